Context: an optimization exercise on an open-source flow, tuned for small area, a short achievable clock period and few clock cycles per item. The choices shown serve that exercise and are no tape-out recipe. RTL that was checked went through simulation tests only; none was proved equivalent to the original. Runs are listed by start time; runs that overlapped did not see each other's results, and the first one shown may already differ from the original design. The series may have gaps, and a smaller design here may also do less where the tests do not look. For runs 2, 4 to 10 and 12, only the layout was checked, not whether the RTL still works. Power is estimated from default activity; no workload was simulated.

==> flow/design.v <==
`timescale 1ns / 1ps
package sia_pkg;
    localparam logic [2:0] ACT_READ  = 3'd0;
    localparam logic [2:0] ACT_WRITE = 3'd1;
    localparam logic [2:0] ACT_ADD   = 3'd2;
    localparam logic [2:0] ACT_PREINC = 3'd3;
    localparam logic [2:0] ACT_POSTINC = 3'd4;
    localparam logic STAT_DONE = 1'b0;
    localparam logic STAT_FULL = 1'b1;
    typedef struct packed {
        logic        used;
        logic [31:0] index;
        logic [31:0] value;
    } entry_t;
    localparam int ENTRY_W = 1 + 32 + 32;   
    typedef struct packed {
        logic hit;
        logic free;
    } scan_flags_t;
    typedef enum logic [4:0] {
        ST_CLEAR  = 5'b00001,
        ST_IDLE   = 5'b00010,
        ST_SCAN   = 5'b00100,
        ST_DRAIN  = 5'b01000,
        ST_COMMIT = 5'b10000
    } state_t;
endpackage
`timescale 1ns / 1ps
module sia_ram #(
    parameter int WIDTH = 8,
    parameter int DEPTH = 16
) (
    input  logic                                   clk,
    input  logic                                   we,
    input  logic [(DEPTH > 1 ? $clog2(DEPTH) : 1)-1:0] waddr,
    input  logic [WIDTH-1:0]                       wdata,
    input  logic                                   re,
    input  logic [(DEPTH > 1 ? $clog2(DEPTH) : 1)-1:0] raddr,
    output logic [WIDTH-1:0]                       rdata
);
    logic [WIDTH-1:0] mem [DEPTH];
    always_ff @(posedge clk)
    begin
        if (we)
        begin
            mem[waddr] <= wdata;
        end
    end
    always_ff @(posedge clk)
    begin
        if (re)
        begin
            rdata <= mem[raddr];
        end
    end
endmodule
`timescale 1ns / 1ps
module sia_scan
#(
    parameter int AW = 4
) (
    input  logic               clk,
    input  logic               rst_n,
    input  logic               start,
    input  logic               chk_valid,
    input  logic [AW-1:0]      chk_addr,
    input  logic [sia_pkg::ENTRY_W-1:0] rd_data,
    input  logic [31:0]        key,
    output logic [1:0]         flags,
    output logic [AW-1:0]      hit_slot,
    output logic [AW-1:0]      free_slot,
    output logic [31:0]        hit_value
);
    sia_pkg::entry_t      ent;
    sia_pkg::scan_flags_t flags_reg;
    logic        match;
    logic        take_free;
    logic [AW-1:0] hit_slot_reg;
    logic [AW-1:0] free_slot_reg;
    logic [31:0]   hit_value_reg;
    assign ent       = sia_pkg::entry_t'(rd_data);
    assign match     = chk_valid && ent.used && (ent.index == key) && !flags_reg.hit;
    assign take_free = chk_valid && !ent.used && !flags_reg.free;
    always_ff @(posedge clk or negedge rst_n)
    begin
        if (!rst_n)
        begin
            flags_reg <= '0;
        end
        else if (start)
        begin
            flags_reg <= '0;
        end
        else
        begin
            if (match)
            begin
                flags_reg.hit <= 1'b1;
            end
            if (take_free)
            begin
                flags_reg.free <= 1'b1;
            end
        end
    end
    always_ff @(posedge clk)
    begin
        if (match)
        begin
            hit_slot_reg  <= chk_addr;
            hit_value_reg <= ent.value;
        end
        if (take_free)
        begin
            free_slot_reg <= chk_addr;
        end
    end
    assign flags     = flags_reg;
    assign hit_slot  = hit_slot_reg;
    assign free_slot = free_slot_reg;
    assign hit_value = hit_value_reg;
endmodule
`timescale 1ns / 1ps
module sparse_int_array_store
#(
    parameter int ENTRIES = 16
) (
    input  logic        clk,
    input  logic        rst_n,
    input  logic        req_valid,
    output logic        req_ready,
    input  logic [2:0]  req_action,
    input  logic [31:0] req_index,
    input  logic [31:0] req_operand,
    output logic        rsp_valid,
    input  logic        rsp_ready,
    output logic [31:0] rsp_result_value,
    output logic        rsp_status
);
    localparam int N = ENTRIES;
    logic [N-1:0] used;
    logic [31:0]  tidx [N];
    logic [31:0]  tval [N];
    logic         ready_q;
    logic         v0;
    logic [2:0]   act0;
    logic [31:0]  idx0;
    logic [31:0]  opnd0;
    logic         v1;
    logic [31:0]  idx1;
    logic [31:0]  add1;
    logic [31:0]  old1;
    logic         hit1;
    logic [N-1:0] match1;
    logic         same1;
    logic         store1;
    logic         write1;
    logic         resold1;
    logic         unused1;
    logic         wwe;
    logic         wexists;
    logic [31:0]  wval;
    logic [N-1:0] wslot;
    logic         hv, tv;
    logic [31:0]  hval, tval_q;
    logic         hst, tst;
    logic [N-1:0] match;
    logic [N-1:0] wsel;
    logic [31:0]  tabval;
    logic         hitm;
    logic         hitw;
    logic [31:0]  oldm;
    logic         samem;
    logic [31:0]  addm;
    assign wsel = wslot & {N{wwe}};
    always_comb
    begin
        for (int s = 0; s < N; s++)
            match[s] = used[s] && (tidx[s] == idx0);
        tabval = '0;
        for (int s = 0; s < N; s++)
            tabval = tabval | (tval[s] & {32{match[s] && !wsel[s]}});
        hitm  = |match;
        hitw  = |(match & wsel);
        oldm  = tabval | (wval & {32{hitw}});
        samem = v1 && (idx0 == idx1);
        case (act0)
            3'd1, 3'd2: addm = opnd0;
            3'd3, 3'd4: addm = 32'd1;
            default:    addm = 32'd0;
        endcase
    end
    logic         selw, selm;
    logic [31:0]  olde;
    logic [31:0]  sum;
    logic         zero;
    logic         nz;
    logic         hitc;
    logic [N-1:0] hslot;
    logic [N-1:0] fslot;
    logic         full;
    logic         fail;
    logic [N-1:0] slotc;
    logic         upd;
    logic [31:0]  res;
    logic         commit;
    logic         space1;
    logic         mv01;
    assign selw = same1 && wexists && !write1;
    assign selm = !same1 && !write1;
    assign olde = (wval & {32{selw}}) | (old1 & {32{selm}});
    assign sum  = olde + add1;
    always_comb
    begin
        logic [31:0] x, c;
        x = olde ^ add1;
        c = {olde[30:0] | add1[30:0], 1'b0};
        zero = &(~(x ^ c));
    end
    assign nz = !zero;
    assign hitc  = same1 ? wexists : hit1;
    assign hslot = same1 ? wslot : match1;
    assign full  = &used;
    always_comb
    begin
        fslot = '0;
        for (int s = N - 1; s >= 0; s--)
            if (!used[s])
                fslot = N'(1) << s;
    end
    assign fail  = store1 && nz && !hitc && full;
    assign slotc = hitc ? hslot : fslot;
    assign upd   = commit && store1 && !fail;
    assign res   = (unused1 || fail) ? 32'd0 : (resold1 ? olde : sum);
    logic pop;
    logic v0_n, v1_n, hv_n, tv_n;
    assign commit = v1 && !tv;
    assign space1 = !v1 || commit;
    assign mv01   = v0 && space1;
    assign pop    = hv && rsp_ready;
    always_comb
    begin
        v0_n = ready_q ? req_valid : v0;
        v1_n = mv01 || (v1 && !commit);
        if (tv)
        begin
            hv_n = 1'b1;
            tv_n = !pop;
        end
        else if (hv)
        begin
            hv_n = !pop || commit;
            tv_n = !pop && commit;
        end
        else
        begin
            hv_n = commit;
            tv_n = 1'b0;
        end
    end
    always_ff @(posedge clk or negedge rst_n)
    begin
        if (!rst_n)
        begin
            ready_q <= 1'b1;
            v0      <= 1'b0;
            v1      <= 1'b0;
            hv      <= 1'b0;
            tv      <= 1'b0;
            wwe     <= 1'b0;
            used    <= '0;
        end
        else
        begin
            ready_q <= !v0_n || !v1_n || !tv_n;
            v0      <= v0_n;
            v1      <= v1_n;
            hv      <= hv_n;
            tv      <= tv_n;
            if (commit)
                wwe <= store1 && !fail;
            for (int s = 0; s < N; s++)
                if (upd && slotc[s])
                    used[s] <= nz;
        end
    end
    always_ff @(posedge clk)
    begin
        if (ready_q)
        begin
            act0  <= req_action;
            idx0  <= req_index;
            opnd0 <= req_operand;
        end
        if (mv01)
        begin
            idx1    <= idx0;
            add1    <= addm;
            old1    <= oldm;
            hit1    <= hitm;
            match1  <= match;
            same1   <= samem;
            store1  <= (act0 >= 3'd1) && (act0 <= 3'd4);
            write1  <= (act0 == 3'd1);
            resold1 <= (act0 == 3'd0) || (act0 == 3'd4);
            unused1 <= (act0 >= 3'd5);
        end
        if (commit)
        begin
            wval    <= sum;
            wslot   <= slotc;
            wexists <= store1 ? (nz && !fail) : hitc;
        end
        for (int s = 0; s < N; s++)
        begin
            if (upd && slotc[s])
                tidx[s] <= idx1;
            if (wsel[s])
                tval[s] <= wval;
        end
        if (commit)
        begin
            tval_q <= res;
            tst    <= fail;
        end
        if (!hv || pop)
        begin
            if (tv)
            begin
                hval <= tval_q;
                hst  <= tst;
            end
            else
            begin
                hval <= res;
                hst  <= fail;
            end
        end
    end
    assign req_ready        = ready_q;
    assign rsp_valid        = hv;
    assign rsp_result_value = hval;
    assign rsp_status       = hst;
endmodule
==> flow/run.sh <==
#!/bin/bash
# synth_recipe.tcl (not shown) runs the flow's synth.tcl, then flattens the netlist and writes it again
# the make line also repeats each setting of config.mk as NAME=value (left out here)
make -C /OpenROAD-flow-scripts/flow DESIGN_CONFIG=/design/flow/config.mk WORK_HOME=/design/flow/orfs CLKGATE_MAP_FILE= SYNTH_SCRIPT=/design/flow/synth_recipe.tcl finish
==> flow/config.mk <==
export PLATFORM = sky130hd
export DESIGN_NAME = sparse_int_array_store
export DESIGN_NICKNAME = sparse_int_array_store
export VERILOG_FILES = /design/flow/design.v
export SDC_FILE = /design/flow/constraint.sdc
export NUM_CORES = 4
export LEC_CHECK = 0
export CAP_MARGIN = 20
export CORE_MARGIN = 2
export CORE_UTILIZATION = 40
export SLEW_MARGIN = 20
==> flow/constraint.sdc <==
create_clock -name core_clock -period 9.0 [get_ports {clk}]
set_input_delay 1.8000 -clock core_clock [delete_from_list [all_inputs] [get_ports {clk}]]
set_output_delay 1.8000 -clock core_clock [all_outputs]
set_load 0.01 [all_outputs]
==> notes.md, run 1 <==
minimum clock period 5.98 ns; CTS tree done; worst r2r src same1; CP endpoint kind flop; Congestion Overflow GR 0; Bufs on Longest Clock Path 3; status finished clean; # rows between 100 and 150; FF-to-FF End used[15]; Resize count post-CTS 0; clk slew on worst S/H paths 0.06 ns; # hold bufs at CTS 0; Final nets 3713; Post-synth EDFFs around 1300; Worst Hold Launch idx0[2]; design area 0.0631 sq mm; Tightest Hold Check Type flop to flop; hold path depth 0; initial antenna violation count 4; #FFs+latches synth 1346; Worst EP arrival about 6.6 ns; reg-to-reg slack, setup 3.02 ns; Layout area overhead 13.9%; Pwr Density around 290 mW/mm^2; CP max FO 33; Vias/cell between 5 and 6; die area 0.141 sq mm; maximum clock rate roughly 170 MHz; PnR Total Power around 18 mW; Cells after Synth between 3000 and 4000; CTS H-tree lvls 4; Synth Area per Inst 16.3 sq um; mapped cell area between 0.05 and 0.06 sq mm; worst vdd ir 0.170 mV; Die Ht ~380 microns; Setup Total Neg Slack 0 ns; DR pass1 iterations 6; vias in the first global route just under 30000; Inserted Diodes 0; setup violators final 0; DIE WIDTH 376 microns; Setup CP Type flop to flop; Routed WL 167000 microns; fin. max-slew vios 0; max cap viols 0; met3 Use GR between 3 and 4%; GRT Util Overall a little under a quarter; core area ~0.14 sq mm; Synth Net Count approximately 3500; Synth cell types 73; crit path launch type flop; Worst Path Required slightly below 10 ns; Worst Max-Slew Pin Slew 1.13 ns; LEAKAGE around 21 nW; Num CTS Buffers ~140; share of layout cells above drive strength 1 between 10% and 20%; Worst Hold End idx1[2]; DR DRC count 0; Initial Util between 40% and 50%; clk sinks ~1300; WL per Instance a little over 30 microns; DR iter-0 viols 4222; global-route met1 utilization between 30% and 40%; GP Congestion between 0.8 and 0.9; Routed Antenna Nets 0; Main synth FF type edfxtp_1; # Post-CTS Setup Buffers 0; Area after DPL ~0.06 sq mm; IO Count 106; global-route wire length before repair 230000 microns; synth warn 3; count of input and output buffers around 110; worst r2r path cells 15; Hold WS approximately 0.47 ns; Async S/R FF share, synth ~1.6%; Post-DP HPWL 89200 microns; met2 usage in global routing a little under two fifths; sequential-to-total area share from yosys stat between 70% and 80%; pin count of the biggest net entering global routing 63; Top Usage Layer GRT met2; Root Driver clkbuf_16; Relative slew margins 24.5%; clock latency (worst-skew pair) about 0.8 ns; DR vias roughly 32000; final hold viol count 0; final period utilization between 60% and 70%; clk_skew just over 0.03 ns; RSZ-0062 raised after global routing false
routing by layer:
layer	up-vias	share of wire [%]
met4	0	2.8
met5	-	0
met2	1644	48
met1	16400	41
li1	13400	-
met3	261	7.7
synthesized netlist by cell type (4+ instances only):
cell type,count,area (sq um)
nand2_1,71,267
nor2_2,4,25.0
nand4_1,73,457
o2111ai_1,35,307
a22oi_1,73,548
and2_1,53,332
buf_4,32,240
buf_2,58,290
or4_1,5,37.5
or3_1,4,25.0
clkbuf_1,40,150
nor2_4,5,56.3
nor4_1,81,507
nand3_1,37,185
nor2b_1,24,150
nor3_1,27,135
o31ai_1,16,120
clkbuf_2,6,30.0
o21a_1,5,37.5
o22ai_1,4,25.0
a22o_1,128,1120
o21ai_0,32,160
ha_1,62,776
dfrtp_1,21,526
a21oi_1,57,285
a211oi_1,7,52.6
or4_4,6,67.6
and3_1,38,238
buf_6,28,315
mux2i_1,31,310
o211ai_1,9,67.6
edfxtp_1,1324,39800
a221oi_1,96,841
nor2_1,81,304
inv_1,131,492
xnor2_1,295,2580
xor2_1,307,2690
nand2b_1,8,50.1
a21o_1,13,97.6
mux2_2,14,158
report_power, final:
group	leakage, nW	internal [mW]	switching (mW)
Combinational	6.24	0.945	2.26
Clock	2.14	3.19	2.45
Sequential	12.6	8.66	0.799
worst max-delay path by stage:
stage / end / start / slack, ns
after floorplan: tidx[0][0] / tv / 1.69
after global placement: used[15] / same1 / 3.14
after detailed placement: used[15] / same1 / 3.08
after CTS: used[15] / same1 / 3.06
after global routing: used[15] / same1 / 2.74
final: used[15] / same1 / 3.02
kinds of logic after synthesis:
group / after synthesis / share of synthesized area, %
flip-flops: 1346 / 72.8
XOR/XNOR: 603 / 9.56
AND/OR/NAND/NOR: 535 / 5.50
AO/OA/AOI/OAI: 503 / 7.09
buffers and inverters: 295 / 2.74
adder cells (fa/ha/maj): 63 / 1.44
multiplexers: 46 / 0.886
placed cells by master, fill, tap and decap left out, drive strengths merged, types with 10 or more instances in the layout:
master / Yosys / layout
a21o: 13 / 13
a21oi: 57 / 57
a221oi: 97 / 97
a22o: 128 / 128
a22oi: 73 / 73
and2: 54 / 54
and3: 38 / 38
buf: 118 / 110
bufinv: 0 / 12
clkbuf: 46 / 168
clkdlybuf4s50: 0 / 104
clkinv: 0 / 50
dfrtp: 21 / 21
edfxtp: 1324 / 1324
ha: 62 / 62
inv: 131 / 141
mux2: 14 / 14
mux2i: 32 / 32
nand2: 71 / 71
nand3: 37 / 37
nand4: 75 / 75
nor2: 90 / 90
nor2b: 24 / 24
nor3: 29 / 29
nor4: 83 / 83
o2111ai: 35 / 35
o211ai: 10 / 10
o21ai: 32 / 32
o31ai: 17 / 17
or4: 11 / 11
xnor2: 295 / 295
xor2: 307 / 307
per-stage QoR:
step                setup WS [ns]  cells  utilization, %
floorplan                    1.69   3391               -
global placement             3.14   5235            42.7
detailed placement           3.08   5235            42.7
CTS                          3.06   5478            45.9
global route                 2.74   5478            45.9
finish                       3.02   5478            45.9
registers in the layout (all words and copies together) (netlist names), 3 cells and up:
name    flops
tidx      512
tval      512
add1       32
hval       32
idx0       32
idx1       32
old1       32
opnd0      32
tval_q     32
wval       32
match1     16
used       16
wslot      16
act0        3
worst max-delay path: stages, from the launching register on:
cell and delay [ns]:
edfxtp_1 0.94, and2_0 0.36, nor2b_2 0.19, buf_4 0.38
a22o_1 0.25, inv_1 0.06, ha_1 0.49, xnor2_1 0.15
nor4_1 0.40, nand4_1 0.25, nor3_4 0.22, buf_4 0.43
o211ai_4 0.12, buf_4 0.33, nor2b_4 0.80, mux2_2 0.42
cell type report:
cell class / instances / area, sq um
inverters: 131 / 492
clock buffers: 168 / 3570
multi-input cells: 1750 / 13800
repair buffers: 214 / 1860
flip-flops and latches: 1346 / 40300
fillers: 11900 / 74400
clock inverters: 75 / 797
well taps: 1794 / 2240
Testbench counts, summed over its fixed seeds: cycles 8,024, items 8,000.
==> run 2, diff against run 1 <==
--- a/flow/design.v
+++ b/flow/design.v
@@ -201,7 +201,6 @@
     logic         full;
     logic         fail;
     logic [N-1:0] slotc;
-    logic         upd;
     logic [31:0]  res;
     logic         commit;
     logic         space1;
@@ -230,7 +229,6 @@
     end
     assign fail  = store1 && nz && !hitc && full;
     assign slotc = hitc ? hslot : fslot;
-    assign upd   = commit && store1 && !fail;
     assign res   = (unused1 || fail) ? 32'd0 : (resold1 ? olde : sum);
     logic pop;
     logic v0_n, v1_n, hv_n, tv_n;
@@ -280,7 +278,7 @@
             if (commit)
                 wwe <= store1 && !fail;
             for (int s = 0; s < N; s++)
-                if (upd && slotc[s])
+                if (commit && store1 && slotc[s])
                     used[s] <= nz;
         end
     end
@@ -313,7 +311,7 @@
         end
         for (int s = 0; s < N; s++)
         begin
-            if (upd && slotc[s])
+            if (fslot[s])
                 tidx[s] <= idx1;
             if (wsel[s])
                 tval[s] <= wval;
--- a/flow/config.mk
+++ b/flow/config.mk
@@ -8,4 +8,5 @@
 export CAP_MARGIN = 20
 export CORE_MARGIN = 2
 export CORE_UTILIZATION = 40
+export SETUP_SLACK_MARGIN = 5
 export SLEW_MARGIN = 20
==> run 2 against run 1 <==
Critical path type unchanged. Sequential share of layout area is 1.2 points lower. Register-to-register slack better by 2.0 ns. Still clean on timing, DRC and antenna. Critical endpoint is now hval[16]. Fmax is 50% higher. Global-route usage is 0.060 points higher. Die area is 0.38% higher. Clock skew is 0.0040 ns lower. Via count is 1.7% higher.
==> notes.md, run 2 <==
vias in the first global route 30900 (+3.7%); Cell Count, Final, Fillers Out 5568 (+1.6%); max cap viols 0 (unchanged); Root Driver clkbuf_16; final hold viol count 0 (unchanged); clock latency (worst-skew pair) 0.77 ns (about the same); Post-DP HPWL 92900 microns (+4.1%); Area contributors post-synth edfxtp_1 72%, xor2_1 7.5%, a22o_1 2.0%, xnor2_1 1.8%, a221oi_1 1.5%; Worst Max-Slew Pin Slew 1.12 ns (-0.0173 ns); Inserted Diodes 0 (unchanged); Yosys top cell by area edfxtp_1; post-synth top area share 71.5% (-0.28 points); Cells after Synth 3438 (+1.4%); clk slew on worst S/H paths 0.07 ns (about the same); Final nets 3806 (+2.5%); worst vdd ir 0.171 mV (+0.70%); placed insts 5290 (+1.1%); Post-synth EDFFs 1324 (unchanged); Setup Total Neg Slack 0 ns (unchanged); mapped cell area 0.0556 sq mm (+0.39%); GRT Util Overall 23.3% (+0.060 points); Vias/cell 5.78 (about the same); LEAKAGE 21.8 nW (+3.9%); met2 usage in global routing 38.0% (-0.19 points); Die Ht 377 microns (+0.19%); final period utilization 44.2% (-22 points); Setup CP Type flop to flop; Worst EP arrival 4.51 ns (-2.12 ns); Congestion Overflow GR 0 (unchanged); commonest non-fill, non-tap cell in the layout edfxtp_1; share of layout cells above drive strength 1 12.7% (+2.0 points); Hold WS 0.451 ns (-0.0166 ns); WL per Instance 30.1 microns (-1.2%); Tightest Hold Check Type flop to flop; DR DRC count 0 (unchanged); global-route met1 utilization 32.4% (+0.40 points); # rows 136 (unchanged); minimum clock period 3.98 ns (-2.00 ns); status finished clean; Area after DPL 0.0591 sq mm (+0.69%); Synth Net Count 3572 (+1.3%); sequential-to-total area share from yosys stat 72.5% (-0.28 points); post-route setup slack 5.02 ns (+2.00 ns); # hold bufs at CTS 0 (unchanged); top post-synthesis cells by count 1324 x edfxtp_1, 476 x xor2_1, 129 x inv_1; Worst Path Required 9.53 ns (-0.12 ns); crit path launch type flop; DIE WIDTH 377 microns (+0.19%); top flop regs tidx x512, tval x512; Bufs on Longest Clock Path 3 (unchanged); count of input and output buffers 105 (unchanged); Top Usage Layer GRT met2; Async S/R FF share, synth 1.63% (unchanged); CP endpoint kind flop; clk_skew 0.0264 ns (-0.00398 ns); most frequent cells in the layout 1324 x edfxtp_1, 474 x xor2_1, 144 x buf_4, 139 x clkbuf_16, 126 x inv_1; RSZ-0062 raised after global routing true; DR pass1 iterations 5 (-1); setup violators final 0 (unchanged); initial antenna violation count 8 (+4); Layout area overhead 15.6%; Synth cell types 76 (+4.1%); met3 Use GR 3.41% (+0.35 points); Initial Util 40.4% (+0.11 points); top-count cell post-synth edfxtp_1; CTS H-tree lvls 4 (unchanged); Relative slew margins 25.5% (+0.98 points); setup slack at placement 4.21 ns (+1.12 ns); Routed Antenna Nets 0 (unchanged); Main synth FF type edfxtp_1; clk sinks 1346 (unchanged); GP Congestion 0.898 (+4.2%); Num CTS Buffers 135 (-0.74%); IO Count 106 (unchanged); synth warn 3 (unchanged); die area 0.142 sq mm (+0.38%); Pwr Density 297 mW/mm^2 (+2.3%); #FFs+latches synth 1346 (unchanged); DR vias 32200 (+1.7%); fin. max-slew vios 0 (unchanged); CP max FO 8 (-76%); design area 0.0643 sq mm (+1.9%); core area 0.138 sq mm (+0.12%); Synth Area per Inst 16.2 sq um (-0.99%); pin count of the biggest net entering global routing 63 (unchanged); CTS tree done; global-route wire length before repair 233000 microns (+1.3%); maximum clock rate 251 MHz (+50%); Routed WL 167000 microns (+0.41%); DR iter-0 viols 3914 (-7.3%)
[run 2: cell count changes after synthesis, moves of 15 or more]
| cell | previous run | this run |
|---|---|---|
| a31oi_1 | 3 | 21 |
| buf_4 | 32 | 49 |
| buf_6 | 28 | 13 |
| nand4_1 | 73 | 44 |
| nor2b_1 | 24 | 8 |
| nor3_1 | 27 | 45 |
| nor4_1 | 81 | 112 |
| xnor2_1 | 295 | 113 |
| xor2_1 | 307 | 476 |
[run 2: cell families (layout without fill, tap and decap cells)]
group | after synthesis | in the layout | share of synthesized area (%)
flip-flops | 1346 | 1346 | 72.5
XOR/XNOR | 590 | 590 | 9.32
AND/OR/NAND/NOR | 553 | 554 | 5.70
AO/OA/AOI/OAI | 545 | 547 | 7.60
buffers and inverters | 298 | 631 | 2.65
adder cells (fa/ha/maj) | 63 | 63 | 1.43
multiplexers | 43 | 43 | 0.792
[run 2: layout make-up]
type                            count  area [sq um]
Fill cell                       11800         73400
Sequential cell                  1346         40300
Multi-Input combinational cell   1797         14600
Clock buffer                      174          3610
Timing Repair Buffer              263          2430
Tap cell                         1794          2240
Clock inverter                     65           616
Inverter                          129           484
[run 2: worst paths after layout]
check | start | endpoint | slack, ns | cells past startpoint
setup / recovery | same1 | hval[16] | 5.02 | 17
hold / removal | idx0[4] | idx1[4] | 0.45 | 0
setup reg to reg | same1 | hval[16] | 5.02 | 17
hold reg to reg | idx0[4] | idx1[4] | 0.45 | 0
max in group asynchronous | rst_n | ready_q | 7.26 | 2
min in group asynchronous | rst_n | hv | 1.44 | 2
[run 2: power breakdown]
group          leakage [nW]  internal [mW]  switching [mW]  total (mW)
logic                  7.14           1.15            2.65        3.80
clock network          2.05           3.06            2.41        5.47
registers              12.6           8.96           0.861        9.82
total                  21.8           13.2            5.92        19.1
[run 2: metrics by stage]
stage / total power [mW] / utilization [%]
floorplan: 11.7 / -
global placement: 13.4 / 42.9
detailed placement: 13.5 / 43.0
CTS: 19.0 / 46.3
global route: 19.7 / 46.7
finish: 19.1 / 46.7
[run 2: timing repair]
item	in CTS	in global routing
endpoints found under the setup margin	97	64
gates cloned	5	1
pin swaps	9	19
setup buffers	16	15
resized for setup	31	68
[run 2: critical path, stage by stage, from the launching register on]
cell,delay (ns)
edfxtp_1,0.43
buf_12,0.17
and3b_2,0.24
buf_12,0.17
a22oi_2,0.25
inv_2,0.08
ha_4,0.16
inv_1,0.07
fa_2,0.21
nor2b_1,0.06
o31a_1,0.36
o31ai_4,0.32
buf_4,0.18
a31oi_2,0.12
o21ai_0,0.34
a211o_1,0.19
a31oi_1,0.13
mux2_2,0.29
[run 2: layer usage]
layer	vias up	share of wire (%)
met2	1448	48
met5	-	0.0072
li1	13700	-
met1	16800	42
met3	249	7.6
met4	2	2.9
==> run 3, diff against run 2 <==
--- a/flow/design.v
+++ b/flow/design.v
@@ -201,6 +201,7 @@
     logic         full;
     logic         fail;
     logic [N-1:0] slotc;
+    logic         upd;
     logic [31:0]  res;
     logic         commit;
     logic         space1;
@@ -229,6 +230,7 @@
     end
     assign fail  = store1 && nz && !hitc && full;
     assign slotc = hitc ? hslot : fslot;
+    assign upd   = commit && store1 && !fail;
     assign res   = (unused1 || fail) ? 32'd0 : (resold1 ? olde : sum);
     logic pop;
     logic v0_n, v1_n, hv_n, tv_n;
@@ -278,7 +280,7 @@
             if (commit)
                 wwe <= store1 && !fail;
             for (int s = 0; s < N; s++)
-                if (commit && store1 && slotc[s])
+                if (upd && slotc[s])
                     used[s] <= nz;
         end
     end
@@ -311,7 +313,7 @@
         end
         for (int s = 0; s < N; s++)
         begin
-            if (fslot[s])
+            if (upd && slotc[s])
                 tidx[s] <= idx1;
             if (wsel[s])
                 tval[s] <= wval;
==> run 3 against run 2 <==
First-iteration DRC count is 7.9% higher. Fmax up 0.76%. Sequential power fell by 3.9%. Total power is 2.5% lower. Routed wire length grew 1.2%. Critical endpoint is now tidx[12][18]. Final area increased by 1.5%. Flip-flop and latch count did not move. Clock skew rose by 0.0054 ns. Synthesized cell count is 1.4% lower. Non-clock buffer count grew 44. Clock power barely moved. Largest power group unchanged. Still clean.
==> notes.md, run 3 <==
status finished clean; clk sinks 1346 (unchanged); CP endpoint kind flop; Worst Path Required 9.49 ns (-0.04 ns); top-count cell post-synth edfxtp_1; die area 0.141 sq mm (-0.38%); most frequent cells in the layout 1324 x edfxtp_1, 307 x xor2_1, 290 x xnor2_1, 148 x buf_4, 139 x clkbuf_16; vias in the first global route 31100 (+0.73%); share of layout cells above drive strength 1 15.6% (+2.9 points); crit path launch type flop; Synth Net Count 3525 (-1.3%); pin count of the biggest net entering global routing 63 (unchanged); #FFs+latches synth 1346 (unchanged); final hold viol count 0 (unchanged); Cells after Synth 3391 (-1.4%); LEAKAGE 21.8 nW (+0.13%); Tightest Hold Check Type flop to flop; WL per Instance 30.3 microns (+0.78%); core area 0.137 sq mm (-0.12%); CP max FO 14 (+6); top post-synthesis cells by count 1324 x edfxtp_1, 307 x xor2_1, 295 x xnor2_1; DR iter-0 viols 4225 (+7.9%); Yosys top cell by area edfxtp_1; IO Count 106 (unchanged); count of input and output buffers 105 (unchanged); Layout area overhead 17.9%; minimum clock period 3.95 ns (-0.0301 ns); worst vdd ir 0.183 mV (+7.1%); clk slew on worst S/H paths 0.06 ns (about the same); Final nets 3822 (+0.42%); Routed Antenna Nets 0 (unchanged); Area contributors post-synth edfxtp_1 72%, xor2_1 4.9%, xnor2_1 4.7%, a22o_1 2.0%, a221oi_1 1.5%; clock latency (worst-skew pair) 0.79 ns (+0.02 ns); GRT Util Overall 23.6% (+0.31 points); DR vias 32300 (+0.19%); DIE WIDTH 376 microns (-0.19%); slowest cell on the critical path edfxtp_1; max cap viols 0 (unchanged); Bufs on Longest Clock Path 3 (unchanged); Hold WS 0.513 ns (+0.0615 ns); Synth Area per Inst 16.3 sq um (+1.0%); final period utilization 43.9% (-0.33 points); Setup Total Neg Slack 0 ns (unchanged); # rows 136 (unchanged); commonest non-fill, non-tap cell in the layout edfxtp_1; design area 0.0653 sq mm (+1.5%); sequential-to-total area share from yosys stat 72.8% (+0.28 points); Initial Util 40.3% (-0.11 points); initial antenna violation count 8 (unchanged); crit-path cells buf_6 > and2_4 > nor2b_4 > buf_12 > a22o_4 > inv_1 > ha_4 > xnor2_1 > nor4_2 > nand4_1 > nor3_4 > buf_12 > o211ai_4 > buf_12 > buf_16 > nor2b_4 > bufbuf_16; mapped cell area 0.0554 sq mm (-0.38%); synth warn 3 (unchanged); clk_skew 0.0318 ns (+0.00540 ns); Post-DP HPWL 88400 microns (-4.8%); Congestion Overflow GR 0 (unchanged); post-synth top area share 71.8% (+0.28 points); DR pass1 iterations 5 (unchanged); GP Congestion 0.861 (-4.1%); # hold bufs at CTS 0 (unchanged); RSZ-0062 raised after global routing true; fin. max-slew vios 0 (unchanged); Die Ht 376 microns (-0.19%); setup violators final 0 (unchanged); Worst EP arrival 4.44 ns (-0.07 ns); global-route wire length before repair 235000 microns (+0.72%); Num CTS Buffers 135 (unchanged); Max stage delay on crit path 0.45 ns (+0.02 ns); DR DRC count 0 (unchanged); Relative slew margins 16.0% (-9.5 points); Area after DPL 0.0587 sq mm (-0.68%); Main synth FF type edfxtp_1; most used cell, CP buf_12; Vias/cell 5.77 (-0.27%); Synth cell types 73 (-3.9%); maximum clock rate 253 MHz (+0.76%); Async S/R FF share, synth 1.63% (unchanged); Root Driver clkbuf_16; top flop regs tidx x512, tval x512; CTS tree done; Post-synth EDFFs 1324 (unchanged); Setup CP Type flop to flop; Worst Max-Slew Pin Slew 1.25 ns (+0.132 ns); PnR Total Power 18.6 mW (-2.5%); Util after Layout 47.5% (+0.78 points); CTS H-tree lvls 4 (unchanged); Routed WL 169000 microns (+1.2%); Pwr Density 285 mW/mm^2 (-4.0%)
[run 3: metrics by stage]
step	setup WS, ns	cells
3_5_place_dp	2.94	5235
6_report	5.05	5594
3_3_place_gp	2.98	5235
4_1_cts	5.00	5571
2_1_floorplan	4.78	3391
5_1_grt	4.93	5593
[run 3: kinds of logic (layout without fill, tap and decap cells)]
group                    count (synthesis)  count (layout)  synth area share (%)
XOR/XNOR                               603             603                  9.56
adder cells (fa/ha/maj)                 63              63                  1.44
multiplexers                            46              46                 0.886
flip-flops                            1346            1346                  72.8
AND/OR/NAND/NOR                        535             552                  5.50
AO/OA/AOI/OAI                          503             503                  7.09
other                                    0               1                     0
buffers and inverters                  295             686                  2.74
[run 3: worst paths after layout]
path                       start      endpoint  slack [ns]  cells after the start
min                           v0            v1        0.51                      1
max reg2reg                same1  tidx[12][18]        5.05                     17
min reg2reg                   v0            v1        0.51                      1
min in group asynchronous  rst_n      used[13]        1.13                      1
max in group asynchronous  rst_n       used[3]        7.32                      1
max                        same1  tidx[12][18]        5.05                     17
[run 3: worst max-delay path, delay by kind of cell, from the launching register on]
kind | cells | cell delay (ns)
AOI/OAI and AO/OA | 2 | 0.36
xor gates and xnor gates | 1 | 0.15
DFF | 1 | 0.45
adders and majority gates | 1 | 0.23
buffers and inverters | 7 | 1.20
and+or+nand+nor | 6 | 1.26
[run 3: layout make-up]
type | instances | area (sq um)
diodes | 1 | 2.50
repair buffers | 307 | 3180
flip-flops and latches | 1346 | 40300
inverters | 131 | 494
clock buffers | 181 | 3670
fillers | 11700 | 72200
multi-input cells | 1767 | 14800
well taps | 1794 | 2240
clock inverters | 67 | 582
[run 3: per-layer routing]
metal	vias up	part of all wire (%)	track usage, %
li1	13600	-	-
met1	16600	40	32.0
met2	1663	47	38.1
met3	348	8.5	3.66
met4	4	4.0	9.31
met5	-	0.018	0
[run 3: power by group]
group          leakage (nW)  switching (mW)  internal (mW)  total (mW)
clock                  2.08            2.42           3.04        5.47
sequential             12.6           0.786           8.65        9.44
combinational          7.15            2.45           1.25        3.70
[run 3: repair_timing]
item / 4_1_cts / 5_1_grt
gates resized for setup: 82 / 105
pin swaps: 9 / 31
setup buffers: 66 / 18
setup endpoints to repair: 634 / 572
cloned: 22 / 3
Testbench counts for the RTL of run 3, summed over its fixed seeds: cycles 8,024, items 8,000.
==> run 4, diff against run 3 <==
--- a/flow/design.v
+++ b/flow/design.v
@@ -190,8 +190,6 @@
             default:    addm = 32'd0;
         endcase
     end
-    logic         selw, selm;
-    logic [31:0]  olde;
     logic [31:0]  sum;
     logic         zero;
     logic         nz;
@@ -199,22 +197,19 @@
     logic [N-1:0] hslot;
     logic [N-1:0] fslot;
     logic         full;
+    logic         failx;
     logic         fail;
     logic [N-1:0] slotc;
-    logic         upd;
     logic [31:0]  res;
     logic         commit;
     logic         space1;
     logic         mv01;
-    assign selw = same1 && wexists && !write1;
-    assign selm = !same1 && !write1;
-    assign olde = (wval & {32{selw}}) | (old1 & {32{selm}});
-    assign sum  = olde + add1;
+    assign sum = old1 + add1;
     always_comb
     begin
         logic [31:0] x, c;
-        x = olde ^ add1;
-        c = {olde[30:0] | add1[30:0], 1'b0};
+        x = old1 ^ add1;
+        c = {old1[30:0] | add1[30:0], 1'b0};
         zero = &(~(x ^ c));
     end
     assign nz = !zero;
@@ -228,10 +223,10 @@
             if (!used[s])
                 fslot = N'(1) << s;
     end
-    assign fail  = store1 && nz && !hitc && full;
+    assign failx = store1 && !hitc && full;
+    assign fail  = failx && nz;
     assign slotc = hitc ? hslot : fslot;
-    assign upd   = commit && store1 && !fail;
-    assign res   = (unused1 || fail) ? 32'd0 : (resold1 ? olde : sum);
+    assign res   = (unused1 || fail) ? 32'd0 : (resold1 ? old1 : sum);
     logic pop;
     logic v0_n, v1_n, hv_n, tv_n;
     assign commit = v1 && !tv;
@@ -280,7 +275,7 @@
             if (commit)
                 wwe <= store1 && !fail;
             for (int s = 0; s < N; s++)
-                if (upd && slotc[s])
+                if (commit && store1 && slotc[s])
                     used[s] <= nz;
         end
     end
@@ -296,7 +291,12 @@
         begin
             idx1    <= idx0;
             add1    <= addm;
-            old1    <= oldm;
+            if (act0 == 3'd1)
+                old1 <= 32'd0;
+            else if (samem)
+                old1 <= sum & {32{!failx}};
+            else
+                old1 <= oldm;
             hit1    <= hitm;
             match1  <= match;
             same1   <= samem;
@@ -313,7 +313,7 @@
         end
         for (int s = 0; s < N; s++)
         begin
-            if (upd && slotc[s])
+            if (fslot[s])
                 tidx[s] <= idx1;
             if (wsel[s])
                 tval[s] <= wval;
==> flow/flow/run.sh (new file) <==
#!/bin/bash
set -euo pipefail
MARGIN=$(cat flow/margin.txt)
bash standard.sh synth > synth.log 2>&1
bash standard.sh SETUP_SLACK_MARGIN="$MARGIN" finish > layout.log 2>&1
==> flow/flow/margin.txt (new file) <==
6.0
==> flow/standard.sh (new file) <==
#!/bin/bash
# synth_recipe.tcl (not shown) runs the flow's synth.tcl, then flattens the netlist and writes it again
# the make line also repeats each setting of config.mk as NAME=value (left out here)
make -C /OpenROAD-flow-scripts/flow DESIGN_CONFIG=/design/flow/config.mk WORK_HOME=/design/flow/orfs CLKGATE_MAP_FILE= SYNTH_SCRIPT=/design/flow/synth_recipe.tcl "${@:-finish}"
--- a/flow/config.mk
+++ b/flow/config.mk
@@ -8,5 +8,4 @@
 export CAP_MARGIN = 20
 export CORE_MARGIN = 2
 export CORE_UTILIZATION = 40
-export SETUP_SLACK_MARGIN = 5
 export SLEW_MARGIN = 20
removed: flow/run.sh
==> run 4 against run 3 <==
Critical path depth shrank 16. Hold slack lost 0.053 ns. Utilization up 2.7 points. First-iteration DRC count rose by 11%. Count of clock-buffer cells in the layout down 4. Sequential share of layout area fell by 3.4 points. Critical endpoint is now req_ready. Largest cell class unchanged. Highest routed layer unchanged.
==> notes.md, run 4 <==
Vias/cell 5.93 (+2.7%); crit-path cells buf_6; Inserted Diodes 0 (-1); slowest cell on the critical path dfstp_4; CP endpoint kind output port; Setup CP Type flop to output port; clock latency (worst-skew pair) 0.80 ns (about the same); synth warn 3 (unchanged); count of input and output buffers 105 (unchanged); CTS H-tree lvls 4 (unchanged); commonest non-fill, non-tap cell in the layout edfxtp_1; design area 0.0690 sq mm (+5.8%); status finished clean; max cap viols 0 (unchanged); GRT Util Overall 25.6% (+2.1 points); top post-synthesis cells by count 1323 x edfxtp_1, 324 x xor2_1, 264 x xnor2_1; worst vdd ir 0.179 mV (-2.5%); DR DRC count 0 (unchanged); CP top delay family flip-flops; Main synth FF type edfxtp_1; CP startpoint ready_q; fin. max-slew vios 0 (unchanged); Bufs on Longest Clock Path 3 (unchanged); initial antenna violation count 7 (-1); minimum clock period 3.45 ns (-0.498 ns); Setup Total Neg Slack 0 ns (unchanged); Tightest Hold Check Type flop to flop; Area contributors post-synth edfxtp_1 71%, xor2_1 5.1%, xnor2_1 4.2%, a22oi_1 2.5%, ha_1 1.4%; Die Ht 377 microns (+0.19%); Pwr Density 279 mW/mm^2 (-2.3%); DR pass1 iterations 7 (+2); Synth Area per Inst 16.1 sq um (-1.6%); DR vias 34400 (+6.6%); LEAKAGE 23.6 nW (+8.1%); final hold viol count 0 (unchanged); die area 0.142 sq mm (+0.37%); top-count cell post-synth edfxtp_1; Worst EP arrival 1.65 ns (-2.79 ns); Buffers & Inverters on Critical Path 1 (-6); CP max FO 2 (-12); Congestion Overflow GR 0 (unchanged); Hold WS 0.460 ns (-0.0531 ns); Num CTS Buffers 143 (+5.9%); Initial Util 40.4% (+0.10 points); Max stage delay on crit path 0.72 ns (+0.27 ns); pin count of the biggest net entering global routing 118 (+87%); Util after Layout 50.2% (+2.7 points); share of layout cells above drive strength 1 24.9% (+9.4 points); clk_skew 0.0434 ns (+0.0115 ns); top flop regs tidx x512, tval x512; DIE WIDTH 377 microns (+0.19%); Synth cell types 73 (unchanged); DR iter-0 viols 4698 (+11%); crit path launch type flop; Area after DPL 0.0590 sq mm (+0.43%); Routed WL 187000 microns (+10%); # rows 136 (unchanged); setup violators final 0 (unchanged); #FFs+latches synth 1345 (-0.074%); Root Driver clkbuf_16; mapped cell area 0.0556 sq mm (+0.38%); core area 0.138 sq mm (+0.12%); global-route wire length before repair 255000 microns (+8.5%); # hold bufs at CTS 0 (unchanged); GP Congestion 0.885 (+2.8%); Yosys top cell by area edfxtp_1; Post-synth EDFFs 1323 (-0.076%); clk slew on worst S/H paths 0.06 ns (about the same); CTS tree done; RSZ-0062 raised after global routing true; Worst Max-Slew Pin Slew 1.31 ns (+0.0609 ns); worst r2r src idx0[26]; Async S/R FF share, synth 1.64% (about the same); Final nets 4033 (+5.5%); most frequent cells in the layout 1323 x edfxtp_1, 291 x xor2_1, 240 x xnor2_1, 201 x buf_4, 183 x a22oi_1; Routed Antenna Nets 0 (unchanged); IO Count 106 (unchanged); WL per Instance 32.2 microns (+6.4%); Worst Path Required 7.20 ns (-2.29 ns); Cells after Synth 3460 (+2.0%); sequential-to-total area share from yosys stat 72.5% (-0.33 points); Relative slew margins 12.8% (-3.2 points); maximum clock rate 290 MHz (+14%); clk sinks 1345 (-0.074%); post-synth top area share 71.5% (-0.32 points); final period utilization 38.3% (-5.5 points); Synth Net Count 3594 (+2.0%); Worst Hold Launch idx1[7]; vias in the first global route 32900 (+5.8%); Post-DP HPWL 95400 microns (+8.0%); Layout area overhead 24.2%
run 4: cell types whose count changed after synthesis, moves of 28 or more:
| cell | delta |
|---|---|
| a22o_1 | -111 |
| a22oi_1 | +112 |
| and3_1 | -33 |
| a221oi_1 | -65 |
| inv_1 | -28 |
| xnor2_1 | -31 |
| o2111ai_1 | -32 |
| nand2_1 | +72 |
run 4: area by class of cell:
class,instances,area [sq um]
timing repair buffer,469,5180
clock buffer,177,3810
fill,11300,68600
inverter,104,393
multi-input combinational,1836,16400
clock inverter,78,736
tap,1794,2240
sequential,1345,40300
run 4: metal layers:
| layer | GRT usage [%] | vias to the layer above | routed length, microns |
|---|---|---|---|
| met2 | 41.1 | 2090 | 87500 |
| li1 | - | 14100 | - |
| met5 | 0 | - | 47 |
| met4 | 9.91 | 6 | 7510 |
| met3 | 5.19 | 413 | 18900 |
| met1 | 34.3 | 17800 | 73000 |
run 4: through the flow:
stage	setup WS (ns)	std cells	total power, mW
4_1_cts	5.48	5758	18.9
3_3_place_gp	4.48	5302	12.5
5_1_grt	5.47	5803	19.8
6_report	5.55	5803	19.2
2_1_floorplan	5.20	3460	11.0
3_5_place_dp	4.47	5303	12.5
run 4: worst paths after layout:
| kind | to | slack [ns] | cells after the start |
|---|---|---|---|
| worst min register to register | tidx[8][7] | 0.46 | 0 |
| worst min-delay path | tidx[8][7] | 0.46 | 0 |
| max in group asynchronous | wwe | 7.15 | 2 |
| worst max-delay path | req_ready | 5.55 | 1 |
| min in group asynchronous | hv | 1.42 | 2 |
| worst max register to register | old1[0] | 5.56 | 12 |
run 4: power breakdown:
part	internal [mW]	leakage, nW	switching [mW]
combinational	1.36	8.77	2.65
clock	3.35	2.21	2.47
sequential	8.64	12.6	0.749
total	13.4	23.6	5.87
run 4: kinds of logic (layout without fill, tap and decap cells):
family                     after synthesis  count (layout)  share of synthesized area, %
AOI/OAI and AO/OA                      505             505                          6.93
xor gates and xnor gates               588             588                          9.26
adders and majority gates               64              64                          1.45
buffers and inverters                  282             828                          2.86
DFF                                   1345            1345                          72.5
muxes                                   45              45                         0.846
and+or+nand+nor                        631             634                          6.20
run 4: timing repair:
item,in CTS,in global routing
setup buffers,184,37
setup endpoints to repair,191,134
gates cloned,16,7
gates resized for setup,631,158
pin swaps,131,84
==> run 5, diff against run 4 <==
==> flow/flow/margin.txt (replaced) <==
6.4
==> run 5 against run 4 <==
Hold slack improved by 0.058 ns. Non-clock buffer count increased by 12. Area after synthesis unchanged. Final area increased by 0.31%. Routed wire length decreased by 0.34%. Sequential share of layout area decreased by 0.18 points. Utilization increased by 0.16 points. Flip-flop and latch count unchanged. Critical path type is now flop to flop. Largest cell class unchanged.
==> notes.md, run 5 <==
status finished clean; initial antenna violation count 4 (-3); DIE WIDTH 377 microns (unchanged); commonest non-fill, non-tap cell in the layout edfxtp_1; # rows 136 (unchanged); Max stage delay on crit path 0.52 ns (-0.20 ns); Synth Area per Inst 16.1 sq um (unchanged); top post-synthesis cells by count 1323 x edfxtp_1, 324 x xor2_1, 264 x xnor2_1; clk_skew 0.0437 ns (+0.000343 ns); top-count cell post-synth edfxtp_1; slowest cell on the critical path edfxtp_1; Worst EP arrival 3.98 ns (+2.33 ns); crit-path cells buf_4 > buf_6 > ha_4 > a211o_1 > a211oi_4 > buf_4 > or3_4 > a211oi_4 > o31ai_4 > o21ai_4 > a221oi_4 > xor2_2 > buf_6 > o22ai_1; die area 0.142 sq mm (unchanged); Pwr Density 277 mW/mm^2 (-0.44%); GRT Util Overall 25.7% (+0.061 points); DR DRC count 0 (unchanged); sw frac 31.1% (+0.57 points); Bufs on Longest Clock Path 3 (unchanged); setup slack at placement 4.59 ns (+0.124 ns); RSZ-0062 raised after global routing true; Tightest Hold Check Type flop to flop; fin. max-slew vios 0 (unchanged); post-synth top area share 71.5% (unchanged); Gate power share 22.1% (+1.2 points); Root Driver clkbuf_16; core area 0.138 sq mm (unchanged); Yosys top cell by area edfxtp_1; sequential-to-total area share from yosys stat 72.5% (unchanged); worst vdd ir 0.200 mV (+12%); synth warn 3 (unchanged); maximum clock rate 287 MHz (-1.2%); CP top delay family compound AO/OA/AOI/OAI gates; reg-to-reg slack, setup 5.51 ns (-0.05 ns); DR iter-0 viols 4524 (-3.7%); Die Ht 377 microns (unchanged); Clock Power Share 29.0% (-1.3 points); Initial Util 40.4% (unchanged); Cells after Synth 3460 (unchanged); Worst Path Required 9.49 ns (+2.29 ns); setup violators final 0 (unchanged); Main synth FF type edfxtp_1; Setup Total Neg Slack 0 ns (unchanged); CP max FO 4 (+2); Routed WL 186000 microns (-0.34%); CTS tree done; CTS H-tree lvls 4 (unchanged); DR pass1 iterations 7 (unchanged); DR vias 34300 (-0.34%); Filler Cell Count 11200 (-0.75%); top flop regs tidx x512, tval x512; mapped cell area 0.0556 sq mm (unchanged); Worst Max-Slew Pin Slew 1.13 ns (-0.173 ns); Setup CP Type flop to flop; sw power 5.97 mW (+1.7%); global-route wire length before repair 255000 microns (about the same); count of input and output buffers 105 (unchanged); Reg power frac 48.8% (about the same); Synth cell types 73 (unchanged); minimum clock period 3.49 ns (+0.0404 ns); Synth Net Count 3594 (unchanged); clock latency (worst-skew pair) 0.80 ns (about the same); Buffers & Inverters on Critical Path 4 (+3); Post-synth EDFFs 1323 (unchanged); internal power 13.2 mW (-0.94%); Async S/R FF share, synth 1.64% (unchanged); final hold viol count 0 (unchanged); IO Count 106 (unchanged); WL per Instance 32.1 microns (-0.49%); clk sinks 1345 (unchanged); pin count of the biggest net entering global routing 64 (-46%); clk slew on worst S/H paths 0.06 ns (about the same); crit path launch type flop; vias in the first global route 33300 (+1.0%); Post-DP HPWL 96700 microns (+1.4%); share of layout cells above drive strength 1 26.2% (+1.3 points); CP endpoint kind flop; Final nets 4045 (+0.30%); Num CTS Buffers 144 (+0.70%); Routed Antenna Nets 0 (unchanged); Area contributors post-synth edfxtp_1 71%, xor2_1 5.1%, xnor2_1 4.2%, a22oi_1 2.5%, ha_1 1.4%; Relative slew margins 23.9% (+11 points); max cap viols 0 (unchanged); Congestion Overflow GR 0 (unchanged); final period utilization 38.8% (+0.45 points); Vias/cell 5.90 (-0.49%); LEAKAGE 23.6 nW (about the same); post-route setup slack 5.51 ns (-0.0404 ns); GP Congestion 0.853 (-3.7%); PnR Total Power 19.2 mW (-0.13%); most frequent cells in the layout 1323 x edfxtp_1, 299 x xor2_1, 234 x xnor2_1, 212 x buf_4, 176 x a22oi_1; Layout area overhead 24.6%; #FFs+latches synth 1345 (unchanged)
## run 5: layout make-up
type | instances | area [sq um] | area share (%)
antenna | 2 | 5.00 | 0.00723
clock buffer | 185 | 3880 | 5.60
sequential | 1345 | 40300 | 58.2
clock inverter | 66 | 458 | 0.661
multi-input combinational | 1835 | 16700 | 24.2
inverter | 104 | 399 | 0.576
timing repair buffer | 481 | 5240 | 7.56
tap | 1794 | 2240 | 3.24
## run 5: path summary, 6_finish.rpt
path,from,cells past startpoint,to
worst max-delay path,add1[1],14,old1[29]
worst min-delay path,opnd0[20],1,add1[20]
worst max register to register,add1[1],14,old1[29]
worst min register to register,opnd0[20],1,add1[20]
max in group asynchronous,rst_n,2,used[1]
min in group asynchronous,rst_n,2,hv
## run 5: stage by stage
step / util [%] / instance area [sq um] / hold WS, ns / std cells
floorplan: - / 56200 / 0.428 / 3460
global placement: 43.1 / 59300 / 0.476 / 5306
detailed placement: 43.1 / 59400 / 0.492 / 5310
CTS: 49.5 / 68100 / 0.517 / 5754
global route: 50.3 / 69300 / 0.527 / 5810
finish: 50.3 / 69300 / 0.518 / 5812
## run 5: worst register-to-register path: stages (launching register included)
cell,delay [ns]
edfxtp_1,0.52
buf_4,0.21
buf_6,0.12
ha_4,0.17
a211o_1,0.33
a211oi_4,0.30
buf_4,0.16
or3_4,0.17
a211oi_4,0.10
o31ai_4,0.31
o21ai_4,0.11
a221oi_4,0.30
xor2_2,0.17
buf_6,0.15
o22ai_1,0.09
## run 5: power groups by stage
stage	Sequential [mW]	Clock, mW	Combinational (mW)
4_1_cts	9.35	5.61	3.94
3_5_place_dp	9.48	0	3.13
6_report	9.38	5.58	4.25
2_1_floorplan	9.28	0	1.75
5_1_grt	9.48	5.87	4.39
3_3_place_gp	9.44	0	3.12
## run 5: timing repair
item	CTS	global route
pin swaps	151	109
setup endpoints to repair	489	200
hold buffers	0	0
gates cloned	17	3
gates resized for setup	656	139
setup buffers	176	53
## run 5: kinds of logic after synthesis
logic type | synth area share [%]
AO/OA/AOI/OAI | 6.93
XOR/XNOR | 9.26
adder cells (fa/ha/maj) | 1.45
multiplexers | 0.846
buffers and inverters | 2.86
flip-flops | 72.5
AND/OR/NAND/NOR | 6.20
## run 5: per-layer routing
| metal | up-vias | global-route usage [%] | wire, microns |
|---|---|---|---|
| met2 | 1973 | 42.4 | 89800 |
| met3 | 414 | 3.95 | 16400 |
| met4 | 4 | 10.7 | 8550 |
| met1 | 17700 | 33.8 | 71500 |
| met5 | - | 0 | 19 |
| li1 | 14200 | - | - |
==> run 6, diff against run 5 <==
--- a/flow/design.v
+++ b/flow/design.v
@@ -141,7 +141,8 @@
     logic [N-1:0] used;
     logic [31:0]  tidx [N];
     logic [31:0]  tval [N];
-    logic         ready_q;
+    logic         ready_q;       
+    logic         busy_q;        
     logic         v0;
     logic [2:0]   act0;
     logic [31:0]  idx0;
@@ -149,40 +150,31 @@
     logic         v1;
     logic [31:0]  idx1;
     logic [31:0]  add1;
-    logic [31:0]  old1;
+    logic [31:0]  old1;          
     logic         hit1;
     logic [N-1:0] match1;
     logic         same1;
     logic         store1;
-    logic         write1;
     logic         resold1;
     logic         unused1;
-    logic         wwe;
-    logic         wexists;
-    logic [31:0]  wval;
-    logic [N-1:0] wslot;
+    logic         lexists;
+    logic [N-1:0] lslot;
     logic         hv, tv;
     logic [31:0]  hval, tval_q;
     logic         hst, tst;
     logic [N-1:0] match;
-    logic [N-1:0] wsel;
-    logic [31:0]  tabval;
-    logic         hitm;
-    logic         hitw;
     logic [31:0]  oldm;
+    logic         hitm;
     logic         samem;
     logic [31:0]  addm;
-    assign wsel = wslot & {N{wwe}};
     always_comb
     begin
         for (int s = 0; s < N; s++)
             match[s] = used[s] && (tidx[s] == idx0);
-        tabval = '0;
+        oldm = '0;
         for (int s = 0; s < N; s++)
-            tabval = tabval | (tval[s] & {32{match[s] && !wsel[s]}});
+            oldm = oldm | (tval[s] & {32{match[s]}});
         hitm  = |match;
-        hitw  = |(match & wsel);
-        oldm  = tabval | (wval & {32{hitw}});
         samem = v1 && (idx0 == idx1);
         case (act0)
             3'd1, 3'd2: addm = opnd0;
@@ -204,7 +196,25 @@
     logic         commit;
     logic         space1;
     logic         mv01;
-    assign sum = old1 + add1;
+    always_comb
+    begin
+        logic [31:0] g, p, gn, pn;
+        g = old1 & add1;
+        p = old1 ^ add1;
+        for (int d = 1; d < 32; d = d * 2)
+        begin
+            gn = g;
+            pn = p;
+            for (int i = d; i < 32; i++)
+            begin
+                gn[i] = g[i] | (p[i] & g[i-d]);
+                pn[i] = p[i] & p[i-d];
+            end
+            g = gn;
+            p = pn;
+        end
+        sum = (old1 ^ add1) ^ {g[30:0], 1'b0};
+    end
     always_comb
     begin
         logic [31:0] x, c;
@@ -213,8 +223,8 @@
         zero = &(~(x ^ c));
     end
     assign nz = !zero;
-    assign hitc  = same1 ? wexists : hit1;
-    assign hslot = same1 ? wslot : match1;
+    assign hitc  = same1 ? lexists : hit1;
+    assign hslot = same1 ? lslot : match1;
     assign full  = &used;
     always_comb
     begin
@@ -228,7 +238,7 @@
     assign slotc = hitc ? hslot : fslot;
     assign res   = (unused1 || fail) ? 32'd0 : (resold1 ? old1 : sum);
     logic pop;
-    logic v0_n, v1_n, hv_n, tv_n;
+    logic v0_n, v1_n, hv_n, tv_n, ready_n;
     assign commit = v1 && !tv;
     assign space1 = !v1 || commit;
     assign mv01   = v0 && space1;
@@ -252,28 +262,28 @@
             hv_n = commit;
             tv_n = 1'b0;
         end
+        ready_n = !v0_n || !v1_n || !tv_n;
     end
     always_ff @(posedge clk or negedge rst_n)
     begin
         if (!rst_n)
         begin
             ready_q <= 1'b1;
+            busy_q  <= 1'b0;
             v0      <= 1'b0;
             v1      <= 1'b0;
             hv      <= 1'b0;
             tv      <= 1'b0;
-            wwe     <= 1'b0;
             used    <= '0;
         end
         else
         begin
-            ready_q <= !v0_n || !v1_n || !tv_n;
+            ready_q <= ready_n;
+            busy_q  <= !ready_n;
             v0      <= v0_n;
             v1      <= v1_n;
             hv      <= hv_n;
             tv      <= tv_n;
-            if (commit)
-                wwe <= store1 && !fail;
             for (int s = 0; s < N; s++)
                 if (commit && store1 && slotc[s])
                     used[s] <= nz;
@@ -291,32 +301,30 @@
         begin
             idx1    <= idx0;
             add1    <= addm;
-            if (act0 == 3'd1)
-                old1 <= 32'd0;
-            else if (samem)
-                old1 <= sum & {32{!failx}};
-            else
-                old1 <= oldm;
             hit1    <= hitm;
             match1  <= match;
             same1   <= samem;
             store1  <= (act0 >= 3'd1) && (act0 <= 3'd4);
-            write1  <= (act0 == 3'd1);
             resold1 <= (act0 == 3'd0) || (act0 == 3'd4);
             unused1 <= (act0 >= 3'd5);
+            if (act0 == 3'd1)
+                old1 <= 32'd0;
+            else if (samem)
+                old1 <= sum & {32{!failx}};
+            else
+                old1 <= oldm;
         end
         if (commit)
         begin
-            wval    <= sum;
-            wslot   <= slotc;
-            wexists <= store1 ? (nz && !fail) : hitc;
+            lslot   <= slotc;
+            lexists <= store1 ? (nz && !fail) : hitc;
         end
         for (int s = 0; s < N; s++)
         begin
             if (fslot[s])
                 tidx[s] <= idx1;
-            if (wsel[s])
-                tval[s] <= wval;
+            if (commit && store1 && slotc[s])
+                tval[s] <= sum;
         end
         if (commit)
         begin
@@ -337,7 +345,7 @@
             end
         end
     end
-    assign req_ready        = ready_q;
+    assign req_ready        = !busy_q;
     assign rsp_valid        = hv;
     assign rsp_result_value = hval;
     assign rsp_status       = hst;
==> flow/flow/margin.txt (replaced) <==
6.0
--- a/flow/config.mk
+++ b/flow/config.mk
@@ -7,5 +7,5 @@
 export LEC_CHECK = 0
 export CAP_MARGIN = 20
 export CORE_MARGIN = 2
-export CORE_UTILIZATION = 40
+export CORE_UTILIZATION = 60
 export SLEW_MARGIN = 20
==> run 6 against run 5 <==
Synthesized cell count decreased by 4.9%. Final area decreased by 2.7%. Sequential power decreased by 5.7%. Via count decreased by 1.6%. Clock skew decreased by 0.017 ns. Largest cell class unchanged.
==> notes.md, run 6 <==
Vias/cell 6.62 (+12%); DR vias 33700 (-1.6%); CTS H-tree lvls 4 (unchanged); mapped cell area 0.0537 sq mm (-3.4%); Setup Total Neg Slack 0 ns (unchanged); Cells after Synth 3289 (-4.9%); Num CTS Buffers 135 (-6.3%); Bufs on Longest Clock Path 3 (unchanged); Worst Path Required 9.57 ns (+0.08 ns); initial antenna violation count 5 (+1); Async S/R FF share, synth 1.68% (+0.040 points); Post-DP HPWL 92000 microns (-4.8%); Worst EP arrival 4.09 ns (+0.11 ns); vias in the first global route 31700 (-4.7%); reg-to-reg slack, setup 5.48 ns (-0.03 ns); Congestion Overflow GR 0 (unchanged); Main synth FF type edfxtp_1; share of layout cells above drive strength 1 26.1% (-0.098 points); DIE WIDTH 303 microns (-20%); Synth Net Count 3423 (-4.8%); maximum clock rate 284 MHz (-0.89%); multiplexer share of the synthesized area 1.21% (+0.36 points); Initial Util 60.7% (+20 points); Root Driver clkbuf_16; worst r2r path cells 15 (+1); Relative slew margins 14.3% (-9.6 points); #FFs+latches synth 1313 (-2.4%); Routed Antenna Nets 0 (unchanged); Setup CP Type flop to flop; minimum clock period 3.52 ns (+0.0313 ns); pin count of the biggest net entering global routing 69 (+7.8%); PnR Total Power 19.4 mW (+1.0%); commonest non-fill, non-tap cell in the layout edfxtp_1; global-route wire length before repair 236000 microns (-7.5%); setup violators final 0 (unchanged); CP endpoint kind flop; Tightest Hold Check Type flop to flop; # hold bufs at CTS 0 (unchanged); Post-synth EDFFs 1291 (-2.4%); fin. max-slew vios 0 (unchanged); Die Ht 303 microns (-20%); RSZ-0062 raised after global routing true; final hold viol count 0 (unchanged); Worst Max-Slew Pin Slew 1.29 ns (+0.151 ns); main combinational cell family by area after synthesis XOR/XNOR gates; LEAKAGE 23.6 nW (-0.12%); worst vdd ir 0.210 mV (+4.8%); count of input and output buffers 105 (unchanged); most frequent cells in the layout 1291 x edfxtp_1, 467 x xor2_1, 252 x buf_4, 149 x clkbuf_16, 112 x xnor2_1; post-synthesis simple-gate area fraction 5.72% (-0.48 points); Worst Hold End v1; post-synthesis compound-gate area fraction 6.42% (-0.51 points); Routed WL 174000 microns (-6.4%); synth warn 3 (unchanged); top post-synthesis cells by count 1291 x edfxtp_1, 476 x xor2_1, 124 x xnor2_1; clk_skew 0.0269 ns (-0.0168 ns); DR iter-0 viols 5065 (+12%); Util after Layout 76.1% (+26 points); max cap viols 0 (unchanged); clk slew on worst S/H paths 0.06 ns (about the same); Synth cell types 75 (+2.7%); GP Congestion 0.907 (+6.4%); FF-to-FF End old1[9]; Adder-Cell Fraction of Synth Area 1.50% (+0.050 points); clock latency (worst-skew pair) 0.75 ns (-0.05 ns); crit path launch type flop; hold path depth 2 (+1); top-count cell post-synth edfxtp_1; Final nets 3948 (-2.4%); IO Count 106 (unchanged); final period utilization 39.1% (+0.35 points); Layout area overhead 25.4%; Area contributors post-synth edfxtp_1 72%, xor2_1 7.8%, xnor2_1 2.0%, ha_1 1.4%, nor4_1 1.4%; CP max FO 5 (+1); core area 0.0885 sq mm (-36%); worst r2r src idx0[6]; post-synth top area share 72.2% (+0.70 points); Worst Hold Launch v0; Synth Area per Inst 16.3 sq um (+1.7%); DR pass1 iterations 6 (-1); Pwr Density 288 mW/mm^2 (+3.8%); die area 0.0919 sq mm (-35%); sequential-to-total area share from yosys stat 73.2% (+0.73 points); clk sinks 1313 (-2.4%); status finished clean; # rows 109 (-20%); CTS tree done; GRT Util Overall 37.2% (+12 points); post-synthesis xor/xnor area fraction 9.78% (+0.52 points); top flop regs tidx x512, tval x512; DR DRC count 0 (unchanged); Yosys top cell by area edfxtp_1; WL per Instance 34.3 microns (+6.9%)
## run 6: changes by cell type in the layout (fill, tap and decap cells not counted), sizes merged, moves of 37 or more
cell | before | now
nand4 | 100 | 51
xnor2 | 264 | 124
a22o | 17 | 72
xor2 | 324 | 476
nand3 | 47 | 84
buf | 406 | 472
nand2 | 143 | 85
a22oi | 185 | 89
## run 6: worst max-delay path by stage
stage,end,startpoint,slack (ns)
after CTS,old1[15],idx0[0],5.46
after global routing,old1[9],idx0[6],5.39
after floorplan,used[2],used[0],5.72
after detailed placement,hval[23],old1[2],4.47
after global placement,old1[15],idx1[11],4.21
final,old1[9],idx0[6],5.48
## run 6: layout make-up
| type | instances | area (sq um) |
|---|---|---|
| well taps | 1165 | 1460 |
| clock inverters | 71 | 598 |
| inverters | 84 | 319 |
| fillers | 5130 | 21100 |
| flip-flops and latches | 1313 | 39300 |
| repair buffers | 555 | 6140 |
| multi-input cells | 1725 | 15900 |
| clock buffers | 172 | 3670 |
| diodes | 4 | 10.0 |
## run 6: stage by stage
| step | instances | area (sq um) | hold WS, ns | worst slack [ns] |
|---|---|---|---|---|
| after floorplan | 3289 | 54100 | 0.421 | 5.72 |
| after global placement | 4522 | 56900 | 0.485 | 4.21 |
| after detailed placement | 4524 | 56900 | 0.504 | 4.47 |
| after CTS | 4946 | 64500 | 0.522 | 5.46 |
| after global routing | 5085 | 67400 | 0.547 | 5.39 |
| final | 5089 | 67400 | 0.521 | 5.48 |
## run 6: report_power, final
part	switching, mW	internal, mW	leakage [nW]	total [mW]
Clock	2.31	3.15	2.10	5.45
Combinational	3.21	1.88	9.29	5.09
Sequential	0.473	8.38	12.2	8.85
## run 6: critical path, cell delays in order (launching register included)
cell	delay, ns
edfxtp_1	0.41
buf_12	0.15
buf_12	0.14
xor2_4	0.19
nor4_4	0.34
nand4_1	0.25
or4_4	0.63
nor4_4	0.21
buf_12	0.16
buf_12	0.13
buf_12	0.10
buf_16	0.15
a221oi_4	0.08
nand3_2	0.14
a2111oi_4	0.04
nor3_1	0.20
## run 6: logic make-up after synthesis
kind of cell               Yosys count
AOI/OAI and AO/OA                  454
xor gates and xnor gates           600
adders and majority gates           64
buffers and inverters              254
DFF                               1313
muxes                               63
and+or+nand+nor                    541
## run 6: routing by layer
layer  track usage (%)  vias up  wire (microns)
met5                 0        -              20
met4              8.67        2            4270
met3              12.8      323           27200
met2              52.7     2578           75500
met1              55.9    17100           67600
li1                  -    13700               -
## run 6: repair_timing
item / 4_1_cts / 5_1_grt
endpoints found under the setup margin: 1053 / 532
pin swaps: 98 / 134
resized for setup: 466 / 317
gates cloned: 18 / 11
setup buffers: 161 / 128
==> run 7, diff against run 6 <==
--- a/flow/config.mk
+++ b/flow/config.mk
@@ -7,5 +7,5 @@
 export LEC_CHECK = 0
 export CAP_MARGIN = 20
 export CORE_MARGIN = 2
-export CORE_UTILIZATION = 60
+export CORE_UTILIZATION = 40
 export SLEW_MARGIN = 20
==> run 7 against run 6 <==
Final area increased by 1.6%. Die area is 49% higher. Hold slack worse by 0.0077 ns. Count of clock-buffer cells in the layout grew 11. First-iteration DRC count down 19%. Register-to-register slack improved by 0.20 ns. Via count is 1.9% lower.
==> notes.md, run 7 <==
vias in the first global route 31300 (-1.2%); DIE WIDTH 370 microns (+22%); CP max FO 8 (+3); mapped cell area 0.0537 sq mm (unchanged); global-route wire length before repair 241000 microns (+2.4%); crit-path cells buf_12 > buf_12 > buf_4 > buf_4 > xnor2_2 > nand4_1 > or4_4 > nor4_4 > buf_6 > buf_4 > buf_16 > a22oi_1 > nand3_1 > a2111oi_4 > nor3_2; GRT Util Overall 25.1% (-12 points); Setup CP Type flop to flop; clk slew on worst S/H paths 0.06 ns (about the same); LEAKAGE 23.6 nW (about the same); clk sinks 1313 (unchanged); count of input and output buffers 105 (unchanged); final period utilization 36.9% (-2.3 points); Num CTS Buffers 140 (+3.7%); Vias/cell 5.83 (-12%); WL per Instance 31.1 microns (-9.3%); Synth cell types 75 (unchanged); CTS tree done; IO Count 106 (unchanged); Initial Util 40.3% (-20 points); Setup Total Neg Slack 0 ns (unchanged); CTS H-tree lvls 4 (unchanged); Layout area overhead 27.4%; Area contributors post-synth edfxtp_1 72%, xor2_1 7.8%, xnor2_1 2.0%, ha_1 1.4%, nor4_1 1.4%; placed insts 5121 (+13%); pin count of the biggest net entering global routing 70 (+1.4%); RSZ-0062 raised after global routing true; final hold viol count 0 (unchanged); maximum clock rate 301 MHz (+6.1%); Routed WL 176000 microns (+1.0%); Area after DPL 0.0576 sq mm (+1.1%); Routed Antenna Nets 0 (unchanged); Filler Cell Count 10800 (+110%); CP endpoint kind flop; Async S/R FF share, synth 1.68% (unchanged); Worst Max-Slew Pin Slew 1.23 ns (-0.0594 ns); hold path depth 2 (unchanged); fin. max-slew vios 0 (unchanged); FF-to-FF End old1[14]; Multi-input gate area 0.0161 sq mm (+1.3%); core area 0.133 sq mm (+51%); Tightest Hold Check Type flop to flop; commonest non-fill, non-tap cell in the layout edfxtp_1; initial antenna violation count 0 (-5); top flop regs tidx x512, tval x512; clk_skew 0.0329 ns (+0.00597 ns); Yosys top cell by area edfxtp_1; Worst Hold End v1; # rows 134 (+23%); Bufs on Longest Clock Path 3 (unchanged); clock latency (worst-skew pair) 0.80 ns (+0.05 ns); DR DRC count 0 (unchanged); reg-to-reg slack, setup 5.68 ns (+0.20 ns); synth warn 3 (unchanged); Worst EP arrival 3.94 ns (-0.15 ns); most frequent cells in the layout 1291 x edfxtp_1, 449 x xor2_1, 248 x buf_4, 151 x clkbuf_16, 109 x xnor2_1; sequential-to-total area share from yosys stat 73.2% (unchanged); Synth Net Count 3423 (unchanged); Relative slew margins 18.3% (+4.0 points); Cell Count, Final, Fillers Out 5670 (+11%); top post-synthesis cells by count 1291 x edfxtp_1, 476 x xor2_1, 124 x xnor2_1; most used cell, CP buf_4; design area 0.0685 sq mm (+1.6%); worst r2r path cells 15 (unchanged); Congestion Overflow GR 0 (unchanged); minimum clock period 3.32 ns (-0.203 ns); Worst Hold Launch v0; Root Driver clkbuf_16; DR vias 33100 (-1.9%); Final nets 3928 (-0.51%); share of layout cells above drive strength 1 26.9% (+0.77 points); DR iter-0 viols 4123 (-19%); Die Ht 370 microns (+22%); die area 0.137 sq mm (+49%); status finished clean; #FFs+latches synth 1313 (unchanged); Hold WS 0.513 ns (-0.00767 ns); Seq. cell area 0.0393 sq mm (about the same); Pwr Density 284 mW/mm^2 (-1.4%); Main synth FF type edfxtp_1; worst r2r src idx0[7]; worst vdd ir 0.208 mV (-0.76%); Post-DP HPWL 91400 microns (-0.71%); crit path launch type flop; # hold bufs at CTS 0 (unchanged); setup violators final 0 (unchanged); Cells after Synth 3289 (unchanged); DR pass1 iterations 8 (+2); PnR Total Power 19.4 mW (+0.17%); slowest cell on the critical path or4_4; Worst Path Required 9.63 ns (+0.06 ns); top-count cell post-synth edfxtp_1; max cap viols 0 (unchanged); Post-synth EDFFs 1291 (unchanged); Max stage delay on crit path 0.62 ns (about the same); Synth Area per Inst 16.3 sq um (unchanged); post-synth top area share 72.2% (unchanged); GP Congestion 0.899 (-0.90%)
==> run 7: logic make-up (layout without fill, tap and decap cells) <==
| kind of cell | Yosys count | in the layout | share of synthesized area (%) |
|---|---|---|---|
| flip-flops | 1313 | 1313 | 73.2 |
| XOR/XNOR | 600 | 600 | 9.78 |
| AND/OR/NAND/NOR | 541 | 543 | 5.72 |
| AO/OA/AOI/OAI | 454 | 454 | 6.42 |
| buffers and inverters | 254 | 864 | 2.18 |
| adder cells (fa/ha/maj) | 64 | 64 | 1.50 |
| multiplexers | 63 | 63 | 1.21 |
| other | 0 | 1 | 0 |
==> run 7: repair_timing <==
| action | 4_1_cts | 5_1_grt |
|---|---|---|
| pin swaps | 126 | 101 |
| gates cloned | 26 | 7 |
| setup buffers | 178 | 88 |
| endpoints found under the setup margin | 1004 | 569 |
| gates resized for setup | 606 | 206 |
==> run 7: through the flow <==
step	util [%]	worst slack [ns]
2_1_floorplan	-	5.72
3_3_place_gp	43.1	4.46
3_5_place_dp	43.1	4.42
4_1_cts	49.8	5.74
5_1_grt	51.3	5.53
6_report	51.3	5.68
==> run 7: layer usage <==
layer / routed length [microns] / global-route usage [%] / up-vias / share of wire, %
li1: - / - / 13700 / -
met1: 70100 / 34.8 / 17100 / 40
met2: 82500 / 39.9 / 1981 / 47
met3: 18100 / 5.32 / 347 / 10
met4: 5620 / 7.45 / 0 / 3.2
met5: 0 / 0 / - / 0
==> run 7: critical path, delay by kind of cell (launching register included) <==
family	cells	cell delay, ns
AO/OA/AOI/OAI	2	0.16
buffers and inverters	7	1.03
XOR/XNOR	1	0.14
flip-flops	1	0.43
AND/OR/NAND/NOR	5	1.38
==> run 7: how the worst max path moves through the flow <==
stage	cells past startpoint	slack (ns)	endpoint	start
floorplan	6	5.72	used[2]	used[0]
global placement	10	4.46	old1[25]	idx0[9]
detailed placement	11	4.42	old1[24]	idx0[9]
CTS	13	5.74	old1[24]	idx0[15]
global route	14	5.53	old1[13]	idx0[9]
finish	15	5.68	old1[14]	idx0[7]
==> run 7: final cells by class <==
cell class	instances	share of cell area, %
Multi-Input combinational cell	1724	23.4
Sequential cell	1313	57.5
Antenna cell	1	0.00365
Inverter	84	0.466
Clock inverter	66	1.14
Timing Repair Buffer	531	8.73
Clock buffer	183	5.54
Tap cell	1768	3.23
==> run 7: where the power goes <==
group	internal, mW	total [mW]	leakage (nW)	switching (mW)
logic	1.74	4.82	9.19	3.08
registers	8.38	8.83	12.2	0.449
clock network	3.36	5.78	2.20	2.42
total	13.5	19.4	23.6	5.96
==> run 8, diff against run 7 <==
--- a/flow/design.v
+++ b/flow/design.v
@@ -147,6 +147,8 @@
     logic [2:0]   act0;
     logic [31:0]  idx0;
     logic [31:0]  opnd0;
+    logic [N-1:0] match0;
+    logic         near0;
     logic         v1;
     logic [31:0]  idx1;
     logic [31:0]  add1;
@@ -162,6 +164,14 @@
     logic         hv, tv;
     logic [31:0]  hval, tval_q;
     logic         hst, tst;
+    logic [N-1:0] match_in;
+    logic         near_in;
+    always_comb
+    begin
+        for (int s = 0; s < N; s++)
+            match_in[s] = used[s] && (tidx[s] == req_index);
+        near_in = v1 && (req_index == idx1);
+    end
     logic [N-1:0] match;
     logic [31:0]  oldm;
     logic         hitm;
@@ -169,8 +179,7 @@
     logic [31:0]  addm;
     always_comb
     begin
-        for (int s = 0; s < N; s++)
-            match[s] = used[s] && (tidx[s] == idx0);
+        match = near0 ? (lslot & {N{lexists}}) : match0;
         oldm = '0;
         for (int s = 0; s < N; s++)
             oldm = oldm | (tval[s] & {32{match[s]}});
@@ -296,6 +305,8 @@
             act0  <= req_action;
             idx0  <= req_index;
             opnd0 <= req_operand;
+            match0 <= match_in;
+            near0 <= near_in;
         end
         if (mv01)
         begin
==> run 8 against run 7 <==
Area after synthesis is 1.9% higher. Flip-flop and latch count is 17 higher. Still clean on timing, DRC and antenna. Die area is 1.8% higher. Non-clock buffer count is 89 higher. Count of clock-buffer cells in the layout is 1 higher. Critical path depth stayed put. Clock skew is 0.0073 ns higher. Combinational power is 39% higher.
==> notes.md, run 8 <==
status finished clean; GP Congestion 0.856 (-4.8%); Initial Util 40.3% (+0.092 points); Synth Net Count 3569 (+4.3%); sw frac 32.6% (+2.0 points); CTS H-tree lvls 4 (unchanged); Vias/cell 5.73 (-1.8%); final hold viol count 0 (unchanged); share of layout cells above drive strength 1 26.7% (-0.19 points); Post-synth EDFFs 1308 (+1.3%); Area contributors post-synth edfxtp_1 72%, xnor2_1 8.1%, a22o_1 2.0%, a221oi_1 2.0%, xor2_1 1.9%; setup violators final 0 (unchanged); commonest non-fill, non-tap cell in the layout edfxtp_1; PnR Total Power 21.5 mW (+11%); top-count cell post-synth edfxtp_1; Final nets 4164 (+6.0%); count of input and output buffers 105 (unchanged); LEAKAGE 23.6 nW (+0.19%); WL per Instance 29.6 microns (-4.9%); Routed Antenna Nets 0 (unchanged); Gate power share 31.1% (+6.3 points); FF-to-FF End tval[0][24]; Clock Power Share 25.5% (-4.3 points); hold path depth 0 (-2); Bufs on Longest Clock Path 3 (unchanged); global-route wire length before repair 242000 microns (about the same); max cap viols 0 (unchanged); reg-to-reg slack, setup 5.60 ns (-0.09 ns); Main synth FF type edfxtp_1; # rows 135 (+0.75%); Relative slew margins 21.4% (+3.1 points); Layout area overhead 27.2%; Routed WL 175000 microns (-0.66%); Reg power frac 43.4% (-2.0 points); Congestion Overflow GR 0 (unchanged); top flop regs tidx x512, tval x512; clk slew on worst S/H paths 0.07 ns (about the same); RSZ-0062 raised after global routing true; Cell Count, Final, Fillers Out 5922 (+4.4%); Worst Hold End idx1[4]; Synth cell types 75 (unchanged); Synth Area per Inst 15.9 sq um (-2.5%); initial antenna violation count 6 (+6); fin. max-slew vios 0 (unchanged); sequential-to-total area share from yosys stat 72.8% (-0.41 points); met2 usage in global routing 39.7% (-0.21 points); sw power 7.01 mW (+18%); die area 0.140 sq mm (+1.8%); Worst Max-Slew Pin Slew 1.18 ns (-0.0500 ns); Tightest Hold Check Type flop to flop; maximum clock rate 294 MHz (-2.5%); met3 Use GR 4.05% (-1.3 points); Worst EP arrival 3.93 ns (about the same); Setup CP Type flop to flop; worst vdd ir 0.217 mV (+4.3%); global-route met1 utilization 32.9% (-1.9 points); internal power 14.5 mW (+7.5%); Top Usage Layer GRT met2; Async S/R FF share, synth 1.65% (-0.021 points); CTS tree done; Die Ht 374 microns (+0.92%); Pwr Density 309 mW/mm^2 (+8.8%); mapped cell area 0.0547 sq mm (+1.9%); Setup Total Neg Slack 0 ns (unchanged); clock latency (worst-skew pair) 0.79 ns (about the same); core area 0.136 sq mm (+1.6%); Post-DP HPWL 91900 microns (+0.59%); Yosys top cell by area edfxtp_1; clk sinks 1330 (+1.3%); most frequent cells in the layout 1308 x edfxtp_1, 445 x xnor2_1, 323 x buf_4, 153 x nand4_1, 143 x clkbuf_16; GRT Util Overall 24.3% (-0.84 points); clk_skew 0.0401 ns (+0.00728 ns); Cells after Synth 3435 (+4.4%); DIE WIDTH 374 microns (+0.92%); Worst Hold Launch idx0[4]; DR DRC count 0 (unchanged); crit path launch type flop; synth warn 3 (unchanged); pin count of the biggest net entering global routing 68 (-2.9%); Num CTS Buffers 141 (+0.71%); vias in the first global route 32100 (+2.5%); # hold bufs at CTS 0 (unchanged); final period utilization 37.8% (+0.95 points); placed insts 5283 (+3.2%); IO Count 106 (unchanged); worst r2r src old1[0]; DR pass1 iterations 6 (-2); post-synth top area share 71.8% (-0.39 points); DR vias 33900 (+2.6%); top post-synthesis cells by count 1308 x edfxtp_1, 504 x xnor2_1, 153 x nand4_1; worst r2r path cells 15 (unchanged); CP max FO 8 (unchanged); minimum clock period 3.40 ns (+0.0856 ns); Worst Path Required 9.53 ns (-0.10 ns); DR iter-0 viols 4083 (-0.97%); #FFs+latches synth 1330 (+1.3%); Root Driver clkbuf_16; CP endpoint kind flop
[run 8: worst max path at each step]
stage | depth (start not counted) | from | end | slack, ns
after floorplan | 8 | used[2] | used[12] | 5.47
after global placement | 6 | req_index[23] | match0[8] | 4.25
after detailed placement | 7 | req_index[23] | match0[15] | 4.22
after CTS | 12 | old1[0] | old1[28] | 5.66
after global routing | 15 | old1[0] | tval[2][24] | 5.53
final | 15 | old1[0] | tval[0][24] | 5.60
[run 8: critical path: stages, from the launching register on]
cell	delay [ns]
edfxtp_1	0.49
ha_4	0.22
fa_2	0.38
a211oi_2	0.22
o211ai_1	0.14
a22o_1	0.25
buf_6	0.13
a41o_4	0.23
buf_6	0.13
a21oi_4	0.15
o21bai_1	0.11
a21oi_2	0.19
xor2_2	0.17
buf_6	0.15
buf_12	0.13
inv_6	0.04
[run 8: final cells by class]
class / count / area [sq um]
Fill cell: 10900 / 66000
Sequential cell: 1330 / 39800
Multi-Input combinational cell: 1821 / 16200
Timing Repair Buffer: 620 / 6570
Clock buffer: 184 / 3700
Tap cell: 1781 / 2230
Clock inverter: 68 / 587
Inverter: 113 / 449
Timing Repair inverter: 3 / 23.8
Antenna cell: 2 / 5.00
[run 8: kinds of logic (layout without fill, tap and decap cells)]
group,after synthesis,count (layout),share of synthesized area [%]
DFF,1330,1330,72.8
xor gates and xnor gates,623,623,9.97
and+or+nand+nor,571,575,5.70
AOI/OAI and AO/OA,504,504,6.89
buffers and inverters,288,988,2.13
adders and majority gates,64,64,1.47
muxes,55,55,1.06
other,0,2,0
[run 8: timing repair]
action	4_1_cts	5_1_grt
resized for setup	625	251
pin swaps	102	109
setup buffers	271	96
cloned	16	2
setup endpoints to repair	817	581
[run 8: through the flow]
step                      area (sq um)  util [%]  worst slack (ns)  hold slack, ns
final                            69600      51.3              5.60           0.459
after CTS                        67700      49.9              5.66           0.459
after global placement           58800      43.4              4.25           0.450
after global routing             69600      51.3              5.53           0.467
after floorplan                  55200         -              5.47           0.447
after detailed placement         58900      43.4              4.22           0.456
[run 8: power groups by stage]
stage	combinational, mW	sequential [mW]	clock (mW)
finish	6.69	9.32	5.49
global route	7.04	9.40	5.77
CTS	6.14	9.30	5.54
detailed placement	4.87	9.45	0
global placement	4.79	9.42	0
floorplan	2.80	9.37	0
[run 8: per-layer routing]
metal,vias up,wire length (microns)
met5,-,31
met4,4,6260
li1,14400,-
met3,331,15200
met2,1832,83900
met1,17400,69700
==> run 9, diff against run 8 <==
--- a/flow/design.v
+++ b/flow/design.v
@@ -151,8 +151,9 @@
     logic         near0;
     logic         v1;
     logic [31:0]  idx1;
-    logic [31:0]  add1;
-    logic [31:0]  old1;          
+    logic [31:0]  p1;            
+    logic [31:0]  g1;            
+    logic         postinc1;
     logic         hit1;
     logic [N-1:0] match1;
     logic         same1;
@@ -177,6 +178,7 @@
     logic         hitm;
     logic         samem;
     logic [31:0]  addm;
+    logic [31:0]  oldv;
     always_comb
     begin
         match = near0 ? (lslot & {N{lexists}}) : match0;
@@ -190,6 +192,12 @@
             3'd3, 3'd4: addm = 32'd1;
             default:    addm = 32'd0;
         endcase
+        if (act0 == 3'd1)
+            oldv = 32'd0;
+        else if (samem)
+            oldv = sum & {32{!failx}};
+        else
+            oldv = oldm;
     end
     logic [31:0]  sum;
     logic         zero;
@@ -208,8 +216,8 @@
     always_comb
     begin
         logic [31:0] g, p, gn, pn;
-        g = old1 & add1;
-        p = old1 ^ add1;
+        g = g1;
+        p = p1;
         for (int d = 1; d < 32; d = d * 2)
         begin
             gn = g;
@@ -222,13 +230,13 @@
             g = gn;
             p = pn;
         end
-        sum = (old1 ^ add1) ^ {g[30:0], 1'b0};
+        sum = p1 ^ {g[30:0], 1'b0};
     end
     always_comb
     begin
         logic [31:0] x, c;
-        x = old1 ^ add1;
-        c = {old1[30:0] | add1[30:0], 1'b0};
+        x = p1;
+        c = {p1[30:0] | g1[30:0], 1'b0};
         zero = &(~(x ^ c));
     end
     assign nz = !zero;
@@ -245,7 +253,7 @@
     assign failx = store1 && !hitc && full;
     assign fail  = failx && nz;
     assign slotc = hitc ? hslot : fslot;
-    assign res   = (unused1 || fail) ? 32'd0 : (resold1 ? old1 : sum);
+    assign res   = (unused1 || fail) ? 32'd0 : (resold1 ? (p1 ^ {31'd0, postinc1}) : sum);
     logic pop;
     logic v0_n, v1_n, hv_n, tv_n, ready_n;
     assign commit = v1 && !tv;
@@ -311,19 +319,15 @@
         if (mv01)
         begin
             idx1    <= idx0;
-            add1    <= addm;
             hit1    <= hitm;
             match1  <= match;
             same1   <= samem;
             store1  <= (act0 >= 3'd1) && (act0 <= 3'd4);
             resold1 <= (act0 == 3'd0) || (act0 == 3'd4);
+            postinc1 <= (act0 == 3'd4);
+            p1      <= oldv ^ addm;
+            g1      <= oldv & addm;
             unused1 <= (act0 >= 3'd5);
-            if (act0 == 3'd1)
-                old1 <= 32'd0;
-            else if (samem)
-                old1 <= sum & {32{!failx}};
-            else
-                old1 <= oldm;
         end
         if (commit)
         begin
==> run 9 against run 8 <==
Flip-flop and latch count unchanged. Total power decreased by 0.72%. Area after synthesis about the same. Combinational power is about 10% lower. Via count up 1.9%. Global-route usage up 1.2 points. Critical path type unchanged. Critical endpoint is now p1[2]. Largest power group unchanged.
==> notes.md, run 9 <==
crit-path cells buf_12 > xor2_2 > or4_1 > or4_4 > or3_4 > nand4_1 > o21ai_1 > nor2_1 > ha_1; Root Driver clkbuf_16; IO Count 106 (unchanged); Area contributors post-synth edfxtp_1 72%, xnor2_1 8.8%, nand4_1 1.7%, a221oi_1 1.6%, a22o_1 1.5%; DR DRC count 0 (unchanged); maximum clock rate 303 MHz (+3.1%); Worst Max-Slew Pin Slew 1.22 ns (+0.0487 ns); setup violators final 0 (unchanged); top post-synthesis cells by count 1308 x edfxtp_1, 547 x xnor2_1, 150 x nand4_1; placed insts 5296 (+0.25%); Setup Total Neg Slack 0 ns (unchanged); GRT Util Overall 25.5% (+1.2 points); Gate power share 28.1% (-3.0 points); Layout area overhead 26.9%; fin. max-slew vios 0 (unchanged); most frequent cells in the layout 1308 x edfxtp_1, 479 x xnor2_1, 317 x buf_4, 150 x nand4_1, 146 x clkbuf_16; Worst EP arrival 3.83 ns (-0.10 ns); Worst Path Required 9.52 ns (about the same); top-count cell post-synth edfxtp_1; CTS H-tree lvls 4 (unchanged); clk_skew 0.0347 ns (-0.00549 ns); Yosys top cell by area edfxtp_1; worst vdd ir 0.212 mV (-2.4%); CP max FO 7 (-1); synth warn 3 (unchanged); Worst Hold Launch idx0[3]; Util after Layout 51.2% (-0.13 points); global-route wire length before repair 253000 microns (+4.6%); Inserted Diodes 0 (-2); Bufs on Longest Clock Path 3 (unchanged); clk slew on worst S/H paths 0.06 ns (about the same); core area 0.136 sq mm (unchanged); sequential-to-total area share from yosys stat 72.8% (about the same); Synth Net Count 3562 (-0.20%); status finished clean; Final nets 4121 (-1.0%); # hold bufs at CTS 0 (unchanged); final hold viol count 0 (unchanged); # rows 135 (unchanged); #FFs+latches synth 1330 (unchanged); Synth cell types 75 (unchanged); RSZ-0062 raised after global routing true; max cap viols 0 (unchanged); DR vias 34600 (+1.9%); DR iter-0 viols 4508 (+10%); WL per Instance 31.1 microns (+5.3%); internal power 14.2 mW (-1.7%); Routed Antenna Nets 0 (unchanged); sw frac 33.3% (+0.67 points); Initial Util 40.3% (about the same); final period utilization 36.7% (-1.1 points); DR pass1 iterations 8 (+2); DIE WIDTH 374 microns (about the same); Setup CP Type flop to flop; minimum clock period 3.30 ns (-0.102 ns); LEAKAGE 23.1 nW (-2.1%); Reg power frac 44.7% (+1.3 points); slowest cell on the critical path or4_1; Post-DP HPWL 99400 microns (+8.1%); Pwr Density 307 mW/mm^2 (-0.48%); mapped cell area 0.0547 sq mm (about the same); CP top delay family simple AND/OR/NAND/NOR gates; Async S/R FF share, synth 1.65% (unchanged); CP endpoint kind flop; pin count of the biggest net entering global routing 66 (-2.9%); Synth Area per Inst 15.8 sq um (-0.76%); post-synth top area share 71.8% (about the same); Main synth FF type edfxtp_1; CP startpoint idx1[27]; Tightest Hold Check Type flop to flop; Max stage delay on crit path 0.50 ns (about the same); Relative slew margins 18.3% (-3.0 points); vias in the first global route 32800 (+2.3%); Die Ht 374 microns (about the same); CTS tree done; Congestion Overflow GR 0 (unchanged); share of layout cells above drive strength 1 26.2% (-0.47 points); Vias/cell 5.85 (+2.1%); Cells after Synth 3459 (+0.70%); Cell Count, Final, Fillers Out 5910 (-0.20%); top flop regs tidx x512, tval x512; Routed WL 184000 microns (+5.1%); worst r2r src idx1[27]; count of input and output buffers 105 (unchanged); reg-to-reg slack, setup 5.70 ns (+0.10 ns); initial antenna violation count 5 (-1); clock latency (worst-skew pair) 0.78 ns (about the same); Num CTS Buffers 143 (+1.4%); crit path launch type flop; Post-synth EDFFs 1308 (unchanged); clk sinks 1330 (unchanged); sw power 7.10 mW (+1.3%); die area 0.140 sq mm (about the same); GP Congestion 0.894 (+4.4%); Buffers & Inverters on Critical Path 1 (-4); commonest non-fill, non-tap cell in the layout edfxtp_1; Clock Power Share 27.2% (+1.7 points); Hold WS 0.466 ns (+0.00732 ns)
run 9: what timing repair did:
item,4_1_cts,5_1_grt
pin swaps,121,111
endpoints found under the setup margin,929,479
gates resized for setup,605,206
setup buffers,247,96
cloned,11,3
run 9: worst register-to-register path: cells and delay by family, from the launching register on:
kind / cells / cell delay, ns
flip-flops: 1 / 0.42
adder cells (fa/ha/maj): 1 / 0.23
buffers and inverters: 1 / 0.15
AO/OA/AOI/OAI: 1 / 0.12
AND/OR/NAND/NOR: 5 / 1.91
XOR/XNOR: 1 / 0.22
run 9: per-stage QoR:
stage	power [mW]	instance area [sq um]	setup slack (ns)
2_1_floorplan	12.2	55200	5.44
3_3_place_gp	14.5	58800	4.29
3_5_place_dp	14.6	58900	4.21
4_1_cts	20.9	67600	5.66
5_1_grt	22.0	69400	5.68
6_report	21.3	69400	5.70
run 9: final timing paths:
path,depth (start not counted),end
max,9,p1[2]
min,0,idx1[3]
max reg2reg,9,p1[2]
min reg2reg,0,idx1[3]
max in group asynchronous,2,used[1]
min in group asynchronous,2,v1
run 9: cell families (layout without fill, tap and decap cells):
kind of cell | Yosys count | count (layout) | synth area share [%]
DFF | 1330 | 1330 | 72.8
adders and majority gates | 32 | 32 | 0.732
buffers and inverters | 232 | 898 | 1.72
xor gates and xnor gates | 640 | 640 | 10.2
and+or+nand+nor | 650 | 653 | 6.45
muxes | 41 | 41 | 0.794
AOI/OAI and AO/OA | 534 | 535 | 7.23
run 9: final cells by class:
type,instances,area (sq um)
Tap cell,1781,2230
Multi-Input combinational cell,1901,16400
Sequential cell,1330,39800
Inverter,44,165
Fill cell,11000,66200
Clock inverter,79,842
Clock buffer,177,3750
Timing Repair Buffer,598,6200
run 9: routing by layer:
metal  wire length (microns)  track usage (%)  vias up
li1                        -                -    14500
met1                   71300             33.3    17700
met2                   87000             41.8     1962
met3                   16500             4.82      426
met4                    9290             10.9        2
met5                      13                0        -
run 9: power groups by stage:
stage                     Sequential [mW]  Clock (mW)  Combinational [mW]
final                                9.54        5.80                6.00
after global routing                 9.63        6.10                6.28
after CTS                            9.52        5.84                5.57
after detailed placement             9.67           0                4.90
after global placement               9.65           0                4.84
after floorplan                      9.41           0                2.83
==> run 10, diff against run 9 <==
--- a/flow/config.mk
+++ b/flow/config.mk
@@ -8,4 +8,6 @@
 export CAP_MARGIN = 20
 export CORE_MARGIN = 2
 export CORE_UTILIZATION = 40
+export CTS_CLUSTER_DIAMETER = 80
+export CTS_CLUSTER_SIZE = 24
 export SLEW_MARGIN = 20
==> run 10 against run 9 <==
Sequential power about the same. Global-route usage decreased by 0.39 points. Via count decreased by 2.6%. Final area down 3.6%. Flip-flop and latch count did not move. Synthesized cell count unchanged. Register-to-register slack worse by 0.10 ns. Final cell count shrank 2.9%. Still clean. Count of clock-buffer cells in the layout down 95. Utilization shrank 1.8 points. Sequential share of layout area up 2.1 points. Clock power is 38% lower.
==> notes.md, run 10 <==
status finished clean; Setup Total Neg Slack 0 ns (unchanged); top flop regs tidx x512, tval x512; multiplexer share of the synthesized area 0.794% (unchanged); GP Congestion 0.894 (unchanged); Post-DP HPWL 99400 microns (unchanged); Setup CP Type flop to flop; CP endpoint kind flop; Max stage delay on crit path 0.58 ns (+0.08 ns); Async S/R FF share, synth 1.65% (unchanged); crit path launch type flop; Final nets 4020 (-2.5%); Top Usage Layer GRT met2; Congestion Overflow GR 0 (unchanged); clk slew on worst S/H paths 0.10 ns (+0.04 ns); design area 0.0670 sq mm (-3.6%); minimum clock period 3.40 ns (+0.100 ns); pin count of the biggest net entering global routing 66 (unchanged); worst vdd ir 0.152 mV (-28%); #FFs+latches synth 1330 (unchanged); PnR Total Power 19.1 mW (-10%); CP startpoint idx1[5]; top post-synthesis cells by count 1308 x edfxtp_1, 547 x xnor2_1, 150 x nand4_1; # rows 135 (unchanged); max cap viols 0 (unchanged); post-synthesis xor/xnor area fraction 10.2% (unchanged); mapped cell area 0.0547 sq mm (unchanged); Yosys top cell by area edfxtp_1; count of input and output buffers 105 (unchanged); reg-to-reg slack, setup 5.60 ns (-0.10 ns); Clock Power Share 18.9% (-8.3 points); Buffers & Inverters on Critical Path 2 (+1); IO Count 106 (unchanged); Synth Area per Inst 15.8 sq um (unchanged); Routed WL 181000 microns (-1.9%); final hold viol count 0 (unchanged); maximum clock rate 294 MHz (-2.9%); top-count cell post-synth edfxtp_1; # hold bufs at CTS 0 (unchanged); Worst Max-Slew Pin Slew 1.08 ns (-0.149 ns); setup violators final 0 (unchanged); internal power 12.4 mW (-13%); sw power 6.67 mW (-6.1%); met3 Use GR 4.39% (-0.44 points); Util after Layout 49.4% (-1.8 points); most frequent cells in the layout 1308 x edfxtp_1, 466 x xnor2_1, 291 x buf_4, 150 x nand4_1; Pwr Density 285 mW/mm^2 (-7.2%); worst r2r src idx1[5]; fin. max-slew vios 0 (unchanged); CP max FO 18 (+11); CP top delay family simple AND/OR/NAND/NOR gates; Area contributors post-synth edfxtp_1 72%, xnor2_1 8.8%, nand4_1 1.7%, a221oi_1 1.6%, a22o_1 1.5%; Synth Net Count 3562 (unchanged); DR vias 33700 (-2.6%); main combinational cell family by area after synthesis XOR/XNOR gates; commonest non-fill, non-tap cell in the layout edfxtp_1; Num CTS Buffers 71 (-50%); DR iter-0 viols 4490 (-0.40%); Initial Util 40.3% (unchanged); DR DRC count 0 (unchanged); Worst Path Required 9.45 ns (-0.07 ns); Die Ht 374 microns (unchanged); met2 usage in global routing 41.4% (-0.35 points); clk sinks 1330 (unchanged); Routed Antenna Nets 0 (unchanged); LEAKAGE 21.9 nW (-5.3%); global-route met1 utilization 33.3% (+0.036 points); Post-synth EDFFs 1308 (unchanged); DIE WIDTH 374 microns (unchanged); Adder-Cell Fraction of Synth Area 0.732% (unchanged); Worst Hold Launch idx0[6]; synth warn 3 (unchanged); CTS tree done; Reg power frac 49.8% (+5.1 points); Layout area overhead 22.4%; Gate power share 31.3% (+3.2 points); RSZ-0062 raised after global routing true; clk_skew 0.0503 ns (+0.0156 ns); crit-path cells buf_4 > xor2_1 > nor4_1 > nand3_1 > or3_4 > buf_12 > nand4_1 > and3_4 > ha_4; post-synth top area share 71.8% (unchanged); Root Driver clkbuf_16; Relative slew margins 27.9% (+9.5 points); final period utilization 37.8% (+1.1 points); clock latency (worst-skew pair) 0.70 ns (-0.08 ns); Worst EP arrival 3.85 ns (+0.02 ns); Tightest Hold Check Type flop to flop; Area after DPL 0.0589 sq mm (unchanged); Vias/cell 5.87 (+0.38%); DR pass1 iterations 6 (-2); vias in the first global route 31900 (-2.9%); Cells after Synth 3459 (unchanged); share of layout cells above drive strength 1 24.5% (-1.7 points); post-synthesis compound-gate area fraction 7.23% (unchanged); die area 0.140 sq mm (unchanged); initial antenna violation count 3 (-2); WL per Instance 31.5 microns (+1.0%); Main synth FF type edfxtp_1; CTS H-tree lvls 3 (-1); sw frac 34.9% (+1.6 points); Bufs on Longest Clock Path 3 (unchanged); slowest cell on the critical path or3_4; Synth cell types 75 (unchanged); post-synthesis simple-gate area fraction 6.45% (unchanged); global-route wire length before repair 249000 microns (-1.4%); sequential-to-total area share from yosys stat 72.8% (unchanged); GRT Util Overall 25.1% (-0.39 points); core area 0.136 sq mm (unchanged)
==> run 10: worst paths after layout <==
check / end / depth (start not counted)
max: p1[1] / 9
min: idx1[6] / 0
max reg2reg: p1[1] / 9
min reg2reg: idx1[6] / 0
max in group asynchronous: used[9] / 2
min in group asynchronous: busy_q / 2
==> run 10: timing repair <==
action	4_1_cts	5_1_grt
endpoints found under the hold margin	0	0
gates resized for setup	617	215
setup endpoints to repair	929	441
pin swaps	122	124
setup buffers	248	64
cloned	15	1
==> run 10: cell families (layout without fill, tap and decap cells) <==
group / after synthesis / count (layout)
AOI/OAI and AO/OA: 534 / 535
xor gates and xnor gates: 640 / 640
adders and majority gates: 32 / 32
buffers and inverters: 232 / 724
DFF: 1330 / 1330
muxes: 41 / 41
other: 0 / 1
and+or+nand+nor: 650 / 652
==> run 10: routing by layer <==
metal,share of wire (%),vias up
met1,39,17500
met3,8.5,330
met4,4.3,0
li1,-,14200
met2,48,1698
met5,0,-
==> run 10: power groups by stage <==
stage	Sequential, mW	Clock (mW)	Combinational [mW]
2_1_floorplan	9.41	0	2.83
3_3_place_gp	9.65	0	4.84
3_5_place_dp	9.67	0	4.90
4_1_cts	9.49	3.62	5.61
5_1_grt	9.61	3.84	6.25
6_report	9.52	3.61	5.97
==> run 10: final cells by class <==
type,instances,area [sq um]
Tap cell,1781,2230
Sequential cell,1330,39800
Clock buffer,82,1820
Multi-Input combinational cell,1900,16500
Timing Repair Buffer,570,6020
Antenna cell,1,2.50
Clock inverter,28,327
Inverter,44,165
Fill cell,11200,68700
==> run 10: metrics by stage <==
stage	std cells	worst slack [ns]	hold slack [ns]
3_5_place_dp	5296	4.21	0.455
4_1_cts	5669	5.64	0.478
6_report	5736	5.60	0.483
3_3_place_gp	5295	4.29	0.450
5_1_grt	5735	5.65	0.493
2_1_floorplan	3459	5.44	0.447
==> run 10: worst reg2reg max path, delay by kind of cell, from the launching register on <==
| family | cells | cell delay [ns] |
|---|---|---|
| and+or+nand+nor | 5 | 1.87 |
| DFF | 1 | 0.38 |
| buffers and inverters | 2 | 0.44 |
| adders and majority gates | 1 | 0.19 |
| xor gates and xnor gates | 1 | 0.26 |
==> run 11, diff against run 10 <==
--- a/flow/design.v
+++ b/flow/design.v
@@ -149,6 +149,7 @@
     logic [31:0]  opnd0;
     logic [N-1:0] match0;
     logic         near0;
+    logic         same0;
     logic         v1;
     logic [31:0]  idx1;
     logic [31:0]  p1;            
@@ -167,11 +168,13 @@
     logic         hst, tst;
     logic [N-1:0] match_in;
     logic         near_in;
+    logic         same_in;
     always_comb
     begin
         for (int s = 0; s < N; s++)
             match_in[s] = used[s] && (tidx[s] == req_index);
         near_in = v1 && (req_index == idx1);
+        same_in = v0 ? (req_index == idx0) : (v1 && !commit && (req_index == idx1));
     end
     logic [N-1:0] match;
     logic [31:0]  oldm;
@@ -186,7 +189,7 @@
         for (int s = 0; s < N; s++)
             oldm = oldm | (tval[s] & {32{match[s]}});
         hitm  = |match;
-        samem = v1 && (idx0 == idx1);
+        samem = same0;
         case (act0)
             3'd1, 3'd2: addm = opnd0;
             3'd3, 3'd4: addm = 32'd1;
@@ -315,6 +318,7 @@
             opnd0 <= req_operand;
             match0 <= match_in;
             near0 <= near_in;
+            same0 <= same_in;
         end
         if (mv01)
         begin
--- a/flow/config.mk
+++ b/flow/config.mk
@@ -8,6 +8,4 @@
 export CAP_MARGIN = 20
 export CORE_MARGIN = 2
 export CORE_UTILIZATION = 40
-export CTS_CLUSTER_DIAMETER = 80
-export CTS_CLUSTER_SIZE = 24
 export SLEW_MARGIN = 20
==> run 11 against run 10 <==
Sequential power decreased by 0.5%. Count of clock-buffer cells in the layout increased by 106. Global-route usage increased by 1.0 points. Register-to-register slack improved by 0.02 ns. Critical path type unchanged. Critical endpoint is now p1[29]. Critical path depth increased by 3. Largest power group unchanged.
==> notes.md, run 11 <==
count of input and output buffers 105 (unchanged); crit path launch type flop; top-count cell post-synth edfxtp_1; Bufs on Longest Clock Path 3 (unchanged); Worst Max-Slew Pin Slew 1.10 ns (+0.0229 ns); clock latency (worst-skew pair) 0.80 ns (+0.10 ns); Die Ht 373 microns (-0.33%); post-synth top area share 72.4% (+0.54 points); final hold viol count 0 (unchanged); WL per Instance 32.0 microns (+1.6%); met3 Use GR 4.00% (-0.39 points); top flop regs tidx x512, tval x512; Routed Antenna Nets 0 (unchanged); clk sinks 1331 (+0.075%); Seq. cell area 0.0399 sq mm (about the same); GP Congestion 0.875 (-2.1%); DR iter-0 viols 4948 (+10%); pin count of the biggest net entering global routing 63 (-4.5%); maximum clock rate 296 MHz (+0.73%); global-route wire length before repair 254000 microns (+2.0%); share of layout cells above drive strength 1 28.3% (+3.9 points); Yosys top cell by area edfxtp_1; DR DRC count 0 (unchanged); Final nets 4057 (+0.92%); DR pass1 iterations 6 (unchanged); top post-synthesis cells by count 1309 x edfxtp_1, 551 x xnor2_1, 158 x a22oi_1; Post-DP HPWL 99200 microns (-0.22%); Area contributors post-synth edfxtp_1 72%, xnor2_1 8.9%, a22oi_1 2.2%, nand4_1 1.8%, xor2_1 1.4%; Area after DPL 0.0583 sq mm (-0.92%); Top Usage Layer GRT met2; Num CTS Buffers 140 (+97%); Multi-input gate area 0.0162 sq mm (-1.8%); clk slew on worst S/H paths 0.06 ns (-0.04 ns); most frequent cells in the layout 1309 x edfxtp_1, 490 x xnor2_1, 348 x buf_4, 152 x nand4_1, 149 x clkbuf_16; IO Count 106 (unchanged); Filler Cell Count 11000 (-2.6%); final period utilization 37.5% (-0.28 points); placed insts 5213 (-1.6%); Pwr Density 303 mW/mm^2 (+6.1%); Cell Count, Final, Fillers Out 5841 (+1.8%); design area 0.0694 sq mm (+3.7%); minimum clock period 3.38 ns (-0.0248 ns); Setup Total Neg Slack 0 ns (unchanged); Initial Util 40.2% (-0.12 points); CTS H-tree lvls 4 (+1); Worst Path Required 9.55 ns (+0.10 ns); CP endpoint kind flop; Layout area overhead 27.8%; commonest non-fill, non-tap cell in the layout edfxtp_1; DIE WIDTH 373 microns (-0.33%); fin. max-slew vios 0 (unchanged); setup violators final 0 (unchanged); Synth cell types 69 (-8.0%); Main synth FF type edfxtp_1; CP max FO 8 (-10); Tightest Hold Check Type flop to flop; Root Driver clkbuf_16; Worst EP arrival 3.92 ns (+0.07 ns); Setup CP Type flop to flop; max cap viols 0 (unchanged); GRT Util Overall 26.1% (+1.0 points); vias in the first global route 33100 (+3.9%); Synth Area per Inst 16.1 sq um (+2.0%); Congestion Overflow GR 0 (unchanged); RSZ-0062 raised after global routing true; # rows 135 (unchanged); status finished clean; Post-synth EDFFs 1309 (+0.076%); Vias/cell 5.96 (+1.5%); synth warn 3 (unchanged); DR vias 34800 (+3.4%); sequential-to-total area share from yosys stat 73.4% (+0.55 points); #FFs+latches synth 1331 (+0.075%); initial antenna violation count 2 (-1); CTS tree done; die area 0.139 sq mm (-0.66%); clk_skew 0.0387 ns (-0.0116 ns); Async S/R FF share, synth 1.65% (about the same); core area 0.135 sq mm (-0.37%); worst vdd ir 0.205 mV (+36%); Cells after Synth 3370 (-2.6%); global-route met1 utilization 34.8% (+1.5 points); LEAKAGE 23.1 nW (+5.5%); Routed WL 187000 microns (+3.4%); Relative slew margins 26.7% (-1.2 points); Synth Net Count 3473 (-2.5%); mapped cell area 0.0543 sq mm (-0.67%); met2 usage in global routing 42.7% (+1.3 points)
## run 11: changes by cell type after synthesis, sizes merged, moves of 25 or more
cell,change
a2111oi,+33
a221oi,-75
a222oi,+30
a22o,-56
a22oi,+84
nand2,-28
nor2,-39
nor3,+35
o21ai,-40
o31ai,-25
## run 11: path summary, 6_finish.rpt
| path | start | endpoint | slack, ns | cells after the start |
|---|---|---|---|---|
| max | near0 | p1[29] | 5.62 | 12 |
| min | idx0[17] | idx1[17] | 0.47 | 0 |
| max reg2reg | near0 | p1[29] | 5.62 | 12 |
| min reg2reg | idx0[17] | idx1[17] | 0.47 | 0 |
| max in group asynchronous | rst_n | used[2] | 7.25 | 2 |
| min in group asynchronous | rst_n | used[8] | 1.41 | 2 |
## run 11: layout make-up
cell class | count | share of cell area (%)
diodes | 1 | 0.00360
clock buffers | 188 | 5.40
clock inverters | 59 | 0.993
inverters | 22 | 0.124
multi-input cells | 1842 | 23.4
flip-flops and latches | 1331 | 57.4
well taps | 1781 | 3.21
repair buffers | 617 | 9.44
## run 11: worst max-delay path, cell delays in order (launching register included)
cell	delay, ns
edfxtp_1	0.52
clkinvlp_4	0.23
buf_6	0.16
buf_16	0.14
a22o_4	0.30
buf_12	0.17
a22oi_2	0.15
nand4_1	0.16
a2111oi_4	0.55
nor2_2	0.13
and2_1	0.17
a22o_1	0.22
ha_4	0.21
## run 11: through the flow
step	utilization (%)	hold slack [ns]	total power [mW]	setup slack (ns)
after floorplan	-	0.424	11.9	5.04
after global placement	43.2	0.450	14.1	4.14
after detailed placement	43.2	0.456	14.1	4.11
after CTS	50.1	0.466	20.6	5.65
after global routing	51.4	0.477	21.6	5.59
final	51.4	0.465	21.0	5.62
## run 11: per-layer routing
metal / routed length [microns] / vias up
li1: - / 14300
met1: 71500 / 17900
met2: 89100 / 2105
met3: 16800 / 432
met4: 9380 / 0
met5: 0 / -
## run 11: power by group
| part | switching [mW] | internal, mW | total (mW) |
|---|---|---|---|
| Clock | 2.47 | 3.18 | 5.65 |
| Combinational | 3.72 | 2.17 | 5.89 |
| Sequential | 0.687 | 8.79 | 9.47 |
| Total | 6.87 | 14.1 | 21.0 |
## run 11: cells by family (layout without fill, tap and decap cells)
family / count (synthesis) / count (layout) / synth area share, %
multiplexers: 54 / 54 / 1.07
XOR/XNOR: 639 / 639 / 10.3
buffers and inverters: 208 / 886 / 1.51
other: 0 / 1 / 0
AND/OR/NAND/NOR: 617 / 626 / 6.41
flip-flops: 1331 / 1331 / 73.4
adder cells (fa/ha/maj): 32 / 32 / 0.737
AO/OA/AOI/OAI: 489 / 491 / 6.60
## run 11: what timing repair did
action	in CTS	in global routing
gates resized for setup	651	178
hold buffers	0	0
setup buffers	246	94
hold endpoints to repair	0	0
setup endpoints to repair	863	408
gates cloned	29	11
pin swaps	150	162
Testbench counts for the RTL of run 11, summed over its fixed seeds: cycles 8,024, items 8,000.
==> run 12, diff against run 11 <==
--- a/flow/design.v
+++ b/flow/design.v
@@ -184,7 +184,7 @@
     logic [31:0]  oldv;
     always_comb
     begin
-        match = near0 ? (lslot & {N{lexists}}) : match0;
+        match = (match0 & used) | (lslot & {N{lexists && near0}});
         oldm = '0;
         for (int s = 0; s < N; s++)
             oldm = oldm | (tval[s] & {32{match[s]}});
--- a/flow/config.mk
+++ b/flow/config.mk
@@ -8,4 +8,6 @@
 export CAP_MARGIN = 20
 export CORE_MARGIN = 2
 export CORE_UTILIZATION = 40
+export CTS_CLUSTER_DIAMETER = 80
+export CTS_CLUSTER_SIZE = 24
 export SLEW_MARGIN = 20
==> run 12 against run 11 <==
Still clean on timing, DRC and antenna. Non-clock buffer count rose by 8. Count of clock-buffer cells in the layout fell by 100. Sequential power rose by 0.7%. Via count fell by 1.6%. Sequential share of layout area rose by 1.5 points. Total power fell by 4.9%. Hold slack got worse by 0.0086 ns. Clock power fell by 32%. Critical endpoint unchanged. Largest power group unchanged.
==> notes.md, run 12 <==
DIE WIDTH 373 microns (about the same); clk sinks 1331 (unchanged); Synth cell types 69 (unchanged); Worst Max-Slew Pin Slew 1.13 ns (+0.0315 ns); top-count cell post-synth edfxtp_1; worst vdd ir 0.155 mV (-25%); Congestion Overflow GR 0 (unchanged); Filler Cell Count 11100 (+1.6%); Vias/cell 5.99 (+0.57%); worst r2r path cells 10 (-2); maximum clock rate 301 MHz (+1.7%); pin count of the biggest net entering global routing 71 (+13%); Max stage delay on crit path 0.67 ns (+0.12 ns); Final nets 3989 (-1.7%); CP max FO 34 (+26); top flop regs tidx x512, tval x512; count of input and output buffers 105 (unchanged); Synth Area per Inst 16.1 sq um (+0.15%); PnR Total Power 20.0 mW (-4.9%); Initial Util 40.2% (about the same); fin. max-slew vios 0 (unchanged); Area contributors post-synth edfxtp_1 72%, xnor2_1 8.5%, a22oi_1 2.4%, xor2_1 1.8%, nand4_1 1.8%; placed insts 5204 (-0.17%); minimum clock period 3.32 ns (-0.0563 ns); # rows 135 (unchanged); GP Congestion 0.874 (-0.13%); hold path depth 0 (unchanged); DR iter-0 viols 4962 (+0.28%); Post-synth EDFFs 1309 (unchanged); Synth Net Count 3468 (-0.14%); Worst EP arrival 3.79 ns (-0.13 ns); #FFs+latches synth 1331 (unchanged); Async S/R FF share, synth 1.65% (unchanged); commonest non-fill, non-tap cell in the layout edfxtp_1; Cell Count, Final, Fillers Out 5713 (-2.2%); core area 0.135 sq mm (unchanged); GRT Util Overall 26.4% (+0.20 points); share of layout cells above drive strength 1 27.3% (-1.1 points); Die Ht 373 microns (about the same); final hold viol count 0 (unchanged); Setup Total Neg Slack 0 ns (unchanged); crit-path cells and2_4 > a22o_2 > buf_12 > a22oi_2 > nand4_1 > a2111oi_4 > nor2_2 > and2_1 > a22o_1 > ha_4; top post-synthesis cells by count 1309 x edfxtp_1, 527 x xnor2_1, 173 x a22oi_1; crit path launch type flop; post-synth top area share 72.4% (about the same); CP endpoint kind flop; Area after DPL 0.0583 sq mm (about the same); final period utilization 36.9% (-0.63 points); Post-DP HPWL 96800 microns (-2.4%); WL per Instance 32.7 microns (+2.4%); Relative slew margins 24.5% (-2.2 points); clock latency (worst-skew pair) 0.73 ns (-0.07 ns); CTS H-tree lvls 3 (-1); Yosys top cell by area edfxtp_1; Setup CP Type flop to flop; DR DRC count 0 (unchanged); Tightest Hold Check Type flop to flop; Routed Antenna Nets 0 (unchanged); clk_skew 0.0400 ns (+0.00130 ns); reg-to-reg slack, setup 5.68 ns (+0.06 ns); RSZ-0062 raised after global routing true; Layout area overhead 24.5%; global-route wire length before repair 255000 microns (+0.61%); Pwr Density 295 mW/mm^2 (-2.4%); synth warn 3 (unchanged); clk slew on worst S/H paths 0.09 ns (+0.03 ns); Main synth FF type edfxtp_1; sequential-to-total area share from yosys stat 73.4% (about the same); LEAKAGE 22.2 nW (-4.0%); # hold bufs at CTS 0 (unchanged); Worst Path Required 9.47 ns (-0.08 ns); Cells after Synth 3365 (-0.15%); DR pass1 iterations 6 (unchanged); CTS tree done; IO Count 106 (unchanged); DR vias 34200 (-1.6%); Routed WL 187000 microns (+0.19%); design area 0.0676 sq mm (-2.6%); setup violators final 0 (unchanged); status finished clean; vias in the first global route 32200 (-2.8%); Num CTS Buffers 73 (-48%); Root Driver clkbuf_16; die area 0.139 sq mm (about the same); most frequent cells in the layout 1309 x edfxtp_1, 472 x xnor2_1, 355 x buf_4, 153 x nand4_1, 153 x a22oi_1; slowest cell on the critical path a2111oi_4; max cap viols 0 (unchanged); Bufs on Longest Clock Path 3 (unchanged); mapped cell area 0.0543 sq mm (about the same); initial antenna violation count 8 (+6)
-- run 12: kinds of logic (layout without fill, tap and decap cells) --
kind of cell / Yosys count / after routing / synth area share (%)
fa+ha+maj: 32 / 32 / 0.737
mux: 55 / 55 / 1.09
buf+inv: 208 / 763 / 1.52
simple gates: 619 / 629 / 6.43
other cells: 0 / 2 / 0
xor+xnor: 641 / 641 / 10.3
flops: 1331 / 1331 / 73.4
compound gates: 479 / 479 / 6.51
-- run 12: where the power goes --
group / switching (mW) / internal, mW / total (mW)
Clock: 2.15 / 1.71 / 3.86
Combinational: 4.18 / 2.40 / 6.58
Sequential: 0.669 / 8.87 / 9.54
Total: 6.99 / 13.0 / 20.0
-- run 12: worst max-delay path, delay by kind of cell (launching register included) --
| kind | cells | cell delay [ns] |
|---|---|---|
| adders and majority gates | 1 | 0.22 |
| and+or+nand+nor | 4 | 0.70 |
| buffers and inverters | 1 | 0.19 |
| AOI/OAI and AO/OA | 4 | 1.36 |
| DFF | 1 | 0.54 |
-- run 12: area by class of cell --
class,instances,area (sq um),share of cell area [%]
clock buffers,88,1910,2.83
diodes,2,5.00,0.00740
flip-flops and latches,1331,39900,59.0
clock inverters,31,473,0.699
well taps,1781,2230,3.30
multi-input cells,1836,16300,24.1
inverters,19,71.3,0.105
repair buffers,625,6770,10.0
-- run 12: metal layers --
| layer | vias up | share of wire [%] | GRT usage [%] |
|---|---|---|---|
| met5 | - | 0.012 | 0 |
| met4 | 4 | 4.5 | 9.99 |
| met3 | 341 | 9.8 | 4.39 |
| met2 | 1967 | 47 | 42.5 |
| met1 | 17800 | 39 | 35.9 |
| li1 | 14100 | - | - |
-- run 12: timing repair --
item                       CTS  global route
setup endpoints to repair  782           375
cloned                      31             4
resized for setup          616           240
pin swaps                  151           168
setup buffers              269            84
-- run 12: final timing paths --
check / from / end
worst min register to register: idx0[7] / idx1[7]
worst max-delay path: near0 / p1[29]
worst max register to register: near0 / p1[29]
worst min-delay path: idx0[7] / idx1[7]
max in group asynchronous: rst_n / hv
min in group asynchronous: rst_n / used[10]
-- run 12: through the flow --
step / setup slack, ns / hold slack [ns] / utilization [%]
floorplan: 5.33 / 0.424 / -
global placement: 4.36 / 0.448 / 43.1
detailed placement: 4.33 / 0.454 / 43.1
CTS: 5.60 / 0.465 / 48.7
global route: 5.65 / 0.480 / 50.0
finish: 5.68 / 0.457 / 50.0
==> run 13, diff against run 12 <==
--- a/flow/design.v
+++ b/flow/design.v
@@ -184,7 +184,7 @@
     logic [31:0]  oldv;
     always_comb
     begin
-        match = (match0 & used) | (lslot & {N{lexists && near0}});
+        match = near0 ? (lslot & {N{lexists}}) : match0;
         oldm = '0;
         for (int s = 0; s < N; s++)
             oldm = oldm | (tval[s] & {32{match[s]}});
==> run 13 against run 12 <==
Synthesized cell count up 0.15%. Fmax about the same. Final area about the same. Global-route usage down 0.32 points. Combinational power down about 10%. Clock power down 7.8%. Clock skew about the same. Count of clock-buffer cells in the layout down 9. Non-clock buffer count up 6. Final cell count about the same. Total power down 5.2%. Largest power group unchanged. Hold slack better by 0.011 ns.
==> notes.md, run 13 <==
status finished clean; clk sinks 1331 (unchanged); Top Usage Layer GRT met2; top flop regs tidx x512, tval x512; Clock Power Share 18.8% (-0.5 points); Root Driver clkbuf_16; Main synth FF type edfxtp_1; share of layout cells above drive strength 1 28.3% (+1.0 points); vias in the first global route 32600 (+1.2%); clk_skew 0.0398 ns (-0.000144 ns); GP Congestion 0.875 (+0.13%); top post-synthesis cells by count 1309 x edfxtp_1, 551 x xnor2_1, 158 x a22oi_1; # hold bufs at CTS 0 (unchanged); Synth cell types 69 (unchanged); Worst Max-Slew Pin Slew 1.14 ns (+0.00827 ns); mapped cell area 0.0543 sq mm (about the same); DR vias 34400 (+0.32%); Synth Area per Inst 16.1 sq um (-0.15%); LEAKAGE 22.3 nW (+0.47%); initial antenna violation count 1 (-7); Post-synth EDFFs 1309 (unchanged); Die Ht 373 microns (about the same); Setup Total Neg Slack 0 ns (unchanged); # rows 135 (unchanged); Synth Net Count 3473 (+0.14%); worst vdd ir 0.172 mV (+11%); final period utilization 36.9% (about the same); Cells after Synth 3370 (+0.15%); DIE WIDTH 373 microns (about the same); Vias/cell 6.02 (+0.35%); Async S/R FF share, synth 1.65% (unchanged); Max stage delay on crit path 0.58 ns (-0.09 ns); crit path launch type flop; CP endpoint kind flop; met2 usage in global routing 43.1% (+0.62 points); clock latency (worst-skew pair) 0.73 ns (about the same); design area 0.0677 sq mm (about the same); Relative slew margins 24.1% (-0.47 points); minimum clock period 3.32 ns (-0.000170 ns); Final nets 4003 (+0.35%); Worst EP arrival 3.80 ns (about the same); count of input and output buffers 105 (unchanged); Routed Antenna Nets 0 (unchanged); Worst Path Required 9.48 ns (about the same); WL per Instance 32.4 microns (-0.95%); DR DRC count 0 (unchanged); Post-DP HPWL 99200 microns (+2.5%); RSZ-0062 raised after global routing true; commonest non-fill, non-tap cell in the layout edfxtp_1; Yosys top cell by area edfxtp_1; Gate power share 31.2% (-1.7 points); Bufs on Longest Clock Path 3 (unchanged); synth warn 3 (unchanged); core area 0.135 sq mm (unchanged); Tightest Hold Check Type flop to flop; clk slew on worst S/H paths 0.10 ns (about the same); global-route met1 utilization 34.5% (-1.4 points); DR iter-0 viols 4991 (+0.58%); Initial Util 40.2% (about the same); crit-path cells clkinvlp_4 > buf_6 > buf_16 > a22o_4 > buf_12 > a22oi_2 > nand4_1 > a2111oi_4 > nor2_2 > and2_1 > a22o_1 > ha_4; Area after DPL 0.0583 sq mm (about the same); post-synth top area share 72.4% (about the same); sw power 6.46 mW (-7.6%); most frequent cells in the layout 1309 x edfxtp_1, 451 x xnor2_1, 343 x buf_4, 152 x nand4_1, 129 x a22oi_1; final hold viol count 0 (unchanged); slowest cell on the critical path a2111oi_4; max cap viols 0 (unchanged); Pwr Density 280 mW/mm^2 (-5.3%); sw frac 34.1% (-0.89 points); die area 0.139 sq mm (about the same); internal power 12.5 mW (-3.9%); fin. max-slew vios 0 (unchanged); Congestion Overflow GR 0 (unchanged); Reg power frac 50.0% (+2.2 points); #FFs+latches synth 1331 (unchanged); top-count cell post-synth edfxtp_1; Routed WL 185000 microns (-0.99%); setup violators final 0 (unchanged); DR pass1 iterations 6 (unchanged); Layout area overhead 24.6% (about the same); CP max FO 8 (-76%); Setup CP Type flop to flop; Num CTS Buffers 69 (-5.5%); maximum clock rate 301 MHz (about the same); IO Count 106 (unchanged); GRT Util Overall 26.0% (-0.32 points); CTS tree done; met3 Use GR 3.93% (-0.46 points); Area contributors post-synth edfxtp_1 72%, xnor2_1 8.9%, a22oi_1 2.2%, nand4_1 1.8%, xor2_1 1.4%; CTS H-tree lvls 3 (unchanged); pin count of the biggest net entering global routing 63 (-11%); sequential-to-total area share from yosys stat 73.4% (about the same); global-route wire length before repair 253000 microns (-0.88%)
-- run 13: cell count changes in the layout (fill, tap and decap cells not counted), sizes merged, moves of 12 or more --
cell	previous run	this run
xor2	114	88
xnor2	527	551
a22oi	173	158
buf	553	568
a22o	28	42
a21oi	53	65
-- run 13: cells by family (layout without fill, tap and decap cells) --
family          count (synthesis)  count (layout)  synth area share (%)
flops                        1331            1331                  73.4
buf+inv                       208             753                  1.51
other cells                     0               1                     0
mux                            54              54                  1.07
compound gates                489             491                  6.60
fa+ha+maj                      32              32                 0.737
xor+xnor                      639             639                  10.3
simple gates                  617             629                  6.41
-- run 13: stage by stage --
| stage | power [mW] | worst slack [ns] | utilization (%) | std cells | hold slack (ns) |
|---|---|---|---|---|---|
| 5_1_grt | 19.5 | 5.70 | 50.1 | 5710 | 0.468 |
| 3_3_place_gp | 14.1 | 4.14 | 43.2 | 5213 | 0.450 |
| 4_1_cts | 18.5 | 5.74 | 48.6 | 5606 | 0.463 |
| 3_5_place_dp | 14.1 | 4.11 | 43.2 | 5213 | 0.456 |
| 2_1_floorplan | 11.9 | 5.04 | - | 3370 | 0.424 |
| 6_report | 18.9 | 5.68 | 50.1 | 5711 | 0.468 |
-- run 13: worst paths after layout --
kind                       startpoint  endpoint  slack, ns  cells after the start
max in group asynchronous       rst_n   ready_q       7.18                      2
max reg2reg                     near0    p1[29]       5.68                     12
max                             near0    p1[29]       5.68                     12
min                           idx0[3]   idx1[3]       0.47                      0
min reg2reg                   idx0[3]   idx1[3]       0.47                      0
min in group asynchronous       rst_n   used[0]       1.49                      2
-- run 13: critical path: cells and delay by family (launching register included) --
kind / cells / cell delay (ns)
compound gates: 4 / 1.26
fa+ha+maj: 1 / 0.21
simple gates: 3 / 0.47
flops: 1 / 0.45
buf+inv: 4 / 0.66
-- run 13: cell type report --
cell class / instances / area [sq um]
fill: 11100 / 67400
sequential: 1331 / 39900
multi-input combinational: 1845 / 16600
timing repair buffer: 631 / 6820
tap: 1781 / 2230
clock buffer: 79 / 1800
clock inverter: 21 / 259
inverter: 22 / 86.3
antenna: 1 / 2.50
-- run 13: timing repair --
item                       in CTS  in global routing
pin swaps                     175                194
gates resized for setup       710                233
setup buffers                 259                 96
setup endpoints to repair     879                417
cloned                         34                  8
-- run 13: routing by layer --
| layer | share of wire, % | wire length, microns |
|---|---|---|
| met1 | 38 | 70700 |
| met5 | 0 | 0 |
| met2 | 48 | 89400 |
| met3 | 8.6 | 15900 |
| met4 | 5.0 | 9230 |
-- run 13: power by group through the flow --
| stage | registers, mW | logic (mW) | clock network [mW] |
|---|---|---|---|
| floorplan | 9.31 | 2.58 | 0 |
| global placement | 9.61 | 4.46 | 0 |
| CTS | 9.45 | 5.47 | 3.60 |
| detailed placement | 9.63 | 4.50 | 0 |
| global route | 9.56 | 6.15 | 3.79 |
| finish | 9.48 | 5.91 | 3.56 |
Testbench counts for the RTL of run 13, summed over its fixed seeds: cycles 8,024, items 8,000.
==> run 14, diff against run 13 <==
--- a/flow/design.v
+++ b/flow/design.v
@@ -163,6 +163,7 @@
     logic         unused1;
     logic         lexists;
     logic [N-1:0] lslot;
+    logic [31:0]  lval;          
     logic         hv, tv;
     logic [31:0]  hval, tval_q;
     logic         hst, tst;
@@ -184,10 +185,10 @@
     logic [31:0]  oldv;
     always_comb
     begin
-        match = near0 ? (lslot & {N{lexists}}) : match0;
+        match = (match0 & used) | (lslot & {N{lexists && near0}});
         oldm = '0;
         for (int s = 0; s < N; s++)
-            oldm = oldm | (tval[s] & {32{match[s]}});
+            oldm = oldm | (tval[s] & {32{match0[s]}});
         hitm  = |match;
         samem = same0;
         case (act0)
@@ -199,6 +200,8 @@
             oldv = 32'd0;
         else if (samem)
             oldv = sum & {32{!failx}};
+        else if (near0)
+            oldv = lval;
         else
             oldv = oldm;
     end
@@ -336,6 +339,7 @@
         if (commit)
         begin
             lslot   <= slotc;
+            lval    <= sum & {32{!failx}};
             lexists <= store1 ? (nz && !fail) : hitc;
         end
         for (int s = 0; s < N; s++)
==> run 14 against run 13 <==
Worst setup slack gained 0.23 ns. Via count decreased by 2.4%. Critical endpoint is now rsp_valid. Highest routed layer is now met5. Combinational power fell by 3.7%. Critical path type is now flop to output port. Area after synthesis up 1.9%. Critical path depth shrank 11. Die area grew 1.9%. Global-route usage shrank 1.4 points. Synthesized cell count grew 2.6%. Sequential share of layout area up 1.9 points. Still clean on timing, DRC and antenna.
==> notes.md, run 14 <==
GRT Util Overall 24.6% (-1.4 points); Filler Cell Count 11500 (+4.1%); clk_skew 0.0334 ns (-0.00647 ns); top-count cell post-synth edfxtp_1; max cap viols 0 (unchanged); DIE WIDTH 376 microns (+0.96%); Post-synth EDFFs 1341 (+2.4%); Seq. cell area 0.0408 sq mm (+2.4%); core area 0.137 sq mm (+1.7%); final hold viol count 0 (unchanged); Routed Antenna Nets 0 (unchanged); minimum clock period 3.09 ns (-0.229 ns); LEAKAGE 22.3 nW (-0.16%); Vias/cell 5.80 (-3.6%); status finished clean; Tightest Hold Check Type flop to flop; IO Count 106 (unchanged); CTS tree done; RSZ-0062 raised after global routing true; CP top delay family flip-flops; worst vdd ir 0.180 mV (+4.5%); pin count of the biggest net entering global routing 76 (+21%); Synth Area per Inst 16.0 sq um (-0.62%); commonest non-fill, non-tap cell in the layout edfxtp_1; Final nets 4052 (+1.2%); crit-path cells buf_6; die area 0.141 sq mm (+1.9%); cell count along the critical path 1 (-11); setup violators final 0 (unchanged); initial antenna violation count 5 (+4); DR pass1 iterations 6 (unchanged); WL per Instance 30.8 microns (-5.0%); worst r2r path cells 10 (-2); mapped cell area 0.0554 sq mm (+1.9%); DR DRC count 0 (unchanged); Synth cell types 70 (+1.4%); final period utilization 34.3% (-2.5 points); Cells after Synth 3457 (+2.6%); slowest cell on the critical path dfrtp_2; Hold WS 0.476 ns (+0.00822 ns); Area contributors post-synth edfxtp_1 73%, xnor2_1 8.4%, xor2_1 2.0%, a22oi_1 2.0%, nand4_1 1.6%; Post-DP HPWL 98500 microns (-0.69%); # hold bufs at CTS 0 (unchanged); Bufs on Longest Clock Path 3 (unchanged); Async S/R FF share, synth 1.61% (-0.039 points); top flop regs tidx x512, tval x512; Num CTS Buffers 71 (+2.9%); most frequent cells in the layout 1341 x edfxtp_1, 460 x xnor2_1, 353 x buf_4, 148 x a22oi_1, 142 x nand4_1; CP endpoint kind output port; DR iter-0 viols 4107 (-18%); Main synth FF type edfxtp_1; clk sinks 1363 (+2.4%); Inserted Diodes 0 (-1); Buffers & Inverters on Critical Path 1 (-3); DR vias 33500 (-2.4%); Die Ht 376 microns (+0.96%); Congestion Overflow GR 0 (unchanged); Routed WL 178000 microns (-3.9%); Setup CP Type flop to output port; Relative slew margins 26.0% (+2.0 points); GP Congestion 0.838 (-4.2%); Layout area overhead 21.2%; #FFs+latches synth 1363 (+2.4%); Initial Util 40.3% (+0.077 points); post-synth top area share 72.7% (+0.36 points); Root Driver clkbuf_16; Yosys top cell by area edfxtp_1; Worst EP arrival 1.29 ns (-2.51 ns); global-route wire length before repair 246000 microns (-2.7%); Max stage delay on crit path 0.44 ns (-0.14 ns); fin. max-slew vios 0 (unchanged); Pwr Density 286 mW/mm^2 (+2.1%); top post-synthesis cells by count 1341 x edfxtp_1, 532 x xnor2_1, 148 x a22oi_1; Worst Path Required 7.20 ns (-2.28 ns); Synth Net Count 3560 (+2.5%); # rows 136 (+0.74%); crit path launch type flop; share of layout cells above drive strength 1 23.2% (-5.0 points); vias in the first global route 32100 (-1.5%); Multi-input gate area 0.0157 sq mm (-5.5%); count of input and output buffers 105 (unchanged); Worst Max-Slew Pin Slew 1.11 ns (-0.0296 ns); hold path depth 0 (unchanged); maximum clock rate 324 MHz (+7.4%); CP max FO 2 (-6); clk slew on worst S/H paths 0.10 ns (about the same); CTS H-tree lvls 3 (unchanged); clock latency (worst-skew pair) 0.71 ns (-0.02 ns); Setup Total Neg Slack 0 ns (unchanged); synth warn 3 (unchanged); sequential-to-total area share from yosys stat 73.7% (+0.34 points)
## run 14: cell count changes after synthesis, moves of 17 or more
cell | previous run | this run
nor3_1 | 50 | 16
nand2_1 | 68 | 107
edfxtp_1 | 1309 | 1341
nor3_2 | 19 | 0
o21ai_0 | 48 | 85
o31ai_1 | 2 | 19
a21oi_1 | 65 | 33
a221oi_1 | 23 | 40
xor2_1 | 88 | 127
xnor2_1 | 551 | 532
nor2_1 | 67 | 120
mux2_2 | 34 | 15
## run 14: layout make-up
cell class                 instances  share of cell area (%)
clock inverter                    20                   0.464
sequential                      1363                    60.8
clock buffer                      90                    2.80
multi-input combinational       1887                    23.4
timing repair inverter             2                  0.0186
timing repair buffer             599                    9.03
tap                             1794                    3.34
inverter                          25                   0.151
## run 14: cell families (layout without fill, tap and decap cells)
group | after synthesis | in the layout | synth area share, %
fa+ha+maj | 32 | 32 | 0.723
mux | 34 | 34 | 0.651
simple gates | 662 | 664 | 6.30
compound gates | 496 | 498 | 6.63
flops | 1363 | 1363 | 73.7
xor+xnor | 659 | 659 | 10.4
buf+inv | 211 | 736 | 1.56
## run 14: final timing paths
path                          from         to  slack [ns]
setup / recovery                hv  rsp_valid        5.91
max in group asynchronous    rst_n         tv        7.14
hold / removal             idx0[9]    idx1[9]        0.48
setup reg to reg            p1[15]     p1[30]        5.98
hold reg to reg            idx0[9]    idx1[9]        0.48
min in group asynchronous    rst_n   used[14]        1.50
## run 14: stage by stage
step / power (mW) / util (%) / std cells / cell area [sq um] / worst slack, ns
3_3_place_gp: 14.5 / 43.3 / 5322 / 59500 / 4.31
3_5_place_dp: 14.6 / 43.3 / 5323 / 59500 / 4.24
4_1_cts: 18.8 / 47.9 / 5703 / 65800 / 5.86
5_1_grt: 19.8 / 48.8 / 5780 / 67100 / 5.86
2_1_floorplan: 12.4 / - / 3457 / 56400 / 5.04
6_report: 19.2 / 48.8 / 5780 / 67100 / 5.91
## run 14: timing repair
action | 4_1_cts | 5_1_grt
setup buffers | 257 | 70
cloned | 13 | 7
resized for setup | 560 | 158
setup endpoints to repair | 885 | 357
pin swaps | 99 | 90
## run 14: report_power, final
| group | switching (mW) | leakage [nW] | internal, mW |
|---|---|---|---|
| clock network | 2.11 | 1.07 | 1.62 |
| logic | 3.61 | 8.51 | 2.08 |
| registers | 0.660 | 12.7 | 9.11 |
| total | 6.38 | 22.3 | 12.8 |
## run 14: per-layer routing
metal / global-route usage (%) / wire [microns] / vias to the layer above
met2: 41.0 / 86800 / 1541
met4: 8.20 / 6600 / 4
li1: - / - / 14200
met3: 3.81 / 14000 / 285
met1: 33.0 / 70600 / 17500
met5: 0 / 25 / -
Testbench counts for the RTL of run 14, summed over its fixed seeds: cycles 8,024, items 8,000.
==> run 15, diff against run 14 <==
--- a/flow/config.mk
+++ b/flow/config.mk
@@ -11,3 +11,4 @@
 export CTS_CLUSTER_DIAMETER = 80
 export CTS_CLUSTER_SIZE = 24
 export SLEW_MARGIN = 20
+export TNS_END_PERCENT = 10
==> run 15 against run 14 <==
Critical endpoint is now req_ready. Still clean. Largest power group unchanged. Final area down 1.1%. Clock skew rose by 0.0041 ns. Largest cell class unchanged. Combinational power decreased by 5.6%. Sequential share of layout area up 0.65 points. Fmax fell by 3.1%. First-iteration DRC count up 3.8%. Register-to-register slack worse by 0.06 ns.
==> notes.md, run 15 <==
worst vdd ir 0.169 mV (-5.9%); most frequent cells in the layout 1341 x edfxtp_1, 494 x xnor2_1, 372 x buf_4, 148 x a22oi_1, 142 x nand4_1; Async S/R FF share, synth 1.61% (unchanged); Synth Net Count 3560 (unchanged); Layout area overhead 20.0%; sw power 6.25 mW (-2.0%); minimum clock period 3.19 ns (+0.0999 ns); DIE WIDTH 376 microns (unchanged); worst r2r src match0[4]; maximum clock rate 313 MHz (-3.1%); IO Count 106 (unchanged); Synth cell types 70 (unchanged); Post-DP HPWL 95400 microns (-3.1%); design area 0.0664 sq mm (-1.1%); Gate power share 28.6% (-1.0 points); Root Driver clkbuf_16; Worst Path Required 7.20 ns (about the same); DR iter-0 viols 4262 (+3.8%); final hold viol count 0 (unchanged); final period utilization 35.5% (+1.1 points); DR pass1 iterations 6 (unchanged); #FFs+latches synth 1363 (unchanged); sw frac 33.3% (about the same); placed insts 5320 (-0.056%); share of layout cells above drive strength 1 20.6% (-2.6 points); internal power 12.5 mW (-2.1%); GRT Util Overall 24.0% (-0.58 points); clk slew on worst S/H paths 0.09 ns (about the same); Post-synth EDFFs 1341 (unchanged); DR DRC count 0 (unchanged); Area after DPL 0.0594 sq mm (-0.17%); # hold bufs at CTS 0 (unchanged); Initial Util 40.3% (unchanged); crit path launch type flop; top flop regs tidx x512, tval x512; commonest non-fill, non-tap cell in the layout edfxtp_1; Worst setup endpoint req_ready; clk_skew 0.0374 ns (+0.00408 ns); status finished clean; Yosys top cell by area edfxtp_1; Relative slew margins 21.2% (-4.9 points); Clock Power Share 19.4% (about the same); worst r2r path cells 7 (-3); CP max FO 1 (-1); Reg power frac 52.0% (+1.1 points); Main synth FF type edfxtp_1; post-route setup slack 5.81 ns (-0.0999 ns); synth warn 3 (unchanged); count of input and output buffers 105 (unchanged); top-count cell post-synth edfxtp_1; die area 0.141 sq mm (unchanged); clk sinks 1363 (unchanged); WL per Instance 30.3 microns (-1.6%); GP Congestion 0.856 (+2.2%); sequential-to-total area share from yosys stat 73.7% (unchanged); Vias/cell 5.79 (-0.12%); Final nets 4041 (-0.27%); pin count of the biggest net entering global routing 69 (-9.2%); post-synth top area share 72.7% (unchanged); Inserted Diodes 0 (unchanged); CP startpoint busy_q; Worst EP arrival 1.39 ns (+0.10 ns); global-route wire length before repair 241000 microns (-2.1%); setup slack at placement 4.20 ns (-0.0425 ns); DR vias 33400 (-0.36%); Congestion Overflow GR 0 (unchanged); LEAKAGE 22.0 nW (-1.3%); Bufs on Longest Clock Path 3 (unchanged); vias in the first global route 31800 (-0.98%); Cell Count, Final, Fillers Out 5766 (-0.24%); setup violators final 0 (unchanged); Cells after Synth 3457 (unchanged); reg-to-reg slack, setup 5.92 ns (-0.06 ns); hold path depth 0 (unchanged); Area contributors post-synth edfxtp_1 73%, xnor2_1 8.4%, xor2_1 2.0%, a22oi_1 2.0%, nand4_1 1.6%; top post-synthesis cells by count 1341 x edfxtp_1, 532 x xnor2_1, 148 x a22oi_1; Routed WL 175000 microns (-1.8%); RSZ-0062 raised after global routing true; max cap viols 0 (unchanged); CP endpoint kind output port; Hold WS 0.472 ns (-0.00445 ns); Synth Area per Inst 16.0 sq um (unchanged); Pwr Density 283 mW/mm^2 (-1.0%); mapped cell area 0.0554 sq mm (unchanged); core area 0.137 sq mm (unchanged); FF-to-FF End p1[12]; # rows 136 (unchanged); CTS tree done; Setup Total Neg Slack 0 ns (unchanged); CTS H-tree lvls 3 (unchanged); Worst Max-Slew Pin Slew 1.18 ns (+0.0728 ns); Die Ht 376 microns (unchanged); Tightest Hold Check Type flop to flop; Routed Antenna Nets 0 (unchanged); fin. max-slew vios 0 (unchanged); clock latency (worst-skew pair) 0.73 ns (+0.02 ns); initial antenna violation count 10 (+5); Setup CP Type flop to output port; Num CTS Buffers 70 (-1.4%)
run 15: cell counts after synthesis:
Identical to the previous run, type by type.
run 15: final cells by class:
type	instances	area, sq um
multi-input cells	1887	15200
clock inverters	16	236
inverters	25	101
fillers	11500	71100
repair buffers	589	5890
flip-flops and latches	1363	40800
repair inverters	2	12.5
clock buffers	90	1870
well taps	1794	2240
run 15: how the worst min path moves through the flow:
stage	startpoint	endpoint
5_1_grt	idx0[1]	idx1[1]
3_3_place_gp	idx0[8]	idx1[8]
6_report	idx0[17]	idx1[17]
2_1_floorplan	idx0[0]	idx1[0]
4_1_cts	idx0[17]	idx1[17]
3_5_place_dp	idx0[21]	idx1[21]
run 15: power by group through the flow:
stage                     clock [mW]  sequential (mW)  combinational, mW
after global routing            3.88             9.87               5.68
final                           3.64             9.77               5.37
after CTS                       3.68             9.76               5.13
after detailed placement           0             9.97               4.58
after global placement             0             9.94               4.52
after floorplan                    0             9.71               2.61
run 15: metal layers:
layer	GRT usage, %	vias to the layer above	routed length, microns
met4	7.25	6	7160
met2	41.1	1638	85300
met3	3.49	292	13900
met5	0	-	34
li1	-	14100	-
met1	31.8	17300	68600
run 15: critical path, cell delays in order, from the launching register on:
cell	delay, ns
dfrtp_1	0.40
inv_2	0.13
buf_6	0.14
run 15: metrics by stage:
step                power (mW)  util, %
floorplan                 12.3        -
global placement          14.5     43.2
detailed placement        14.5     43.2
CTS                       18.6     47.2
global route              19.4     48.3
finish                    18.8     48.3
run 15: repair_timing:
action	4_1_cts	5_1_grt
cloned	10	6
setup buffers	221	102
resized for setup	338	171
endpoints found under the setup margin	876	480
pin swaps	66	64
hold endpoints to repair	0	0
run 15: cells by family (layout without fill, tap and decap cells):
family,after synthesis,in the layout,share of synthesized area [%]
flip-flops,1363,1363,73.7
AND/OR/NAND/NOR,662,663,6.30
XOR/XNOR,659,659,10.4
AO/OA/AOI/OAI,496,499,6.63
buffers and inverters,211,722,1.56
multiplexers,34,34,0.651
adder cells (fa/ha/maj),32,32,0.723
==> run 16, diff against run 15 <==
==> flow/flow/margin.txt (replaced) <==
5.85
--- a/flow/config.mk
+++ b/flow/config.mk
@@ -11,4 +11,3 @@
 export CTS_CLUSTER_DIAMETER = 80
 export CTS_CLUSTER_SIZE = 24
 export SLEW_MARGIN = 20
-export TNS_END_PERCENT = 10
==> run 16 against run 15 <==
Still clean. Routed wire length up 1.8%. Total power fell by 0.12%. Hold slack worse by 0.010 ns. Largest cell class unchanged. Highest routed layer is now met4.
==> notes.md, run 16 <==
Worst setup endpoint match0[2]; mapped cell area 0.0554 sq mm (unchanged); count of input and output buffers 105 (unchanged); PnR Total Power 18.8 mW (-0.12%); Vias/cell 5.83 (+0.69%); Worst Path Required 9.54 ns (+2.34 ns); Routed Antenna Nets 0 (unchanged); Synth Net Count 3560 (unchanged); CTS H-tree lvls 3 (unchanged); Layout area overhead 18.0%; Num CTS Buffers 70 (unchanged); share of layout cells above drive strength 1 18.8% (-1.8 points); fin. max-slew vios 0 (unchanged); DR iter-0 viols 4203 (-1.4%); Area contributors post-synth edfxtp_1 73%, xnor2_1 8.4%, xor2_1 2.0%, a22oi_1 2.0%, nand4_1 1.6%; top flop regs tidx x512, tval x512; worst r2r src used[3]; Yosys top cell by area edfxtp_1; most frequent cells in the layout 1341 x edfxtp_1, 503 x xnor2_1, 317 x buf_4, 148 x a22oi_1, 142 x nand4_1; Worst Max-Slew Pin Slew 1.01 ns (-0.171 ns); FF-to-FF End p1[2]; Root Driver clkbuf_16; Post-synth EDFFs 1341 (unchanged); worst r2r path cells 13 (+6); DR vias 33200 (-0.52%); RSZ-0062 raised after global routing true; Main synth FF type edfxtp_1; GP Congestion 0.855 (-0.13%); Final nets 3971 (-1.7%); final hold viol count 0 (unchanged); #FFs+latches synth 1363 (unchanged); Post-DP HPWL 98000 microns (+2.7%); final period utilization 34.8% (-0.62 points); clk slew on worst S/H paths 0.10 ns (about the same); CP startpoint req_index[12]; CP max FO 4 (+3); vias in the first global route 31600 (-0.66%); post-route setup slack 5.86 ns (+0.0554 ns); clock latency (worst-skew pair) 0.72 ns (about the same); LEAKAGE 21.5 nW (-2.3%); status finished clean; Pwr Density 287 mW/mm^2 (+1.5%); pin count of the biggest net entering global routing 64 (-7.2%); synth warn 3 (unchanged); GRT Util Overall 24.5% (+0.44 points); initial antenna violation count 3 (-7); hold path depth 0 (unchanged); clk sinks 1363 (unchanged); WL per Instance 31.3 microns (+3.1%); die area 0.141 sq mm (unchanged); sequential-to-total area share from yosys stat 73.7% (unchanged); Congestion Overflow GR 0 (unchanged); worst vdd ir 0.146 mV (-14%); Cells after Synth 3457 (unchanged); Seq. cell area 0.0408 sq mm (about the same); CP endpoint kind flop; Routed WL 178000 microns (+1.8%); maximum clock rate 319 MHz (+1.8%); Synth Area per Inst 16.0 sq um (unchanged); Relative slew margins 32.6% (+11 points); Async S/R FF share, synth 1.61% (unchanged); reg-to-reg slack, setup 5.89 ns (-0.03 ns); Inserted Diodes 0 (unchanged); Multi-input gate area 0.0150 sq mm (-1.8%); global-route wire length before repair 244000 microns (+1.2%); Setup Total Neg Slack 0 ns (unchanged); minimum clock period 3.14 ns (-0.0554 ns); IO Count 106 (unchanged); DR pass1 iterations 6 (unchanged); DR DRC count 0 (unchanged); Setup CP Type input pin to flop; Synth cell types 70 (unchanged); setup violators final 0 (unchanged); max cap viols 0 (unchanged); Filler Cell Count 11700 (+1.4%); crit path launch type input pin; DIE WIDTH 376 microns (unchanged); commonest non-fill, non-tap cell in the layout edfxtp_1; Initial Util 40.3% (unchanged); CTS tree done; Tightest Hold Check Type flop to flop; # hold bufs at CTS 0 (unchanged); top-count cell post-synth edfxtp_1; core area 0.137 sq mm (unchanged); Worst EP arrival 3.67 ns (+2.28 ns); setup slack at placement 3.97 ns (-0.232 ns); post-synth top area share 72.7% (unchanged); Die Ht 376 microns (unchanged); # rows 136 (unchanged); Bufs on Longest Clock Path 3 (unchanged); clk_skew 0.0574 ns (+0.0200 ns); top post-synthesis cells by count 1341 x edfxtp_1, 532 x xnor2_1, 148 x a22oi_1
[run 16: changes by cell type in the layout (fill, tap and decap cells not counted), sizes merged]
cell           change
a21o               -1
buf               -53
bufbuf             +5
clkbuf             -1
clkdlybuf4s15     -27
clkdlybuf4s50      +1
clkinv             +3
clkinvlp           -2
dlygate4sd2        +5
dlymetal6s2s       +1
[run 16: routing by layer]
metal / up-vias / GRT usage [%] / part of all wire [%]
met3: 227 / 3.70 / 8.5
met2: 1644 / 41.2 / 49
li1: 14000 / - / -
met4: 0 / 7.22 / 3.1
met5: - / 0 / 0
met1: 17400 / 32.8 / 39
[run 16: how the worst min path moves through the flow]
stage | slack, ns | end | from
6_report | 0.46 | tidx[12][31] | idx1[31]
3_5_place_dp | 0.44 | tidx[12][31] | idx1[31]
2_1_floorplan | 0.45 | idx1[0] | idx0[0]
3_3_place_gp | 0.43 | tidx[12][31] | idx1[31]
4_1_cts | 0.46 | tidx[12][31] | idx1[31]
5_1_grt | 0.47 | idx1[20] | idx0[20]
[run 16: cell families after synthesis]
kind of cell / share of synthesized area, %
flip-flops: 73.7
AND/OR/NAND/NOR: 6.30
XOR/XNOR: 10.4
AO/OA/AOI/OAI: 6.63
buffers and inverters: 1.56
multiplexers: 0.651
adder cells (fa/ha/maj): 0.723
[run 16: power breakdown]
part	internal, mW	switching, mW
Clock	1.54	2.08
Combinational	1.84	3.55
Sequential	9.11	0.647
[run 16: worst max-delay path, stage by stage]
cell	delay, ns
dlygate4sd2_1	0.26
buf_12	0.14
buf_12	0.13
xnor2_1	0.18
nand4_1	0.19
nor4_4	0.45
nand4_1	0.17
nor4_2	0.34
[run 16: cell type report]
| class | count | area share, % |
|---|---|---|
| Inverter | 25 | 0.149 |
| Timing Repair Buffer | 521 | 7.83 |
| Sequential cell | 1363 | 62.5 |
| Timing Repair inverter | 1 | 0.0115 |
| Multi-Input combinational cell | 1886 | 22.9 |
| Tap cell | 1794 | 3.43 |
| Clock inverter | 18 | 0.366 |
| Clock buffer | 89 | 2.84 |
[run 16: stage by stage]
step | cells | area [sq um] | hold WS, ns | utilization, %
6_report | 5697 | 65400 | 0.461 | 47.5
5_1_grt | 5697 | 65400 | 0.470 | 47.5
4_1_cts | 5627 | 64400 | 0.463 | 46.8
3_5_place_dp | 5327 | 59500 | 0.440 | 43.3
3_3_place_gp | 5327 | 59500 | 0.433 | 43.3
2_1_floorplan | 3457 | 55900 | 0.447 | -
[run 16: timing repair]
| action | CTS | global route |
|---|---|---|
| endpoints found under the setup margin | 711 | 250 |
| pin swaps | 66 | 55 |
| gates cloned | 17 | 3 |
| setup buffers | 176 | 66 |
| resized for setup | 378 | 123 |
==> run 17, diff against run 16 <==
==> flow/flow/margin.txt (replaced) <==
6.0
--- a/flow/config.mk
+++ b/flow/config.mk
@@ -7,7 +7,7 @@
 export LEC_CHECK = 0
 export CAP_MARGIN = 20
 export CORE_MARGIN = 2
-export CORE_UTILIZATION = 40
+export CORE_UTILIZATION = 55
 export CTS_CLUSTER_DIAMETER = 80
 export CTS_CLUSTER_SIZE = 24
 export SLEW_MARGIN = 20
==> run 17 against run 16 <==
Still clean on timing, DRC and antenna. Count of clock-buffer cells in the layout up 6. Sequential share of layout area down 0.47 points. Die area down 27%. Fmax up 1.8%. Worst setup slack better by 0.056 ns. Largest power group unchanged.
==> notes.md, run 17 <==
minimum clock period 3.08 ns (-0.0559 ns); FF-to-FF End p1[30]; Relative slew margins 14.8% (-18 points); Final nets 4006 (+0.88%); Util after Layout 65.9% (+18 points); most frequent cells in the layout 1341 x edfxtp_1, 445 x xnor2_1, 321 x buf_4, 148 x a22oi_1, 142 x nand4_1; die area 0.103 sq mm (-27%); CP endpoint kind flop; synth warn 3 (unchanged); Seq. cell area 0.0408 sq mm (unchanged); reg-to-reg slack, setup 5.92 ns (+0.03 ns); global-route wire length before repair 252000 microns (+3.1%); Worst Path Required 9.42 ns (-0.12 ns); Setup Total Neg Slack 0 ns (unchanged); Worst Max-Slew Pin Slew 1.28 ns (+0.267 ns); Initial Util 55.4% (+15 points); clk_skew 0.0394 ns (-0.0180 ns); Tightest Hold Check Type flop to flop; clk sinks 1363 (unchanged); #FFs+latches synth 1363 (unchanged); Synth Area per Inst 16.0 sq um (unchanged); RSZ-0062 raised after global routing true; Synth Net Count 3560 (unchanged); DR DRC count 0 (unchanged); crit-path cells and2_4 > a311o_1 > o22a_2 > a221o_1 > a31oi_4 > o31a_1 > nor3b_2 > a211o_2 > o2bb2ai_2 > ha_1; status finished clean; vias in the first global route 33000 (+4.6%); CTS tree done; Area contributors post-synth edfxtp_1 73%, xnor2_1 8.4%, xor2_1 2.0%, a22oi_1 2.0%, nand4_1 1.6%; CP max FO 5 (+1); core area 0.100 sq mm (-27%); share of layout cells above drive strength 1 22.7% (+3.9 points); Congestion Overflow GR 0 (unchanged); Max stage delay on crit path 0.49 ns (+0.04 ns); initial antenna violation count 8 (+5); Routed WL 183000 microns (+2.7%); count of input and output buffers 105 (unchanged); mapped cell area 0.0554 sq mm (unchanged); LEAKAGE 21.9 nW (+2.0%); Yosys top cell by area edfxtp_1; Main synth FF type edfxtp_1; Vias/cell 6.51 (+12%); DR iter-0 viols 4777 (+14%); CTS H-tree lvls 3 (unchanged); commonest non-fill, non-tap cell in the layout edfxtp_1; Multi-input gate area 0.0158 sq mm (+5.6%); clk slew on worst S/H paths 0.10 ns (about the same); Num CTS Buffers 68 (-2.9%); worst r2r src p1[17]; Routed Antenna Nets 0 (unchanged); Async S/R FF share, synth 1.61% (unchanged); top post-synthesis cells by count 1341 x edfxtp_1, 532 x xnor2_1, 148 x a22oi_1; Die Ht 321 microns (-15%); DR vias 34100 (+2.7%); worst r2r path cells 10 (-3); sequential-to-total area share from yosys stat 73.7% (unchanged); # hold bufs at CTS 0 (unchanged); DR pass1 iterations 6 (unchanged); Worst setup endpoint p1[30]; worst vdd ir 0.177 mV (+21%); slowest cell on the critical path edfxtp_1; GP Congestion 0.899 (+5.1%); Setup CP Type flop to flop; Pwr Density 289 mW/mm^2 (+0.73%); maximum clock rate 325 MHz (+1.8%); Synth cell types 70 (unchanged); Cells after Synth 3457 (unchanged); CP startpoint p1[17]; # rows 116 (-15%); final hold viol count 0 (unchanged); pin count of the biggest net entering global routing 64 (unchanged); Post-synth EDFFs 1341 (unchanged); max cap viols 0 (unchanged); IO Count 106 (unchanged); Filler Cell Count 6955 (-41%); DIE WIDTH 321 microns (-15%); Cell Count, Final, Fillers Out 5241 (-8.0%); placed insts 4816 (-9.6%); clock latency (worst-skew pair) 0.70 ns (-0.02 ns); Bufs on Longest Clock Path 3 (unchanged); final period utilization 34.2% (-0.62 points); Post-DP HPWL 103000 microns (+4.8%); top flop regs tidx x512, tval x512; Worst EP arrival 3.50 ns (-0.17 ns); Buffers & Inverters on Critical Path 0 (-3); PnR Total Power 19.0 mW (+1.5%); Root Driver clkbuf_16; hold path depth 0 (unchanged); Layout area overhead 18.9%; WL per Instance 34.9 microns (+12%); crit path launch type flop; CP top delay family compound AO/OA/AOI/OAI gates; top-count cell post-synth edfxtp_1; fin. max-slew vios 0 (unchanged); post-synth top area share 72.7% (unchanged); GRT Util Overall 35.2% (+11 points); setup violators final 0 (unchanged); cell count along the critical path 10 (+2)
## run 17: cell counts after synthesis
No cell type changed its count.
## run 17: cells by family (layout without fill, tap and decap cells)
family	Yosys count	after routing	share of synthesized area, %
buffers and inverters	211	688	1.56
XOR/XNOR	659	659	10.4
AND/OR/NAND/NOR	662	665	6.30
adder cells (fa/ha/maj)	32	32	0.723
other	0	2	0
AO/OA/AOI/OAI	496	500	6.63
flip-flops	1363	1363	73.7
multiplexers	34	34	0.651
## run 17: worst min-delay path by stage
stage	slack (ns)	end	from
2_1_floorplan	0.45	idx1[0]	idx0[0]
3_3_place_gp	0.45	idx1[7]	idx0[7]
6_report	0.47	idx1[1]	idx0[1]
4_1_cts	0.47	idx1[22]	idx0[22]
3_5_place_dp	0.46	idx1[1]	idx0[1]
5_1_grt	0.49	idx1[22]	idx0[22]
## run 17: repair_timing
item                                    4_1_cts  5_1_grt
endpoints found under the setup margin      907      390
cloned                                       10        5
resized for setup                           559      152
pin swaps                                   100       92
setup buffers                               245       55
## run 17: metrics by stage
| step | worst slack (ns) | hold slack (ns) | cell area, sq um |
|---|---|---|---|
| after floorplan | 5.04 | 0.447 | 56400 |
| after global placement | 4.09 | 0.452 | 58800 |
| after detailed placement | 4.08 | 0.459 | 58800 |
| after CTS | 5.92 | 0.469 | 64600 |
| after global routing | 5.85 | 0.488 | 65900 |
| final | 5.92 | 0.465 | 65900 |
## run 17: cell type report
type                    instances  share of cell area (%)
repair inverters                1                 0.00760
well taps                    1298                    2.47
inverters                      25                   0.154
clock buffers                  95                    2.83
flip-flops and latches       1363                    62.0
multi-input cells            1890                    24.0
diodes                          2                 0.00760
clock inverters                13                   0.213
repair buffers                554                    8.31
## run 17: layer usage
metal  GRT usage, %  vias to the layer above  wire length, microns
li1               -                    14100                     -
met1           45.5                    17800                 67400
met2           59.3                     1909                 90200
met3           5.18                      348                 15500
met4           15.8                        2                  9840
met5              0                        -                    12
## run 17: where the power goes
| group | switching (mW) | internal (mW) |
|---|---|---|
| logic | 3.71 | 2.01 |
| registers | 0.692 | 9.12 |
| clock network | 2.02 | 1.51 |
| total | 6.42 | 12.6 |
==> run 18, diff against run 17 <==
--- a/flow/config.mk
+++ b/flow/config.mk
@@ -7,7 +7,7 @@
 export LEC_CHECK = 0
 export CAP_MARGIN = 20
 export CORE_MARGIN = 2
-export CORE_UTILIZATION = 55
+export CORE_UTILIZATION = 40
 export CTS_CLUSTER_DIAMETER = 80
-export CTS_CLUSTER_SIZE = 24
+export CTS_CLUSTER_SIZE = 28
 export SLEW_MARGIN = 20
==> run 18 against run 17 <==
Fmax decreased by 1.2%. Routed wire length decreased by 2.6%. Critical path depth decreased by 9. Non-clock buffer count increased by 34. Register-to-register slack improved by 0.04 ns. First-iteration DRC count decreased by 12%. Worst setup slack got worse by 0.039 ns. Largest power group unchanged.
==> notes.md, run 18 <==
status finished clean; final period utilization 34.6% (+0.43 points); Synth Net Count 3560 (unchanged); GRT Util Overall 24.6% (-11 points); pin count of the biggest net entering global routing 76 (+19%); Bufs on Longest Clock Path 3 (unchanged); crit-path cells buf_6; clock latency (worst-skew pair) 0.75 ns (+0.05 ns); synth warn 3 (unchanged); worst r2r src p1[17]; design area 0.0670 sq mm (+1.8%); Congestion Overflow GR 0 (unchanged); Synth Area per Inst 16.0 sq um (unchanged); #FFs+latches synth 1363 (unchanged); crit path launch type flop; Area contributors post-synth edfxtp_1 73%, xnor2_1 8.4%, xor2_1 2.0%, a22oi_1 2.0%, nand4_1 1.6%; global-route met1 utilization 33.0% (-12 points); Post-DP HPWL 98500 microns (-4.1%); clk sinks 1363 (unchanged); Top Usage Layer GRT met2; worst vdd ir 0.198 mV (+11%); DR DRC count 0 (unchanged); Buffers & Inverters on Critical Path 1 (+1); Routed WL 178000 microns (-2.6%); share of layout cells above drive strength 1 23.5% (+0.81 points); top post-synthesis cells by count 1341 x edfxtp_1, 532 x xnor2_1, 148 x a22oi_1; Seq. cell area 0.0408 sq mm (about the same); setup violators final 0 (unchanged); Pwr Density 283 mW/mm^2 (-2.2%); Cells after Synth 3457 (unchanged); count of input and output buffers 105 (unchanged); Max stage delay on crit path 0.43 ns (-0.06 ns); Tightest Hold Check Type flop to flop; minimum clock period 3.12 ns (+0.0387 ns); CP endpoint kind output port; Setup Total Neg Slack 0 ns (unchanged); most frequent cells in the layout 1341 x edfxtp_1, 444 x xnor2_1, 342 x buf_4, 148 x a22oi_1, 142 x nand4_1; clk slew on worst S/H paths 0.11 ns (about the same); Worst Hold End idx1[3]; core area 0.137 sq mm (+37%); fin. max-slew vios 0 (unchanged); max cap viols 0 (unchanged); GP Congestion 0.838 (-6.8%); # rows 136 (+17%); Worst EP arrival 1.32 ns (-2.18 ns); Worst Hold Launch idx0[3]; CTS H-tree lvls 2 (-1); met2 usage in global routing 41.5% (-18 points); Synth cell types 70 (unchanged); Num CTS Buffers 60 (-12%); DR pass1 iterations 8 (+2); LEAKAGE 22.2 nW (+1.3%); sequential-to-total area share from yosys stat 73.7% (unchanged); Final nets 4029 (+0.57%); Area after DPL 0.0595 sq mm (+1.2%); DR vias 33600 (-1.6%); Relative slew margins 23.3% (+8.5 points); Layout area overhead 21.1%; Die Ht 376 microns (+17%); DIE WIDTH 376 microns (+17%); top flop regs tidx x512, tval x512; Setup CP Type flop to output port; Multi-input gate area 0.0159 sq mm (+0.81%); slowest cell on the critical path edfxtp_1; mapped cell area 0.0554 sq mm (unchanged); initial antenna violation count 10 (+2); Filler Cell Count 11600 (+66%); commonest non-fill, non-tap cell in the layout edfxtp_1; clk_skew 0.0873 ns (+0.0478 ns); met3 Use GR 3.41% (-1.8 points); # hold bufs at CTS 0 (unchanged); Worst Max-Slew Pin Slew 1.15 ns (-0.128 ns); RSZ-0062 raised after global routing true; post-synth top area share 72.7% (unchanged); final hold viol count 0 (unchanged); hold path depth 0 (unchanged); IO Count 106 (unchanged); Routed Antenna Nets 0 (unchanged); Root Driver clkbuf_16; DR iter-0 viols 4210 (-12%); global-route wire length before repair 247000 microns (-2.0%); WL per Instance 31.0 microns (-11%); Initial Util 40.3% (-15 points); Yosys top cell by area edfxtp_1; worst r2r path cells 10 (unchanged); maximum clock rate 321 MHz (-1.2%); reg-to-reg slack, setup 5.96 ns (+0.04 ns); CP max FO 1 (-4); FF-to-FF End p1[30]; die area 0.141 sq mm (+37%); Post-synth EDFFs 1341 (unchanged); Vias/cell 5.83 (-10%); vias in the first global route 32000 (-3.1%); Worst Path Required 7.20 ns (-2.22 ns); cell count along the critical path 1 (-9); Main synth FF type edfxtp_1; top-count cell post-synth edfxtp_1; Async S/R FF share, synth 1.61% (unchanged); CTS tree done; CP top delay family flip-flops
-- run 18: worst max-delay path by stage --
| stage | start | end | slack [ns] |
|---|---|---|---|
| floorplan | tv | used[11] | 5.04 |
| global placement | req_index[10] | match0[15] | 4.31 |
| detailed placement | req_index[10] | match0[15] | 4.24 |
| CTS | hv | rsp_valid | 5.85 |
| global route | g1[0] | p1[23] | 5.82 |
| finish | hval[24] | rsp_result_value[24] | 5.88 |
-- run 18: cells by family (layout without fill, tap and decap cells) --
kind of cell,after synthesis,count (layout),synth area share [%]
and+or+nand+nor,662,663,6.30
buffers and inverters,211,708,1.56
AOI/OAI and AO/OA,496,499,6.63
other,0,2,0
adders and majority gates,32,32,0.723
xor gates and xnor gates,659,659,10.4
muxes,34,34,0.651
DFF,1363,1363,73.7
-- run 18: stage by stage --
| step | hold slack (ns) | worst slack [ns] | total power, mW | utilization (%) | instances |
|---|---|---|---|---|---|
| 6_report | 0.444 | 5.88 | 19.0 | 48.8 | 5754 |
| 5_1_grt | 0.453 | 5.82 | 19.6 | 48.8 | 5753 |
| 3_3_place_gp | 0.449 | 4.31 | 14.5 | 43.3 | 5322 |
| 4_1_cts | 0.444 | 5.85 | 18.5 | 47.6 | 5671 |
| 3_5_place_dp | 0.455 | 4.24 | 14.6 | 43.3 | 5323 |
| 2_1_floorplan | 0.447 | 5.04 | 12.4 | - | 3457 |
-- run 18: per-layer routing --
layer / part of all wire [%] / up-vias
li1: - / 14100
met1: 40 / 17500
met2: 49 / 1593
met3: 7.8 / 279
met4: 3.6 / 10
met5: 0.038 / -
-- run 18: power breakdown --
| group | internal [mW] | switching (mW) | total, mW |
|---|---|---|---|
| sequential | 9.11 | 0.666 | 9.78 |
| combinational | 2.11 | 3.64 | 5.75 |
| clock | 1.37 | 2.06 | 3.43 |
| total | 12.6 | 6.37 | 19.0 |
-- run 18: cell type report --
class	count	area share (%)
flip-flops and latches	1363	60.9
repair buffers	588	8.94
clock inverters	24	0.562
diodes	2	0.00746
clock buffers	70	2.30
well taps	1794	3.35
repair inverters	1	0.0112
inverters	25	0.146
multi-input cells	1887	23.8
-- run 18: what timing repair did --
action / in CTS / in global routing
endpoints found under the hold margin: 0 / 0
setup buffers: 241 / 77
pin swaps: 99 / 122
cloned: 13 / 4
setup endpoints to repair: 869 / 313
resized for setup: 539 / 224
==> run 19, diff against run 18 <==
--- a/flow/config.mk
+++ b/flow/config.mk
@@ -5,9 +5,9 @@
 export SDC_FILE = /design/flow/constraint.sdc
 export NUM_CORES = 4
 export LEC_CHECK = 0
-export CAP_MARGIN = 20
+export CAP_MARGIN = 5
 export CORE_MARGIN = 2
 export CORE_UTILIZATION = 40
 export CTS_CLUSTER_DIAMETER = 80
-export CTS_CLUSTER_SIZE = 28
-export SLEW_MARGIN = 20
+export CTS_CLUSTER_SIZE = 24
+export SLEW_MARGIN = 5
==> run 19 against run 18 <==
Sequential share of layout area grew 0.24 points. Fmax grew 0.97%. Via count shrank 0.55%. Still clean on timing, DRC and antenna. Register-to-register slack gained 0.02 ns. Worst setup slack gained 0.030 ns. Critical endpoint is now rsp_result_value[2]. Clock skew shrank 0.052 ns.
==> notes.md, run 19 <==
placed insts 5322 (-0.019%); #FFs+latches synth 1363 (unchanged); LEAKAGE 22.1 nW (-0.65%); GP Congestion 0.838 (unchanged); PnR Total Power 19.0 mW (+0.21%); clock latency (worst-skew pair) 0.72 ns (-0.03 ns); Cell Count, Final, Fillers Out 5749 (-0.087%); Hold WS 0.478 ns (+0.0338 ns); minimum clock period 3.09 ns (-0.0298 ns); Routed Antenna Nets 0 (unchanged); pin count of the biggest net entering global routing 76 (unchanged); clk slew on worst S/H paths 0.10 ns (about the same); CP endpoint kind output port; design area 0.0668 sq mm (-0.40%); clk sinks 1363 (unchanged); post-synth top area share 72.7% (unchanged); Buffers & Inverters on Critical Path 1 (unchanged); Worst Path Required 7.20 ns (about the same); Post-synth EDFFs 1341 (unchanged); Main synth FF type edfxtp_1; Vias/cell 5.81 (-0.46%); Post-DP HPWL 97800 microns (-0.65%); sequential-to-total area share from yosys stat 73.7% (unchanged); Synth Net Count 3560 (unchanged); Worst Max-Slew Pin Slew 1.32 ns (+0.172 ns); Filler Cell Count 11600 (+0.0086%); top flop regs tidx x512, tval x512; Worst EP arrival 1.29 ns (-0.03 ns); Multi-input gate area 0.0159 sq mm (-0.50%); global-route wire length before repair 244000 microns (-1.2%); setup violators final 0 (unchanged); Synth Area per Inst 16.0 sq um (unchanged); most frequent cells in the layout 1341 x edfxtp_1, 453 x xnor2_1, 339 x buf_4, 148 x a22oi_1, 142 x nand4_1; Setup Total Neg Slack 0 ns (unchanged); CTS tree done; # rows 136 (unchanged); DR DRC count 0 (unchanged); worst vdd ir 0.162 mV (-18%); IO Count 106 (unchanged); Synth cell types 70 (unchanged); Area contributors post-synth edfxtp_1 73%, xnor2_1 8.4%, xor2_1 2.0%, a22oi_1 2.0%, nand4_1 1.6%; CP max FO 1 (unchanged); Area after DPL 0.0595 sq mm (about the same); fin. max-slew vios 0 (unchanged); count of input and output buffers 105 (unchanged); DR iter-0 viols 4478 (+6.4%); Setup CP Type flop to output port; final hold viol count 0 (unchanged); WL per Instance 30.8 microns (-0.66%); Final nets 4027 (-0.050%); Seq. cell area 0.0408 sq mm (about the same); Layout area overhead 20.6%; DR pass1 iterations 5 (-3); Pwr Density 284 mW/mm^2 (+0.60%); top-count cell post-synth edfxtp_1; slowest cell on the critical path edfxtp_1; Bufs on Longest Clock Path 3 (unchanged); initial antenna violation count 4 (-6); Async S/R FF share, synth 1.61% (unchanged); Cells after Synth 3457 (unchanged); crit-path cells buf_2; synth warn 3 (unchanged); vias in the first global route 31700 (-0.82%); status finished clean; CTS H-tree lvls 3 (+1); maximum clock rate 324 MHz (+0.97%); share of layout cells above drive strength 1 23.0% (-0.48 points); Die Ht 376 microns (unchanged); final period utilization 34.3% (-0.33 points); CP top delay family flip-flops; Relative slew margins 11.8% (-11 points); Num CTS Buffers 70 (+17%); Routed WL 177000 microns (-0.74%); max cap viols 0 (unchanged); Root Driver clkbuf_16; Yosys top cell by area edfxtp_1; RSZ-0062 raised after global routing true; GRT Util Overall 24.4% (-0.22 points); top post-synthesis cells by count 1341 x edfxtp_1, 532 x xnor2_1, 148 x a22oi_1; clk_skew 0.0352 ns (-0.0521 ns); core area 0.137 sq mm (unchanged); Congestion Overflow GR 0 (unchanged); reg-to-reg slack, setup 5.98 ns (+0.02 ns); die area 0.141 sq mm (unchanged); Initial Util 40.3% (unchanged); Tightest Hold Check Type flop to flop; Max stage delay on crit path 0.43 ns (about the same); DIE WIDTH 376 microns (unchanged); mapped cell area 0.0554 sq mm (unchanged); crit path launch type flop; commonest non-fill, non-tap cell in the layout edfxtp_1; DR vias 33400 (-0.55%)
## run 19: cell families (layout without fill, tap and decap cells)
| family | Yosys count | in the layout | share of synthesized area [%] |
|---|---|---|---|
| buf+inv | 211 | 703 | 1.56 |
| simple gates | 662 | 664 | 6.30 |
| flops | 1363 | 1363 | 73.7 |
| mux | 34 | 34 | 0.651 |
| compound gates | 496 | 498 | 6.63 |
| xor+xnor | 659 | 659 | 10.4 |
| other cells | 0 | 2 | 0 |
| fa+ha+maj | 32 | 32 | 0.723 |
## run 19: repair_timing
item,in CTS,in global routing
gates resized for setup,548,206
pin swaps,91,126
setup buffers,218,91
setup endpoints to repair,914,354
hold buffers,0,0
gates cloned,12,3
## run 19: final cells by class
cell class / count / area share (%)
inverters: 25 / 0.146
repair buffers: 576 / 8.50
clock inverters: 19 / 0.318
multi-input cells: 1887 / 23.8
diodes: 2 / 0.00749
clock buffers: 82 / 2.75
repair inverters: 1 / 0.0112
flip-flops and latches: 1363 / 61.1
well taps: 1794 / 3.36
## run 19: worst paths after layout
path / startpoint / to / depth (start not counted)
max in group asynchronous: rst_n / tv / 2
min: idx0[23] / idx1[23] / 0
max reg2reg: p1[16] / p1[30] / 10
min reg2reg: idx0[23] / idx1[23] / 0
max: hval[2] / rsp_result_value[2] / 1
min in group asynchronous: rst_n / used[8] / 2
## run 19: metal layers
layer | wire length [microns] | share of wire, % | vias up | track usage [%]
met2 | 85900 | 49 | 1631 | 40.6
met3 | 13600 | 7.7 | 263 | 3.78
li1 | - | - | 14100 | -
met5 | 0 | 0 | - | 0
met4 | 6360 | 3.6 | 0 | 7.91
met1 | 71000 | 40 | 17400 | 32.7
## run 19: report_power, final
| part | internal (mW) | total [mW] | switching, mW | leakage, nW |
|---|---|---|---|---|
| combinational | 2.04 | 5.62 | 3.59 | 8.38 |
| clock | 1.51 | 3.59 | 2.09 | 0.995 |
| sequential | 9.11 | 9.78 | 0.666 | 12.7 |
## run 19: through the flow
stage / setup WS (ns) / util [%]
after floorplan: 5.04 / -
after global placement: 4.31 / 43.3
after detailed placement: 4.30 / 43.3
after CTS: 5.87 / 47.5
after global routing: 5.86 / 48.6
final: 5.91 / 48.6
==> run 20, diff against run 19 <==
--- a/flow/design.v
+++ b/flow/design.v
@@ -164,6 +164,7 @@
     logic         lexists;
     logic [N-1:0] lslot;
     logic [31:0]  lval;          
+    logic         lwe;           
     logic         hv, tv;
     logic [31:0]  hval, tval_q;
     logic         hst, tst;
@@ -298,6 +299,7 @@
             hv      <= 1'b0;
             tv      <= 1'b0;
             used    <= '0;
+            lwe     <= 1'b0;
         end
         else
         begin
@@ -307,6 +309,8 @@
             v1      <= v1_n;
             hv      <= hv_n;
             tv      <= tv_n;
+            if (commit)
+                lwe <= 1'b1;
             for (int s = 0; s < N; s++)
                 if (commit && store1 && slotc[s])
                     used[s] <= nz;
@@ -346,8 +350,8 @@
         begin
             if (fslot[s])
                 tidx[s] <= idx1;
-            if (commit && store1 && slotc[s])
-                tval[s] <= sum;
+            if (lwe && lslot[s])
+                tval[s] <= lval;
         end
         if (commit)
         begin
--- a/flow/config.mk
+++ b/flow/config.mk
@@ -5,9 +5,9 @@
 export SDC_FILE = /design/flow/constraint.sdc
 export NUM_CORES = 4
 export LEC_CHECK = 0
-export CAP_MARGIN = 5
+export CAP_MARGIN = 20
 export CORE_MARGIN = 2
 export CORE_UTILIZATION = 40
 export CTS_CLUSTER_DIAMETER = 80
 export CTS_CLUSTER_SIZE = 24
-export SLEW_MARGIN = 5
+export SLEW_MARGIN = 20
==> run 20 against run 19 <==
Utilization fell by 0.61 points. Global-route usage fell by 0.13 points. Worst setup slack improved by 0.033 ns. Highest routed layer unchanged.
==> notes.md, run 20 <==
DIE WIDTH 377 microns (+0.16%); share of layout cells above drive strength 1 21.7% (-1.3 points); main combinational cell family by area after synthesis XOR/XNOR gates; sw frac 33.5% (+0.086 points); WL per Instance 30.7 microns (-0.22%); Post-synth EDFFs 1341 (unchanged); maximum clock rate 327 MHz (+1.1%); Yosys top cell by area edfxtp_1; Main synth FF type edfxtp_1; fin. max-slew vios 0 (unchanged); clk slew on worst S/H paths 0.10 ns (about the same); CP max FO 1 (unchanged); Area contributors post-synth edfxtp_1 72%, xnor2_1 8.6%, a22oi_1 2.1%, nand4_1 1.8%, xor2_1 1.6%; Die Ht 377 microns (+0.16%); Filler Cell Count 11600 (+0.74%); Routed Antenna Nets 0 (unchanged); vias in the first global route 31700 (-0.057%); GP Congestion 0.888 (+6.0%); post-synthesis compound-gate area fraction 6.91% (+0.28 points); Cells after Synth 3477 (+0.58%); Worst Max-Slew Pin Slew 1.00 ns (-0.317 ns); Pwr Density 296 mW/mm^2 (+4.0%); Adder-Cell Fraction of Synth Area 0.721% (-0.0024 points); top post-synthesis cells by count 1341 x edfxtp_1, 546 x xnor2_1, 161 x nand4_1; #FFs+latches synth 1364 (+0.073%); DR pass1 iterations 8 (+3); Tightest Hold Check Type flop to flop; slowest cell on the critical path edfxtp_1; sequential-to-total area share from yosys stat 73.5% (-0.20 points); Setup Total Neg Slack 0 ns (unchanged); GRT Util Overall 24.2% (-0.13 points); final hold viol count 0 (unchanged); Synth cell types 70 (unchanged); status finished clean; LEAKAGE 22.0 nW (-0.33%); Synth Area per Inst 16.0 sq um (-0.25%); die area 0.142 sq mm (+0.33%); CP endpoint kind output port; placed insts 5318 (-0.075%); DR vias 33300 (-0.38%); global-route met1 utilization 30.8% (-1.9 points); Bufs on Longest Clock Path 3 (unchanged); internal power 13.0 mW (+2.7%); most frequent cells in the layout 1341 x edfxtp_1, 479 x xnor2_1, 323 x buf_4, 161 x nand4_1, 155 x a22oi_1; # rows 136 (unchanged); max cap viols 0 (unchanged); count of input and output buffers 105 (unchanged); Routed WL 175000 microns (-0.79%); post-synthesis simple-gate area fraction 6.37% (+0.063 points); clk sinks 1364 (+0.073%); Gate power share 27.1% (-2.5 points); Final nets 3994 (-0.82%); DR iter-0 viols 3811 (-15%); Synth Net Count 3580 (+0.56%); pin count of the biggest net entering global routing 72 (-5.3%); Setup CP Type flop to output port; CTS tree done; Worst EP arrival 1.26 ns (-0.03 ns); DR DRC count 0 (unchanged); IO Count 106 (unchanged); Cell Count, Final, Fillers Out 5716 (-0.57%); RSZ-0062 raised after global routing true; core area 0.138 sq mm (+0.12%); Reg power frac 54.9% (+3.4 points); final period utilization 33.9% (-0.37 points); Num CTS Buffers 69 (-1.4%); crit path launch type flop; clock latency (worst-skew pair) 0.72 ns (about the same); met2 usage in global routing 39.9% (-0.74 points); post-synthesis xor/xnor area fraction 10.2% (-0.18 points); synth warn 3 (unchanged); CTS H-tree lvls 3 (unchanged); Post-DP HPWL 93900 microns (-4.0%); post-synth top area share 72.5% (-0.24 points); global-route wire length before repair 242000 microns (-0.59%); Buffers & Inverters on Critical Path 1 (unchanged); initial antenna violation count 3 (-1); Clock Power Share 18.0% (-0.9 points); CP top delay family flip-flops; sw power 6.54 mW (+3.1%); top flop regs tidx x512, tval x512; mapped cell area 0.0556 sq mm (+0.33%); Initial Util 40.4% (+0.083 points); Relative slew margins 33.1% (+21 points); met3 Use GR 3.79% (+0.0092 points); clk_skew 0.0370 ns (+0.00178 ns); Max stage delay on crit path 0.40 ns (-0.03 ns); Root Driver clkbuf_16; worst vdd ir 0.182 mV (+13%); multiplexer share of the synthesized area 0.667% (+0.016 points); setup violators final 0 (unchanged); crit-path cells buf_2; Top Usage Layer GRT met2; Async S/R FF share, synth 1.69% (+0.072 points); Layout area overhead 18.8%; top-count cell post-synth edfxtp_1; Worst Path Required 7.20 ns (about the same); minimum clock period 3.06 ns (-0.0332 ns); commonest non-fill, non-tap cell in the layout edfxtp_1; Congestion Overflow GR 0 (unchanged); Vias/cell 5.82 (+0.20%)
run 20: changes by cell type after synthesis, sizes merged, moves of 10 or more:
cell / before / now
a2111oi: 17 / 7
a21o: 19 / 8
a21oi: 34 / 70
buf: 44 / 63
clkbuf: 142 / 128
nand3: 70 / 55
nand4: 142 / 162
nor2: 120 / 159
nor2b: 23 / 7
o21ai: 91 / 72
o221ai: 0 / 10
xnor2: 532 / 546
xor2: 127 / 104
run 20: power by group through the flow:
stage / Combinational [mW] / Sequential, mW / Clock (mW)
6_report: 5.29 / 10.7 / 3.52
2_1_floorplan: 2.76 / 10.5 / 0
4_1_cts: 5.05 / 10.7 / 3.57
5_1_grt: 5.59 / 10.9 / 3.76
3_3_place_gp: 4.54 / 10.8 / 0
3_5_place_dp: 4.58 / 10.9 / 0
run 20: final timing paths:
path	startpoint	end	slack [ns]	cells past startpoint
max in group asynchronous	rst_n	ready_q	7.19	2
max	hval[14]	rsp_result_value[14]	5.94	1
min in group asynchronous	rst_n	used[1]	1.48	2
max reg2reg	p1[16]	p1[30]	5.95	12
min	idx0[29]	idx1[29]	0.47	0
min reg2reg	idx0[29]	idx1[29]	0.47	0
run 20: per-layer routing:
layer	share of wire, %	vias up	wire length [microns]
met5	0	-	0
met3	7.2	335	12600
li1	-	14100	-
met2	48	1510	84600
met4	6.1	0	10700
met1	38	17300	67500
run 20: logic make-up after synthesis:
family / after synthesis
AO/OA/AOI/OAI: 511
XOR/XNOR: 650
adder cells (fa/ha/maj): 32
buffers and inverters: 211
flip-flops: 1364
multiplexers: 35
AND/OR/NAND/NOR: 674
run 20: area by class of cell:
type / instances / area, sq um / area share, %
multi-input combinational: 1902 / 15400 / 23.4
antenna: 2 / 5.00 / 0.00758
timing repair buffer: 534 / 5430 / 8.22
inverter: 20 / 75.1 / 0.114
sequential: 1364 / 40900 / 61.9
tap: 1794 / 2240 / 3.40
clock buffer: 83 / 1820 / 2.76
clock inverter: 17 / 163 / 0.246
run 20: per-stage QoR:
stage | total power [mW] | instance area (sq um) | hold WS, ns | setup slack [ns] | util, %
2_1_floorplan | 13.3 | 56200 | 0.447 | 5.94 | -
3_3_place_gp | 15.4 | 59300 | 0.451 | 3.28 | 43.1
3_5_place_dp | 15.5 | 59300 | 0.455 | 3.99 | 43.1
4_1_cts | 19.3 | 65000 | 0.465 | 5.78 | 47.2
5_1_grt | 20.3 | 66000 | 0.476 | 5.85 | 48.0
6_report | 19.5 | 66000 | 0.469 | 5.94 | 48.0
run 20: timing repair:
action,in CTS,in global routing
gates cloned,19,2
setup buffers,220,55
gates resized for setup,505,116
hold buffers,0,0
pin swaps,81,83
setup endpoints to repair,269,134
Testbench counts for the RTL of run 20, summed over its fixed seeds: cycles 8,024, items 8,000.
==> run 21, diff against run 20 <==
--- a/flow/config.mk
+++ b/flow/config.mk
@@ -5,9 +5,9 @@
 export SDC_FILE = /design/flow/constraint.sdc
 export NUM_CORES = 4
 export LEC_CHECK = 0
-export CAP_MARGIN = 20
+export CAP_MARGIN = 5
 export CORE_MARGIN = 2
 export CORE_UTILIZATION = 40
 export CTS_CLUSTER_DIAMETER = 80
 export CTS_CLUSTER_SIZE = 24
-export SLEW_MARGIN = 20
+export SLEW_MARGIN = 5
==> run 21 against run 20 <==
Final cell count shrank 0.45%. Utilization fell by 0.24 points. Still clean. Critical path type unchanged. Synthesized cell count is the same. Area after synthesis did not move. Total power about the same. Clock skew down 0.0062 ns. Sequential share of layout area increased by 0.32 points. Combinational power decreased by 2%. Non-clock buffer count down 26. Critical path depth unchanged. Fmax about the same. Largest cell class unchanged. Highest routed layer is now met5.
==> notes.md, run 21 <==
Synth cell types 70 (unchanged); Cells after Synth 3477 (unchanged); commonest non-fill, non-tap cell in the layout edfxtp_1; synth warn 3 (unchanged); Layout area overhead 18.2%; Vias/cell 5.85 (+0.52%); Max stage delay on crit path 0.40 ns (about the same); DIE WIDTH 377 microns (unchanged); Relative slew margins 18.0% (-15 points); Async S/R FF share, synth 1.69% (unchanged); Synth Area per Inst 16.0 sq um (unchanged); Seq. cell area 0.0409 sq mm (about the same); Pwr Density 297 mW/mm^2 (+0.54%); final hold viol count 0 (unchanged); PnR Total Power 19.5 mW (about the same); Post-synth EDFFs 1341 (unchanged); met3 WL 12200 microns (-2.9%); vias in the first global route 31900 (+0.56%); # rows 136 (unchanged); share of layout cells above drive strength 1 20.9% (-0.83 points); Post-DP HPWL 94200 microns (+0.30%); CP max FO 1 (unchanged); top-count cell post-synth edfxtp_1; initial antenna violation count 2 (-1); Tightest Hold Check Type flop to flop; hold path depth 0 (unchanged); GRT Util Overall 24.0% (-0.18 points); Area after DPL 0.0593 sq mm (about the same); worst r2r path cells 12 (unchanged); global-route wire length before repair 241000 microns (-0.42%); crit path launch type flop; Hold WS 0.467 ns (-0.00228 ns); Synth Net Count 3580 (unchanged); DR vias 33300 (+0.060%); CP endpoint kind output port; sequential-to-total area share from yosys stat 73.5% (unchanged); Bufs on Longest Clock Path 3 (unchanged); post-synth top area share 72.5% (unchanged); clock latency (worst-skew pair) 0.72 ns (about the same); placed insts 5317 (-0.019%); Worst EP arrival 1.26 ns (about the same); Multi-input gate area 0.0153 sq mm (-1.0%); slowest cell on the critical path edfxtp_1; Num CTS Buffers 69 (unchanged); Worst Max-Slew Pin Slew 1.23 ns (+0.223 ns); minimum clock period 3.06 ns (-0.0000800 ns); sw frac 33.4% (-0.065 points); fin. max-slew vios 0 (unchanged); mapped cell area 0.0556 sq mm (unchanged); IO Count 106 (unchanged); Root Driver clkbuf_16; pin count of the biggest net entering global routing 72 (unchanged); design area 0.0657 sq mm (-0.51%); core area 0.138 sq mm (unchanged); clk slew on worst S/H paths 0.10 ns (about the same); count of input and output buffers 105 (unchanged); Yosys top cell by area edfxtp_1; RSZ-0062 raised after global routing true; die area 0.142 sq mm (unchanged); CTS H-tree lvls 3 (unchanged); Cell Count, Final, Fillers Out 5690 (-0.45%); Die Ht 377 microns (unchanged); CTS tree done; top post-synthesis cells by count 1341 x edfxtp_1, 546 x xnor2_1, 161 x nand4_1; maximum clock rate 327 MHz (about the same); Reg power frac 54.9% (about the same); met2 WL post-DR 83700 microns (-1.1%); Setup CP Type flop to output port; #FFs+latches synth 1364 (unchanged); Worst Path Required 7.20 ns (about the same); Routed Antenna Nets 0 (unchanged); final period utilization 33.9% (about the same); Initial Util 40.4% (unchanged); top flop regs tidx x512, tval x512; Final nets 3968 (-0.65%); Setup Total Neg Slack 0 ns (unchanged); internal power 13.0 mW (+0.13%); Buffers & Inverters on Critical Path 1 (unchanged); sw power 6.53 mW (-0.16%); max cap viols 0 (unchanged); Clock Power Share 18.5% (+0.5 points); Filler Cell Count 11700 (+0.70%); Congestion Overflow GR 0 (unchanged); Gate power share 26.6% (-0.5 points); WL met1 68100 microns (+0.84%); DR pass1 iterations 6 (-2); most frequent cells in the layout 1341 x edfxtp_1, 497 x xnor2_1, 304 x buf_4, 161 x nand4_1, 155 x a22oi_1; status finished clean; WL per Instance 30.6 microns (-0.28%); DR iter-0 viols 3963 (+4.0%); Area contributors post-synth edfxtp_1 72%, xnor2_1 8.6%, a22oi_1 2.1%, nand4_1 1.8%, xor2_1 1.6%; setup violators final 0 (unchanged); Main synth FF type edfxtp_1; Routed WL 174000 microns (-0.73%); clk_skew 0.0307 ns (-0.00623 ns); GP Congestion 0.888 (unchanged); cell count along the critical path 1 (unchanged); crit-path cells buf_2; top sig layer met5; worst vdd ir 0.165 mV (-9.2%); clk sinks 1364 (unchanged); CP top delay family flip-flops; LEAKAGE 21.8 nW (-1.0%); DR DRC count 0 (unchanged)
run 21: final timing paths:
check | start | end | slack (ns)
max in group asynchronous | rst_n | ready_q | 7.20
max reg2reg | p1[16] | p1[30] | 5.97
min reg2reg | idx0[24] | idx1[24] | 0.47
min | idx0[24] | idx1[24] | 0.47
max | hval[14] | rsp_result_value[14] | 5.94
min in group asynchronous | rst_n | used[11] | 1.49
run 21: repair_timing:
action | in CTS | in global routing
endpoints found under the setup margin | 267 | 164
pin swaps | 49 | 84
gates cloned | 17 | 1
setup buffers | 193 | 59
gates resized for setup | 448 | 146
hold buffers | 0 | 0
run 21: layout make-up:
class	count	area share, %
multi-input cells	1902	23.3
inverters	20	0.114
clock buffers	87	2.88
repair buffers	508	7.85
well taps	1794	3.42
flip-flops and latches	1364	62.2
diodes	2	0.00762
clock inverters	13	0.282
run 21: power by group through the flow:
stage | clock [mW] | combinational [mW] | sequential [mW]
floorplan | 0 | 2.76 | 10.5
global placement | 0 | 4.54 | 10.8
detailed placement | 0 | 4.58 | 10.9
CTS | 3.67 | 4.96 | 10.7
global route | 3.85 | 5.49 | 10.9
finish | 3.62 | 5.19 | 10.7
run 21: metrics by stage:
| step | setup slack [ns] | utilization, % |
|---|---|---|
| after global routing | 5.88 | 47.7 |
| final | 5.94 | 47.7 |
| after CTS | 5.76 | 46.9 |
| after detailed placement | 3.99 | 43.1 |
| after global placement | 3.28 | 43.1 |
| after floorplan | 5.94 | - |
run 21: metal layers:
metal  vias up  GRT usage, %
met5         -             0
li1      14000             -
met1     17300          31.1
met4         2          11.6
met3       369          3.40
met2      1576          39.9
run 21: cells by family (layout without fill, tap and decap cells):
logic type,Yosys count,count (layout),share of synthesized area [%]
compound gates,511,511,6.91
xor+xnor,650,650,10.2
fa+ha+maj,32,32,0.721
buf+inv,211,628,1.58
flops,1364,1364,73.5
mux,35,35,0.667
other cells,0,2,0
simple gates,674,674,6.37
==> run 22, diff against run 21 <==
==> flow/flow/margin.txt (replaced) <==
6.15
==> run 22 against run 21 <==
Worst setup slack lost 0.084 ns. Register-to-register slack gained 0.09 ns. Clock power shrank 4%. Fmax shrank 2.7%. Highest routed layer unchanged. Combinational power grew 13%. Flip-flop and latch count is the same.
==> notes.md, run 22 <==
setup violators final 0 (unchanged); Die Ht 377 microns (unchanged); clk_skew 0.0412 ns (+0.0105 ns); GRT Util Overall 24.1% (+0.056 points); Adder-Cell Fraction of Synth Area 0.721% (unchanged); commonest non-fill, non-tap cell in the layout edfxtp_1; vias in the first global route 32000 (+0.20%); placed insts 5319 (+0.038%); maximum clock rate 319 MHz (-2.7%); max cap viols 0 (unchanged); worst vdd ir 0.223 mV (+35%); top-count cell post-synth edfxtp_1; Layout area overhead 21.9%; Bufs on Longest Clock Path 3 (unchanged); Routed WL 176000 microns (+1.2%); Reg power frac 53.5% (-1.4 points); post-synthesis compound-gate area fraction 6.91% (unchanged); Pwr Density 296 mW/mm^2 (-0.43%); Synth cell types 70 (unchanged); # hold bufs at CTS 0 (unchanged); Synth Net Count 3580 (unchanged); GP Congestion 0.882 (-0.74%); initial antenna violation count 3 (+1); Worst Hold End idx1[14]; DR iter-0 viols 4165 (+5.1%); worst r2r src p1[1]; RSZ-0062 raised after global routing true; multiplexer share of the synthesized area 0.667% (unchanged); main combinational cell family by area after synthesis XOR/XNOR gates; #FFs+latches synth 1364 (unchanged); Gate power share 29.1% (+2.5 points); status finished clean; DIE WIDTH 377 microns (unchanged); clock latency (worst-skew pair) 0.70 ns (-0.02 ns); count of input and output buffers 105 (unchanged); IO Count 106 (unchanged); Worst Max-Slew Pin Slew 1.09 ns (-0.138 ns); WL per Instance 30.6 microns (about the same); hold path depth 0 (unchanged); crit path launch type input pin; Post-synth EDFFs 1341 (unchanged); final hold viol count 0 (unchanged); worst r2r path cells 13 (+1); Tightest Hold Check Type flop to flop; internal power 13.3 mW (+2.1%); CTS H-tree lvls 3 (unchanged); Vias/cell 5.81 (-0.62%); DR DRC count 0 (unchanged); reg-to-reg slack, setup 6.06 ns (+0.09 ns); Cells after Synth 3477 (unchanged); clk slew on worst S/H paths 0.11 ns (about the same); Congestion Overflow GR 0 (unchanged); fin. max-slew vios 0 (unchanged); Clock Power Share 17.4% (-1.1 points); CTS tree done; Cell Count, Final, Fillers Out 5764 (+1.3%); mapped cell area 0.0556 sq mm (unchanged); die area 0.142 sq mm (unchanged); Worst EP arrival 3.69 ns (+2.43 ns); minimum clock period 3.14 ns (+0.0840 ns); Yosys top cell by area edfxtp_1; sw frac 33.8% (+0.36 points); LEAKAGE 22.8 nW (+4.5%); CP max FO 2 (+1); Synth Area per Inst 16.0 sq um (unchanged); Relative slew margins 27.4% (+9.4 points); Final nets 4049 (+2.0%); CP endpoint kind flop; top post-synthesis cells by count 1341 x edfxtp_1, 546 x xnor2_1, 161 x nand4_1; post-synth top area share 72.5% (unchanged); most frequent cells in the layout 1341 x edfxtp_1, 408 x xnor2_1, 337 x buf_4, 161 x nand4_1, 155 x a22oi_1; share of layout cells above drive strength 1 25.7% (+4.9 points); Main synth FF type edfxtp_1; Worst Path Required 9.55 ns (+2.35 ns); synth warn 3 (unchanged); global-route wire length before repair 242000 microns (+0.46%); Area contributors post-synth edfxtp_1 72%, xnor2_1 8.6%, a22oi_1 2.1%, nand4_1 1.8%, xor2_1 1.6%; # rows 136 (unchanged); FF-to-FF End p1[27]; Inserted Diodes 0 (-2); sw power 6.77 mW (+3.8%); Post-DP HPWL 95500 microns (+1.4%); DR vias 33500 (+0.68%); Worst Hold Launch idx0[14]; pin count of the biggest net entering global routing 69 (-4.2%); Setup Total Neg Slack 0 ns (unchanged); DR pass1 iterations 8 (+2); final period utilization 34.9% (+0.93 points); Initial Util 40.4% (unchanged); clk sinks 1364 (unchanged); post-synthesis simple-gate area fraction 6.37% (unchanged); post-synthesis xor/xnor area fraction 10.2% (unchanged); Setup CP Type input pin to flop; Async S/R FF share, synth 1.69% (unchanged); sequential-to-total area share from yosys stat 73.5% (unchanged); core area 0.138 sq mm (unchanged); Num CTS Buffers 67 (-2.9%); Root Driver clkbuf_16; top flop regs tidx x512, tval x512; Routed Antenna Nets 0 (unchanged)
run 22: worst max path at each step:
| stage | start | endpoint | slack [ns] | depth (start not counted) |
|---|---|---|---|---|
| after floorplan | used[0] | used[1] | 5.96 | 6 |
| after global placement | req_index[16] | same0 | 3.96 | 7 |
| after detailed placement | req_index[16] | same0 | 3.96 | 7 |
| after CTS | req_index[17] | same0 | 5.83 | 8 |
| after global routing | req_index[17] | same0 | 5.88 | 8 |
| final | req_index[17] | same0 | 5.86 | 8 |
run 22: cells by family (layout without fill, tap and decap cells):
| family | after synthesis | in the layout |
|---|---|---|
| and+or+nand+nor | 674 | 674 |
| buffers and inverters | 211 | 704 |
| xor gates and xnor gates | 650 | 650 |
| DFF | 1364 | 1364 |
| AOI/OAI and AO/OA | 511 | 511 |
| adders and majority gates | 32 | 32 |
| muxes | 35 | 35 |
run 22: layer usage:
metal,GRT usage (%),wire length [microns]
met4,11.5,9240
met2,39.5,85700
met3,3.59,13200
met1,31.4,68100
met5,0,12
run 22: power groups by stage:
stage	logic [mW]	registers, mW	clock network, mW
6_report	5.84	10.7	3.49
5_1_grt	6.14	10.9	3.73
4_1_cts	5.24	10.7	3.53
3_5_place_dp	4.68	10.9	0
3_3_place_gp	4.66	10.8	0
2_1_floorplan	2.80	10.5	0
run 22: repair_timing:
item / 4_1_cts / 5_1_grt
endpoints found under the hold margin: 0 / 0
setup endpoints to repair: 300 / 164
gates resized for setup: 656 / 217
pin swaps: 159 / 157
setup buffers: 246 / 89
gates cloned: 13 / 4
run 22: critical path, cell delays in order:
cell and delay, ns:
buf_6 0.09, buf_12 0.12, buf_12 0.12, xnor2_2 0.11, nand4_1 0.52, nor4_4 0.62, nand4_1 0.14, o21ai_1 0.15
run 22: layout make-up:
cell class | instances | area (sq um)
clock buffers | 87 | 1840
inverters | 20 | 77.6
fillers | 11400 | 69900
well taps | 1794 | 2240
multi-input cells | 1902 | 16600
clock inverters | 6 | 92.6
flip-flops and latches | 1364 | 40900
repair buffers | 591 | 6070
run 22: through the flow:
stage	worst slack (ns)	instance area [sq um]	power [mW]	hold WS, ns	utilization [%]
2_1_floorplan	5.96	57000	13.3	0.447	-
3_3_place_gp	3.96	59600	15.5	0.452	43.3
3_5_place_dp	3.96	59600	15.6	0.456	43.3
4_1_cts	5.83	65800	19.5	0.478	47.8
5_1_grt	5.88	67700	20.8	0.483	49.2
6_report	5.86	67700	20.1	0.472	49.2

[static timing again, ports no longer ideal]
Ports are ideal in the flow. The routed layouts listed here were re-timed in OpenROAD.
Step 1 sets driving cells, clkbuf_16 on the clock port and buf_2 on the other inputs (assumed; they add their load-dependent delay and slew).
Step 2 also shifts input and output timing later by t, the mid clock arrival at the registers, as if the neighbouring blocks saw the same clock.
Slacks: ideal ports / drivers / drivers and shift; pairs: ideal ports / drivers.
run	t, ns	setup slack, ns	latest minus earliest clock arrival (ns)	slew at the worst register clock pin (ns)
run 1	0.844	3.020 / 3.020 / 3.020	0.032 / 0.032	0.07 / 0.07
run 2	0.829	5.023 / 5.023 / 5.023	0.026 / 0.027	0.07 / 0.07
run 3	0.849	5.053 / 5.053 / 5.053	0.033 / 0.033	0.07 / 0.07
run 4	0.855	5.551 / 5.471 / 5.562	0.047 / 0.046	0.07 / 0.07
run 5	0.863	5.510 / 5.446 / 5.510	0.045 / 0.045	0.07 / 0.07
run 6	0.807	5.479 / 5.479 / 5.479	0.028 / 0.027	0.06 / 0.06
run 7	0.849	5.682 / 5.682 / 5.590	0.035 / 0.035	0.07 / 0.07
run 8	0.849	5.597 / 5.597 / 5.175	0.040 / 0.041	0.07 / 0.07
run 9	0.829	5.699 / 5.699 / 5.101	0.040 / 0.040	0.06 / 0.06
run 10	0.746	5.599 / 5.599 / 5.213	0.052 / 0.052	0.10 / 0.10
run 11	0.853	5.623 / 5.623 / 5.178	0.040 / 0.039	0.06 / 0.06
run 12	0.781	5.680 / 5.680 / 5.204	0.040 / 0.040	0.10 / 0.10
run 13	0.774	5.680 / 5.680 / 5.194	0.041 / 0.041	0.10 / 0.10
run 14	0.764	5.909 / 5.842 / 5.226	0.035 / 0.035	0.10 / 0.10
run 15	0.784	5.809 / 5.739 / 5.176	0.046 / 0.047	0.11 / 0.11
run 16	0.762	5.864 / 5.813 / 5.153	0.058 / 0.058	0.11 / 0.11
run 17	0.756	5.920 / 5.899 / 5.274	0.040 / 0.039	0.11 / 0.11
run 18	0.786	5.882 / 5.808 / 5.232	0.095 / 0.096	0.12 / 0.12
run 19	0.764	5.911 / 5.843 / 5.196	0.046 / 0.047	0.10 / 0.10
run 20	0.771	5.945 / 5.872 / 5.206	0.044 / 0.044	0.11 / 0.11
run 21	0.772	5.945 / 5.872 / 5.214	0.040 / 0.039	0.10 / 0.10
run 22	0.755	5.861 / 5.878 / 5.148	0.042 / 0.042	0.11 / 0.11
After both steps every run listed still meets setup and hold. The setup slack of run 20, which loses most, moves by -0.073 ns with the drivers and by -0.739 ns with both steps.
